Context: an optimization exercise on an open-source flow, tuned for small area. The choices shown serve that exercise and are no tape-out recipe.
At most, simulation tests tie the RTL to the original design; equivalence was not proved.
Order is by start time. A run may have started before the one above it ended, and the first run may already hold edits.
Not every run is shown, and edits may drop behaviour that the tests do not exercise.
No functional check of the RTL was part of run 11.
Power figures rest on the tool's default switching activity, not on a simulated workload.

## design.v

```verilog
`timescale 1ns/10ps
`default_nettype none
module host_reg_decode (
    input  logic                           sys_clk,
    input  logic                           rst_n,
    input  logic                           bus_wr,
    input  logic                           bus_rd,
    input  logic [16-1:0]                          bus_addr,
    input  logic [32-1:0]                          bus_wdata,
    input  logic [32-1:0]                          gpio_out_rdata,
    input  logic [32-1:0]                          gpio_in_rdata,
    input  logic [2-1:0][32-1:0]     motor_rdata,
    output logic                           gpio_out_wr,
    output logic                           gpio_in_wr,
    output logic [2-1:0] motor_wr,
    output logic [3:0]                       reg_idx,
    output logic [32-1:0]                          wdata,
    output logic [32-1:0]                          bus_rdata,
    output logic                           rd_valid
);
    logic [7:0]                     blk;         
    logic                           hit_gpio_out;
    logic                           hit_gpio_in;
    logic [2-1:0] hit_motor;
    logic [32-1:0]                          rd_sel;
    assign blk          = bus_addr[15:8];
    assign hit_gpio_out = (blk == 8'h00);
    assign hit_gpio_in  = (blk == 8'h01);
    always_comb begin
        for (int m = 0; m < 2; m++) begin
            hit_motor[m] = (blk == 8'(8'h10 + m));
        end
    end
    assign gpio_out_wr = bus_wr && hit_gpio_out;
    assign gpio_in_wr  = bus_wr && hit_gpio_in;
    assign motor_wr    = {2{bus_wr}} & hit_motor;
    assign reg_idx     = bus_addr[3:0];
    assign wdata       = bus_wdata;
    always_comb begin
        rd_sel = '0;
        if (hit_gpio_out) begin
            rd_sel = gpio_out_rdata;
        end else if (hit_gpio_in) begin
            rd_sel = gpio_in_rdata;
        end
        for (int m = 0; m < 2; m++) begin
            if (hit_motor[m]) begin
                rd_sel = motor_rdata[m];
            end
        end
    end
    always_ff @(posedge sys_clk) begin
        if (bus_rd) begin
            bus_rdata <= rd_sel;     
        end
    end
    always_ff @(posedge sys_clk) begin
        if (!rst_n) begin
            rd_valid <= 1'b0;
        end else begin
            rd_valid <= bus_rd;
        end
    end
endmodule
`default_nettype wire
`timescale 1ns/10ps
`default_nettype none
module gpio_out_group (
    input  logic     sys_clk,
    input  logic     rst_n,
    input  logic     wr,
    input  logic [3:0] reg_idx,
    input  logic [32-1:0]    wdata,
    output logic [32-1:0]    rdata,
    output logic [32-1:0]    gpio_out
);
    logic [32-1:0] state;      
    logic [32-1:0] wr_mask;
    assign wr_mask = 32'(wdata);
    always_ff @(posedge sys_clk) begin
        if (!rst_n) begin
            state <= '0;
        end else if (wr) begin
            case (reg_idx)
                4'd0:    state <= wr_mask;               
                4'd1:    state <= state | wr_mask;       
                4'd2:    state <= state & ~wr_mask;      
                default: state <= state;
            endcase
        end
    end
    always_comb begin
        if (reg_idx <= 4'd2) begin
            rdata = 32'(state);
        end else begin
            rdata = '0;
        end
    end
    assign gpio_out = state;
endmodule
`default_nettype wire
`timescale 1ns/10ps
`default_nettype none
module gpio_in_group (
    input  logic     sys_clk,
    input  logic     rst_n,
    input  logic     wr,
    input  logic [3:0] reg_idx,
    input  logic [32-1:0]    wdata,
    input  logic [32-1:0]    gpio_in,
    output logic [32-1:0]    rdata
);
    logic [32-1:0] sync_q1;
    logic [32-1:0] sync_q2;
    logic [32-1:0] mode;         
    logic [32-1:0] sampled;
    always_ff @(posedge sys_clk) begin
        if (!rst_n) begin
            sync_q1 <= '0;
            sync_q2 <= '0;
        end else begin
            sync_q1 <= gpio_in;
            sync_q2 <= sync_q1;
        end
    end
    always_ff @(posedge sys_clk) begin
        if (!rst_n) begin
            mode <= '1;                  
        end else if (wr && reg_idx == 4'd0) begin
            mode <= 32'(wdata);
        end
    end
    always_ff @(posedge sys_clk) begin
        if (!rst_n) begin
            sampled <= '0;
        end else begin
            sampled <= (sampled & ~mode) | (sync_q2 & mode);
        end
    end
    always_comb begin
        case (reg_idx)
            4'd0:    rdata = 32'(mode);
            4'd1:    rdata = 32'(sampled);      
            default: rdata = '0;
        endcase
    end
endmodule
`default_nettype wire
`timescale 1ns/10ps
`default_nettype none
module step_pulse_gen (
    input  logic     sys_clk,
    input  logic     rst_n,
    input  logic     wr,
    input  logic [3:0] reg_idx,
    input  logic [32-1:0]    wdata,
    input  logic     motor_estop,
    output logic [32-1:0]    rdata,
    output logic     motor_enable,
    output logic     motor_dir,
    output logic     motor_pulse,
    output logic     motor_irq
);
    localparam logic [1:0] MOTOR_IDLE = 2'd0;
    localparam logic [1:0] MOTOR_HIGH = 2'd1;
    localparam logic [1:0] MOTOR_LOW  = 2'd2;
    logic         ctrl_en;
    logic         ctrl_dir;
    logic [16-1:0]      half_period;
    logic [16-1:0]    step_count;     
    logic         done;
    logic         estop_latched;
    logic [1:0] state;
    logic [16-1:0]      phase_cnt;      
    logic [16-1:0]    steps_left;
    logic [16-1:0]      hp_eff;
    logic         busy;
    logic         start;
    logic         stop;
    logic         disable_req;
    assign busy   = (state != MOTOR_IDLE);
    assign hp_eff = (half_period == '0) ? 16'(1) : half_period;    
    assign start = wr && reg_idx == 4'd2 && ctrl_en && state == MOTOR_IDLE
                   && 16'(wdata) != '0;
    assign stop        = motor_estop && busy;
    assign disable_req = wr && reg_idx == 4'd0 && !wdata[0] && busy;   
    always_ff @(posedge sys_clk) begin
        if (!rst_n) begin
            ctrl_en     <= 1'b0;
            ctrl_dir    <= 1'b0;
            half_period <= '0;
            step_count  <= '0;
        end else if (wr) begin
            case (reg_idx)
                4'd0: begin
                    ctrl_en  <= wdata[0];
                    ctrl_dir <= wdata[1];
                end
                4'd1:    half_period <= 16'(wdata);
                4'd2:    step_count  <= 16'(wdata);
                default: ;
            endcase
        end
    end
    always_ff @(posedge sys_clk) begin
        if (!rst_n) begin
            state         <= MOTOR_IDLE;
            motor_pulse   <= 1'b0;
            done          <= 1'b0;
            estop_latched <= 1'b0;
            phase_cnt     <= '0;
            steps_left    <= '0;
        end else begin
            if (wr && reg_idx == 4'd3) begin     
                done          <= 1'b0;
                estop_latched <= 1'b0;
            end
            if (stop) begin
                state         <= MOTOR_IDLE;
                motor_pulse   <= 1'b0;
                estop_latched <= 1'b1;           
            end else if (disable_req) begin
                state       <= MOTOR_IDLE;
                motor_pulse <= 1'b0;
            end else begin
                case (state)
                    MOTOR_IDLE: begin
                        if (start) begin
                            state       <= MOTOR_HIGH;
                            motor_pulse <= 1'b1;
                            done        <= 1'b0;
                            phase_cnt   <= hp_eff - 16'(1);
                            steps_left  <= 16'(wdata);
                        end
                    end
                    MOTOR_HIGH: begin
                        if (phase_cnt == '0) begin
                            state       <= MOTOR_LOW;
                            motor_pulse <= 1'b0;
                            phase_cnt   <= hp_eff - 16'(1);
                        end else begin
                            phase_cnt <= phase_cnt - 16'(1);
                        end
                    end
                    MOTOR_LOW: begin
                        if (phase_cnt != '0) begin
                            phase_cnt <= phase_cnt - 16'(1);
                        end else if (steps_left == 16'(1)) begin
                            state <= MOTOR_IDLE;         
                            done  <= 1'b1;
                        end else begin
                            state       <= MOTOR_HIGH;
                            motor_pulse <= 1'b1;
                            phase_cnt   <= hp_eff - 16'(1);
                            steps_left  <= steps_left - 16'(1);
                        end
                    end
                    default: state <= MOTOR_IDLE;
                endcase
            end
        end
    end
    always_comb begin
        case (reg_idx)
            4'd0:    rdata = 32'({ctrl_dir, ctrl_en});
            4'd1:    rdata = 32'(half_period);
            4'd2:    rdata = 32'(step_count);
            4'd3:    rdata = 32'({estop_latched, done, busy});
            default: rdata = '0;
        endcase
    end
    assign motor_enable = ctrl_en;
    assign motor_dir    = ctrl_dir;
    assign motor_irq    = done;
endmodule
`default_nettype wire
`timescale 1ns/10ps
`default_nettype none
module motion_ctrl_top (
    input  logic                           sys_clk,
    input  logic                           rst_n,
    input  logic                           bus_wr,
    input  logic                           bus_rd,
    input  logic [16-1:0]                          bus_addr,
    input  logic [32-1:0]                          bus_wdata,
    output logic [32-1:0]                          bus_rdata,
    output logic                           rd_valid,
    input  logic [32-1:0]                          gpio_in,
    output logic [32-1:0]                          gpio_out,
    input  logic [2-1:0] motor_estop,
    output logic [2-1:0] motor_enable,
    output logic [2-1:0] motor_dir,
    output logic [2-1:0] motor_pulse,
    output logic [2-1:0] motor_irq
);
    logic                           gpio_out_wr;
    logic                           gpio_in_wr;
    logic [2-1:0] motor_wr;
    logic [3:0]                       reg_idx;
    logic [32-1:0]                          wdata;
    logic [32-1:0]                          gpio_out_rdata;
    logic [32-1:0]                          gpio_in_rdata;
    logic [2-1:0][32-1:0] motor_rdata;
    host_reg_decode u_decode (
        .sys_clk        (sys_clk),
        .rst_n          (rst_n),
        .bus_wr         (bus_wr),
        .bus_rd         (bus_rd),
        .bus_addr       (bus_addr),
        .bus_wdata      (bus_wdata),
        .gpio_out_rdata (gpio_out_rdata),
        .gpio_in_rdata  (gpio_in_rdata),
        .motor_rdata    (motor_rdata),
        .gpio_out_wr    (gpio_out_wr),
        .gpio_in_wr     (gpio_in_wr),
        .motor_wr       (motor_wr),
        .reg_idx        (reg_idx),
        .wdata          (wdata),
        .bus_rdata      (bus_rdata),
        .rd_valid       (rd_valid)
    );
    gpio_out_group u_gpio_out (
        .sys_clk  (sys_clk),
        .rst_n    (rst_n),
        .wr       (gpio_out_wr),
        .reg_idx  (reg_idx),
        .wdata    (wdata),
        .rdata    (gpio_out_rdata),
        .gpio_out (gpio_out)
    );
    gpio_in_group u_gpio_in (
        .sys_clk (sys_clk),
        .rst_n   (rst_n),
        .wr      (gpio_in_wr),
        .reg_idx (reg_idx),
        .wdata   (wdata),
        .gpio_in (gpio_in),
        .rdata   (gpio_in_rdata)
    );
    for (genvar m = 0; m < 2; m++) begin : g_motor
        step_pulse_gen u_motor (
            .sys_clk      (sys_clk),
            .rst_n        (rst_n),
            .wr           (motor_wr[m]),
            .reg_idx      (reg_idx),
            .wdata        (wdata),
            .motor_estop  (motor_estop[m]),
            .rdata        (motor_rdata[m]),
            .motor_enable (motor_enable[m]),
            .motor_dir    (motor_dir[m]),
            .motor_pulse  (motor_pulse[m]),
            .motor_irq    (motor_irq[m])
        );
    end
endmodule
`default_nettype wire
```

## run.sh

```bash
#!/bin/bash
# synth_recipe.tcl (not shown) runs the flow's synth.tcl, then flattens the netlist and writes it again
# the make line also repeats each setting of config.mk as NAME=value (left out here)
make -C /OpenROAD-flow-scripts/flow DESIGN_CONFIG=/design/flow/config.mk WORK_HOME=/design/flow/orfs CLKGATE_MAP_FILE= SYNTH_SCRIPT=/design/flow/synth_recipe.tcl finish
```

## config.mk

```make
export PLATFORM = sky130hd
export DESIGN_NAME = motion_ctrl_top
export DESIGN_NICKNAME = motion_ctrl_top
export VERILOG_FILES = /design/flow/design.v
export SDC_FILE = /design/flow/constraint.sdc
export NUM_CORES = 4
export LEC_CHECK = 0
export CAP_MARGIN = 20
export CORE_MARGIN = 2
export CORE_UTILIZATION = 40
export SLEW_MARGIN = 20
```

## constraint.sdc

```tcl
create_clock -name core_clock -period 5.0 [get_ports {sys_clk}]
set_input_delay 1.0000 -clock core_clock [delete_from_list [all_inputs] [get_ports {sys_clk}]]
set_output_delay 1.0000 -clock core_clock [all_outputs]
set_load 0.01 [all_outputs]
```

==> impl_metrics.tcl, run 1 <==
set metrics [dict create \
    die_w_um 202 \
    cp.arrival_ns 4.04 \
    synth_edf_count 32 \
    ys.flop_type "dfxtp_1" \
    worst_slew_pin_slew_ns 0.942 \
    syn_nets 1956 \
    core_area_sq_um 38600 \
    nNetsFinal 2054 \
    max_slew_margin_pct 36.6 \
    viasPerCell 5.76 \
    chipHeight_um 202 \
    grt_start_max_net_pins 77 \
    cts_hold_buf 0 \
    fmax_mhz 279 \
    grt_overflow 0 \
    cts_max_path_buffers 3 \
    tns_ns 0 \
    leakage_nw 7.13 \
    syn_area_per_cell_sq_um 8.47 \
    final_max_slew_viol_count 0 \
    skew_ns 0.0129 \
    grt_pass1_wl_mm 78.7 \
    dpl.hpwl_mm 35.0 \
    drtAntennaViolNets 0 \
    drive_gt1_share_pct 8.54 \
    cts_tree "done" \
    placed_cells 2427 \
    final_cells 2497 \
    initial_utilization_pct 40.6 \
    hold_start "u_gpio_in.sync_q1[20]$_SDFF_PN0_" \
    cp.required_ns 5.45 \
    synthArstFlopShare_pct 0 \
    r2r_start "g_motor[0].u_motor.half_period[8]$_SDFFE_PN0P_" \
    finalHoldViolCount 0 \
    cts_buffers 39 \
    htreeDepth 2 \
    ctsResizeCount 0 \
    synth_commonest_cells "303 x dfxtp_1, 266 x nand2_1, 162 x nor2_1, 126 x clkbuf_1, 125 x a21oi_1" \
    drtIter0Drc 1286 \
    clock-sinks 335 \
    antenna_found_initial 0 \
    finalPower_mw 6.15 \
    maxCapViolations 0 \
    numPortBuffers 154 \
    rsz0062_at_grt "false" \
    yosysSeqAreaShare_pct 44.8 \
    clock_latency_ns 0.57 \
    gp_congestion 0.871 \
    synth_area_leaders "dfxtp_1 39%, nand2_1 6.4%, edfxtp_1 6.1%" \
    grt_pass1_vias 13500 \
    status "timing/DRC/antenna clean" \
    cts_setup_buffers 0 \
    min_period_ns 3.59 \
    diodes 0 \
    holdWs_ns 0.427 \
    setup_violations 0 \
    vias 14400 \
    crit_start "bus_wdata[8]" \
    die_area_sq_um 40800 \
    grt_util_all_layers_pct 24.6 \
    crit_type "primary input to register" \
    hold_path.class "register to register" \
    yosys.cell_count.top_type "dfxtp_1" \
    synth_top_area_share_pct 38.6 \
    cp-end-kind "register" \
    synthCells 1852 \
    fp-row-count 72 \
    routedWlPerCell_um 20.5 \
    ys_warn_count 4 \
    powerDensity_nw_per_um2 323 \
    yosysTopAreaCell "dfxtp_1" \
    root_buffer "clkbuf_16" \
    io_pins 159 \
    synthDistinctLibCells 90 \
    min_period_over_period_pct 71.7 \
    vdd.ir_drop.worst_mv 0.254 \
    drt-pass1-iter-count 7 \
    ys_ff_latch 335 \
    setup.worst_path.start_class "primary input" \
    drcViolationCount 0 \
    synthesis.area_sq_um 15700 \
    wl_mm 51.1 \
    area_delta_synth_final_pct 21.2 \
    cp_max_fo 19 \
    clk_pin_slew_ns 0.06 \
]
==> flip-flops by register name, summed over array words and instances, names as in the netlist, 4 cells and up, named ones only <==
name                         flops
g_motor.u_motor.half_period     32
g_motor.u_motor.phase_cnt       32
g_motor.u_motor.step_count      32
g_motor.u_motor.steps_left      32
u_decode.bus_rdata              32
u_gpio_in.mode                  32
u_gpio_in.sync_q1               32
u_gpio_in.sync_q2               32
u_gpio_out.state                32
g_motor.u_motor.state            4
==> power by group <==
| part | total, mW | internal, mW | switching [mW] |
|---|---|---|---|
| combinational | 0.431 | 0.169 | 0.261 |
| clock | 2.94 | 1.76 | 1.18 |
| sequential | 2.78 | 2.76 | 0.0191 |
| total | 6.15 | 4.68 | 1.46 |
==> final cells by class <==
type	count	area, sq um
clock buffers	59	1150
clock inverters	11	173
fillers	3685	19600
inverters	45	171
multi-input cells	1322	7920
flip-flops and latches	335	7030
well taps	518	648
repair buffers	207	1930
==> cells by family (layout without fill, tap and decap cells) <==
logic type | count (synthesis) | after routing | synth area share [%]
flops | 335 | 335 | 44.8
compound gates | 485 | 485 | 20.9
simple gates | 736 | 736 | 22.4
mux | 57 | 57 | 4.01
fa+ha+maj | 18 | 18 | 1.43
buf+inv | 195 | 322 | 5.05
xor+xnor | 26 | 26 | 1.45
==> per-layer routing <==
metal / global-route usage, % / up-vias / wire length [um]
li1: - / 6855 / -
met3: 5.40 / 85 / 3920
met2: 37.7 / 517 / 22700
met1: 33.8 / 6924 / 22800
met4: 9.74 / 0 / 1700
met5: 0 / - / 0
==> worst max-delay path, cell delays in order <==
cell and delay, ns:
clkdlybuf4s50_1 0.58, nor4_1 0.70, and4_1 0.45, nor3_1 0.09, buf_4 0.16, o211ai_1 0.28, buf_4 0.30, nor2_1 0.13
a221o_1 0.34
==> placed cells by master (no fill, tap or decap), types with 13 or more instances in the layout <==
cell type	netlist	routed
a31oi_1	20	20
o22ai_1	14	14
o21ai_0	80	80
nand3_1	76	76
nor4_1	25	25
inv_1	42	42
mux2i_1	46	46
dfxtp_1	303	303
nor2_1	162	161
a22oi_1	91	91
o221ai_1	16	16
nor3_1	34	34
nand4_1	20	20
and2_1	73	72
a21oi_1	125	124
xnor2_1	19	19
buf_4	9	54
o211ai_1	15	15
ha_1	18	18
clkbuf_16	0	40
o31ai_1	13	13
or3_1	15	15
nand2_1	266	266
edfxtp_1	32	32
clkdlybuf4s50_1	0	152
==> final timing paths <==
| check | endpoint | slack [ns] | depth (start not counted) |
|---|---|---|---|
| setup reg to reg | g_motor[0].u_motor.phase_cnt[6]$_SDFFE_PN0P_ | 1.81 | 11 |
| hold reg to reg | u_gpio_in.sync_q2[20]$_SDFF_PN0_ | 0.43 | 1 |
| setup / recovery | g_motor[0].u_motor.phase_cnt[15]$_SDFFE_PN0P_ | 1.41 | 9 |
| hold / removal | u_gpio_in.sync_q2[20]$_SDFF_PN0_ | 0.43 | 1 |
==> metrics by stage <==
step | setup slack (ns) | area [sq um] | utilization, %
after floorplan | 1.89 | 15700 | -
after global placement | 0.880 | 17700 | 45.8
after detailed placement | 0.874 | 17700 | 45.8
after CTS | 1.47 | 19000 | 49.2
after global routing | 1.31 | 19000 | 49.2
final | 1.41 | 19000 | 49.2
==> run 2, diff against run 1 <==
==> design.v (replaced) <==
`timescale 1ns/10ps
`default_nettype none
module gpio_out_group (
    input  logic                       sys_clk,
    input  logic                       rst_n,
    input  logic                       wr_direct,
    input  logic                       wr_set,
    input  logic                       wr_clr,
    input  logic [32-1:0]  wdata,
    output logic [32-1:0]  gpio_out
);
    logic [32-1:0] state;
    logic ld, keep;
    assign ld   = rst_n & (wr_direct | wr_set);
    assign keep = rst_n & ~wr_direct;
    always_ff @(posedge sys_clk) begin
        state <= (wdata & {32{ld}})
               | (state & {32{keep}} & ~(wdata & {32{wr_clr}}));
    end
    assign gpio_out = state;
endmodule
`default_nettype wire
`timescale 1ns/10ps
`default_nettype none
module gpio_in_group (
    input  logic                       sys_clk,
    input  logic                       rst_n,
    input  logic                       wr_mode,
    input  logic [32-1:0]  wdata,
    input  logic [32-1:0]  gpio_in,
    output logic [32-1:0]  mode,
    output logic [32-1:0]  sampled
);
    logic [32-1:0] sync_q1;
    logic [32-1:0] sync_q2;
    logic rst_d1, rst_d2;
    logic clr;
    always_ff @(posedge sys_clk) begin
        sync_q1 <= gpio_in;
        sync_q2 <= sync_q1;
    end
    always_ff @(posedge sys_clk) begin
        rst_d1 <= ~rst_n;
        rst_d2 <= rst_d1;
    end
    assign clr = ~rst_n | rst_d1 | rst_d2;
    always_ff @(posedge sys_clk) begin
        if (wr_mode || !rst_n) begin
            mode <= wdata | {32{~rst_n}};
        end
    end
    always_ff @(posedge sys_clk) begin
        sampled <= ((sampled & ~mode) | (sync_q2 & mode)) & {32{~clr}};
    end
endmodule
`default_nettype wire
`timescale 1ns/10ps
`default_nettype none
module step_pulse_gen (
    input  logic                        sys_clk,
    input  logic                        rst_n,
    input  logic                        wr_ctrl,
    input  logic                        wr_hp,
    input  logic                        wr_sc,
    input  logic                        wr_status,
    input  logic [16-1:0]   wdata,       
    input  logic [16-1:0]   wdata_r,     
    input  logic                        motor_estop,
    output logic [16-1:0] half_period,
    output logic [16-1:0]   step_count,
    output logic [2:0]                  status,
    output logic                        motor_enable,
    output logic                        motor_dir,
    output logic                        motor_pulse,
    output logic                        motor_irq
);
    logic                        ctrl_en;
    logic                        ctrl_dir;
    logic                        busy;
    logic                        done;
    logic                        estop_latched;
    logic [16-1:0] phase_cnt;
    logic [16-1:0]   steps_left;
    logic phase_end, last_step, low_end, start, abort, finish;
    always_ff @(posedge sys_clk) begin
        if (wr_ctrl || !rst_n) begin
            ctrl_en  <= wdata_r[0];
            ctrl_dir <= wdata_r[1];
        end
    end
    always_ff @(posedge sys_clk) begin
        if (wr_hp || !rst_n) begin
            half_period <= wdata_r;
        end
    end
    always_ff @(posedge sys_clk) begin
        if (wr_sc || !rst_n) begin
            step_count <= wdata_r;
        end
    end
    assign phase_end = ~|phase_cnt[16-1:1];
    assign last_step = (steps_left == 16'(1));
    assign low_end   = busy & ~motor_pulse & phase_end;
    assign start     = wr_sc & ctrl_en & ~busy & (|wdata);
    assign abort     = busy & (motor_estop | (wr_ctrl & ~wdata[0]));
    assign finish    = low_end & last_step;
    always_ff @(posedge sys_clk) begin
        if (!busy || phase_end) begin
            phase_cnt <= half_period;
        end else begin
            phase_cnt <= phase_cnt - 16'(1);
        end
    end
    always_ff @(posedge sys_clk) begin
        steps_left <= busy ? steps_left - 16'(low_end) : wdata;
    end
    always_ff @(posedge sys_clk) begin
        if (!rst_n) begin
            busy        <= 1'b0;
            motor_pulse <= 1'b0;
        end else if (abort) begin
            busy        <= 1'b0;
            motor_pulse <= 1'b0;
        end else if (!busy) begin
            busy        <= start;
            motor_pulse <= start;
        end else if (phase_end) begin
            busy        <= ~(~motor_pulse & last_step);
            motor_pulse <= ~motor_pulse & ~last_step;
        end
    end
    always_ff @(posedge sys_clk) begin
        if (!rst_n) begin
            done <= 1'b0;
        end else if (!abort && finish) begin
            done <= 1'b1;
        end else if (wr_status || start) begin
            done <= 1'b0;
        end
    end
    always_ff @(posedge sys_clk) begin
        if (!rst_n) begin
            estop_latched <= 1'b0;
        end else if (busy && motor_estop) begin
            estop_latched <= 1'b1;
        end else if (wr_status) begin
            estop_latched <= 1'b0;
        end
    end
    assign status       = {estop_latched, done, busy};
    assign motor_enable = ctrl_en;
    assign motor_dir    = ctrl_dir;
    assign motor_irq    = done;
endmodule
`default_nettype wire
`timescale 1ns/10ps
`default_nettype none
module motion_ctrl_top (
    input  logic                           sys_clk,
    input  logic                           rst_n,
    input  logic                           bus_wr,
    input  logic                           bus_rd,
    input  logic [16-1:0]      bus_addr,
    input  logic [32-1:0]      bus_wdata,
    output logic [32-1:0]      bus_rdata,
    output logic                           rd_valid,
    input  logic [32-1:0]      gpio_in,
    output logic [32-1:0]      gpio_out,
    input  logic [2-1:0] motor_estop,
    output logic [2-1:0] motor_enable,
    output logic [2-1:0] motor_dir,
    output logic [2-1:0] motor_pulse,
    output logic [2-1:0] motor_irq
);
    localparam int NM = 2;
    logic [7:0] blk;
    logic [3:0] idx;
    logic       hit_go, hit_gi;
    logic [NM-1:0] hit_m;
    logic       idx0, idx1, idx2, idx3;
    assign blk    = bus_addr[15:8];
    assign idx    = bus_addr[3:0];
    assign hit_go = (blk == 8'h00);
    assign hit_gi = (blk == 8'h01);
    for (genvar m = 0; m < NM; m++) begin : g_hit
        assign hit_m[m] = (blk == 8'(8'h10 + m));
    end
    assign idx0 = (idx == 4'd0);
    assign idx1 = (idx == 4'd1);
    assign idx2 = (idx == 4'd2);
    assign idx3 = (idx == 4'd3);
    logic [16-1:0] wdata_r;
    assign wdata_r = bus_wdata[16-1:0] & {16{rst_n}};
    gpio_out_group u_gpio_out (
        .sys_clk   (sys_clk),
        .rst_n     (rst_n),
        .wr_direct (bus_wr & hit_go & idx0),
        .wr_set    (bus_wr & hit_go & idx1),
        .wr_clr    (bus_wr & hit_go & idx2),
        .wdata     (bus_wdata[32-1:0]),
        .gpio_out  (gpio_out)
    );
    logic [32-1:0] gi_mode, gi_sampled;
    gpio_in_group u_gpio_in (
        .sys_clk (sys_clk),
        .rst_n   (rst_n),
        .wr_mode (bus_wr & hit_gi & idx0),
        .wdata   (bus_wdata[32-1:0]),
        .gpio_in (gpio_in),
        .mode    (gi_mode),
        .sampled (gi_sampled)
    );
    logic [NM-1:0][16-1:0] m_hp;
    logic [NM-1:0][16-1:0]   m_sc;
    logic [NM-1:0][2:0]                  m_status;
    for (genvar m = 0; m < NM; m++) begin : g_motor
        step_pulse_gen u_motor (
            .sys_clk      (sys_clk),
            .rst_n        (rst_n),
            .wr_ctrl      (bus_wr & hit_m[m] & idx0),
            .wr_hp        (bus_wr & hit_m[m] & idx1),
            .wr_sc        (bus_wr & hit_m[m] & idx2),
            .wr_status    (bus_wr & hit_m[m] & idx3),
            .wdata        (bus_wdata[16-1:0]),
            .wdata_r      (wdata_r),
            .motor_estop  (motor_estop[m]),
            .half_period  (m_hp[m]),
            .step_count   (m_sc[m]),
            .status       (m_status[m]),
            .motor_enable (motor_enable[m]),
            .motor_dir    (motor_dir[m]),
            .motor_pulse  (motor_pulse[m]),
            .motor_irq    (motor_irq[m])
        );
    end
    logic [32-1:0] rd_sel;
    always_comb begin
        rd_sel = 32'(gpio_out & {32{hit_go & (idx0 | idx1 | idx2)}})
               | 32'(gi_mode & {32{hit_gi & idx0}})
               | 32'(gi_sampled & {32{hit_gi & idx1}});
        for (int m = 0; m < NM; m++) begin
            rd_sel = rd_sel
                   | 32'({motor_dir[m], motor_enable[m]} & {2{hit_m[m] & idx0}})
                   | 32'(m_hp[m] & {16{hit_m[m] & idx1}})
                   | 32'(m_sc[m] & {16{hit_m[m] & idx2}})
                   | 32'(m_status[m] & {3{hit_m[m] & idx3}});
        end
    end
    always_ff @(posedge sys_clk) begin
        if (bus_rd) begin
            bus_rdata <= rd_sel;     
        end
    end
    always_ff @(posedge sys_clk) begin
        if (!rst_n) begin
            rd_valid <= 1'b0;
        end else begin
            rd_valid <= bus_rd;
        end
    end
endmodule
`default_nettype wire
==> run 2 against run 1 <==
  * Power down 0.35%
  * Combinational power decreased by about 20%
  * First-iteration DRC count down 39%
  * Flip-flop and latch count unchanged
  * Register-to-register slack better by 0.15 ns
  * Count of clock-buffer cells in the layout down 1
  * Fmax grew 9.9%
  * Synthesized cell count decreased by 40%
  * Sequential power is 11% higher
  * Largest power group is now sequential cells
==> impl_metrics.tcl, run 2 <==
set metrics [dict create \
    grt_overflow 0 \
    synthDistinctLibCells 57 \
    cts_buffers 37 \
    yosys.area_share.adder_pct 0.582 \
    cp.buffers_inverters 2 \
    yosys.cell_count.top_type "dfxtp_1" \
    clock_latency_ns 0.52 \
    tns_ns 0 \
    cp-end-kind "register" \
    yosysTopAreaCell "dfxtp_1" \
    nNetsFinal 1354 \
    die_w_um 184 \
    synth_compound_area_share_pct 11.9 \
    r2r_setup_slack_ns 1.96 \
    crit_type "primary input to register" \
    chipHeight_um 184 \
    finalHoldViolCount 0 \
    synth_xor_area_share_pct 3.33 \
    fmax_mhz 306 \
    hold_path_depth 0 \
    r2r_start "g_motor[0].u_motor.phase_cnt[6]$_DFF_P_" \
    drt-pass1-iter-count 7 \
    synthCells 1111 \
    grt_util_all_layers_pct 20.3 \
    layout_commonest_cell "dfxtp_1" \
    skew_ns 0.0229 \
    dpl.hpwl_mm 22.6 \
    synthesis.area_sq_um 12900 \
    cts_tree "done" \
    drtIter0Drc 781 \
    vdd.ir_drop.worst_mv 0.232 \
    crit_path_frequent_cell "nand2_1" \
    fp-row-count 65 \
    yosysSeqAreaShare_pct 62.2 \
    routedWlPerCell_um 20.3 \
    numPortBuffers 154 \
    core_area_sq_um 31600 \
    cp.arrival_ns 3.44 \
    cts_hold_buf 0 \
    maxCapViolations 0 \
    diodes 0 \
    die_area_sq_um 33700 \
    wl_mm 34.3 \
    synth_area_leaders "dfxtp_1 32%, edfxtp_1 31%, a222oi_1 3.0%" \
    crit_slowest_cell "and3_1" \
    vias 9159 \
    gp_congestion 0.835 \
    ys_warn_count 4 \
    synthSimpleGateAreaFrac_pct 14.9 \
    syn_nets 1203 \
    finish.utilization_pct 50.6 \
    synth_commonest_cells "203 x dfxtp_1, 132 x edfxtp_1, 97 x nor2_1, 91 x nand2_1, 59 x o21ai_1" \
    grt_pass1_wl_mm 51.9 \
    rsz0062_at_grt "false" \
    nFillCells 2838 \
    initial_utilization_pct 40.8 \
    path_cells "clkdlybuf4s50_1 -> nor4_4 -> and2_1 -> and3_1 -> nand2_1 -> nand2_1 -> buf_4" \
    viasPerCell 5.41 \
    powerDensity_nw_per_um2 383 \
    drcViolationCount 0 \
    drive_gt1_share_pct 8.14 \
    clock-sinks 335 \
    hold_path.class "register to register" \
    cp.required_ns 5.17 \
    max_slew_margin_pct 33.7 \
    final_cell_mix "203 x dfxtp_1, 152 x clkdlybuf4s50_1, 132 x edfxtp_1" \
    htreeDepth 2 \
    crit_start "bus_addr[9]" \
    synth_edf_count 132 \
    area_delta_synth_final_pct 24.1 \
    cts_max_path_buffers 3 \
    grt_start_max_net_pins 57 \
    syn_area_per_cell_sq_um 11.6 \
    root_buffer "clkbuf_16" \
    path_delay_family "simple AND/OR/NAND/NOR gates" \
    synth_comb_area_leader "simple AND/OR/NAND/NOR gates" \
    setup.worst_path.start_class "primary input" \
    worst_slew_pin_slew_ns 0.994 \
    min_period_ns 3.26 \
    hold_start "u_gpio_in.sync_q1[22]$_DFF_P_" \
    drtAntennaViolNets 0 \
    final_max_slew_viol_count 0 \
    synth_top_area_share_pct 31.5 \
    min_period_over_period_pct 65.3 \
    synthArstFlopShare_pct 0 \
    ctsResizeCount 0 \
    crit_cells 7 \
    max_stage_delay_ns 0.68 \
    setup_violations 0 \
    ys_ff_latch 335 \
    worstRegToRegCells 9 \
    cp_max_fo 16 \
    leakage_nw 6.05 \
    r2r_end "g_motor[0].u_motor.steps_left[12]$_DFF_P_" \
    ys.flop_type "dfxtp_1" \
    cts_setup_buffers 0 \
    grt_pass1_vias 9022 \
    hold_end "u_gpio_in.sync_q2[22]$_DFF_P_" \
    status "timing/DRC/antenna clean" \
    clk_pin_slew_ns 0.06 \
    antenna_found_initial 2 \
    muxShareOfSynthArea_pct 3.42 \
    io_pins 159 \
]
==> run 2: cell types whose count changed after synthesis, sizes merged, moves of 82 or more <==
| cell | before | now |
|---|---|---|
| nand2 | 266 | 92 |
| clkbuf | 126 | 24 |
| dfxtp | 303 | 203 |
| edfxtp | 32 | 132 |
| a21oi | 126 | 37 |
| a22oi | 91 | 9 |
==> run 2: cells by family after synthesis <==
group	after synthesis
multiplexers	42
XOR/XNOR	49
adder cells (fa/ha/maj)	6
flip-flops	335
AO/OA/AOI/OAI	216
AND/OR/NAND/NOR	365
buffers and inverters	98
==> run 2: routing by layer <==
layer / GRT usage (%) / wire (um) / up-vias
li1: - / - / 4341
met3: 3.39 / 2150 / 60
met2: 32.7 / 16100 / 310
met5: 0 / 0 / -
met1: 28.1 / 15300 / 4448
met4: 6.05 / 738 / 0
==> run 2: cell type report <==
cell class	instances	area (sq um)	area share, %
sequential	335	8030	50.2
multi-input combinational	678	4400	27.5
timing repair buffer	180	1740	10.9
clock buffer	58	1120	6.99
tap	402	503	3.14
inverter	30	113	0.704
clock inverter	9	103	0.641
==> run 2: worst max-delay path by stage <==
stage / to / slack (ns)
after floorplan: g_motor[0].u_motor.half_period[0]$_DFFE_PP_ / 1.74
after detailed placement: g_motor[0].u_motor.step_count[7]$_DFFE_PP_ / 1.28
after CTS: g_motor[0].u_motor.step_count[7]$_DFFE_PP_ / 1.81
after global routing: g_motor[0].u_motor.step_count[7]$_DFFE_PP_ / 1.60
final: g_motor[0].u_motor.step_count[7]$_DFFE_PP_ / 1.74
after global placement: g_motor[0].u_motor.step_count[7]$_DFFE_PP_ / 1.34
==> run 2: stage by stage <==
stage	instance area (sq um)	setup WS [ns]	cells	hold WS, ns	total power, mW
5_1_grt	16000	1.60	1692	0.329	6.33
6_report	16000	1.74	1692	0.324	6.13
3_5_place_dp	14800	1.28	1625	0.312	3.48
2_1_floorplan	12900	1.74	1111	0.310	3.28
3_3_place_gp	14800	1.34	1625	0.311	3.47
4_1_cts	16000	1.81	1692	0.322	6.18
==> run 2: report_power, final <==
| part | leakage, nW | total [mW] | internal [mW] | switching [mW] |
|---|---|---|---|---|
| Sequential | 2.99 | 3.08 | 2.99 | 0.0876 |
| Clock | 0.594 | 2.70 | 1.64 | 1.06 |
| Combinational | 2.46 | 0.345 | 0.163 | 0.181 |
==> run 3, diff against run 2 <==
--- a/config.mk
+++ b/config.mk
@@ -7,5 +7,6 @@
 export LEC_CHECK = 0
 export CAP_MARGIN = 20
 export CORE_MARGIN = 2
-export CORE_UTILIZATION = 40
+export CORE_UTILIZATION = 60
+export CTS_BUF_LIST = sky130_fd_sc_hd__clkbuf_4
 export SLEW_MARGIN = 20
==> run 3 against run 2 <==
  * Sequential power is essentially flat
  * First-iteration DRC count rose by 5.6%
  * Clock power decreased by 11%
  * Non-clock buffer count fell by 4
  * Flip-flop and latch count stayed put
  * Critical path type unchanged
  * Largest cell class unchanged
==> impl_metrics.tcl, run 3 <==
set metrics [dict create \
    grt_pass1_wl_mm 49.5 \
    drcViolationCount 0 \
    path_cells "clkdlybuf4s50_1 -> nor4_4 -> and2_1 -> and3_1 -> buf_4 -> a222oi_1 -> nand2_1" \
    antenna_found_initial 1 \
    chipHeight_um 151 \
    cp-end-kind "register" \
    drt-pass1-iter-count 7 \
    grt_pass1_vias 9471 \
    fmax_mhz 322 \
    nNetsFinal 1395 \
    synthesis.area_sq_um 12900 \
    routedWlPerCell_um 19.5 \
    synthDistinctLibCells 57 \
    fp-row-count 53 \
    io_pins 159 \
    dpl.hpwl_mm 20.9 \
    regArea_sq_um 8030 \
    drive_gt1_share_pct 13.9 \
    multiInputGateArea_sq_um 4400 \
    viasPerCell 5.71 \
    drtAntennaViolNets 0 \
    syn_nets 1203 \
    synth_top_area_share_pct 31.5 \
    final_cells 1648 \
    ys_warn_count 4 \
    maxCapViolations 0 \
    initial_utilization_pct 61.2 \
    die_area_sq_um 22700 \
    core_area_sq_um 21100 \
    worst_slew_pin_slew_ns 0.989 \
    cts_max_path_buffers 3 \
    min_period_ns 3.11 \
    cts_setup_buffers 0 \
    holdWs_ns 0.306 \
    cp_max_fo 23 \
    fin_ws_ns 1.89 \
    syn_area_per_cell_sq_um 11.6 \
    yosys.cell_count.top_type "dfxtp_1" \
    skew_ns 0.0423 \
    min_period_over_period_pct 62.1 \
    layout_commonest_cell "dfxtp_1" \
    cts_buffers 82 \
    dp_worst_setup_slack_ns 1.29 \
    clock_latency_ns 0.71 \
    clk_pin_slew_ns 0.06 \
    synthArstFlopShare_pct 0 \
    finish.utilization_pct 74.6 \
    vias 9404 \
    grt_util_all_layers_pct 28.8 \
    synth_area_leaders "dfxtp_1 32%, edfxtp_1 31%, a222oi_1 3.0%" \
    rsz0062_at_grt "false" \
    nFillCells 1506 \
    status "timing/DRC/antenna clean" \
    htreeDepth 3 \
    max_stage_delay_ns 0.70 \
    finalHoldViolCount 0 \
    yosysTopAreaCell "dfxtp_1" \
    max_slew_margin_pct 33.9 \
    crit_type "primary input to register" \
    grt_start_max_net_pins 60 \
    placed_cells 1494 \
    synth_edf_count 132 \
    synth_commonest_cells "203 x dfxtp_1, 132 x edfxtp_1, 97 x nor2_1, 91 x nand2_1, 59 x o21ai_1" \
    powerDensity_nw_per_um2 370 \
    ys.flop_type "dfxtp_1" \
    cts_hold_buf 0 \
    synthCells 1111 \
    vdd.ir_drop.worst_mv 0.219 \
    die_w_um 151 \
    ys_ff_latch 335 \
    final_cell_mix "202 x dfxtp_1, 152 x clkdlybuf4s50_1, 132 x edfxtp_1, 132 x clkbuf_4, 96 x nor2_1" \
    drtIter0Drc 825 \
    crit_slowest_cell "and3_1" \
    yosysSeqAreaShare_pct 62.2 \
    cp.required_ns 5.54 \
    root_buffer "clkbuf_4" \
    wl_mm 32.1 \
    cts_tree "done" \
    cp.arrival_ns 3.64 \
    hold_path.class "register to register" \
    setup_violations 0 \
    final_max_slew_viol_count 0 \
    setup.worst_path.start_class "primary input" \
    area_delta_synth_final_pct 22.0 \
    tns_ns 0 \
    grt_overflow 0 \
    clock-sinks 335 \
    numPortBuffers 154 \
    ctsResizeCount 0 \
    gp_congestion 0.878 \
    leakage_nw 6.12 \
]
run 3: cell counts after synthesis:
No cell type changed its count.
run 3: where the power goes:
group          internal [mW]  switching (mW)
clock network           1.35            1.05
registers               2.99          0.0887
logic                  0.163           0.175
total                   4.50            1.31
run 3: layout make-up:
| class | instances | area share, % |
|---|---|---|
| Sequential cell | 335 | 51.0 |
| Multi-Input combinational cell | 678 | 28.0 |
| Timing Repair Buffer | 176 | 10.8 |
| Clock buffer | 132 | 6.30 |
| Tap cell | 275 | 2.19 |
| Clock inverter | 20 | 0.986 |
| Inverter | 30 | 0.716 |
| Antenna cell | 2 | 0.0318 |
run 3: path summary, 6_finish.rpt:
kind	start	end	slack, ns	cells after the start
worst max-delay path	bus_addr[9]	bus_rdata[4]$_DFFE_PP_	1.89	7
worst min-delay path	u_gpio_in.sync_q1[15]$_DFF_P_	u_gpio_in.sync_q2[15]$_DFF_P_	0.31	0
worst max register to register	g_motor[0].u_motor.phase_cnt[11]$_DFF_P_	g_motor[0].u_motor.steps_left[12]$_DFF_P_	2.05	9
worst min register to register	u_gpio_in.sync_q1[15]$_DFF_P_	u_gpio_in.sync_q2[15]$_DFF_P_	0.31	0
run 3: logic make-up (layout without fill, tap and decap cells):
kind of cell | count (synthesis) | in the layout | share of synthesized area [%]
DFF | 335 | 335 | 62.2
other | 0 | 2 | 0
buffers and inverters | 98 | 358 | 3.69
xor gates and xnor gates | 49 | 49 | 3.33
adders and majority gates | 6 | 6 | 0.582
muxes | 42 | 42 | 3.42
and+or+nand+nor | 365 | 365 | 14.9
AOI/OAI and AO/OA | 216 | 216 | 11.9
run 3: per-layer routing:
metal	global-route usage [%]	routed length (um)	vias up
met1	38.5	13300	4433
met5	0	0	-
li1	-	-	4488
met4	11.6	787	0
met3	6.00	2870	61
met2	46.1	15200	422
run 3: critical path, delay by kind of cell:
| family | cells | cell delay [ns] |
|---|---|---|
| simple gates | 4 | 1.54 |
| buf+inv | 2 | 0.91 |
| compound gates | 1 | 0.17 |
run 3: metrics by stage:
step,cell area [sq um],total power [mW]
floorplan,12900,3.28
global placement,14600,3.46
detailed placement,14600,3.47
CTS,15700,5.86
global route,15700,6.04
finish,15700,5.82
==> run 4, diff against run 3 <==
==> flow/run.sh (new file) <==
#!/bin/bash
# Standard ORFS layout (standard.sh, unchanged synthesis) with:
#  - the smallest buffer for the port buffers,
#  - clock tree from small clock buffers without dummy loads,
#  - non-critical gates downsized after global routing.
set -euo pipefail
export BUFFER_PORTS_ARGS="-buffer_cell sky130_fd_sc_hd__buf_1"
export CTS_ARGS="-sink_clustering_enable -repair_clock_nets -dont_use_dummy_load -buf_list sky130_fd_sc_hd__clkbuf_4"
export RECOVER_POWER=100
bash standard.sh finish > standard_flow.log 2>&1
==> standard.sh (new file) <==
#!/bin/bash
# synth_recipe.tcl (not shown) runs the flow's synth.tcl, then flattens the netlist and writes it again
# the make line also repeats each setting of config.mk as NAME=value (left out here)
make -C /OpenROAD-flow-scripts/flow DESIGN_CONFIG=/design/flow/config.mk WORK_HOME=/design/flow/orfs CLKGATE_MAP_FILE= SYNTH_SCRIPT=/design/flow/synth_recipe.tcl "${@:-finish}"
--- a/config.mk
+++ b/config.mk
@@ -7,6 +7,5 @@
 export LEC_CHECK = 0
 export CAP_MARGIN = 20
 export CORE_MARGIN = 2
-export CORE_UTILIZATION = 60
-export CTS_BUF_LIST = sky130_fd_sc_hd__clkbuf_4
+export CORE_UTILIZATION = 40
 export SLEW_MARGIN = 20
removed: run.sh
==> run 4 against run 3 <==
  * The layout now fails its checks (max-capacitance violations, max-slew violations)
  * Synthesized cell count is the same
  * Highest routed layer unchanged
  * Largest power group unchanged
  * Area after synthesis is the same
  * Cell count grew 3.8%
  * Power shrank 13%
  * Combinational power shrank 17%
  * Fmax shrank 21%
  * Sequential share of layout area grew 4.8 points
  * Count of clock-buffer cells in the layout shrank 46
  * Critical path depth grew 1
==> impl_metrics.tcl, run 4 <==
set metrics [dict create \
    crit_slowest_cell "clkbuf_1" \
    min_period_ns 3.95 \
    syn_area_per_cell_sq_um 11.6 \
    final_max_slew_viol_count 100 \
    routedWlPerCell_um 20.4 \
    area_delta_synth_final_pct 11.4 \
    final_cells 1711 \
    initial_utilization_pct 40.8 \
    use_met1_pct 27.0 \
    hold_end "u_gpio_in.sync_q2[6]$_DFF_P_" \
    cp.required_ns 5.31 \
    cts_setup_buffers 0 \
    cp.arrival_ns 4.26 \
    drcViolationCount 0 \
    leakage_nw 5.40 \
    finish.utilization_pct 45.4 \
    ctsResizeCount 0 \
    setup.worst_path.start_class "primary input" \
    ys.flop_type "dfxtp_1" \
    layout_commonest_cell "dfxtp_1" \
    grt_overflow 0 \
    busiest_layer "met2" \
    fp-row-count 65 \
    r2r_start "g_motor[0].u_motor.phase_cnt[6]$_DFF_P_" \
    clock-sinks 335 \
    met2_usage_pct 32.2 \
    clock_latency_ns 0.71 \
    final_cell_mix "203 x dfxtp_1, 150 x buf_1, 132 x edfxtp_1" \
    dp_worst_setup_slack_ns 1.28 \
    yosys.cell_count.top_type "dfxtp_1" \
    synth_area_leaders "dfxtp_1 32%, edfxtp_1 31%, a222oi_1 3.0%" \
    drtAntennaViolNets 0 \
    r2r_end "g_motor[0].u_motor.steps_left[14]$_DFF_P_" \
    synth_top_area_share_pct 31.5 \
    check-failures "max-capacitance violations, max-slew violations" \
    finalPower_mw 5.09 \
    numPortBuffers 154 \
    synthDistinctLibCells 57 \
    vdd.ir_drop.worst_mv 0.172 \
    worstRegToRegCells 9 \
    chipHeight_um 184 \
    cp_max_fo 19 \
    skew_ns 0.0688 \
    max_slew_margin_pct -48.1 \
    die_w_um 184 \
    wl_mm 34.9 \
    holdWs_ns 0.313 \
    grt_pass1_wl_mm 51.7 \
    crit_type "primary input to register" \
    core_area_sq_um 31600 \
    dpl.hpwl_mm 22.7 \
    setup_violations 0 \
    gp_congestion 0.866 \
    powerDensity_nw_per_um2 354 \
    yosysTopAreaCell "dfxtp_1" \
    synth_commonest_cells "203 x dfxtp_1, 132 x edfxtp_1, 97 x nor2_1, 91 x nand2_1, 59 x o21ai_1" \
    cts_buffers 86 \
    synth_edf_count 132 \
    hold_path_depth 0 \
    drt-pass1-iter-count 8 \
    path_delay_family "simple AND/OR/NAND/NOR gates" \
    hold_start "u_gpio_in.sync_q1[6]$_DFF_P_" \
    r2r_setup_slack_ns 1.91 \
    synthArstFlopShare_pct 0 \
    cp-end-kind "register" \
    path_cells "buf_1 -> nor4_1 -> nand3_1 -> nor2_1 -> clkbuf_1 -> nand2_1 -> nand2_1 -> buf_4" \
    grt_util_all_layers_pct 20.5 \
    cts_tree "done" \
    finalHoldViolCount 0 \
    io_pins 159 \
    grt_start_max_net_pins 89 \
    drtIter0Drc 879 \
    die_area_sq_um 33700 \
    fin_ws_ns 1.05 \
    cts_hold_buf 0 \
    root_buffer "clkbuf_4" \
    placed_cells 1622 \
    nNetsFinal 1401 \
    grt_pass1_vias 9046 \
    cts_max_path_buffers 3 \
    rsz0062_at_grt "false" \
    drive_gt1_share_pct 9.10 \
    clk_pin_slew_ns 0.06 \
    htreeDepth 3 \
    crit_path_frequent_cell "nand2_1" \
    dpl_cell_area_sq_um 13800 \
    vias 9351 \
    maxCapViolations 3 \
    final_area_sq_um 14400 \
    tns_ns 0 \
    ys_warn_count 4 \
    fmax_mhz 253 \
    status "complete, but fails checks" \
    min_period_over_period_pct 79.0 \
    synthCells 1111 \
    yosysSeqAreaShare_pct 62.2 \
    hold_path.class "register to register" \
    cp.buffers_inverters 3 \
    grt_util_met3_pct 5.41 \
    synthesis.area_sq_um 12900 \
    viasPerCell 5.47 \
    worst_slew_pin_slew_ns 2.22 \
    ys_ff_latch 335 \
    syn_nets 1203 \
    antenna_found_initial 2 \
    max_stage_delay_ns 0.83 \
]
-- run 4: kinds of logic (layout without fill, tap and decap cells) --
| logic type | after synthesis | after routing | synth area share (%) |
|---|---|---|---|
| and+or+nand+nor | 365 | 365 | 14.9 |
| DFF | 335 | 335 | 62.2 |
| AOI/OAI and AO/OA | 216 | 216 | 11.9 |
| buffers and inverters | 98 | 294 | 3.69 |
| xor gates and xnor gates | 49 | 49 | 3.33 |
| muxes | 42 | 42 | 3.42 |
| adders and majority gates | 6 | 6 | 0.582 |
| other | 0 | 2 | 0 |
-- run 4: worst max path at each step --
stage                                                  end  cells after the start  slack, ns                                    start
2_1_floorplan  g_motor[0].u_motor.half_period[0]$_DFFE_PP_                      3       1.74                              bus_addr[9]
3_3_place_gp                   u_gpio_in.mode[8]$_DFFE_PP_                      8       1.29                              bus_addr[1]
3_5_place_dp    g_motor[0].u_motor.step_count[7]$_DFFE_PP_                      7       1.28                              bus_addr[1]
4_1_cts          g_motor[0].u_motor.steps_left[12]$_DFF_P_                      9       1.89  g_motor[0].u_motor.phase_cnt[6]$_DFF_P_
5_1_grt                       u_gpio_in.mode[17]$_DFFE_PP_                      8       0.93                              bus_addr[9]
6_report                       u_gpio_in.mode[9]$_DFFE_PP_                      8       1.05                              bus_addr[9]
-- run 4: report_power, final --
group          leakage (nW)  total (mW)  switching (mW)  internal (mW)
clock network         0.396        1.73           0.948          0.779
registers              2.99        3.08          0.0855           2.99
logic                  2.02       0.281           0.179          0.103
total                  5.40        5.09            1.21           3.87
-- run 4: cell type report --
| cell class | instances | area (sq um) |
|---|---|---|
| well taps | 402 | 503 |
| inverters | 30 | 113 |
| diodes | 2 | 5.00 |
| multi-input cells | 678 | 4350 |
| clock buffers | 86 | 646 |
| flip-flops and latches | 335 | 8030 |
| fillers | 3001 | 17300 |
| repair buffers | 178 | 728 |
-- run 4: routing by layer --
layer | part of all wire (%) | up-vias
met4 | 2.4 | 0
met5 | 0 | -
met3 | 8.2 | 77
met2 | 46 | 400
met1 | 43 | 4444
li1 | - | 4430
==> run 5, diff against run 4 <==
==> flow/run.sh (replaced) <==
#!/bin/bash
# The standard layout (standard.sh, unchanged synthesis), with the
# smallest buffer on the ports and a clock tree of a few large clusters
# without dummy loads.
set -euo pipefail
export BUFFER_PORTS_ARGS="-buffer_cell sky130_fd_sc_hd__buf_1"
export CTS_ARGS="-sink_clustering_enable -repair_clock_nets -dont_use_dummy_load -sink_clustering_size 24 -sink_clustering_max_diameter 80"
bash standard.sh finish > standard_flow.log 2>&1
==> run 5 against run 4 <==
  * Via count decreased by 4.6%
  * Register-to-register slack improved by 0.05 ns
  * Fmax increased by 22%
  * Worst setup slack improved by 0.72 ns
  * Cell count decreased by 4.1%
  * Clock skew decreased by 0.022 ns
  * Design area decreased by 0.84%
  * Critical path type unchanged
  * First-iteration DRC count decreased by 0.34%
  * Critical endpoint unchanged
  * Sequential power about the same
  * Now clean on timing, DRC and antenna
  * Sequential share of layout area increased by 0.47 points
==> impl_metrics.tcl, run 5 <==
set metrics [dict create \
    antenna_found_initial 1 \
    layout_commonest_cell "dfxtp_1" \
    synthCells 1111 \
    drive_gt1_share_pct 5.65 \
    vias 8923 \
    cts_buffers 18 \
    final_max_slew_viol_count 0 \
    diodes 0 \
    ys_ff_latch 335 \
    yosys.cell_count.top_type "dfxtp_1" \
    cp-end-kind "register" \
    area_delta_synth_final_pct 10.5 \
    cp_max_fo 19 \
    multiInputGateArea_sq_um 4400 \
    status "timing/DRC/antenna clean" \
    synth_commonest_cells "203 x dfxtp_1, 132 x edfxtp_1, 97 x nor2_1, 91 x nand2_1, 59 x o21ai_1" \
    cp.arrival_ns 3.38 \
    tns_ns 0 \
    cts_setup_buffers 0 \
    skew_ns 0.0465 \
    clock-sinks 335 \
    grt_util_all_layers_pct 19.7 \
    regArea_sq_um 8030 \
    worst_slew_pin_slew_ns 1.03 \
    synth_top_area_share_pct 31.5 \
    nFillCells 2973 \
    wl_mm 34.0 \
    swShare_pct 22.8 \
    p_comb_share_pct 6.0 \
    routedWlPerCell_um 20.8 \
    yosysSeqAreaShare_pct 62.2 \
    fp-row-count 65 \
    final_cell_mix "203 x dfxtp_1, 152 x buf_1, 132 x edfxtp_1" \
    max_slew_margin_pct 31.0 \
    rsz0062_at_grt "false" \
    syn_area_per_cell_sq_um 11.6 \
    wl_met2_mm 15.5 \
    cts_hold_buf 0 \
    r2r_start "g_motor[0].u_motor.phase_cnt[5]$_DFF_P_" \
    clock_latency_ns 0.52 \
    r2r_end "g_motor[0].u_motor.steps_left[12]$_DFF_P_" \
    drcViolationCount 0 \
    hold_start "u_gpio_in.sync_q1[8]$_DFF_P_" \
    grt_pass1_wl_mm 50.4 \
    setup.worst_path.start_class "primary input" \
    hold_end "u_gpio_in.sync_q2[8]$_DFF_P_" \
    maxCapViolations 0 \
    drtIter0Drc 876 \
    seq_power_share_pct 63.4 \
    min_period_over_period_pct 64.6 \
    routed.top_layer "met4" \
    synthDistinctLibCells 57 \
    dpl.hpwl_mm 22.7 \
    powerDensity_nw_per_um2 340 \
    synthArstFlopShare_pct 0 \
    fmax_mhz 310 \
    grt_start_max_net_pins 89 \
    finalHoldViolCount 0 \
    hold_path.class "register to register" \
    numPortBuffers 154 \
    die_area_sq_um 33700 \
    io_pins 159 \
    nNetsFinal 1332 \
    drtAntennaViolNets 0 \
    route.met3.wl_mm 2.55 \
    die_w_um 184 \
    setup_violations 0 \
    synth_edf_count 132 \
    drt-pass1-iter-count 7 \
    cts_tree "done" \
    clk_pin_slew_ns 0.06 \
    ys_warn_count 4 \
    cp.required_ns 5.15 \
    wl_met1_mm 15.3 \
    holdWs_ns 0.327 \
    root_buffer "clkbuf_16" \
    r2r_setup_slack_ns 1.96 \
    min_period_ns 3.23 \
    gp_congestion 0.866 \
    intPower_mw 3.74 \
    cts_max_path_buffers 3 \
    worstRegToRegCells 9 \
    vdd.ir_drop.worst_mv 0.173 \
    leakage_nw 5.27 \
    hold_path_depth 0 \
    pwr-share-clk_pct 30.6 \
    ctsResizeCount 0 \
    viasPerCell 5.44 \
    yosysTopAreaCell "dfxtp_1" \
    grt_pass1_vias 8479 \
    finalPower_mw 4.85 \
    htreeDepth 1 \
    core_area_sq_um 31600 \
    ys.flop_type "dfxtp_1" \
    initial_utilization_pct 40.8 \
    switching_power_mw 1.11 \
    synthesis.area_sq_um 12900 \
    synth_area_leaders "dfxtp_1 32%, edfxtp_1 31%, a222oi_1 3.0%" \
    crit_type "primary input to register" \
    syn_nets 1203 \
    chipHeight_um 184 \
    grt_overflow 0 \
]
==> run 5: cell counts after synthesis <==
Identical to the previous run, type by type.
==> run 5: cell type report <==
class / count / area share [%]
inverter: 30 / 0.790
tap: 402 / 3.53
sequential: 335 / 56.3
multi-input combinational: 678 / 30.9
clock buffer: 18 / 3.16
timing repair buffer: 177 / 5.29
==> run 5: worst max-delay path, cell delays in order <==
cell     delay [ns]
buf_1          0.33
nor2_1         0.33
nand3_1        0.33
nor2_2         0.48
buf_4          0.35
nand2_1        0.08
nand2_1        0.10
buf_4          0.35
==> run 5: layer usage <==
layer | GRT usage (%) | up-vias
met4 | 4.35 | 0
met1 | 27.6 | 4315
met2 | 31.9 | 309
met3 | 3.45 | 45
met5 | 0 | -
li1 | - | 4254
==> run 5: through the flow <==
stage	instances	instance area [sq um]	utilization (%)	setup slack (ns)
floorplan	1111	12900	-	1.74
global placement	1622	13800	43.6	1.29
detailed placement	1622	13800	43.6	1.28
CTS	1640	14200	45.0	1.79
global route	1640	14200	45.0	1.60
finish	1640	14200	45.0	1.77
==> run 5: worst max-delay path by stage <==
stage	from	end	cells past startpoint
finish	bus_addr[1]	u_gpio_in.mode[9]$_DFFE_PP_	8
floorplan	bus_addr[9]	g_motor[0].u_motor.half_period[0]$_DFFE_PP_	3
CTS	bus_addr[1]	g_motor[0].u_motor.step_count[8]$_DFFE_PP_	7
global route	bus_addr[1]	u_gpio_in.mode[9]$_DFFE_PP_	8
detailed placement	bus_addr[1]	g_motor[0].u_motor.step_count[7]$_DFFE_PP_	7
global placement	bus_addr[1]	u_gpio_in.mode[8]$_DFFE_PP_	8
==> run 5: cells by family after synthesis <==
| kind of cell | count (synthesis) | synth area share, % |
|---|---|---|
| simple gates | 365 | 14.9 |
| flops | 335 | 62.2 |
| compound gates | 216 | 11.9 |
| buf+inv | 98 | 3.69 |
| xor+xnor | 49 | 3.33 |
| mux | 42 | 3.42 |
| fa+ha+maj | 6 | 0.582 |
==> run 5: power by group through the flow <==
stage | combinational (mW) | clock (mW) | sequential (mW)
final | 0.288 | 1.49 | 3.07
after global routing | 0.318 | 1.61 | 3.09
after CTS | 0.290 | 1.53 | 3.07
after floorplan | 0.167 | 0 | 3.11
after detailed placement | 0.289 | 0 | 3.13
after global placement | 0.283 | 0 | 3.13
==> run 6, diff against run 5 <==
==> flow/run.sh (replaced) <==
#!/bin/bash
# The standard layout (standard.sh) with an area-oriented ABC script in
# synthesis, the smallest buffer on the ports and a clock tree of a few
# large clusters without dummy loads.
set -euo pipefail
here=$(pwd)
export MY_ABC_SCRIPT="$here/flow/abc_area.script"
export BUFFER_PORTS_ARGS="-buffer_cell sky130_fd_sc_hd__buf_1"
export CTS_ARGS="-sink_clustering_enable -repair_clock_nets -dont_use_dummy_load -sink_clustering_size 24 -sink_clustering_max_diameter 80"
bash standard.sh SYNTH_SCRIPT="$here/flow/synth.tcl" finish > standard_flow.log 2>&1
==> flow/abc_area.script (new file) <==
strash
&get -n
&st
&dch
&nf -a
&put
==> flow/synth.tcl (new file) <==
# synth_recipe.tcl with an area-oriented ABC script for the logic mapping;
# flip-flop mapping, flattening and renaming as in the standard synthesis.
proc synth {args} { yosys synth -nofsm -noshare {*}$args }
proc abc {args} {
  set i [lsearch -exact $args -script]
  if {$i >= 0} {
    set args [lreplace $args $i [expr {$i + 1}] -script $::env(MY_ABC_SCRIPT)]
  }
  yosys abc {*}$args
}
source $::env(SCRIPTS_DIR)/synth.tcl
# left out here: clear keep_hierarchy, flatten, clean up, hide names made inside functions, write 1_2_yosys.v
==> run 6 against run 5 <==
  * Clock skew grew 0.011 ns
  * Sequential share of layout area rose by 1.4 points
  * Global-route usage rose by 0.22 points
  * Cell count is 3.4% lower
  * Combinational power shrank 14%
  * Critical endpoint is now g_motor[0].u_motor.steps_left[15]$_DFF_P_
==> impl_metrics.tcl, run 6 <==
set metrics [dict create \
    hold_path.class "register to register" \
    grt_start_max_net_pins 59 \
    antenna_found_initial 0 \
    ys_ff_latch 335 \
    worst_slew_pin_slew_ns 1.02 \
    cts_buffers 18 \
    final_cell_mix "203 x dfxtp_1, 152 x buf_1, 132 x edfxtp_1" \
    vias 8637 \
    skew_ns 0.0570 \
    dpl.hpwl_mm 20.1 \
    intPower_mw 3.72 \
    io_pins 159 \
    maxCapViolations 0 \
    diodes 0 \
    hold_path_depth 0 \
    grt_overflow 0 \
    final_area_sq_um 13900 \
    area_delta_synth_final_pct 13.7 \
    pwr-share-clk_pct 30.6 \
    max_stage_delay_ns 0.64 \
    crit_cells 9 \
    cts_setup_buffers 0 \
    synthArstFlopShare_pct 0 \
    p_comb_share_pct 5.2 \
    crit_start "g_motor[0].u_motor.phase_cnt[6]$_DFF_P_" \
    final_max_slew_viol_count 0 \
    powerDensity_nw_per_um2 344 \
    leakage_nw 4.79 \
    clock-sinks 335 \
    finalPower_mw 4.79 \
    chipHeight_um 179 \
    yosysSeqAreaShare_pct 65.6 \
    path_delay_family "simple AND/OR/NAND/NOR gates" \
    yosys.cell_count.top_type "dfxtp_1" \
    tns_ns 0 \
    syn_nets 1101 \
    crit_type "register to register" \
    cp.required_ns 5.44 \
    status "timing/DRC/antenna clean" \
    cts_tree "done" \
    min_period_ns 3.44 \
    drtAntennaViolNets 0 \
    vdd.ir_drop.worst_mv 0.247 \
    clock_latency_ns 0.52 \
    layout_commonest_cell "dfxtp_1" \
    viasPerCell 5.45 \
    crit_slowest_cell "nor4_1" \
    syn_area_per_cell_sq_um 12.1 \
    nNetsFinal 1283 \
    drt-pass1-iter-count 6 \
    die_area_sq_um 32000 \
    cp-end-kind "register" \
    gp_congestion 0.848 \
    drive_gt1_share_pct 3.95 \
    cts_max_path_buffers 3 \
    synth_commonest_cells "203 x dfxtp_1, 132 x edfxtp_1, 94 x nor2_1, 91 x nand2_1" \
    synthCells 1009 \
    htreeDepth 1 \
    ctsResizeCount 0 \
    root_buffer "clkbuf_16" \
    die_w_um 179 \
    switching_power_mw 1.06 \
    fin_ws_ns 1.56 \
    numPortBuffers 154 \
    finalHoldViolCount 0 \
    routedWlPerCell_um 20.3 \
    cp_max_fo 6 \
    wl_mm 32.2 \
    ys.flop_type "dfxtp_1" \
    initial_utilization_pct 40.3 \
    ys_warn_count 4 \
    synthesis.area_sq_um 12200 \
    hold_start "u_gpio_in.rst_d1$_DFF_P_" \
    dp_worst_setup_slack_ns 1.40 \
    fmax_mhz 291 \
    cts_hold_buf 0 \
    setup.worst_path.start_class "register" \
    clk_pin_slew_ns 0.10 \
    cp.buffers_inverters 0 \
    drcViolationCount 0 \
    synth_top_area_share_pct 33.2 \
    grt_util_all_layers_pct 19.9 \
    synthDistinctLibCells 44 \
    setup_violations 0 \
    max_slew_margin_pct 31.8 \
    yosysTopAreaCell "dfxtp_1" \
    dpl_cell_area_sq_um 13500 \
    worstRegToRegCells 9 \
    finish.utilization_pct 45.8 \
    seq_power_share_pct 64.2 \
    synth_edf_count 132 \
    rsz0062_at_grt "false" \
    grt_pass1_wl_mm 48.2 \
    path_cells "nor4_1 -> nand4_1 -> nor3_1 -> ha_1 -> or3b_1 -> nor4_1 -> nand2_1 -> xor2_1 -> a21oi_1" \
    swShare_pct 22.2 \
    core_area_sq_um 30300 \
    min_period_over_period_pct 68.7 \
    cp.arrival_ns 3.88 \
    r2r_start "g_motor[0].u_motor.phase_cnt[6]$_DFF_P_" \
    drtIter0Drc 826 \
    fp-row-count 64 \
    synth_area_leaders "dfxtp_1 33%, edfxtp_1 32%, nor2_1 2.9%" \
    grt_pass1_vias 8280 \
    crit_path_frequent_cell "nor4_1" \
]
==> run 6: logic make-up (layout without fill, tap and decap cells) <==
| family | count (synthesis) | in the layout | share of synthesized area (%) |
|---|---|---|---|
| and+or+nand+nor | 356 | 356 | 14.3 |
| DFF | 335 | 335 | 65.6 |
| AOI/OAI and AO/OA | 190 | 190 | 11.6 |
| xor gates and xnor gates | 53 | 53 | 3.80 |
| buffers and inverters | 36 | 216 | 1.35 |
| muxes | 33 | 33 | 2.71 |
| adders and majority gates | 6 | 6 | 0.614 |
==> run 6: worst paths after layout <==
check	end	slack, ns
worst max-delay path	g_motor[0].u_motor.steps_left[15]$_DFF_P_	1.56
worst min-delay path	u_gpio_in.rst_d2$_DFF_P_	0.29
worst max register to register	g_motor[0].u_motor.steps_left[15]$_DFF_P_	1.56
worst min register to register	u_gpio_in.rst_d2$_DFF_P_	0.29
==> run 6: stage by stage <==
stage               hold WS (ns)  cells
floorplan                  0.310   1009
global placement           0.310   1567
detailed placement         0.312   1567
CTS                        0.304   1585
global route               0.314   1585
finish                     0.294   1585
==> run 6: cell type report <==
cell class	instances	area [sq um]
flip-flops and latches	335	8030
inverters	28	105
repair buffers	170	713
well taps	396	495
multi-input cells	638	4120
clock buffers	18	450
fillers	2818	16400
==> run 6: layer usage <==
metal	part of all wire (%)	routed length [um]	vias up	track usage [%]
li1	-	-	4140	-
met1	41	13400	4168	25.7
met2	49	15900	275	34.0
met3	6.8	2180	54	3.67
met4	2.3	741	0	5.52
met5	0	0	-	0
==> run 6: power by group through the flow <==
stage | Clock (mW) | Combinational, mW | Sequential (mW)
detailed placement | 0 | 0.249 | 3.14
global route | 1.60 | 0.276 | 3.09
global placement | 0 | 0.244 | 3.13
CTS | 1.52 | 0.250 | 3.07
floorplan | 0 | 0.128 | 3.11
finish | 1.47 | 0.247 | 3.07
==> run 7, diff against run 6 <==
--- a/flow/run.sh
+++ b/flow/run.sh
@@ -6,5 +6,5 @@
 here=$(pwd)
 export MY_ABC_SCRIPT="$here/flow/abc_area.script"
 export BUFFER_PORTS_ARGS="-buffer_cell sky130_fd_sc_hd__buf_1"
-export CTS_ARGS="-sink_clustering_enable -repair_clock_nets -dont_use_dummy_load -sink_clustering_size 24 -sink_clustering_max_diameter 80"
+export CTS_ARGS="-sink_clustering_enable -repair_clock_nets -dont_use_dummy_load -sink_clustering_size 16 -sink_clustering_max_diameter 60 -buf_list sky130_fd_sc_hd__clkbuf_8"
 bash standard.sh SYNTH_SCRIPT="$here/flow/synth.tcl" finish > standard_flow.log 2>&1
==> run 7 against run 6 <==
  * Synthesized cell count is the same
  * Area after synthesis unchanged
  * Sequential share of layout area rose by 0.33 points
  * Cell count grew 0.57%
  * Design area is 0.57% lower
  * Worst hold slack improved by 0.00072 ns
  * Via count increased by 1.6%
  * Clock skew increased by 0.012 ns
  * Flip-flop and latch count is the same
  * Routed wire length rose by 0.13%
  * Critical endpoint unchanged
  * Largest cell class unchanged
==> impl_metrics.tcl, run 7 <==
set metrics [dict create \
    worst_slew_pin_slew_ns 1.02 \
    initial_utilization_pct 40.3 \
    numPortBuffers 154 \
    synth_edf_count 132 \
    die_area_sq_um 32000 \
    setup.worst_path.start_class "register" \
    skew_ns 0.0693 \
    htreeDepth 1 \
    fp-row-count 64 \
    min_period_ns 3.45 \
    grt_overflow 0 \
    min_period_over_period_pct 69.0 \
    wl_mm 32.3 \
    final_cells 1594 \
    crit_path_frequent_cell "nor4_1" \
    synthDistinctLibCells 44 \
    placed_cells 1567 \
    tns_ns 0 \
    crit_start "g_motor[0].u_motor.phase_cnt[6]$_DFF_P_" \
    drive_gt1_share_pct 4.67 \
    powerDensity_nw_per_um2 334 \
    grt_pass1_vias 8298 \
    syn_nets 1101 \
    die_w_um 179 \
    root_buffer "clkbuf_8" \
    dpl.hpwl_mm 20.1 \
    finish.utilization_pct 45.6 \
    pwr-share-clk_pct 28.2 \
    cp_max_fo 6 \
    area_delta_synth_final_pct 13.1 \
    seq_power_share_pct 66.5 \
    setup_violations 0 \
    drtIter0Drc 784 \
    layout_commonest_cell "dfxtp_1" \
    cts_hold_buf 0 \
    r2r_start "g_motor[0].u_motor.phase_cnt[6]$_DFF_P_" \
    hold_start "u_gpio_in.sync_q1[0]$_DFF_P_" \
    rsz0062_at_grt "false" \
    synth_area_leaders "dfxtp_1 33%, edfxtp_1 32%, nor2_1 2.9%" \
    viasPerCell 5.50 \
    status "timing/DRC/antenna clean" \
    fmax_mhz 290 \
    synth_top_area_share_pct 33.2 \
    chipHeight_um 179 \
    path_cells "nor4_1 -> nand4_1 -> nor3_1 -> ha_1 -> or3b_1 -> nor4_1 -> nand2_1 -> xor2_1 -> a21oi_1" \
    io_pins 159 \
    final_cell_mix "203 x dfxtp_1, 152 x buf_1, 132 x edfxtp_1" \
    dp_worst_setup_slack_ns 1.40 \
    yosysTopAreaCell "dfxtp_1" \
    core_area_sq_um 30300 \
    yosysSeqAreaShare_pct 65.6 \
    maxCapViolations 0 \
    synthCells 1009 \
    fin_ws_ns 1.55 \
    clock-sinks 335 \
    synth_commonest_cells "203 x dfxtp_1, 132 x edfxtp_1, 94 x nor2_1, 91 x nand2_1" \
    drt-pass1-iter-count 8 \
    synthArstFlopShare_pct 0 \
    finalHoldViolCount 0 \
    diodes 0 \
    grt_pass1_wl_mm 48.4 \
    cp-end-kind "register" \
    intPower_mw 3.56 \
    drtAntennaViolNets 0 \
    vias 8773 \
    vdd.ir_drop.worst_mv 0.159 \
    crit_type "register to register" \
    clock_latency_ns 0.59 \
    nNetsFinal 1292 \
    gp_congestion 0.848 \
    crit_slowest_cell "nor4_1" \
    ys.flop_type "dfxtp_1" \
    routedWlPerCell_um 20.2 \
    final_max_slew_viol_count 0 \
    max_stage_delay_ns 0.64 \
    p_comb_share_pct 5.3 \
    cts_setup_buffers 0 \
    swShare_pct 23.0 \
    ys_ff_latch 335 \
    cp.required_ns 5.47 \
    antenna_found_initial 1 \
    ys_warn_count 4 \
    leakage_nw 4.76 \
    yosys.cell_count.top_type "dfxtp_1" \
    ctsResizeCount 0 \
    syn_area_per_cell_sq_um 12.1 \
    cts_tree "done" \
    max_slew_margin_pct 32.0 \
    cts_buffers 27 \
    finalPower_mw 4.62 \
    cts_max_path_buffers 3 \
    cp.arrival_ns 3.92 \
    grt_start_max_net_pins 59 \
    synthesis.area_sq_um 12200 \
    clk_pin_slew_ns 0.10 \
    hold_path.class "register to register" \
    grt_util_all_layers_pct 20.0 \
    drcViolationCount 0 \
    switching_power_mw 1.06 \
]
==> run 7: path summary, 6_finish.rpt <==
| check | endpoint | slack [ns] | depth (start not counted) |
|---|---|---|---|
| max | g_motor[0].u_motor.steps_left[15]$_DFF_P_ | 1.55 | 9 |
| max reg2reg | g_motor[0].u_motor.steps_left[15]$_DFF_P_ | 1.55 | 9 |
| min reg2reg | u_gpio_in.sync_q2[0]$_DFF_P_ | 0.29 | 0 |
| min | u_gpio_in.sync_q2[0]$_DFF_P_ | 0.29 | 0 |
==> run 7: power by group through the flow <==
stage	clock network [mW]	logic, mW	registers [mW]
after floorplan	0	0.128	3.11
after detailed placement	0	0.249	3.14
after global placement	0	0.244	3.13
after global routing	1.44	0.276	3.09
after CTS	1.35	0.250	3.07
final	1.30	0.247	3.07
==> run 7: cells by family after synthesis <==
group / after synthesis / share of synthesized area, %
fa+ha+maj: 6 / 0.614
buf+inv: 36 / 1.35
simple gates: 356 / 14.3
xor+xnor: 53 / 3.80
mux: 33 / 2.71
compound gates: 190 / 11.6
flops: 335 / 65.6
==> run 7: metrics by stage <==
| stage | area (sq um) | hold slack (ns) |
|---|---|---|
| 2_1_floorplan | 12200 | 0.310 |
| 3_3_place_gp | 13500 | 0.310 |
| 3_5_place_dp | 13500 | 0.312 |
| 4_1_cts | 13800 | 0.298 |
| 5_1_grt | 13800 | 0.291 |
| 6_report | 13800 | 0.295 |
==> run 7: cell type report <==
cell class	count	area (sq um)
sequential	335	8030
timing repair buffer	170	713
inverter	28	105
fill	2825	16500
tap	396	495
clock buffer	27	372
multi-input combinational	638	4120
==> run 7: critical path, delay by kind of cell, from the launching register on <==
family | cells | cell delay, ns
simple gates | 6 | 2.48
flops | 1 | 0.35
fa+ha+maj | 1 | 0.25
xor+xnor | 1 | 0.16
compound gates | 1 | 0.13
==> run 7: per-layer routing <==
metal / vias up / global-route usage, % / part of all wire (%)
li1: 4162 / - / -
met1: 4268 / 26.3 / 42
met2: 294 / 34.2 / 50
met3: 49 / 3.41 / 6.7
met4: 0 / 4.91 / 1.9
met5: - / 0 / 0
==> run 8, diff against run 7 <==
==> flow/run.sh (replaced) <==
#!/bin/bash
# The standard layout (standard.sh) with an area-oriented ABC script in
# synthesis, the smallest buffer on the ports and a clock tree of a few
# large clusters without dummy loads.
set -euo pipefail
here=$(pwd)
export MY_ABC_SCRIPT="$here/flow/abc_area.script"
export BUFFER_PORTS_ARGS="-buffer_cell sky130_fd_sc_hd__buf_1"
export CTS_ARGS="-sink_clustering_enable -repair_clock_nets -dont_use_dummy_load -sink_clustering_size 10 -sink_clustering_max_diameter 40 -buf_list sky130_fd_sc_hd__clkbuf_4 -root_buf sky130_fd_sc_hd__clkbuf_8 -tree_buf sky130_fd_sc_hd__clkbuf_8 -sink_clustering_buffer sky130_fd_sc_hd__clkbuf_4"
bash standard.sh SYNTH_SCRIPT="$here/flow/synth.tcl" finish > standard_flow.log 2>&1
==> flow/abc_area.script (replaced) <==
strash
&get -n
&st
&syn2
&dch -f
&nf -a
&put
==> run 8 against run 7 <==
  * Still clean
  * Fmax is 13% lower
  * Sequential power about the same
  * Via count increased by 1.7%
  * Routed wire length increased by 1.8%
  * Flip-flop and latch count stayed put
  * Clock skew decreased by 0.021 ns
  * Area after synthesis down 0.75%
  * Critical path depth is 1 higher
  * Non-clock buffer count up 4
  * Global-route usage rose by 0.69 points
  * Largest cell class unchanged
==> impl_metrics.tcl, run 8 <==
set metrics [dict create \
    status "timing/DRC/antenna clean" \
    dp_worst_setup_slack_ns 1.15 \
    regArea_sq_um 8030 \
    chipHeight_um 178 \
    synthCells 1009 \
    grt_overflow 0 \
    final_cell_mix "203 x dfxtp_1, 152 x buf_1, 132 x edfxtp_1" \
    drtAntennaViolNets 0 \
    yosys.cell_count.top_type "dfxtp_1" \
    routed.top_layer "met4" \
    wl_met2_mm 14.8 \
    clk_pin_slew_ns 0.10 \
    io_pins 159 \
    cts_max_path_buffers 3 \
    min_period_over_period_pct 79.7 \
    cts_buffers 45 \
    cts_hold_buf 0 \
    drcViolationCount 0 \
    dpl.hpwl_mm 21.4 \
    core_area_sq_um 29800 \
    final_cells 1612 \
    ys_warn_count 4 \
    crit_path_frequent_cell "nor4_1" \
    fp-row-count 63 \
    synth_top_area_share_pct 33.5 \
    final_max_slew_viol_count 0 \
    synthArstFlopShare_pct 0 \
    die_area_sq_um 31800 \
    placed_cells 1564 \
    worst_slew_pin_slew_ns 1.08 \
    dpl_cell_area_sq_um 13300 \
    crit_cells 10 \
    drt-pass1-iter-count 6 \
    fin_ws_ns 1.01 \
    synth_area_leaders "dfxtp_1 33%, edfxtp_1 33%, nor2_1 4.0%" \
    wl_mm 32.9 \
    path_cells "nor4_1 -> nand2_1 -> nor4_1 -> ha_1 -> ha_1 -> or3b_1 -> nor4_1 -> nand3b_1 -> xor2_1 -> a21oi_1" \
    rsz0062_at_grt "false" \
    vias 8921 \
    synth_commonest_cells "203 x dfxtp_1, 132 x edfxtp_1, 130 x nor2_1, 77 x nand2_1, 41 x a21oi_1" \
    ys_ff_latch 335 \
    drive_gt1_share_pct 6.07 \
    cp-end-kind "register" \
    fmax_mhz 251 \
    routedWlPerCell_um 20.4 \
    grt_pass1_vias 8628 \
    skew_ns 0.0486 \
    hold_path.class "register to register" \
    gp_congestion 0.879 \
    root_buffer "clkbuf_8" \
    clock-sinks 335 \
    layout_commonest_cell "dfxtp_1" \
    leakage_nw 4.74 \
    cp_max_fo 5 \
    grt_start_max_net_pins 48 \
    tns_ns 0 \
    numPortBuffers 154 \
    cts_tree "done" \
    setup_violations 0 \
    setup.worst_path.start_class "register" \
    vdd.ir_drop.worst_mv 0.154 \
    route.met3.wl_mm 2.83 \
    syn_area_per_cell_sq_um 12.0 \
    area_delta_synth_final_pct 12.9 \
    min_period_ns 3.99 \
    max_stage_delay_ns 0.67 \
    crit_slowest_cell "nor4_1" \
    die_w_um 178 \
    grt_pass1_wl_mm 49.4 \
    ys.flop_type "dfxtp_1" \
    multiInputGateArea_sq_um 3980 \
    htreeDepth 2 \
    final_area_sq_um 13700 \
    crit_type "register to register" \
    syn_nets 1101 \
    finalHoldViolCount 0 \
    synth_edf_count 132 \
    cp.arrival_ns 4.44 \
    maxCapViolations 0 \
    grt_util_all_layers_pct 20.7 \
    synthDistinctLibCells 42 \
    hold_path_depth 0 \
    antenna_found_initial 2 \
    wl_met1_mm 14.6 \
    viasPerCell 5.53 \
    cp.buffers_inverters 0 \
    finish.utilization_pct 46.0 \
    nNetsFinal 1314 \
    ctsResizeCount 0 \
    cp.required_ns 5.45 \
    path_delay_family "simple AND/OR/NAND/NOR gates" \
    cts_setup_buffers 0 \
    yosysSeqAreaShare_pct 66.1 \
    worstRegToRegCells 10 \
    powerDensity_nw_per_um2 337 \
    max_slew_margin_pct 28.0 \
    drtIter0Drc 883 \
    clock_latency_ns 0.55 \
    synthesis.area_sq_um 12100 \
    nFillCells 2860 \
    yosysTopAreaCell "dfxtp_1" \
    initial_utilization_pct 40.7 \
]
run 8: changes by cell type after synthesis, moves of 5 or more:
cell	delta
a31oi_1	+20
a21oi_1	+5
xnor2_1	-8
nor2_1	+36
o21ai_0	-6
xor2_1	-11
nor4_1	-9
nand2_1	-14
a222oi_1	-5
nor3_1	-15
run 8: cell type report:
cell class	count	area share [%]
flip-flops and latches	335	58.6
repair buffers	174	5.49
well taps	390	3.56
clock buffers	45	2.69
inverters	24	0.657
diodes	2	0.0365
multi-input cells	642	29.0
run 8: final timing paths:
kind	startpoint	slack, ns	to
worst max-delay path	g_motor[1].u_motor.phase_cnt[8]$_DFF_P_	1.01	g_motor[1].u_motor.steps_left[14]$_DFF_P_
worst min-delay path	u_gpio_in.sync_q1[23]$_DFF_P_	0.32	u_gpio_in.sync_q2[23]$_DFF_P_
worst max register to register	g_motor[1].u_motor.phase_cnt[8]$_DFF_P_	1.01	g_motor[1].u_motor.steps_left[14]$_DFF_P_
worst min register to register	u_gpio_in.sync_q1[23]$_DFF_P_	0.32	u_gpio_in.sync_q2[23]$_DFF_P_
run 8: report_power, final:
part / switching, mW / internal, mW
Sequential: 0.0819 / 2.99
Clock: 0.849 / 0.463
Combinational: 0.155 / 0.0902
Total: 1.09 / 3.54
run 8: worst register-to-register path, delay by kind of cell, from the launching register on:
family | cells | cell delay (ns)
xor+xnor | 1 | 0.17
flops | 1 | 0.34
simple gates | 6 | 2.74
compound gates | 1 | 0.14
fa+ha+maj | 2 | 0.51
run 8: cell families after synthesis:
family,share of synthesized area (%)
AND/OR/NAND/NOR,14.5
flip-flops,66.1
AO/OA/AOI/OAI,12.5
XOR/XNOR,2.45
buffers and inverters,1.24
multiplexers,2.64
adder cells (fa/ha/maj),0.618
run 8: stage by stage:
step | total power [mW] | hold WS [ns]
finish | 4.62 | 0.321
global route | 4.83 | 0.326
CTS | 4.67 | 0.326
detailed placement | 3.37 | 0.312
global placement | 3.37 | 0.310
floorplan | 3.23 | 0.310
run 8: layer usage:
metal	track usage, %	up-vias
li1	-	4217
met1	28.5	4316
met2	32.3	334
met3	5.26	54
met4	5.79	0
met5	0	-
==> run 9, diff against run 8 <==
==> flow/run.sh (replaced) <==
#!/bin/bash
# The standard layout (standard.sh) with an area-oriented ABC script in
# synthesis, the smallest buffer on the ports and a clock tree of a few
# large clusters without dummy loads.
set -euo pipefail
here=$(pwd)
export MY_ABC_SCRIPT="$here/flow/abc_area.script"
export BUFFER_PORTS_ARGS="-buffer_cell sky130_fd_sc_hd__buf_1"
export CTS_ARGS="-sink_clustering_enable -repair_clock_nets -dont_use_dummy_load -sink_clustering_size 16 -sink_clustering_max_diameter 60 -buf_list sky130_fd_sc_hd__clkbuf_8"
bash standard.sh SYNTH_SCRIPT="$here/flow/synth.tcl" finish > standard_flow.log 2>&1
==> run 9 against run 8 <==
  * Area after synthesis is the same
  * Cell count shrank 1.1%
  * Register-to-register slack gained 0.08 ns
  * Worst hold slack gained 0.011 ns
  * Clock power is essentially flat
  * Sequential share of layout area is essentially flat
  * Sequential power is essentially flat
  * Worst setup slack gained 0.085 ns
  * Critical path type unchanged
  * Critical endpoint unchanged
  * Largest power group unchanged
  * Highest routed layer unchanged
==> impl_metrics.tcl, run 9 <==
set metrics [dict create \
    met2_usage_pct 32.3 \
    initial_utilization_pct 40.7 \
    swShare_pct 22.8 \
    leakage_nw 4.71 \
    hold_start "u_gpio_in.sync_q1[13]$_DFF_P_" \
    drt-pass1-iter-count 6 \
    synth_compound_area_share_pct 12.5 \
    dpl_cell_area_sq_um 13300 \
    ctsResizeCount 0 \
    crit_path_frequent_cell "nor4_1" \
    cts_buffers 27 \
    final_max_slew_viol_count 0 \
    synthCells 1009 \
    layout_commonest_cell "dfxtp_1" \
    drtAntennaViolNets 0 \
    clock_latency_ns 0.58 \
    pwr-share-clk_pct 28.1 \
    maxCapViolations 0 \
    synth_comb_area_leader "simple AND/OR/NAND/NOR gates" \
    die_area_sq_um 31800 \
    vdd.ir_drop.worst_mv 0.178 \
    worstRegToRegCells 10 \
    clk_pin_slew_ns 0.09 \
    clock-sinks 335 \
    finalPower_mw 4.61 \
    drtIter0Drc 804 \
    muxShareOfSynthArea_pct 2.64 \
    drcViolationCount 0 \
    cts_tree "done" \
    grt_pass1_vias 8502 \
    p_comb_share_pct 5.3 \
    rsz0062_at_grt "false" \
    finalHoldViolCount 0 \
    area_delta_synth_final_pct 13.0 \
    r2r_setup_slack_ns 1.10 \
    grt_pass1_wl_mm 48.9 \
    r2r_end "g_motor[1].u_motor.steps_left[14]$_DFF_P_" \
    core_area_sq_um 29800 \
    cp.required_ns 5.51 \
    status "timing/DRC/antenna clean" \
    grt_start_max_net_pins 48 \
    busiest_layer "met2" \
    yosysSeqAreaShare_pct 66.1 \
    wl_mm 32.6 \
    cp_max_fo 5 \
    cp.arrival_ns 4.41 \
    tns_ns 0 \
    ys_warn_count 4 \
    htreeDepth 1 \
    yosys.cell_count.top_type "dfxtp_1" \
    ys_ff_latch 335 \
    yosys.area_share.adder_pct 0.618 \
    syn_nets 1101 \
    synthArstFlopShare_pct 0 \
    gp_congestion 0.879 \
    seq_power_share_pct 66.5 \
    die_w_um 178 \
    routedWlPerCell_um 20.4 \
    io_pins 159 \
    grt_overflow 0 \
    synth_top_area_share_pct 33.5 \
    fp-row-count 63 \
    yosysTopAreaCell "dfxtp_1" \
    vias 8838 \
    cts_hold_buf 0 \
    skew_ns 0.0295 \
    min_period_over_period_pct 78.0 \
    worst_slew_pin_slew_ns 1.07 \
    hold_path.class "register to register" \
    max_stage_delay_ns 0.67 \
    synthesis.area_sq_um 12100 \
    drive_gt1_share_pct 4.66 \
    switching_power_mw 1.05 \
    synthSimpleGateAreaFrac_pct 14.5 \
    cts_max_path_buffers 3 \
    nNetsFinal 1296 \
    cts_setup_buffers 0 \
    crit_slowest_cell "nor4_1" \
    antenna_found_initial 2 \
    fmax_mhz 256 \
    r2r_start "g_motor[1].u_motor.phase_cnt[8]$_DFF_P_" \
    finish.utilization_pct 46.0 \
    viasPerCell 5.54 \
    path_cells "nor4_1 -> nand2_1 -> nor4_1 -> ha_1 -> ha_1 -> or3b_1 -> nor4_1 -> nand3b_1 -> xor2_1 -> a21oi_1" \
    syn_area_per_cell_sq_um 12.0 \
    synth_xor_area_share_pct 2.45 \
    numPortBuffers 154 \
    grt_util_all_layers_pct 20.3 \
    root_buffer "clkbuf_8" \
    powerDensity_nw_per_um2 336 \
    setup_violations 0 \
    grt_util_met3_pct 5.29 \
    max_slew_margin_pct 28.9 \
    final_cell_mix "203 x dfxtp_1, 152 x buf_1, 132 x edfxtp_1" \
    dpl.hpwl_mm 21.4 \
    synthDistinctLibCells 42 \
    setup.worst_path.start_class "register" \
    synth_area_leaders "dfxtp_1 33%, edfxtp_1 33%, nor2_1 4.0%" \
    cp-end-kind "register" \
    hold_end "u_gpio_in.sync_q2[13]$_DFF_P_" \
    ys.flop_type "dfxtp_1" \
    use_met1_pct 28.1 \
    min_period_ns 3.90 \
    synth_edf_count 132 \
    intPower_mw 3.56 \
    crit_type "register to register" \
    hold_path_depth 0 \
    final_area_sq_um 13700 \
    chipHeight_um 178 \
    synth_commonest_cells "203 x dfxtp_1, 132 x edfxtp_1, 130 x nor2_1, 77 x nand2_1, 41 x a21oi_1" \
]
run 9: cell types whose count changed in the layout (fill, tap and decap cells not counted), sizes merged:
cell and change:
clkbuf -18
run 9: layout make-up:
cell class / instances / area (sq um)
fill: 2864 / 16100
clock buffer: 27 / 372
tap: 390 / 488
antenna: 2 / 5.00
sequential: 335 / 8030
timing repair buffer: 174 / 753
multi-input combinational: 642 / 3980
inverter: 24 / 90.1
run 9: routing by layer:
layer	vias up	wire length [um]
li1	4170	-
met1	4272	14300
met2	349	14900
met3	47	2840
met4	0	622
met5	-	0
run 9: per-stage QoR:
stage	hold slack, ns	setup WS (ns)	std cells
finish	0.332	1.10	1594
global route	0.340	0.823	1593
CTS	0.335	1.13	1591
detailed placement	0.312	1.15	1564
global placement	0.310	1.18	1564
floorplan	0.310	1.08	1009
run 9: power by group through the flow:
stage / Sequential [mW] / Clock (mW) / Combinational [mW]
6_report: 3.07 / 1.30 / 0.245
5_1_grt: 3.08 / 1.44 / 0.273
4_1_cts: 3.07 / 1.34 / 0.246
3_5_place_dp: 3.13 / 0 / 0.245
3_3_place_gp: 3.13 / 0 / 0.240
2_1_floorplan: 3.11 / 0 / 0.127
run 9: cell families after synthesis:
family                   after synthesis
AO/OA/AOI/OAI                        206
XOR/XNOR                              34
adder cells (fa/ha/maj)                6
buffers and inverters                 32
flip-flops                           335
multiplexers                          32
AND/OR/NAND/NOR                      364
run 9: worst max-delay path, delay by kind of cell (launching register included):
kind                       cells  cell delay (ns)
adders and majority gates      2             0.51
and+or+nand+nor                6             2.68
xor gates and xnor gates       1             0.17
AOI/OAI and AO/OA              1             0.14
DFF                            1             0.34
run 9: how the worst max path moves through the flow:
stage	start	to	slack (ns)
final	g_motor[1].u_motor.phase_cnt[8]$_DFF_P_	g_motor[1].u_motor.steps_left[14]$_DFF_P_	1.10
after global routing	g_motor[1].u_motor.phase_cnt[8]$_DFF_P_	g_motor[1].u_motor.steps_left[14]$_DFF_P_	0.82
after CTS	g_motor[1].u_motor.phase_cnt[8]$_DFF_P_	g_motor[1].u_motor.steps_left[14]$_DFF_P_	1.13
after detailed placement	g_motor[1].u_motor.phase_cnt[8]$_DFF_P_	g_motor[1].u_motor.steps_left[14]$_DFF_P_	1.15
after global placement	g_motor[1].u_motor.phase_cnt[8]$_DFF_P_	g_motor[1].u_motor.steps_left[14]$_DFF_P_	1.18
after floorplan	bus_addr[0]	u_gpio_in.mode[0]$_DFFE_PP_	1.08
==> run 10, diff against run 9 <==
==> flow/abc_area.script (replaced) <==
strash
&get -n
&st
&syn2
&dch -f
&nf -R 1000 -F 8 -A 8 -C 32 -p
&put
==> run 10 against run 9 <==
  * Sequential power is essentially flat
  * Die area shrank 0.57%
  * Fmax grew 30%
  * Clock power is essentially flat
  * Via count shrank 3.5%
  * Core utilization shrank 0.15 points
  * Critical path depth grew 2
  * Critical path type unchanged
  * Count of clock-buffer cells in the layout is the same
  * Design area shrank 0.85%
  * Worst hold slack lost 0.0046 ns
  * Still clean
==> impl_metrics.tcl, run 10 <==
set metrics [dict create \
    clock-sinks 335 \
    ys.flop_type "dfxtp_1" \
    synthDistinctLibCells 35 \
    io_pins 159 \
    grt_pass1_wl_mm 47.3 \
    cp_max_fo 5 \
    cts_buffers 27 \
    status "timing/DRC/antenna clean" \
    layout_commonest_cell "dfxtp_1" \
    gp_congestion 0.840 \
    htreeDepth 1 \
    powerDensity_nw_per_um2 339 \
    worst_slew_pin_slew_ns 1.10 \
    grt_pass1_vias 8303 \
    wl_mm 31.2 \
    finalHoldViolCount 0 \
    synthArstFlopShare_pct 0 \
    leakage_nw 4.65 \
    skew_ns 0.0547 \
    synth_top_area_share_pct 33.7 \
    vias 8531 \
    grt_start_max_net_pins 61 \
    drive_gt1_share_pct 4.52 \
    fmax_mhz 333 \
    synth_commonest_cells "203 x dfxtp_1, 140 x nor2_1, 132 x edfxtp_1, 75 x nand2_1, 45 x nand2b_1" \
    drtIter0Drc 796 \
    die_area_sq_um 31600 \
    final_cell_mix "203 x dfxtp_1, 152 x buf_1, 132 x nor2_1, 132 x edfxtp_1, 75 x nand2_1" \
    clock_latency_ns 0.59 \
    wl_met1_mm 13.8 \
    routed.top_layer "met4" \
    viasPerCell 5.38 \
    syn_area_per_cell_sq_um 12.0 \
    nNetsFinal 1289 \
    rsz0062_at_grt "false" \
    maxCapViolations 0 \
    synth_edf_count 132 \
    cp.required_ns 5.47 \
    drcViolationCount 0 \
    setup.worst_path.start_class "register" \
    path_cells "or3_1 -> nor2_1 -> nand4_1 -> nor2_1 -> ha_1 -> nand2_1 -> or2_0 -> nand2b_1 -> or3_1 -> o41a_1 -> nor2_1 -> a21oi_1" \
    cts_setup_buffers 0 \
    area_delta_synth_final_pct 12.7 \
    cp.arrival_ns 3.47 \
    antenna_found_initial 0 \
    setup_violations 0 \
    wl_met2_mm 14.8 \
    yosys.cell_count.top_type "dfxtp_1" \
    ctsResizeCount 0 \
    cp-end-kind "register" \
    crit_path_frequent_cell "nor2_1" \
    diodes 0 \
    min_period_ns 3.00 \
    syn_nets 1099 \
    numPortBuffers 154 \
    root_buffer "clkbuf_8" \
    max_stage_delay_ns 0.42 \
    path_delay_family "simple AND/OR/NAND/NOR gates" \
    final_cells 1585 \
    crit_slowest_cell "or3_1" \
    ys_ff_latch 335 \
    clk_pin_slew_ns 0.10 \
    cts_hold_buf 0 \
    grt_overflow 0 \
    chipHeight_um 178 \
    yosysTopAreaCell "dfxtp_1" \
    max_slew_margin_pct 26.3 \
    synthesis.area_sq_um 12100 \
    initial_utilization_pct 40.7 \
    final_max_slew_viol_count 0 \
    routedWlPerCell_um 19.7 \
    hold_path.class "register to register" \
    vdd.ir_drop.worst_mv 0.169 \
    min_period_over_period_pct 60.0 \
    tns_ns 0 \
    die_w_um 178 \
    yosysSeqAreaShare_pct 66.5 \
    core_area_sq_um 29600 \
    dpl.hpwl_mm 19.9 \
    cts_tree "done" \
    synth_area_leaders "dfxtp_1 34%, edfxtp_1 33%, nor2_1 4.4%" \
    placed_cells 1558 \
    grt_util_all_layers_pct 19.6 \
    ys_warn_count 4 \
    route.met3.wl_mm 2.14 \
    drt-pass1-iter-count 8 \
    fp-row-count 63 \
    cts_max_path_buffers 3 \
    cp.buffers_inverters 0 \
    crit_type "register to register" \
    drtAntennaViolNets 0 \
    synthCells 1007 \
]
-- run 10: cell count changes after synthesis, moves of 5 or more --
cell | previous run | this run
nand2b_1 | 39 | 45
nor3_1 | 13 | 27
o21ai_0 | 30 | 25
or4_1 | 10 | 0
a222oi_1 | 27 | 32
nand3_1 | 30 | 22
nor2_1 | 130 | 140
-- run 10: final timing paths --
kind / start / endpoint / slack, ns / cells after the start
setup / recovery: g_motor[0].u_motor.phase_cnt[12]$_DFF_P_ / g_motor[0].u_motor.steps_left[11]$_DFF_P_ / 2.00 / 12
hold / removal: u_gpio_in.sync_q1[28]$_DFF_P_ / u_gpio_in.sync_q2[28]$_DFF_P_ / 0.33 / 0
setup reg to reg: g_motor[0].u_motor.phase_cnt[12]$_DFF_P_ / g_motor[0].u_motor.steps_left[11]$_DFF_P_ / 2.00 / 12
hold reg to reg: u_gpio_in.sync_q1[28]$_DFF_P_ / u_gpio_in.sync_q2[28]$_DFF_P_ / 0.33 / 0
-- run 10: worst register-to-register path, cell delays in order, from the launching register on --
cell	delay (ns)
dfxtp_1	0.34
or3_1	0.42
nor2_1	0.12
nand4_1	0.23
nor2_1	0.22
ha_1	0.19
nand2_1	0.06
or2_0	0.23
nand2b_1	0.22
or3_1	0.38
o41a_1	0.32
nor2_1	0.09
a21oi_1	0.07
-- run 10: layout make-up --
| type | count | area (sq um) |
|---|---|---|
| multi-input combinational | 639 | 3920 |
| inverter | 25 | 93.8 |
| timing repair buffer | 169 | 693 |
| clock buffer | 27 | 372 |
| fill | 2791 | 16000 |
| tap | 390 | 488 |
| sequential | 335 | 8030 |
-- run 10: logic make-up after synthesis --
family          count (synthesis)  synth area share (%)
compound gates                194                  11.9
xor+xnor                       35                  2.54
fa+ha+maj                       6                 0.622
buf+inv                        33                  1.28
flops                         335                  66.5
mux                            32                  2.65
simple gates                  372                  14.5
-- run 10: routing by layer --
layer / up-vias / GRT usage, %
met5: - / 0
met4: 0 / 4.44
met3: 38 / 3.62
met2: 259 / 32.4
met1: 4119 / 26.7
li1: 4115 / -
-- run 10: stage by stage --
stage / instance area (sq um) / total power [mW] / hold slack (ns) / setup slack (ns) / utilization (%)
floorplan: 12100 / 3.23 / 0.310 / 0.522 / -
global placement: 13200 / 3.36 / 0.309 / 1.61 / 44.6
detailed placement: 13200 / 3.37 / 0.312 / 1.57 / 44.6
CTS: 13600 / 4.66 / 0.329 / 2.00 / 45.9
global route: 13600 / 4.80 / 0.331 / 1.80 / 45.9
finish: 13600 / 4.60 / 0.327 / 2.00 / 45.9
-- run 10: where the power goes --
part | switching (mW) | internal [mW] | total [mW]
Combinational | 0.148 | 0.0879 | 0.236
Clock | 0.820 | 0.482 | 1.30
Sequential | 0.0816 | 2.99 | 3.07
Total | 1.05 | 3.55 | 4.60
==> run 11, diff against run 10 <==
--- a/design.v
+++ b/design.v
@@ -44,11 +44,13 @@
         rst_d2 <= rst_d1;
     end
     assign clr = ~rst_n | rst_d1 | rst_d2;
+    logic [32-1:0] mode_n;
     always_ff @(posedge sys_clk) begin
         if (wr_mode || !rst_n) begin
-            mode <= wdata | {32{~rst_n}};
-        end
-    end
+            mode_n <= ~wdata & {32{rst_n}};
+        end
+    end
+    assign mode = ~mode_n;
     always_ff @(posedge sys_clk) begin
         sampled <= ((sampled & ~mode) | (sync_q2 & mode)) & {32{~clr}};
     end
@@ -104,16 +106,20 @@
     assign start     = wr_sc & ctrl_en & ~busy & (|wdata);
     assign abort     = busy & (motor_estop | (wr_ctrl & ~wdata[0]));
     assign finish    = low_end & last_step;
+    logic [16-1:0] phase_cnt_n;
+    logic [16-1:0]   steps_left_n;
     always_ff @(posedge sys_clk) begin
         if (!busy || phase_end) begin
-            phase_cnt <= half_period;
+            phase_cnt_n <= ~half_period;
         end else begin
-            phase_cnt <= phase_cnt - 16'(1);
-        end
-    end
-    always_ff @(posedge sys_clk) begin
-        steps_left <= busy ? steps_left - 16'(low_end) : wdata;
-    end
+            phase_cnt_n <= phase_cnt_n + 16'(1);
+        end
+    end
+    always_ff @(posedge sys_clk) begin
+        steps_left_n <= busy ? steps_left_n + 16'(low_end) : ~wdata;
+    end
+    assign phase_cnt  = ~phase_cnt_n;
+    assign steps_left = ~steps_left_n;
     always_ff @(posedge sys_clk) begin
         if (!rst_n) begin
             busy        <= 1'b0;
==> run 11 against run 10 <==
  * Largest power group unchanged
  * Cell count fell by 0.76%
  * Critical endpoint is now u_gpio_in.mode_n[7]$_DFFE_PP_
  * Power rose by 0.54%
  * Clock skew fell by 0.011 ns
  * Still clean on timing, DRC and antenna
==> impl_metrics.tcl, run 11 <==
set metrics [dict create \
    status "timing/DRC/antenna clean" \
    synth_edf_count 132 \
    core_area_sq_um 29600 \
    final_area_sq_um 13600 \
    tns_ns 0 \
    synthCells 990 \
    numPortBuffers 154 \
    synth_area_leaders "dfxtp_1 34%, edfxtp_1 33%, nor2_1 4.7%" \
    yosys.cell_count.top_type "dfxtp_1" \
    die_w_um 177 \
    syn_nets 1082 \
    grt_util_met3_pct 2.81 \
    path_cells "buf_1 -> nor4_1 -> nand3_1 -> or2_1 -> buf_4 -> o21ai_4 -> buf_4" \
    drtAntennaViolNets 0 \
    yosysTopAreaCell "dfxtp_1" \
    synthDistinctLibCells 37 \
    vdd.ir_drop.worst_mv 0.219 \
    layout_commonest_cell "dfxtp_1" \
    max_slew_margin_pct 29.4 \
    antenna_found_initial 2 \
    grt_pass1_wl_mm 47.3 \
    root_buffer "clkbuf_8" \
    dp_worst_setup_slack_ns 1.26 \
    nFillCells 2743 \
    skew_ns 0.0437 \
    die_area_sq_um 31400 \
    rsz0062_at_grt "false" \
    met2_usage_pct 33.0 \
    htreeDepth 1 \
    diodes 0 \
    clock_latency_ns 0.58 \
    max_stage_delay_ns 0.63 \
    drt-pass1-iter-count 5 \
    syn_area_per_cell_sq_um 12.1 \
    cts_max_path_buffers 3 \
    final_cell_mix "203 x dfxtp_1, 153 x buf_1, 145 x nor2_1" \
    nNetsFinal 1277 \
    multiInputGateArea_sq_um 3920 \
    finish.utilization_pct 45.9 \
    hold_start "u_gpio_in.sync_q1[7]$_DFF_P_" \
    initial_utilization_pct 40.5 \
    ys.flop_type "dfxtp_1" \
    cts_setup_buffers 0 \
    cts_buffers 29 \
    synth_commonest_cells "203 x dfxtp_1, 151 x nor2_1, 132 x edfxtp_1, 97 x nand2_1, 43 x a21oi_1" \
    powerDensity_nw_per_um2 341 \
    gp_congestion 0.849 \
    finalHoldViolCount 0 \
    synthesis.area_sq_um 12000 \
    finalPower_mw 4.63 \
    cp_max_fo 33 \
    viasPerCell 5.41 \
    area_delta_synth_final_pct 13.2 \
    vias 8514 \
    cts_tree "done" \
    maxCapViolations 0 \
    chipHeight_um 177 \
    ys_ff_latch 335 \
    drtIter0Drc 722 \
    busiest_layer "met2" \
    cp.arrival_ns 3.38 \
    grt_util_all_layers_pct 19.7 \
    ctsResizeCount 0 \
    cp.required_ns 5.19 \
    wl_mm 31.2 \
    setup.worst_path.start_class "primary input" \
    clock-sinks 335 \
    fmax_mhz 313 \
    setup_violations 0 \
    grt_pass1_vias 8274 \
    io_pins 159 \
    worst_slew_pin_slew_ns 1.06 \
    routedWlPerCell_um 19.8 \
    dpl_cell_area_sq_um 13200 \
    r2r_start "g_motor[0].u_motor.phase_cnt_n[4]$_DFF_P_" \
    grt_overflow 0 \
    ys_warn_count 4 \
    hold_path.class "register to register" \
    crit_type "primary input to register" \
    clk_pin_slew_ns 0.06 \
    final_max_slew_viol_count 0 \
    grt_start_max_net_pins 34 \
    dpl.hpwl_mm 20.4 \
    leakage_nw 4.71 \
    synthArstFlopShare_pct 0 \
    yosysSeqAreaShare_pct 67.0 \
    crit_path_frequent_cell "buf_4" \
    drive_gt1_share_pct 4.99 \
    drcViolationCount 0 \
    min_period_ns 3.19 \
    crit_start "bus_addr[12]" \
    regArea_sq_um 8030 \
    use_met1_pct 26.7 \
    cp-end-kind "register" \
    cts_hold_buf 0 \
    fin_ws_ns 1.81 \
    synth_top_area_share_pct 33.9 \
    fp-row-count 63 \
    crit_slowest_cell "nor4_1" \
    min_period_over_period_pct 63.9 \
]
## run 11: cell types whose count changed after synthesis, sizes merged, moves of 13 or more
cell / change
clkinv: -19
a222oi: -16
nor3: -19
nand3: +13
a22oi: -16
nand2b: -43
nand2: +22
a221o: +16
a31oi: -14
## run 11: layout make-up
cell class / count / share of cell area (%)
multi-input cells: 641 / 28.9
repair buffers: 172 / 5.27
inverters: 6 / 0.166
clock buffers: 29 / 2.94
flip-flops and latches: 335 / 59.2
well taps: 390 / 3.60
## run 11: cells by family after synthesis
logic type	share of synthesized area, %
AO/OA/AOI/OAI	11.4
buffers and inverters	0.689
multiplexers	2.84
AND/OR/NAND/NOR	13.7
XOR/XNOR	3.80
flip-flops	67.0
adder cells (fa/ha/maj)	0.626
## run 11: where the power goes
part | internal [mW] | switching (mW) | leakage [nW]
combinational | 0.0824 | 0.142 | 1.52
clock | 0.516 | 0.818 | 0.209
sequential | 2.99 | 0.0845 | 2.98
## run 11: final timing paths
| path | endpoint | slack (ns) | depth (start not counted) |
|---|---|---|---|
| worst max-delay path | u_gpio_in.mode_n[7]$_DFFE_PP_ | 1.81 | 7 |
| worst min-delay path | u_gpio_in.sync_q2[7]$_DFF_P_ | 0.33 | 0 |
| worst max register to register | g_motor[0].u_motor.steps_left_n[12]$_DFF_P_ | 1.96 | 13 |
| worst min register to register | u_gpio_in.sync_q2[7]$_DFF_P_ | 0.33 | 0 |
## run 11: layer usage
| layer | share of wire, % | wire [um] |
|---|---|---|
| met1 | 44 | 13900 |
| met2 | 48 | 14900 |
| met3 | 5.7 | 1770 |
| met4 | 2.0 | 624 |
| met5 | 0 | 0 |
## run 11: critical path, delay by kind of cell
family                 cells  cell delay [ns]
AO/OA/AOI/OAI              1             0.32
AND/OR/NAND/NOR            3             1.13
buffers and inverters      3             0.86
## run 11: metrics by stage
step / hold WS, ns / instances
2_1_floorplan: 0.310 / 990
3_3_place_gp: 0.312 / 1544
3_5_place_dp: 0.312 / 1544
4_1_cts: 0.333 / 1573
5_1_grt: 0.334 / 1573
6_report: 0.329 / 1573
==> run 12, diff against run 11 <==
--- a/design.v
+++ b/design.v
@@ -106,20 +106,16 @@
     assign start     = wr_sc & ctrl_en & ~busy & (|wdata);
     assign abort     = busy & (motor_estop | (wr_ctrl & ~wdata[0]));
     assign finish    = low_end & last_step;
-    logic [16-1:0] phase_cnt_n;
-    logic [16-1:0]   steps_left_n;
     always_ff @(posedge sys_clk) begin
         if (!busy || phase_end) begin
-            phase_cnt_n <= ~half_period;
+            phase_cnt <= half_period;
         end else begin
-            phase_cnt_n <= phase_cnt_n + 16'(1);
-        end
-    end
-    always_ff @(posedge sys_clk) begin
-        steps_left_n <= busy ? steps_left_n + 16'(low_end) : ~wdata;
-    end
-    assign phase_cnt  = ~phase_cnt_n;
-    assign steps_left = ~steps_left_n;
+            phase_cnt <= phase_cnt - 16'(1);
+        end
+    end
+    always_ff @(posedge sys_clk) begin
+        steps_left <= busy ? steps_left - 16'(low_end) : wdata;
+    end
     always_ff @(posedge sys_clk) begin
         if (!rst_n) begin
             busy        <= 1'b0;
--- a/config.mk
+++ b/config.mk
@@ -7,5 +7,6 @@
 export LEC_CHECK = 0
 export CAP_MARGIN = 20
 export CORE_MARGIN = 2
-export CORE_UTILIZATION = 40
+export CORE_UTILIZATION = 65
+export PLACE_DENSITY = 0.7
 export SLEW_MARGIN = 20
==> run 12 against run 11 <==
  * Sequential share of layout area rose by 0.84 points
  * Die area fell by 38%
  * Power fell by 1.6%
  * Core utilization rose by 28 points
  * Count of clock-buffer cells in the layout fell by 3
  * Fmax rose by 2.5%
  * Routed wire length fell by 7.0%
  * Design area fell by 1.4%
  * Combinational power rose by 6%
  * Area after synthesis rose by 0.13%
  * Critical endpoint is now g_motor[0].u_motor.steps_left[15]$_DFF_P_
==> impl_metrics.tcl, run 12 <==
set metrics [dict create \
    vdd.ir_drop.worst_mv 0.340 \
    numPortBuffers 154 \
    min_period_ns 3.12 \
    setup_violations 0 \
    yosysSeqAreaShare_pct 66.9 \
    synth_top_area_share_pct 33.9 \
    ys_warn_count 4 \
    vias 8846 \
    viasPerCell 6.16 \
    ys_ff_latch 335 \
    grt_util_all_layers_pct 29.0 \
    root_buffer "clkbuf_8" \
    cp.required_ns 5.41 \
    drtIter0Drc 836 \
    synth_commonest_cells "203 x dfxtp_1, 188 x nor2_1, 132 x edfxtp_1, 84 x nand2_1, 45 x a21oi_1" \
    drtAntennaViolNets 0 \
    clock_latency_ns 0.56 \
    fp-row-count 49 \
    chipHeight_um 140 \
    rsz0062_at_grt "false" \
    grt_pass1_vias 8391 \
    cp_max_fo 4 \
    fin_ws_ns 1.88 \
    min_period_over_period_pct 62.3 \
    leakage_nw 4.69 \
    final_cell_mix "203 x dfxtp_1, 182 x nor2_1, 153 x buf_1" \
    synth_area_leaders "dfxtp_1 34%, edfxtp_1 33%, nor2_1 5.9%" \
    grt_pass1_wl_mm 44.2 \
    synthesis.area_sq_um 12000 \
    holdWs_ns 0.293 \
    grt_overflow 0 \
    ys.flop_type "dfxtp_1" \
    synthArstFlopShare_pct 0 \
    drt-pass1-iter-count 5 \
    synthDistinctLibCells 42 \
    initial_utilization_pct 66.6 \
    yosysTopAreaCell "dfxtp_1" \
    cp-end-kind "register" \
    yosys.cell_count.top_type "dfxtp_1" \
    busiest_layer "met2" \
    met2_usage_pct 48.1 \
    dpl.hpwl_mm 19.5 \
    htreeDepth 1 \
    skew_ns 0.0485 \
    cts_hold_buf 0 \
    die_w_um 140 \
    powerDensity_nw_per_um2 341 \
    tns_ns 0 \
    grt_start_max_net_pins 40 \
    drcViolationCount 0 \
    cts_tree "done" \
    antenna_found_initial 0 \
    ctsResizeCount 0 \
    dp_worst_setup_slack_ns 1.51 \
    cts_buffers 26 \
    cts_max_path_buffers 3 \
    synthCells 1010 \
    worstRegToRegCells 10 \
    core_area_sq_um 18000 \
    routedWlPerCell_um 20.2 \
    cts_setup_buffers 0 \
    crit_type "register to register" \
    r2r_setup_slack_ns 1.88 \
    io_pins 159 \
    cp.arrival_ns 3.52 \
    fmax_mhz 321 \
    maxCapViolations 0 \
    hold_path.class "register to register" \
    max_slew_margin_pct 31.1 \
    final_max_slew_viol_count 0 \
    status "timing/DRC/antenna clean" \
    syn_nets 1102 \
    drive_gt1_share_pct 4.98 \
    nNetsFinal 1300 \
    use_met1_pct 38.3 \
    layout_commonest_cell "dfxtp_1" \
    clk_pin_slew_ns 0.10 \
    gp_congestion 0.899 \
    finalHoldViolCount 0 \
    diodes 0 \
    area_delta_synth_final_pct 11.5 \
    setup.worst_path.start_class "register" \
    die_area_sq_um 19600 \
    wl_mm 29.0 \
    clock-sinks 335 \
    hold_path_depth 0 \
    grt_util_met3_pct 6.13 \
    worst_slew_pin_slew_ns 1.03 \
    syn_area_per_cell_sq_um 11.9 \
    synth_edf_count 132 \
]
==> run 12: cells by family after synthesis <==
logic type	Yosys count	synth area share (%)
xor+xnor	35	2.55
fa+ha+maj	6	0.626
compound gates	197	12.1
mux	32	2.67
buf+inv	20	0.876
flops	335	66.9
simple gates	385	14.2
==> run 12: critical path, cell delays in order (launching register included) <==
cell and delay, ns:
dfxtp_1 0.34, nor4_1 0.45, nand4_1 0.26, nor3_1 0.28, ha_1 0.24, nand2_1 0.11
nor4_1 0.54, nand2_1 0.21, nor4_1 0.29, xnor2_1 0.16, a21oi_1 0.08
==> run 12: final timing paths <==
check                                              end                                     start
min                       u_gpio_in.sync_q2[2]$_DFF_P_              u_gpio_in.sync_q1[2]$_DFF_P_
max          g_motor[0].u_motor.steps_left[15]$_DFF_P_  g_motor[0].u_motor.phase_cnt[12]$_DFF_P_
min reg2reg               u_gpio_in.sync_q2[2]$_DFF_P_              u_gpio_in.sync_q1[2]$_DFF_P_
max reg2reg  g_motor[0].u_motor.steps_left[15]$_DFF_P_  g_motor[0].u_motor.phase_cnt[12]$_DFF_P_
==> run 12: power by group <==
group / switching, mW / leakage (nW) / internal [mW]
logic: 0.150 / 1.52 / 0.0880
registers: 0.0838 / 2.98 / 2.99
clock network: 0.785 / 0.187 / 0.465
==> run 12: final cells by class <==
type / instances / area, sq um
sequential: 335 / 8030
fill: 1314 / 4650
multi-input combinational: 655 / 3900
timing repair buffer: 178 / 759
clock buffer: 26 / 358
tap: 229 / 287
inverter: 12 / 45.0
==> run 12: stage by stage <==
stage | power, mW | instance area (sq um) | cells | util (%)
global placement | 3.36 | 13000 | 1409 | 72.2
CTS | 4.58 | 13400 | 1435 | 74.2
global route | 4.71 | 13400 | 1435 | 74.2
finish | 4.56 | 13400 | 1435 | 74.2
detailed placement | 3.37 | 13000 | 1409 | 72.2
floorplan | 3.23 | 12000 | 1010 | -
==> run 12: metal layers <==
| layer | wire length (um) | up-vias |
|---|---|---|
| met4 | 939 | 0 |
| met3 | 2780 | 65 |
| met2 | 13800 | 414 |
| met5 | 0 | - |
| met1 | 11500 | 4214 |
| li1 | - | 4153 |
==> run 13, diff against run 12 <==
--- a/config.mk
+++ b/config.mk
@@ -7,6 +7,7 @@
 export LEC_CHECK = 0
 export CAP_MARGIN = 20
 export CORE_MARGIN = 2
-export CORE_UTILIZATION = 65
-export PLACE_DENSITY = 0.7
+export CORE_UTILIZATION = 40
+export GPL_ROUTABILITY_DRIVEN = 0
+export GPL_TIMING_DRIVEN = 0
 export SLEW_MARGIN = 20
==> run 13 against run 12 <==
  * Synthesized cell count is the same
  * Design area grew 3.5%
  * Worst hold slack better by 0.037 ns
  * Largest power group unchanged
  * Highest routed layer unchanged
==> impl_metrics.tcl, run 13 <==
set metrics [dict create \
    cp-end-kind "register" \
    max_slew_margin_pct 30.8 \
    seq_power_share_pct 66.4 \
    ys_warn_count 4 \
    yosysTopAreaCell "dfxtp_1" \
    ctsResizeCount 0 \
    tns_ns 0 \
    p_comb_share_pct 5.4 \
    swShare_pct 22.9 \
    yosysSeqAreaShare_pct 66.9 \
    synthCells 1010 \
    htreeDepth 1 \
    synthDistinctLibCells 42 \
    drcViolationCount 0 \
    yosys.area_share.adder_pct 0.626 \
    vias 8657 \
    drive_gt1_share_pct 6.43 \
    r2r_end "g_motor[0].u_motor.steps_left[15]$_DFF_P_" \
    grt_util_all_layers_pct 19.7 \
    skew_ns 0.0462 \
    min_period_over_period_pct 69.8 \
    numPortBuffers 154 \
    final_area_sq_um 13900 \
    clock_latency_ns 0.58 \
    cts_setup_buffers 0 \
    grt_pass1_wl_mm 47.6 \
    clock-sinks 335 \
    status "timing/DRC/antenna clean" \
    leakage_nw 4.81 \
    nFillCells 2768 \
    r2r_start "g_motor[0].u_motor.busy$_SDFF_PP0_" \
    worstRegToRegCells 9 \
    maxCapViolations 0 \
    syn_nets 1102 \
    cp.arrival_ns 4.02 \
    powerDensity_nw_per_um2 334 \
    ys_ff_latch 335 \
    synthesis.area_sq_um 12000 \
    fp-row-count 63 \
    crit_type "primary input to register" \
    synth_area_leaders "dfxtp_1 34%, edfxtp_1 33%, nor2_1 5.9%" \
    root_buffer "clkbuf_8" \
    antenna_found_initial 0 \
    synth_commonest_cells "203 x dfxtp_1, 188 x nor2_1, 132 x edfxtp_1, 84 x nand2_1, 45 x a21oi_1" \
    worst_slew_pin_slew_ns 1.03 \
    grt_start_max_net_pins 41 \
    cp.required_ns 5.53 \
    holdWs_ns 0.331 \
    cts_hold_buf 0 \
    synth_top_area_share_pct 33.9 \
    area_delta_synth_final_pct 15.4 \
    core_area_sq_um 29600 \
    viasPerCell 5.40 \
    drt-pass1-iter-count 5 \
    synthSimpleGateAreaFrac_pct 14.2 \
    drtAntennaViolNets 0 \
    cts_tree "done" \
    rsz0062_at_grt "false" \
    final_cell_mix "201 x dfxtp_1, 181 x nor2_1, 152 x buf_1" \
    pwr-share-clk_pct 28.2 \
    drtIter0Drc 548 \
    switching_power_mw 1.06 \
    yosys.cell_count.top_type "dfxtp_1" \
    wl_mm 31.5 \
    die_w_um 177 \
    hold_path.class "register to register" \
    layout_commonest_cell "dfxtp_1" \
    vdd.ir_drop.worst_mv 0.255 \
    chipHeight_um 177 \
    io_pins 159 \
    grt_pass1_vias 8396 \
    synthArstFlopShare_pct 0 \
    routedWlPerCell_um 19.6 \
    ys.flop_type "dfxtp_1" \
    diodes 0 \
    muxShareOfSynthArea_pct 2.67 \
    synth_comb_area_leader "simple AND/OR/NAND/NOR gates" \
    synth_xor_area_share_pct 2.55 \
    grt_overflow 0 \
    finalHoldViolCount 0 \
    cp_max_fo 38 \
    synth_compound_area_share_pct 12.1 \
    fmax_mhz 286 \
    crit_path_end "u_gpio_out.state[30]$_DFF_P_" \
    final_max_slew_viol_count 0 \
    syn_area_per_cell_sq_um 11.9 \
    nNetsFinal 1307 \
    die_area_sq_um 31400 \
    cts_buffers 27 \
    synth_edf_count 132 \
    min_period_ns 3.49 \
    r2r_setup_slack_ns 1.81 \
    clk_pin_slew_ns 0.10 \
    dpl.hpwl_mm 22.4 \
    cts_max_path_buffers 3 \
    finalPower_mw 4.62 \
    setup_violations 0 \
    intPower_mw 3.56 \
    crit_start "rst_n" \
    finish.utilization_pct 46.9 \
    initial_utilization_pct 40.6 \
    setup.worst_path.start_class "primary input" \
    dpl_cell_area_sq_um 13500 \
]
-- run 13: cell count changes in the layout (fill, tap and decap cells not counted), sizes merged --
cell  previous run  this run
buf            177       184
-- run 13: power groups by stage --
stage | Clock [mW] | Sequential, mW | Combinational (mW)
2_1_floorplan | 0 | 3.11 | 0.124
3_3_place_gp | 0 | 3.13 | 0.229
3_5_place_dp | 0 | 3.13 | 0.253
4_1_cts | 1.34 | 3.07 | 0.255
5_1_grt | 1.44 | 3.08 | 0.278
6_report | 1.30 | 3.07 | 0.252
-- run 13: area by class of cell --
type,instances,area [sq um],share of cell area [%]
flip-flops and latches,335,8030,58.0
multi-input cells,655,3940,28.4
repair buffers,176,921,6.65
well taps,390,488,3.52
clock buffers,27,372,2.68
plain buffers,8,60.1,0.434
inverters,12,46.3,0.334
-- run 13: worst max-delay path, cell delays in order --
cell and delay (ns):
buf_2 0.52, clkinv_2 0.81, nor4b_2 0.86, buf_4 0.30, buf_4 0.17, buf_2 0.20
a32o_1 0.14
-- run 13: through the flow --
step / instances / setup WS [ns]
2_1_floorplan: 1010 / 0.406
3_3_place_gp: 1554 / -5.01
3_5_place_dp: 1576 / 0.927
4_1_cts: 1603 / 1.54
5_1_grt: 1603 / 1.44
6_report: 1603 / 1.51
-- run 13: routing by layer --
metal / vias up / wire length, um / track usage (%)
met1: 4141 / 13500 / 25.5
li1: 4159 / - / -
met3: 55 / 2200 / 3.74
met5: - / 0 / 0
met4: 0 / 862 / 5.99
met2: 302 / 15000 / 33.4
-- run 13: logic make-up (layout without fill, tap and decap cells) --
family,count (synthesis),after routing
buffers and inverters,20,223
AO/OA/AOI/OAI,197,197
AND/OR/NAND/NOR,385,385
multiplexers,32,32
XOR/XNOR,35,35
adder cells (fa/ha/maj),6,6
flip-flops,335,335
-- run 13: worst min-delay path by stage --
stage | startpoint | to | depth (start not counted)
floorplan | u_gpio_in.sync_q1[0]$_DFF_P_ | u_gpio_in.sync_q2[0]$_DFF_P_ | 0
global placement | u_gpio_in.sync_q1[26]$_DFF_P_ | u_gpio_in.sync_q2[26]$_DFF_P_ | 0
detailed placement | u_gpio_in.sync_q1[13]$_DFF_P_ | u_gpio_in.sync_q2[13]$_DFF_P_ | 0
CTS | u_gpio_in.sync_q1[13]$_DFF_P_ | u_gpio_in.sync_q2[13]$_DFF_P_ | 0
global route | u_gpio_in.sync_q1[21]$_DFF_P_ | u_gpio_in.sync_q2[21]$_DFF_P_ | 0
finish | u_gpio_in.sync_q1[21]$_DFF_P_ | u_gpio_in.sync_q2[21]$_DFF_P_ | 0
==> run 14, diff against run 13 <==
==> flow/run.sh (replaced) <==
#!/bin/bash
# The standard layout (standard.sh) with an area-oriented ABC script in
# synthesis, the smallest buffer on the ports and a clock tree of a few
# large clusters without dummy loads.
set -euo pipefail
here=$(pwd)
export MY_ABC_SCRIPT="$here/flow/abc_area.script"
export BUFFER_PORTS_ARGS="-buffer_cell sky130_fd_sc_hd__buf_1"
export CTS_ARGS="-sink_clustering_enable -repair_clock_nets -dont_use_dummy_load -sink_clustering_size 10 -sink_clustering_max_diameter 40 -buf_list sky130_fd_sc_hd__clkbuf_4 -root_buf sky130_fd_sc_hd__clkbuf_8 -tree_buf sky130_fd_sc_hd__clkbuf_8 -sink_clustering_buffer sky130_fd_sc_hd__clkbuf_4"
bash standard.sh SYNTH_SCRIPT="$here/flow/synth.tcl" finish > standard_flow.log 2>&1
--- a/config.mk
+++ b/config.mk
@@ -8,6 +8,4 @@
 export CAP_MARGIN = 20
 export CORE_MARGIN = 2
 export CORE_UTILIZATION = 40
-export GPL_ROUTABILITY_DRIVEN = 0
-export GPL_TIMING_DRIVEN = 0
 export SLEW_MARGIN = 20
==> run 14 against run 13 <==
  * Via count is 1.1% higher
  * Non-clock buffer count is 12 lower
  * Routed wire length is 1.1% higher
  * Register-to-register slack better by 0.17 ns
  * Sequential share of layout area is 1.2 points higher
  * Clock power hardly changed
  * Cell count is 0.56% higher
  * Worst hold slack worse by 0.019 ns
  * Global-route usage is 0.66 points higher
  * Still clean on timing, DRC and antenna
  * Area after synthesis stayed put
  * Worst setup slack better by 0.47 ns
  * Combinational power is 6% lower
==> impl_metrics.tcl, run 14 <==
set metrics [dict create \
    numPortBuffers 154 \
    ys_warn_count 4 \
    vdd.ir_drop.worst_mv 0.178 \
    synthArstFlopShare_pct 0 \
    synth_top_area_share_pct 33.9 \
    cts_setup_buffers 0 \
    grt_util_all_layers_pct 20.4 \
    cp.arrival_ns 3.41 \
    holdWs_ns 0.312 \
    io_pins 159 \
    final_cell_mix "203 x dfxtp_1, 181 x nor2_1, 153 x buf_1" \
    finalHoldViolCount 0 \
    core_area_sq_um 29600 \
    drtIter0Drc 643 \
    cts_hold_buf 0 \
    crit_type "register to register" \
    grt_pass1_vias 8622 \
    clock_latency_ns 0.56 \
    path_cells "nor4_1 -> nand4_1 -> nor3_1 -> ha_1 -> nand2_1 -> nor4_1 -> nand2_1 -> nor4_1 -> xnor2_1 -> a21oi_1" \
    min_period_over_period_pct 60.5 \
    routedWlPerCell_um 19.7 \
    cts_tree "done" \
    layout_commonest_cell "dfxtp_1" \
    viasPerCell 5.43 \
    dpl.hpwl_mm 20.4 \
    grt_pass1_wl_mm 48.9 \
    ys_ff_latch 335 \
    die_w_um 177 \
    cp.buffers_inverters 0 \
    chipHeight_um 177 \
    synthCells 1010 \
    synth_commonest_cells "203 x dfxtp_1, 188 x nor2_1, 132 x edfxtp_1, 84 x nand2_1, 45 x a21oi_1" \
    initial_utilization_pct 40.6 \
    min_period_ns 3.02 \
    nFillCells 2833 \
    htreeDepth 2 \
    dpl_cell_area_sq_um 13200 \
    cts_max_path_buffers 3 \
    crit_slowest_cell "nor4_1" \
    rsz0062_at_grt "false" \
    maxCapViolations 0 \
    cp_max_fo 4 \
    ctsResizeCount 0 \
    gp_congestion 0.837 \
    drcViolationCount 0 \
    hold_path.class "register to register" \
    syn_nets 1102 \
    status "timing/DRC/antenna clean" \
    leakage_nw 4.71 \
    grt_start_max_net_pins 41 \
    setup_violations 0 \
    nNetsFinal 1315 \
    skew_ns 0.0643 \
    crit_path_frequent_cell "nor4_1" \
    vias 8753 \
    synth_edf_count 132 \
    path_delay_family "simple AND/OR/NAND/NOR gates" \
    cp-end-kind "register" \
    yosysSeqAreaShare_pct 66.9 \
    root_buffer "clkbuf_8" \
    fmax_mhz 331 \
    final_max_slew_viol_count 0 \
    clock-sinks 335 \
    final_area_sq_um 13600 \
    grt_overflow 0 \
    drt-pass1-iter-count 5 \
    setup.worst_path.start_class "register" \
    yosysTopAreaCell "dfxtp_1" \
    clk_pin_slew_ns 0.10 \
    worst_slew_pin_slew_ns 1.07 \
    tns_ns 0 \
    area_delta_synth_final_pct 13.0 \
    powerDensity_nw_per_um2 342 \
    synthDistinctLibCells 42 \
    synthesis.area_sq_um 12000 \
    cts_buffers 47 \
    wl_mm 31.8 \
    cp.required_ns 5.39 \
    drive_gt1_share_pct 6.14 \
    max_stage_delay_ns 0.50 \
    die_area_sq_um 31400 \
    syn_area_per_cell_sq_um 11.9 \
    drtAntennaViolNets 0 \
    ys.flop_type "dfxtp_1" \
    fp-row-count 63 \
    yosys.cell_count.top_type "dfxtp_1" \
    max_slew_margin_pct 28.4 \
    antenna_found_initial 0 \
    synth_area_leaders "dfxtp_1 34%, edfxtp_1 33%, nor2_1 5.9%" \
]
==> run 14: cell counts after synthesis <==
No cell type changed its count.
==> run 14: metrics by stage <==
step / power (mW) / utilization [%] / cells / worst slack, ns
3_5_place_dp: 3.37 / 44.6 / 1564 / 1.61
4_1_cts: 4.69 / 45.9 / 1611 / 1.92
3_3_place_gp: 3.36 / 44.6 / 1564 / 1.65
2_1_floorplan: 3.23 / - / 1010 / 0.406
6_report: 4.64 / 45.9 / 1612 / 1.98
5_1_grt: 4.84 / 45.9 / 1611 / 1.56
==> run 14: routing by layer <==
metal | track usage (%) | vias up | share of wire (%)
met4 | 6.65 | 0 | 2.9
met2 | 33.7 | 320 | 47
li1 | - | 4187 | -
met5 | 0 | - | 0
met1 | 26.4 | 4175 | 43
met3 | 4.66 | 71 | 7.3
==> run 14: worst register-to-register path: stages (launching register included) <==
cell and delay, ns:
dfxtp_1 0.36, nor4_1 0.38, nand4_1 0.24, nor3_1 0.30, ha_1 0.23, nand2_1 0.11, nor4_1 0.50, nand2_1 0.19
nor4_1 0.32, xnor2_1 0.17, a21oi_1 0.08
==> run 14: cell families (layout without fill, tap and decap cells) <==
kind of cell             after synthesis  count (layout)  synth area share [%]
adder cells (fa/ha/maj)                6               6                 0.626
buffers and inverters                 20             231                 0.876
AND/OR/NAND/NOR                      385             385                  14.2
AO/OA/AOI/OAI                        197             197                  12.1
flip-flops                           335             335                  66.9
other                                  0               1                     0
XOR/XNOR                              35              35                  2.55
multiplexers                          32              32                  2.67
==> run 14: final timing paths <==
path | start | endpoint | slack [ns] | cells past startpoint
min | u_gpio_in.sync_q1[25]$_DFF_P_ | u_gpio_in.sync_q2[25]$_DFF_P_ | 0.31 | 0
min reg2reg | u_gpio_in.sync_q1[25]$_DFF_P_ | u_gpio_in.sync_q2[25]$_DFF_P_ | 0.31 | 0
max | g_motor[0].u_motor.phase_cnt[11]$_DFF_P_ | g_motor[0].u_motor.steps_left[15]$_DFF_P_ | 1.98 | 10
max reg2reg | g_motor[0].u_motor.phase_cnt[11]$_DFF_P_ | g_motor[0].u_motor.steps_left[15]$_DFF_P_ | 1.98 | 10
==> run 14: final cells by class <==
class / count / area (sq um) / area share (%)
Tap cell: 390 / 488 / 3.60
Sequential cell: 335 / 8030 / 59.2
Inverter: 12 / 45.0 / 0.332
Clock buffer: 47 / 384 / 2.83
Timing Repair Buffer: 172 / 714 / 5.27
Multi-Input combinational cell: 655 / 3900 / 28.8
Antenna cell: 1 / 2.50 / 0.0184
==> run 14: power by group <==
part           internal (mW)  total, mW  switching (mW)  leakage (nW)
clock network          0.480       1.33           0.848         0.229
registers               2.99       3.07          0.0842          2.98
logic                 0.0855      0.238           0.153          1.49
==> run 15, diff against run 14 <==
==> flow/run.sh (replaced) <==
#!/bin/bash
# The standard layout (standard.sh) with an area-oriented ABC script in
# synthesis, the smallest buffer on the ports and a clock tree of a few
# large clusters without dummy loads.
set -euo pipefail
here=$(pwd)
export MY_ABC_SCRIPT="$here/flow/abc_area.script"
export BUFFER_PORTS_ARGS="-buffer_cell sky130_fd_sc_hd__buf_1"
export CTS_ARGS="-sink_clustering_enable -repair_clock_nets -dont_use_dummy_load -sink_clustering_size 16 -sink_clustering_max_diameter 60 -buf_list sky130_fd_sc_hd__clkbuf_8"
bash standard.sh SYNTH_SCRIPT="$here/flow/synth.tcl" finish > standard_flow.log 2>&1
==> run 15 against run 14 <==
  * Routed wire length fell by 0.26%
  * Sequential power barely moved
  * Worst hold slack improved by 0.012 ns
  * Synthesized cell count did not move
  * Area after synthesis did not move
  * Worst setup slack improved by 0.0056 ns
  * First-iteration DRC count rose by 4.5%
  * Power rose by 0.16%
  * Critical endpoint unchanged
==> impl_metrics.tcl, run 15 <==
set metrics [dict create \
    status "timing/DRC/antenna clean" \
    cp.required_ns 5.46 \
    fmax_mhz 331 \
    crit_type "register to register" \
    cp-end-kind "register" \
    cts_hold_buf 0 \
    grt_pass1_vias 8410 \
    fp-row-count 63 \
    ys_ff_latch 335 \
    cp.arrival_ns 3.48 \
    synth_comb_area_leader "simple AND/OR/NAND/NOR gates" \
    synth_edf_count 132 \
    vias 8616 \
    synthesis.area_sq_um 12000 \
    numPortBuffers 154 \
    drive_gt1_share_pct 4.66 \
    yosys.cell_count.top_type "dfxtp_1" \
    powerDensity_nw_per_um2 342 \
    synthSimpleGateAreaFrac_pct 14.2 \
    synth_xor_area_share_pct 2.55 \
    clock-sinks 335 \
    hold_path.class "register to register" \
    area_delta_synth_final_pct 13.0 \
    drt-pass1-iter-count 5 \
    synth_area_leaders "dfxtp_1 34%, edfxtp_1 33%, nor2_1 5.9%" \
    placed_cells 1564 \
    io_pins 159 \
    final_area_sq_um 13600 \
    cts_setup_buffers 0 \
    routedWlPerCell_um 19.9 \
    viasPerCell 5.41 \
    layout_commonest_cell "dfxtp_1" \
    yosysSeqAreaShare_pct 66.9 \
    muxShareOfSynthArea_pct 2.67 \
    drcViolationCount 0 \
    synthArstFlopShare_pct 0 \
    die_w_um 177 \
    clock_latency_ns 0.60 \
    maxCapViolations 0 \
    max_slew_margin_pct 27.8 \
    synth_commonest_cells "203 x dfxtp_1, 188 x nor2_1, 132 x edfxtp_1, 84 x nand2_1, 45 x a21oi_1" \
    syn_nets 1102 \
    drtIter0Drc 672 \
    max_stage_delay_ns 0.50 \
    cp.buffers_inverters 0 \
    path_delay_family "simple AND/OR/NAND/NOR gates" \
    wl_mm 31.7 \
    cts_max_path_buffers 3 \
    final_cells 1592 \
    initial_utilization_pct 40.6 \
    crit_slowest_cell "nor4_1" \
    finish.utilization_pct 45.9 \
    root_buffer "clkbuf_8" \
    ys_warn_count 4 \
    dpl.hpwl_mm 20.4 \
    synth_compound_area_share_pct 12.1 \
    yosys.area_share.adder_pct 0.626 \
    min_period_over_period_pct 60.4 \
    skew_ns 0.0382 \
    setup_violations 0 \
    ys.flop_type "dfxtp_1" \
    final_cell_mix "203 x dfxtp_1, 181 x nor2_1, 153 x buf_1" \
    chipHeight_um 177 \
    syn_area_per_cell_sq_um 11.9 \
    final_max_slew_viol_count 0 \
    core_area_sq_um 29600 \
    setup.worst_path.start_class "register" \
    tns_ns 0 \
    synth_top_area_share_pct 33.9 \
    yosysTopAreaCell "dfxtp_1" \
    grt_pass1_wl_mm 48.4 \
    grt_overflow 0 \
    cts_buffers 28 \
    synthDistinctLibCells 42 \
    ctsResizeCount 0 \
    grt_util_all_layers_pct 20.1 \
    rsz0062_at_grt "false" \
    gp_congestion 0.837 \
    worst_slew_pin_slew_ns 1.08 \
    synthCells 1010 \
    antenna_found_initial 0 \
    path_cells "nor2_1 -> nand2_1 -> nor3_1 -> nand4_1 -> nor3_1 -> ha_1 -> nand2_1 -> nor4_1 -> nand2_1 -> nor4_1 -> xnor2_1 -> a21oi_1" \
    nNetsFinal 1296 \
    cts_tree "done" \
    leakage_nw 4.68 \
    diodes 0 \
    dpl_cell_area_sq_um 13200 \
    grt_start_max_net_pins 41 \
    die_area_sq_um 31400 \
    vdd.ir_drop.worst_mv 0.228 \
    htreeDepth 1 \
    min_period_ns 3.02 \
    finalHoldViolCount 0 \
    cp_max_fo 4 \
    crit_path_frequent_cell "nand2_1" \
    drtAntennaViolNets 0 \
    clk_pin_slew_ns 0.10 \
]
==> run 15: changes by cell type in the layout (fill, tap and decap cells not counted) <==
cell / change
clkbuf_4: -42
clkbuf_8: +23
diode_2: -1
==> run 15: power breakdown <==
part / switching (mW) / internal (mW) / total [mW]
clock network: 0.838 / 0.498 / 1.34
logic: 0.153 / 0.0856 / 0.238
registers: 0.0841 / 2.99 / 3.07
==> run 15: cells by family (layout without fill, tap and decap cells) <==
logic type | Yosys count | in the layout
AO/OA/AOI/OAI | 197 | 197
XOR/XNOR | 35 | 35
adder cells (fa/ha/maj) | 6 | 6
buffers and inverters | 20 | 212
flip-flops | 335 | 335
multiplexers | 32 | 32
AND/OR/NAND/NOR | 385 | 385
==> run 15: final timing paths <==
check | startpoint | endpoint | slack [ns] | depth (start not counted)
min reg2reg | u_gpio_in.sync_q1[5]$_DFF_P_ | u_gpio_in.sync_q2[5]$_DFF_P_ | 0.32 | 0
min | u_gpio_in.sync_q1[5]$_DFF_P_ | u_gpio_in.sync_q2[5]$_DFF_P_ | 0.32 | 0
max reg2reg | g_motor[0].u_motor.phase_cnt[7]$_DFF_P_ | g_motor[0].u_motor.steps_left[15]$_DFF_P_ | 1.98 | 12
max | g_motor[0].u_motor.phase_cnt[7]$_DFF_P_ | g_motor[0].u_motor.steps_left[15]$_DFF_P_ | 1.98 | 12
==> run 15: area by class of cell <==
| cell class | instances | area, sq um |
|---|---|---|
| clock buffer | 28 | 385 |
| tap | 390 | 488 |
| sequential | 335 | 8030 |
| multi-input combinational | 655 | 3900 |
| inverter | 12 | 45.0 |
| fill | 2820 | 16000 |
| timing repair buffer | 172 | 714 |
==> run 15: through the flow <==
step | hold WS (ns) | setup slack, ns | power, mW
after floorplan | 0.310 | 0.406 | 3.23
after global placement | 0.311 | 1.65 | 3.36
after detailed placement | 0.312 | 1.61 | 3.37
after CTS | 0.328 | 1.95 | 4.68
after global routing | 0.336 | 1.60 | 4.82
final | 0.324 | 1.98 | 4.64
==> run 15: per-layer routing <==
metal / routed length [um] / vias up / global-route usage [%]
met5: 0 / - / 0
li1: - / 4136 / -
met1: 13700 / 4121 / 26.6
met3: 2130 / 70 / 3.72
met4: 991 / 0 / 6.27
met2: 14900 / 289 / 33.5
==> run 16, diff against run 15 <==
--- a/design.v
+++ b/design.v
@@ -45,10 +45,11 @@
     end
     assign clr = ~rst_n | rst_d1 | rst_d2;
     logic [32-1:0] mode_n;
-    always_ff @(posedge sys_clk) begin
-        if (wr_mode || !rst_n) begin
-            mode_n <= ~wdata & {32{rst_n}};
-        end
+    logic ld, keep;
+    assign ld   = wr_mode & rst_n;
+    assign keep = ~wr_mode & rst_n;
+    always_ff @(posedge sys_clk) begin
+        mode_n <= (~wdata & {32{ld}}) | (mode_n & {32{keep}});
     end
     assign mode = ~mode_n;
     always_ff @(posedge sys_clk) begin
@@ -65,8 +66,7 @@
     input  logic                        wr_hp,
     input  logic                        wr_sc,
     input  logic                        wr_status,
-    input  logic [16-1:0]   wdata,       
-    input  logic [16-1:0]   wdata_r,     
+    input  logic [16-1:0]   wdata,
     input  logic                        motor_estop,
     output logic [16-1:0] half_period,
     output logic [16-1:0]   step_count,
@@ -84,21 +84,20 @@
     logic [16-1:0] phase_cnt;
     logic [16-1:0]   steps_left;
     logic phase_end, last_step, low_end, start, abort, finish;
-    always_ff @(posedge sys_clk) begin
-        if (wr_ctrl || !rst_n) begin
-            ctrl_en  <= wdata_r[0];
-            ctrl_dir <= wdata_r[1];
-        end
-    end
-    always_ff @(posedge sys_clk) begin
-        if (wr_hp || !rst_n) begin
-            half_period <= wdata_r;
-        end
-    end
-    always_ff @(posedge sys_clk) begin
-        if (wr_sc || !rst_n) begin
-            step_count <= wdata_r;
-        end
+    logic ld_ctrl, ld_hp, ld_sc, keep_ctrl, keep_hp, keep_sc;
+    assign ld_ctrl   = wr_ctrl & rst_n;
+    assign ld_hp     = wr_hp & rst_n;
+    assign ld_sc     = wr_sc & rst_n;
+    assign keep_ctrl = ~wr_ctrl & rst_n;
+    assign keep_hp   = ~wr_hp & rst_n;
+    assign keep_sc   = ~wr_sc & rst_n;
+    always_ff @(posedge sys_clk) begin
+        ctrl_en     <= (wdata[0] & ld_ctrl) | (ctrl_en & keep_ctrl);
+        ctrl_dir    <= (wdata[1] & ld_ctrl) | (ctrl_dir & keep_ctrl);
+        half_period <= (wdata & {16{ld_hp}})
+                     | (half_period & {16{keep_hp}});
+        step_count  <= (wdata & {16{ld_sc}})
+                     | (step_count & {16{keep_sc}});
     end
     assign phase_end = ~|phase_cnt[16-1:1];
     assign last_step = (steps_left == 16'(1));
@@ -191,8 +190,6 @@
     assign idx1 = (idx == 4'd1);
     assign idx2 = (idx == 4'd2);
     assign idx3 = (idx == 4'd3);
-    logic [16-1:0] wdata_r;
-    assign wdata_r = bus_wdata[16-1:0] & {16{rst_n}};
     gpio_out_group u_gpio_out (
         .sys_clk   (sys_clk),
         .rst_n     (rst_n),
@@ -224,7 +221,6 @@
             .wr_sc        (bus_wr & hit_m[m] & idx2),
             .wr_status    (bus_wr & hit_m[m] & idx3),
             .wdata        (bus_wdata[16-1:0]),
-            .wdata_r      (wdata_r),
             .motor_estop  (motor_estop[m]),
             .half_period  (m_hp[m]),
             .step_count   (m_sc[m]),
@@ -235,23 +231,33 @@
             .motor_irq    (motor_irq[m])
         );
     end
-    logic [32-1:0] rd_sel;
+    logic [32-1:0] rd_next;
+    logic rd_go, rd_mode, rd_smp;
+    logic [NM-1:0] rd_ctrl, rd_hp, rd_sc, rd_st;
+    assign rd_go   = bus_rd & hit_go & (idx0 | idx1 | idx2);
+    assign rd_mode = bus_rd & hit_gi & idx0;
+    assign rd_smp  = bus_rd & hit_gi & idx1;
+    for (genvar m = 0; m < NM; m++) begin : g_rsel
+        assign rd_ctrl[m] = bus_rd & hit_m[m] & idx0;
+        assign rd_hp[m]   = bus_rd & hit_m[m] & idx1;
+        assign rd_sc[m]   = bus_rd & hit_m[m] & idx2;
+        assign rd_st[m]   = bus_rd & hit_m[m] & idx3;
+    end
     always_comb begin
-        rd_sel = 32'(gpio_out & {32{hit_go & (idx0 | idx1 | idx2)}})
-               | 32'(gi_mode & {32{hit_gi & idx0}})
-               | 32'(gi_sampled & {32{hit_gi & idx1}});
+        rd_next = (bus_rdata & {32{~bus_rd}})       
+                | 32'(gpio_out & {32{rd_go}})
+                | 32'(gi_mode & {32{rd_mode}})
+                | 32'(gi_sampled & {32{rd_smp}});
         for (int m = 0; m < NM; m++) begin
-            rd_sel = rd_sel
-                   | 32'({motor_dir[m], motor_enable[m]} & {2{hit_m[m] & idx0}})
-                   | 32'(m_hp[m] & {16{hit_m[m] & idx1}})
-                   | 32'(m_sc[m] & {16{hit_m[m] & idx2}})
-                   | 32'(m_status[m] & {3{hit_m[m] & idx3}});
-        end
-    end
-    always_ff @(posedge sys_clk) begin
-        if (bus_rd) begin
-            bus_rdata <= rd_sel;     
-        end
+            rd_next = rd_next
+                    | 32'({motor_dir[m], motor_enable[m]} & {2{rd_ctrl[m]}})
+                    | 32'(m_hp[m] & {16{rd_hp[m]}})
+                    | 32'(m_sc[m] & {16{rd_sc[m]}})
+                    | 32'(m_status[m] & {3{rd_st[m]}});
+        end
+    end
+    always_ff @(posedge sys_clk) begin
+        bus_rdata <= rd_next;
     end
     always_ff @(posedge sys_clk) begin
         if (!rst_n) begin
==> run 16 against run 15 <==
  * Critical path type unchanged
  * Flip-flop and latch count is the same
  * Combinational power shrank 38%
  * Clock power is essentially flat
  * Sequential power shrank 11%
  * Via count grew 13%
  * Count of clock-buffer cells in the layout is the same
  * Largest power group unchanged
  * Critical endpoint unchanged
  * Highest routed layer unchanged
==> impl_metrics.tcl, run 16 <==
set metrics [dict create \
    fmax_mhz 322 \
    vdd.ir_drop.worst_mv 0.249 \
    drive_gt1_share_pct 4.24 \
    synth_top_area_share_pct 57.3 \
    ys_warn_count 4 \
    cts_setup_buffers 0 \
    skew_ns 0.106 \
    finish.utilization_pct 46.2 \
    core_area_sq_um 28800 \
    hold_start "u_gpio_in.sync_q1[27]$_DFF_P_" \
    grt_overflow 0 \
    worst_slew_pin_slew_ns 1.08 \
    htreeDepth 1 \
    cts_buffers 28 \
    cp-end-kind "register" \
    ys.flop_type "dfxtp_1" \
    synthDistinctLibCells 41 \
    drt-pass1-iter-count 6 \
    initial_utilization_pct 40.7 \
    tns_ns 0 \
    intPower_mw 3.26 \
    chipHeight_um 175 \
    final_max_slew_viol_count 0 \
    viasPerCell 5.50 \
    wl_mm 31.4 \
    pwr-share-clk_pct 31.6 \
    crit_type "register to register" \
    cts_tree "done" \
    rsz0062_at_grt "false" \
    vias 9767 \
    layout_commonest_cell "dfxtp_1" \
    final_cell_mix "335 x dfxtp_1, 199 x nor2_1, 153 x buf_1" \
    dp_worst_setup_slack_ns 1.73 \
    setup.worst_path.start_class "register" \
    setup_violations 0 \
    synthCells 1197 \
    holdWs_ns 0.295 \
    swShare_pct 22.8 \
    r2r_start "g_motor[0].u_motor.phase_cnt[7]$_DFF_P_" \
    cp.required_ns 5.44 \
    synth_area_leaders "dfxtp_1 57%, nor2_1 6.5%, o21ai_0 4.7%" \
    grt_start_max_net_pins 67 \
    synth_commonest_cells "335 x dfxtp_1, 202 x nor2_1, 111 x o21ai_0, 97 x nand2_1, 76 x a21oi_1" \
    seq_power_share_pct 64.9 \
    clock-sinks 335 \
    finalPower_mw 4.22 \
    status "timing/DRC/antenna clean" \
    clk_pin_slew_ns 0.10 \
    cp.arrival_ns 3.54 \
    placed_cells 1747 \
    yosysSeqAreaShare_pct 57.3 \
    cts_hold_buf 0 \
    fp-row-count 62 \
    maxCapViolations 0 \
    numPortBuffers 154 \
    min_period_over_period_pct 62.1 \
    cts_max_path_buffers 3 \
    yosysTopAreaCell "dfxtp_1" \
    dpl.hpwl_mm 20.8 \
    grt_pass1_vias 9373 \
    yosys.cell_count.top_type "dfxtp_1" \
    root_buffer "clkbuf_8" \
    leakage_nw 4.77 \
    synthArstFlopShare_pct 0 \
    diodes 0 \
    final_cells 1775 \
    drtAntennaViolNets 0 \
    crit_start "g_motor[0].u_motor.phase_cnt[7]$_DFF_P_" \
    switching_power_mw 0.960 \
    max_slew_margin_pct 27.7 \
    routedWlPerCell_um 17.7 \
    clock_latency_ns 0.63 \
    powerDensity_nw_per_um2 317 \
    drcViolationCount 0 \
    ctsResizeCount 0 \
    gp_congestion 0.811 \
    syn_area_per_cell_sq_um 9.78 \
    grt_pass1_wl_mm 50.1 \
    syn_nets 1289 \
    fin_ws_ns 1.89 \
    area_delta_synth_final_pct 13.6 \
    io_pins 159 \
    min_period_ns 3.11 \
    p_comb_share_pct 3.5 \
    synthesis.area_sq_um 11700 \
    antenna_found_initial 0 \
    grt_util_all_layers_pct 20.2 \
    synth_edf_count 0 \
    ys_ff_latch 335 \
    cp_max_fo 6 \
    nNetsFinal 1485 \
    dpl_cell_area_sq_um 12900 \
    final_area_sq_um 13300 \
    drtIter0Drc 629 \
    die_w_um 175 \
    hold_path.class "register to register" \
    finalHoldViolCount 0 \
    die_area_sq_um 30600 \
]
## run 16: cell count changes after synthesis, moves of 6 or more
cell / change
a21oi_1: +31
a221oi_1: +9
a22o_1: +32
and2_0: -16
dfxtp_1: +132
edfxtp_1: -132
nand2_1: +13
nand2b_1: +6
nand3_1: +10
nor2_1: +14
o2111ai_1: -9
o21ai_0: +83
or3_1: +7
## run 16: cells by family (layout without fill, tap and decap cells)
group	Yosys count	in the layout	synth area share [%]
and+or+nand+nor	422	422	15.8
AOI/OAI and AO/OA	350	350	20.2
buffers and inverters	19	213	0.866
adders and majority gates	6	6	0.641
xor gates and xnor gates	33	33	2.47
muxes	32	32	2.74
DFF	335	335	57.3
## run 16: final timing paths
path         depth (start not counted)                                   endpoint  slack, ns
max                                 12  g_motor[0].u_motor.steps_left[15]$_DFF_P_       1.89
max reg2reg                         12  g_motor[0].u_motor.steps_left[15]$_DFF_P_       1.89
min                                  0              u_gpio_in.sync_q2[27]$_DFF_P_       0.29
min reg2reg                          0              u_gpio_in.sync_q2[27]$_DFF_P_       0.29
## run 16: cell type report
class	instances	area, sq um
Timing Repair Buffer	174	729
Tap cell	384	480
Sequential cell	335	6710
Clock buffer	28	385
Fill cell	2836	15500
Inverter	11	41.3
Multi-Input combinational cell	843	4960
## run 16: power groups by stage
stage | Sequential [mW] | Clock, mW | Combinational [mW]
after floorplan | 2.79 | 0 | 0.0588
after global placement | 2.80 | 0 | 0.146
after detailed placement | 2.80 | 0 | 0.148
after CTS | 2.74 | 1.37 | 0.149
after global routing | 2.75 | 1.48 | 0.165
final | 2.74 | 1.33 | 0.148
## run 16: metal layers
metal,global-route usage [%],share of wire (%),up-vias
li1,-,-,4790
met1,26.8,45,4672
met2,33.9,47,257
met3,3.98,6.2,48
met4,4.69,1.8,0
met5,0,0,-
## run 16: critical path, stage by stage, from the launching register on
cell      delay (ns)
dfxtp_1         0.35
nor4_1          0.46
nand4_1         0.23
nor2_1          0.18
ha_1            0.19
nand2_1         0.07
or2_0           0.23
or3_1           0.41
nand2b_1        0.21
or3_1           0.35
nor2_1          0.13
xnor2_1         0.13
a21oi_1         0.08
==> run 17, diff against run 16 <==
==> flow/run.sh (replaced) <==
#!/bin/bash
# The standard layout (standard.sh) with these changes:
#  - synthesis: the same script as synth_recipe.tcl, but the logic mapping
#    (ABC) is tried with several area-oriented scripts and the smallest
#    mapping is kept (flip-flop mapping, flattening and names unchanged);
#  - the smallest buffer (buf_1) on the ports;
#  - a clock tree of small clusters driven by clkbuf_8, without dummy loads.
# All output goes to standard_flow.log here; ORFS keeps each step's log
# under orfs/logs/.
set -euo pipefail
here=$(pwd)
scripts=""
for s in T2 U4 W1 W4 W6 W8; do
  scripts="$scripts${scripts:+:}$here/flow/abc_$s.script"
done
export MY_ABC_SCRIPTS="$scripts"
export BUFFER_PORTS_ARGS="-buffer_cell sky130_fd_sc_hd__buf_1"
export CTS_ARGS="-sink_clustering_enable -repair_clock_nets -dont_use_dummy_load -sink_clustering_size 16 -sink_clustering_max_diameter 60 -buf_list sky130_fd_sc_hd__clkbuf_8"
bash standard.sh SYNTH_SCRIPT="$here/flow/synth.tcl" finish > standard_flow.log 2>&1
==> flow/abc_T2.script (new file) <==
strash
&get -n
&st
&syn2
&dch -f
&nf -R 1000 -F 8 -A 8 -C 32 -p
&put
==> flow/abc_U4.script (new file) <==
strash
&get -n
&st
&dc2
&dch -f
&nf -R 1000 -F 8 -A 8 -C 32 -p
&put
==> flow/abc_W1.script (new file) <==
strash
&get -n
&st
&dc2
&dc2
&dch -f
&nf -R 1000 -F 8 -A 8 -C 32 -p
&put
==> flow/abc_W4.script (new file) <==
strash
&get -n
&st
&dc2
&dch
&nf -R 1000 -F 8 -A 8 -C 32 -p
&put
==> flow/abc_W6.script (new file) <==
strash
&get -n
&st
&dc2
&dch -f
&nf -R 1000 -F 8 -A 8 -C 32 -p
&st
&dc2
&dch -f
&nf -R 1000 -F 8 -A 8 -C 32 -p
&put
==> flow/abc_W8.script (new file) <==
strash
&get -n
&st
&dc2 -l
&dch -f
&nf -R 1000 -F 8 -A 8 -C 32 -p
&put
==> flow/synth.tcl (replaced) <==
# synth_recipe.tcl, but the logic mapping (ABC) is run with each of several
# area-oriented scripts and the smallest result is kept. Flip-flop mapping,
# flattening and renaming are as in the standard synthesis.
proc synth {args} { yosys synth -nofsm -noshare {*}$args }
proc abc {args} {
  set i [lsearch -exact $args -script]
  yosys design -save my_pre_abc
  set best_area 1e30
  set best_script ""
  set best_save ""
  set n 0
  foreach s [split $::env(MY_ABC_SCRIPTS) ":"] {
    incr n
    yosys design -load my_pre_abc
    yosys abc {*}[lreplace $args $i [expr {$i + 1}] -script $s]
    set st [tee -q -s result.string stat {*}$::lib_args]
    if {![regexp {Chip area for module '[^']*': ([0-9.]+)} $st -> area]} {
      error "no area for ABC script $s"
    }
    puts "ABC script $s: area $area"
    if {$area < $best_area} {
      set best_area $area
      set best_script $s
      set best_save my_abc_$n
      yosys design -save $best_save
    }
  }
  puts "ABC script kept: $best_script (area $best_area)"
  yosys design -load $best_save
}
source $::env(SCRIPTS_DIR)/synth.tcl
# left out here: clear keep_hierarchy, flatten, clean up, hide names made inside functions, write 1_2_yosys.v
removed: flow/abc_area.script
==> run 17 against run 16 <==
  * Still clean
  * Sequential power is essentially flat
  * Clock power is essentially flat
  * First-iteration DRC count increased by 24%
  * Via count decreased by 3.5%
  * Critical path type unchanged
==> impl_metrics.tcl, run 17 <==
set metrics [dict create \
    synth_area_leaders "dfxtp_1 58%, a22o_1 4.9%, nor2_1 4.6%" \
    ys_ff_latch 335 \
    routedWlPerCell_um 19.6 \
    grt_overflow 0 \
    die_area_sq_um 30000 \
    synthCells 1117 \
    cts_buffers 29 \
    viasPerCell 5.57 \
    grt_util_all_layers_pct 21.4 \
    min_period_over_period_pct 74.0 \
    nNetsFinal 1406 \
    swShare_pct 22.9 \
    synthDistinctLibCells 40 \
    yosysTopAreaCell "dfxtp_1" \
    wl_mm 33.2 \
    die_w_um 173 \
    synth_compound_area_share_pct 20.2 \
    setup.worst_path.start_class "register" \
    switching_power_mw 0.974 \
    final_max_slew_viol_count 0 \
    tns_ns 0 \
    grt_pass1_vias 8949 \
    diodes 0 \
    max_slew_margin_pct 24.5 \
    synth_xor_area_share_pct 2.60 \
    rsz0062_at_grt "false" \
    crit_slowest_cell "or4_1" \
    synthesis.area_sq_um 11500 \
    ys.flop_type "dfxtp_1" \
    synth_comb_area_leader "compound AO/OA/AOI/OAI gates" \
    crit_type "register to register" \
    leakage_nw 4.68 \
    vias 9421 \
    fmax_mhz 270 \
    seq_power_share_pct 64.5 \
    hold_path_depth 0 \
    min_period_ns 3.70 \
    syn_area_per_cell_sq_um 10.3 \
    grt_start_max_net_pins 41 \
    final_cell_mix "335 x dfxtp_1, 154 x buf_1, 133 x nor2_1" \
    yosys.area_share.adder_pct 0.655 \
    yosysSeqAreaShare_pct 58.5 \
    worstRegToRegCells 13 \
    cp.required_ns 5.43 \
    r2r_end "g_motor[1].u_motor.steps_left[15]$_DFF_P_" \
    synthArstFlopShare_pct 0 \
    cp.arrival_ns 4.14 \
    grt_pass1_wl_mm 51.3 \
    routed.top_layer "met4" \
    path_cells "or4_1 -> nor3_1 -> nand4_1 -> nor3b_1 -> ha_1 -> nand3_1 -> or3_1 -> nor2_1 -> nand2_1 -> or4_1 -> nor2_1 -> xnor2_1 -> a21oi_1" \
    hold_end "u_gpio_in.sync_q2[8]$_DFF_P_" \
    area_delta_synth_final_pct 14.1 \
    fp-row-count 61 \
    syn_nets 1209 \
    r2r_setup_slack_ns 1.30 \
    wl_met1_mm 14.7 \
    ys_warn_count 4 \
    vdd.ir_drop.worst_mv 0.176 \
    yosys.cell_count.top_type "dfxtp_1" \
    status "timing/DRC/antenna clean" \
    fin_ws_ns 1.30 \
    drtAntennaViolNets 0 \
    route.met3.wl_mm 2.23 \
    io_pins 159 \
    path_delay_family "simple AND/OR/NAND/NOR gates" \
    cts_max_path_buffers 3 \
    skew_ns 0.0475 \
    drtIter0Drc 783 \
    synth_top_area_share_pct 58.5 \
    finalHoldViolCount 0 \
    cts_hold_buf 0 \
    cts_setup_buffers 0 \
    ctsResizeCount 0 \
    max_stage_delay_ns 0.54 \
    drt-pass1-iter-count 8 \
    clock-sinks 335 \
    dpl.hpwl_mm 21.5 \
    core_area_sq_um 28000 \
    gp_congestion 0.852 \
    dp_worst_setup_slack_ns 1.33 \
    nFillCells 2746 \
    numPortBuffers 154 \
    maxCapViolations 0 \
    muxShareOfSynthArea_pct 2.89 \
    htreeDepth 1 \
    powerDensity_nw_per_um2 325 \
    chipHeight_um 173 \
    synth_commonest_cells "335 x dfxtp_1, 140 x nor2_1, 125 x nand2_1, 86 x o21ai_0, 64 x a22o_1" \
    drcViolationCount 0 \
    hold_start "u_gpio_in.sync_q1[8]$_DFF_P_" \
    cp-end-kind "register" \
    clock_latency_ns 0.60 \
    setup_violations 0 \
    clk_pin_slew_ns 0.10 \
    r2r_start "g_motor[1].u_motor.phase_cnt[8]$_DFF_P_" \
    pwr-share-clk_pct 32.0 \
    drive_gt1_share_pct 4.73 \
    root_buffer "clkbuf_8" \
    p_comb_share_pct 3.6 \
    cts_tree "done" \
    worst_slew_pin_slew_ns 1.12 \
    wl_met2_mm 15.5 \
    antenna_found_initial 0 \
    intPower_mw 3.28 \
    layout_commonest_cell "dfxtp_1" \
    synthSimpleGateAreaFrac_pct 14.3 \
    initial_utilization_pct 40.9 \
    cp_max_fo 4 \
    cp.buffers_inverters 0 \
    synth_edf_count 0 \
    hold_path.class "register to register" \
]
## run 17: cell families (layout without fill, tap and decap cells)
group | count (synthesis) | count (layout)
simple gates | 373 | 373
flops | 335 | 335
compound gates | 316 | 316
buf+inv | 20 | 215
xor+xnor | 34 | 34
mux | 33 | 33
fa+ha+maj | 6 | 6
## run 17: layer usage
metal	GRT usage, %	vias to the layer above
li1	-	4556
met1	28.8	4507
met2	35.6	310
met3	3.90	48
met4	5.40	0
met5	0	-
## run 17: worst register-to-register path: cells and delay by family (launching register included)
| kind | cells | cell delay, ns |
|---|---|---|
| simple gates | 10 | 2.77 |
| flops | 1 | 0.34 |
| fa+ha+maj | 1 | 0.25 |
| xor+xnor | 1 | 0.13 |
| compound gates | 1 | 0.08 |
## run 17: area by class of cell
class                      instances  area, sq um  area share [%]
sequential                       335         6710            51.2
tap                              378          473            3.61
clock buffer                      29          399            3.05
inverter                          12         45.0           0.344
multi-input combinational        762         4740            36.2
timing repair buffer             174          728            5.56
## run 17: power by group through the flow
stage                     sequential, mW  clock [mW]  combinational, mW
after CTS                           2.74        1.40              0.152
after floorplan                     2.79           0             0.0572
after global placement              2.80           0              0.149
final                               2.74        1.36              0.152
after detailed placement            2.80           0              0.152
after global routing                2.75        1.51              0.166
## run 17: worst max-delay path by stage
stage	slack (ns)	start	depth (start not counted)	end
2_1_floorplan	1.34	bus_addr[13]	5	u_gpio_out.state[0]$_DFF_P_
3_3_place_gp	1.36	g_motor[1].u_motor.phase_cnt[8]$_DFF_P_	13	g_motor[1].u_motor.steps_left[15]$_DFF_P_
3_5_place_dp	1.33	g_motor[1].u_motor.phase_cnt[8]$_DFF_P_	13	g_motor[1].u_motor.steps_left[15]$_DFF_P_
4_1_cts	1.27	g_motor[1].u_motor.phase_cnt[8]$_DFF_P_	13	g_motor[1].u_motor.steps_left[15]$_DFF_P_
5_1_grt	0.98	g_motor[1].u_motor.phase_cnt[8]$_DFF_P_	13	g_motor[1].u_motor.steps_left[15]$_DFF_P_
6_report	1.30	g_motor[1].u_motor.phase_cnt[8]$_DFF_P_	13	g_motor[1].u_motor.steps_left[15]$_DFF_P_
## run 17: metrics by stage
step	hold slack [ns]	util [%]	power (mW)	cell area (sq um)	std cells
3_5_place_dp	0.312	45.3	2.95	12700	1661
4_1_cts	0.322	46.7	4.29	13100	1690
2_1_floorplan	0.310	-	2.85	11500	1117
6_report	0.321	46.7	4.25	13100	1690
3_3_place_gp	0.310	45.3	2.95	12700	1661
5_1_grt	0.329	46.7	4.42	13100	1690
==> run 18, diff against run 17 <==
--- a/flow/run.sh
+++ b/flow/run.sh
@@ -15,5 +15,5 @@
 done
 export MY_ABC_SCRIPTS="$scripts"
 export BUFFER_PORTS_ARGS="-buffer_cell sky130_fd_sc_hd__buf_1"
-export CTS_ARGS="-sink_clustering_enable -repair_clock_nets -dont_use_dummy_load -sink_clustering_size 16 -sink_clustering_max_diameter 60 -buf_list sky130_fd_sc_hd__clkbuf_8"
+export CTS_ARGS="-sink_clustering_enable -repair_clock_nets -dont_use_dummy_load -sink_clustering_size 22 -sink_clustering_max_diameter 60 -buf_list sky130_fd_sc_hd__clkbuf_8"
 bash standard.sh SYNTH_SCRIPT="$here/flow/synth.tcl" finish > standard_flow.log 2>&1
==> run 18 against run 17 <==
  * Highest routed layer unchanged
  * Sequential power is essentially flat
  * Cell count is the same
  * Still clean
  * Clock skew grew 0.035 ns
  * Critical path type unchanged
  * Design area is the same
  * Synthesized cell count is the same
  * Core utilization is the same
  * Non-clock buffer count is the same
  * Register-to-register slack gained 0.06 ns
  * Flip-flop and latch count is the same
  * Global-route usage is essentially flat
==> impl_metrics.tcl, run 18 <==
set metrics [dict create \
    viasPerCell 5.57 \
    switching_power_mw 0.969 \
    die_area_sq_um 30000 \
    synth_commonest_cells "335 x dfxtp_1, 140 x nor2_1, 125 x nand2_1, 86 x o21ai_0, 64 x a22o_1" \
    min_period_ns 3.64 \
    r2r_setup_slack_ns 1.36 \
    dpl.hpwl_mm 21.5 \
    multiInputGateArea_sq_um 4740 \
    hold_start "u_gpio_in.sync_q1[8]$_DFF_P_" \
    core_area_sq_um 28000 \
    wl_met1_mm 14.8 \
    status "timing/DRC/antenna clean" \
    die_w_um 173 \
    wl_met2_mm 15.5 \
    swShare_pct 22.8 \
    cp-end-kind "register" \
    regArea_sq_um 6710 \
    yosysTopAreaCell "dfxtp_1" \
    wl_mm 33.2 \
    maxCapViolations 0 \
    yosysSeqAreaShare_pct 58.5 \
    ys_ff_latch 335 \
    syn_nets 1209 \
    synth_top_area_share_pct 58.5 \
    worst_slew_pin_slew_ns 1.11 \
    synthesis.area_sq_um 11500 \
    numPortBuffers 154 \
    seq_power_share_pct 64.6 \
    grt_util_all_layers_pct 21.4 \
    syn_area_per_cell_sq_um 10.3 \
    cp_max_fo 4 \
    io_pins 159 \
    clk_pin_slew_ns 0.10 \
    final_cell_mix "335 x dfxtp_1, 154 x buf_1, 133 x nor2_1" \
    hold_end "u_gpio_in.sync_q2[8]$_DFF_P_" \
    ys_warn_count 4 \
    area_delta_synth_final_pct 14.1 \
    chipHeight_um 173 \
    r2r_end "g_motor[1].u_motor.steps_left[15]$_DFF_P_" \
    tns_ns 0 \
    routedWlPerCell_um 19.7 \
    setup_violations 0 \
    synthCells 1117 \
    route.met3.wl_mm 2.06 \
    synth_area_leaders "dfxtp_1 58%, a22o_1 4.9%, nor2_1 4.6%" \
    htreeDepth 1 \
    powerDensity_nw_per_um2 324 \
    setup.worst_path.start_class "register" \
    layout_commonest_cell "dfxtp_1" \
    diodes 0 \
    grt_start_max_net_pins 41 \
    worstRegToRegCells 13 \
    clock_latency_ns 0.62 \
    synthArstFlopShare_pct 0 \
    vias 9420 \
    initial_utilization_pct 40.9 \
    gp_congestion 0.852 \
    cts_hold_buf 0 \
    min_period_over_period_pct 72.8 \
    cts_tree "done" \
    drt-pass1-iter-count 5 \
    cts_max_path_buffers 3 \
    nNetsFinal 1406 \
    hold_path_depth 0 \
    synthDistinctLibCells 40 \
    clock-sinks 335 \
    crit_type "register to register" \
    cp.arrival_ns 4.11 \
    drtIter0Drc 863 \
    finalHoldViolCount 0 \
    routed.top_layer "met4" \
    antenna_found_initial 0 \
    ctsResizeCount 0 \
    synth_edf_count 0 \
    cts_buffers 29 \
    grt_overflow 0 \
    hold_path.class "register to register" \
    grt_pass1_vias 8942 \
    skew_ns 0.0827 \
    drcViolationCount 0 \
    grt_pass1_wl_mm 51.2 \
    fp-row-count 61 \
    cts_setup_buffers 0 \
    drive_gt1_share_pct 4.73 \
    root_buffer "clkbuf_8" \
    r2r_start "g_motor[1].u_motor.phase_cnt[8]$_DFF_P_" \
    leakage_nw 4.68 \
    p_comb_share_pct 3.6 \
    vdd.ir_drop.worst_mv 0.202 \
    pwr-share-clk_pct 31.9 \
    yosys.cell_count.top_type "dfxtp_1" \
    fmax_mhz 275 \
    rsz0062_at_grt "false" \
    nFillCells 2744 \
    holdWs_ns 0.318 \
    drtAntennaViolNets 0 \
    cp.required_ns 5.47 \
    crit_start "g_motor[1].u_motor.phase_cnt[8]$_DFF_P_" \
    ys.flop_type "dfxtp_1" \
    max_slew_margin_pct 25.1 \
    intPower_mw 3.28 \
    final_max_slew_viol_count 0 \
]
-- run 18: cell type report --
class	count	area share (%)
multi-input cells	762	36.2
clock buffers	29	3.05
flip-flops and latches	335	51.2
inverters	12	0.344
repair buffers	174	5.56
well taps	378	3.61
-- run 18: cells by family (layout without fill, tap and decap cells) --
kind of cell             after synthesis  count (layout)  synth area share (%)
flip-flops                           335             335                  58.5
AND/OR/NAND/NOR                      373             373                  14.3
XOR/XNOR                              34              34                  2.60
adder cells (fa/ha/maj)                6               6                 0.655
AO/OA/AOI/OAI                        316             316                  20.2
buffers and inverters                 20             215                 0.917
multiplexers                          33              33                  2.89
-- run 18: layer usage --
| layer | vias up | GRT usage (%) |
|---|---|---|
| li1 | 4549 | - |
| met1 | 4527 | 28.7 |
| met2 | 281 | 35.5 |
| met3 | 63 | 3.86 |
| met4 | 0 | 5.76 |
| met5 | - | 0 |
-- run 18: per-stage QoR --
| step | total power [mW] | util (%) | instances | cell area, sq um | worst slack, ns |
|---|---|---|---|---|---|
| 2_1_floorplan | 2.85 | - | 1117 | 11500 | 1.34 |
| 3_3_place_gp | 2.95 | 45.3 | 1661 | 12700 | 1.36 |
| 3_5_place_dp | 2.95 | 45.3 | 1661 | 12700 | 1.33 |
| 4_1_cts | 4.28 | 46.7 | 1690 | 13100 | 1.35 |
| 5_1_grt | 4.41 | 46.7 | 1690 | 13100 | 1.07 |
| 6_report | 4.24 | 46.7 | 1690 | 13100 | 1.36 |
-- run 18: worst max-delay path: stages, from the launching register on --
cell and delay (ns):
dfxtp_1 0.34, or4_1 0.54, nor3_1 0.21, nand4_1 0.29, nor3b_1 0.34, ha_1 0.25, nand3_1 0.14, or3_1 0.39
nor2_1 0.17, nand2_1 0.10, or4_1 0.44, nor2_1 0.14, xnor2_1 0.13, a21oi_1 0.08
-- run 18: how the worst max path moves through the flow --
stage / end / slack (ns) / depth (start not counted)
2_1_floorplan: u_gpio_out.state[0]$_DFF_P_ / 1.34 / 5
3_3_place_gp: g_motor[1].u_motor.steps_left[15]$_DFF_P_ / 1.36 / 13
3_5_place_dp: g_motor[1].u_motor.steps_left[15]$_DFF_P_ / 1.33 / 13
4_1_cts: g_motor[1].u_motor.steps_left[15]$_DFF_P_ / 1.35 / 13
5_1_grt: g_motor[1].u_motor.steps_left[15]$_DFF_P_ / 1.07 / 13
6_report: g_motor[1].u_motor.steps_left[15]$_DFF_P_ / 1.36 / 13
-- run 18: power groups by stage --
stage	Clock [mW]	Combinational, mW	Sequential (mW)
2_1_floorplan	0	0.0572	2.79
3_3_place_gp	0	0.149	2.80
3_5_place_dp	0	0.152	2.80
4_1_cts	1.39	0.152	2.74
5_1_grt	1.50	0.166	2.75
6_report	1.35	0.152	2.74
==> run 19, diff against run 18 <==
--- a/flow/run.sh
+++ b/flow/run.sh
@@ -15,5 +15,5 @@
 done
 export MY_ABC_SCRIPTS="$scripts"
 export BUFFER_PORTS_ARGS="-buffer_cell sky130_fd_sc_hd__buf_1"
-export CTS_ARGS="-sink_clustering_enable -repair_clock_nets -dont_use_dummy_load -sink_clustering_size 22 -sink_clustering_max_diameter 60 -buf_list sky130_fd_sc_hd__clkbuf_8"
+export CTS_ARGS="-sink_clustering_enable -repair_clock_nets -dont_use_dummy_load -sink_clustering_size 12 -sink_clustering_max_diameter 40 -buf_list sky130_fd_sc_hd__clkbuf_4 -root_buf sky130_fd_sc_hd__clkbuf_8 -tree_buf sky130_fd_sc_hd__clkbuf_8 -sink_clustering_buffer sky130_fd_sc_hd__clkbuf_4"
 bash standard.sh SYNTH_SCRIPT="$here/flow/synth.tcl" finish > standard_flow.log 2>&1
==> run 19 against run 18 <==
  * Still clean
  * Area after synthesis stayed put
  * Power is 1.4% lower
  * Via count is 0.86% higher
  * Worst hold slack worse by 0.017 ns
  * Fmax is 1.3% lower
  * Synthesized cell count stayed put
  * Critical path depth stayed put
  * Register-to-register slack worse by 0.05 ns
  * Sequential share of layout area is 0.18 points higher
  * Critical endpoint unchanged
==> impl_metrics.tcl, run 19 <==
set metrics [dict create \
    status "timing/DRC/antenna clean" \
    antenna_found_initial 0 \
    layout_commonest_cell "dfxtp_1" \
    chipHeight_um 173 \
    synth_top_area_share_pct 58.5 \
    cp-end-kind "register" \
    crit_start "g_motor[1].u_motor.phase_cnt[8]$_DFF_P_" \
    ys_ff_latch 335 \
    gp_congestion 0.852 \
    seq_power_share_pct 65.5 \
    fp-row-count 61 \
    drt-pass1-iter-count 6 \
    finalHoldViolCount 0 \
    r2r_end "g_motor[1].u_motor.steps_left[15]$_DFF_P_" \
    ys_warn_count 4 \
    io_pins 159 \
    cp_max_fo 4 \
    cp.arrival_ns 4.11 \
    switching_power_mw 0.980 \
    cts_setup_buffers 0 \
    swShare_pct 23.4 \
    final_max_slew_viol_count 0 \
    grt_pass1_vias 9111 \
    grt_overflow 0 \
    worst_slew_pin_slew_ns 1.11 \
    vdd.ir_drop.worst_mv 0.234 \
    grt_util_all_layers_pct 21.6 \
    p_comb_share_pct 3.6 \
    clock_latency_ns 0.56 \
    wl_mm 33.3 \
    fmax_mhz 271 \
    setup_violations 0 \
    final_cell_mix "335 x dfxtp_1, 154 x buf_1, 133 x nor2_1" \
    leakage_nw 4.68 \
    synthArstFlopShare_pct 0 \
    synth_commonest_cells "335 x dfxtp_1, 140 x nor2_1, 125 x nand2_1, 86 x o21ai_0, 64 x a22o_1" \
    ctsResizeCount 0 \
    clk_pin_slew_ns 0.10 \
    min_period_ns 3.69 \
    cts_hold_buf 0 \
    die_area_sq_um 30000 \
    clock-sinks 335 \
    syn_nets 1209 \
    numPortBuffers 154 \
    rsz0062_at_grt "false" \
    htreeDepth 2 \
    grt_pass1_wl_mm 51.5 \
    diodes 0 \
    core_area_sq_um 28000 \
    holdWs_ns 0.301 \
    path_cells "or4_1 -> nor3_1 -> nand4_1 -> nor3b_1 -> ha_1 -> nand3_1 -> or3_1 -> nor2_1 -> nand2_1 -> or4_1 -> nor2_1 -> xnor2_1 -> a21oi_1" \
    die_w_um 173 \
    max_slew_margin_pct 25.1 \
    crit_slowest_cell "or4_1" \
    synthDistinctLibCells 40 \
    syn_area_per_cell_sq_um 10.3 \
    cp.required_ns 5.43 \
    cts_tree "done" \
    hold_path.class "register to register" \
    root_buffer "clkbuf_8" \
    ys.flop_type "dfxtp_1" \
    worstRegToRegCells 13 \
    pwr-share-clk_pct 30.9 \
    drtAntennaViolNets 0 \
    r2r_start "g_motor[1].u_motor.phase_cnt[8]$_DFF_P_" \
    viasPerCell 5.58 \
    powerDensity_nw_per_um2 321 \
    intPower_mw 3.21 \
    synthesis.area_sq_um 11500 \
    maxCapViolations 0 \
    finish.utilization_pct 46.6 \
    vias 9501 \
    finalPower_mw 4.19 \
    drive_gt1_share_pct 5.73 \
    synth_edf_count 0 \
    dpl.hpwl_mm 21.5 \
    cts_buffers 43 \
    r2r_setup_slack_ns 1.31 \
    setup.worst_path.start_class "register" \
    initial_utilization_pct 40.9 \
    yosys.cell_count.top_type "dfxtp_1" \
    crit_path_end "g_motor[1].u_motor.steps_left[15]$_DFF_P_" \
    synth_area_leaders "dfxtp_1 58%, a22o_1 4.9%, nor2_1 4.6%" \
    crit_type "register to register" \
    max_stage_delay_ns 0.54 \
    area_delta_synth_final_pct 13.7 \
    min_period_over_period_pct 73.7 \
    nNetsFinal 1420 \
    drcViolationCount 0 \
    synthCells 1117 \
    skew_ns 0.0628 \
    cts_max_path_buffers 3 \
    drtIter0Drc 767 \
    yosysSeqAreaShare_pct 58.5 \
    routedWlPerCell_um 19.6 \
    tns_ns 0 \
    grt_start_max_net_pins 41 \
    yosysTopAreaCell "dfxtp_1" \
]
[run 19: power by group through the flow]
stage | clock network (mW) | registers [mW] | logic, mW
final | 1.29 | 2.74 | 0.152
after global routing | 1.45 | 2.75 | 0.166
after CTS | 1.34 | 2.74 | 0.152
after detailed placement | 0 | 2.80 | 0.152
after global placement | 0 | 2.80 | 0.149
after floorplan | 0 | 2.79 | 0.0572
[run 19: worst min path at each step]
stage                                  startpoint                             to  depth (start not counted)
global route        u_gpio_in.sync_q1[22]$_DFF_P_  u_gpio_in.sync_q2[22]$_DFF_P_                          0
detailed placement   u_gpio_in.sync_q1[7]$_DFF_P_   u_gpio_in.sync_q2[7]$_DFF_P_                          0
finish              u_gpio_in.sync_q1[22]$_DFF_P_  u_gpio_in.sync_q2[22]$_DFF_P_                          0
CTS                  u_gpio_in.sync_q1[2]$_DFF_P_   u_gpio_in.sync_q2[2]$_DFF_P_                          0
floorplan            u_gpio_in.sync_q1[0]$_DFF_P_   u_gpio_in.sync_q2[0]$_DFF_P_                          0
global placement     u_gpio_in.sync_q1[2]$_DFF_P_   u_gpio_in.sync_q2[2]$_DFF_P_                          0
[run 19: cells by family (layout without fill, tap and decap cells)]
kind of cell	after synthesis	after routing	share of synthesized area (%)
adders and majority gates	6	6	0.655
muxes	33	33	2.89
and+or+nand+nor	373	373	14.3
AOI/OAI and AO/OA	316	316	20.2
xor gates and xnor gates	34	34	2.60
DFF	335	335	58.5
buffers and inverters	20	229	0.917
[run 19: stage by stage]
| stage | instance area [sq um] | std cells | worst slack (ns) |
|---|---|---|---|
| 6_report | 13000 | 1704 | 1.31 |
| 3_3_place_gp | 12700 | 1661 | 1.36 |
| 4_1_cts | 13000 | 1704 | 1.31 |
| 5_1_grt | 13000 | 1704 | 1.02 |
| 2_1_floorplan | 11500 | 1117 | 1.34 |
| 3_5_place_dp | 12700 | 1661 | 1.33 |
[run 19: layout make-up]
| class | instances | area [sq um] |
|---|---|---|
| fill | 2747 | 15000 |
| sequential | 335 | 6710 |
| clock buffer | 43 | 354 |
| tap | 378 | 473 |
| multi-input combinational | 762 | 4740 |
| timing repair buffer | 174 | 728 |
| inverter | 12 | 45.0 |
[run 19: routing by layer]
layer / vias up / wire, um / global-route usage [%]
met1: 4524 / 14700 / 28.4
met3: 61 / 2300 / 4.69
met2: 320 / 15600 / 35.7
li1: 4596 / - / -
met5: - / 0 / 0
met4: 0 / 758 / 6.36
[run 19: critical path: cells and delay by family (launching register included)]
kind | cells | cell delay, ns
adder cells (fa/ha/maj) | 1 | 0.25
AND/OR/NAND/NOR | 10 | 2.76
AO/OA/AOI/OAI | 1 | 0.08
XOR/XNOR | 1 | 0.13
flip-flops | 1 | 0.35
==> run 20, diff against run 19 <==
--- a/flow/run.sh
+++ b/flow/run.sh
@@ -15,5 +15,5 @@
 done
 export MY_ABC_SCRIPTS="$scripts"
 export BUFFER_PORTS_ARGS="-buffer_cell sky130_fd_sc_hd__buf_1"
-export CTS_ARGS="-sink_clustering_enable -repair_clock_nets -dont_use_dummy_load -sink_clustering_size 12 -sink_clustering_max_diameter 40 -buf_list sky130_fd_sc_hd__clkbuf_4 -root_buf sky130_fd_sc_hd__clkbuf_8 -tree_buf sky130_fd_sc_hd__clkbuf_8 -sink_clustering_buffer sky130_fd_sc_hd__clkbuf_4"
+export CTS_ARGS="-sink_clustering_enable -repair_clock_nets -dont_use_dummy_load -sink_clustering_size 16 -sink_clustering_max_diameter 60 -buf_list sky130_fd_sc_hd__clkbuf_8"
 bash standard.sh SYNTH_SCRIPT="$here/flow/synth.tcl" finish > standard_flow.log 2>&1
--- a/config.mk
+++ b/config.mk
@@ -7,5 +7,6 @@
 export LEC_CHECK = 0
 export CAP_MARGIN = 20
 export CORE_MARGIN = 2
-export CORE_UTILIZATION = 40
+export CORE_UTILIZATION = 60
+export PLACE_DENSITY = 0.8
 export SLEW_MARGIN = 20
==> run 20 against run 19 <==
  * First-iteration DRC count grew 29%
  * Core utilization grew 22 points
  * Flip-flop and latch count unchanged
  * Non-clock buffer count increased by 1
  * Area after synthesis did not move
  * Worst setup slack improved by 0.054 ns
  * Global-route usage up 8.5 points
  * Highest routed layer unchanged
  * Still clean on timing, DRC and antenna
  * Sequential power about the same
  * Fmax is 1.5% higher
==> impl_metrics.tcl, run 20 <==
set metrics [dict create \
    core_area_sq_um 18700 \
    synthCells 1117 \
    wl_met2_mm 14.2 \
    clock-sinks 335 \
    cp.arrival_ns 4.07 \
    antenna_found_initial 0 \
    cts_max_path_buffers 3 \
    synth_top_area_share_pct 58.5 \
    grt_pass1_vias 9407 \
    yosysTopAreaCell "dfxtp_1" \
    clk_pin_slew_ns 0.10 \
    drive_gt1_share_pct 4.51 \
    yosys.cell_count.top_type "dfxtp_1" \
    dp_worst_setup_slack_ns 1.37 \
    initial_utilization_pct 61.3 \
    clock_latency_ns 0.56 \
    cp_max_fo 4 \
    cts_setup_buffers 0 \
    routedWlPerCell_um 19.8 \
    status "timing/DRC/antenna clean" \
    htreeDepth 1 \
    numPortBuffers 154 \
    drcViolationCount 0 \
    nFillCells 1478 \
    synth_commonest_cells "335 x dfxtp_1, 140 x nor2_1, 125 x nand2_1, 86 x o21ai_0, 64 x a22o_1" \
    fp-row-count 50 \
    min_period_ns 3.63 \
    tns_ns 0 \
    routed.top_layer "met4" \
    crit_type "register to register" \
    finalHoldViolCount 0 \
    cts_hold_buf 0 \
    syn_nets 1209 \
    chipHeight_um 142 \
    fmax_mhz 275 \
    min_period_over_period_pct 72.6 \
    cp-end-kind "register" \
    synthDistinctLibCells 40 \
    vias 9687 \
    route.met3.wl_mm 2.47 \
    holdWs_ns 0.333 \
    hold_path.class "register to register" \
    drt-pass1-iter-count 6 \
    max_slew_margin_pct 37.3 \
    placed_cells 1516 \
    viasPerCell 6.28 \
    die_area_sq_um 20200 \
    fin_ws_ns 1.37 \
    yosysSeqAreaShare_pct 58.5 \
    nNetsFinal 1403 \
    cts_tree "done" \
    gp_congestion 0.895 \
    worst_slew_pin_slew_ns 0.940 \
    leakage_nw 4.65 \
    powerDensity_nw_per_um2 321 \
    cts_buffers 25 \
    final_cell_mix "335 x dfxtp_1, 154 x buf_1, 134 x nor2_1" \
    die_w_um 142 \
    synthArstFlopShare_pct 0 \
    final_cells 1543 \
    layout_commonest_cell "dfxtp_1" \
    area_delta_synth_final_pct 12.4 \
    wl_met1_mm 12.8 \
    io_pins 159 \
    syn_area_per_cell_sq_um 10.3 \
    cp.required_ns 5.44 \
    rsz0062_at_grt "false" \
    diodes 0 \
    setup.worst_path.start_class "register" \
    final_max_slew_viol_count 0 \
    wl_mm 30.5 \
    grt_pass1_wl_mm 48.3 \
    vdd.ir_drop.worst_mv 0.338 \
    drtAntennaViolNets 0 \
    synth_edf_count 0 \
    grt_util_all_layers_pct 30.1 \
    synthesis.area_sq_um 11500 \
    skew_ns 0.0547 \
    maxCapViolations 0 \
    grt_start_max_net_pins 42 \
    drtIter0Drc 992 \
    grt_overflow 0 \
    dpl.hpwl_mm 19.6 \
    ys_warn_count 4 \
    root_buffer "clkbuf_8" \
    synth_area_leaders "dfxtp_1 58%, a22o_1 4.9%, nor2_1 4.6%" \
    ys_ff_latch 335 \
    ys.flop_type "dfxtp_1" \
    setup_violations 0 \
    ctsResizeCount 0 \
]
-- run 20: kinds of logic after synthesis --
group / synth area share (%)
adders and majority gates: 0.655
DFF: 58.5
xor gates and xnor gates: 2.60
AOI/OAI and AO/OA: 20.2
muxes: 2.89
buffers and inverters: 0.917
and+or+nand+nor: 14.3
-- run 20: power breakdown --
| group | total, mW | internal [mW] | switching [mW] |
|---|---|---|---|
| sequential | 2.74 | 2.72 | 0.0241 |
| clock | 1.24 | 0.448 | 0.791 |
| combinational | 0.152 | 0.0466 | 0.106 |
-- run 20: worst max-delay path, cell delays in order, from the launching register on --
cell,delay [ns]
dfxtp_1,0.35
or4_1,0.54
nor3_1,0.19
nand4_1,0.26
nor3b_1,0.36
ha_1,0.25
nand3_1,0.14
or3_1,0.39
nor2_1,0.17
nand2_1,0.10
or4_1,0.44
nor2_1,0.13
xnor2_1,0.13
a21oi_1,0.08
-- run 20: final timing paths --
kind / end / from / cells after the start / slack [ns]
hold reg to reg: u_gpio_in.sync_q2[28]$_DFF_P_ / u_gpio_in.sync_q1[28]$_DFF_P_ / 0 / 0.33
setup reg to reg: g_motor[1].u_motor.steps_left[15]$_DFF_P_ / g_motor[1].u_motor.phase_cnt[8]$_DFF_P_ / 13 / 1.37
setup / recovery: g_motor[1].u_motor.steps_left[15]$_DFF_P_ / g_motor[1].u_motor.phase_cnt[8]$_DFF_P_ / 13 / 1.37
hold / removal: u_gpio_in.sync_q2[28]$_DFF_P_ / u_gpio_in.sync_q1[28]$_DFF_P_ / 0 / 0.33
-- run 20: layer usage --
| metal | vias up | global-route usage [%] |
|---|---|---|
| li1 | 4571 | - |
| met1 | 4623 | 40.1 |
| met2 | 415 | 49.5 |
| met3 | 78 | 5.11 |
| met4 | 0 | 10.8 |
| met5 | - | 0 |
-- run 20: per-stage QoR --
| step | utilization (%) | instance area [sq um] | power, mW |
|---|---|---|---|
| 2_1_floorplan | - | 11500 | 2.85 |
| 3_3_place_gp | 66.7 | 12500 | 2.94 |
| 3_5_place_dp | 66.7 | 12500 | 2.94 |
| 4_1_cts | 68.6 | 12800 | 4.13 |
| 5_1_grt | 68.9 | 12900 | 4.26 |
| 6_report | 68.9 | 12900 | 4.13 |
-- run 20: area by class of cell --
cell class	instances	area, sq um	area share, %
well taps	234	293	2.27
repair buffers	175	776	6.02
multi-input cells	762	4720	36.7
inverters	12	45.0	0.350
clock buffers	25	344	2.67
flip-flops and latches	335	6710	52.0
==> run 21, diff against run 20 <==
--- a/config.mk
+++ b/config.mk
@@ -7,6 +7,6 @@
 export LEC_CHECK = 0
 export CAP_MARGIN = 20
 export CORE_MARGIN = 2
-export CORE_UTILIZATION = 60
-export PLACE_DENSITY = 0.8
+export CORE_UTILIZATION = 40
+export PLACE_DENSITY = 0.4
 export SLEW_MARGIN = 20
==> run 21 against run 20 <==
  * Flip-flop and latch count unchanged
  * Non-clock buffer count is 13 higher
  * Global-route usage down 6.6 points
  * Cell count is 10% higher
  * Critical path type unchanged
  * Critical endpoint unchanged
  * Highest routed layer unchanged
==> impl_metrics.tcl, run 21 <==
set metrics [dict create \
    crit_type "register to register" \
    synthSimpleGateAreaFrac_pct 14.3 \
    max_slew_margin_pct 25.1 \
    io_pins 159 \
    grt_util_all_layers_pct 23.4 \
    finish.utilization_pct 47.2 \
    final_area_sq_um 13200 \
    synth_edf_count 0 \
    synth_compound_area_share_pct 20.2 \
    nNetsFinal 1419 \
    ctsResizeCount 0 \
    routedWlPerCell_um 21.0 \
    viasPerCell 5.56 \
    cts_hold_buf 0 \
    dp_worst_setup_slack_ns 1.43 \
    synth_top_area_share_pct 58.5 \
    vias 9470 \
    ys_ff_latch 335 \
    tns_ns 0 \
    cp.required_ns 5.46 \
    synthArstFlopShare_pct 0 \
    r2r_setup_slack_ns 1.40 \
    setup_violations 0 \
    cp_max_fo 4 \
    dpl.hpwl_mm 23.1 \
    die_area_sq_um 30000 \
    min_period_ns 3.60 \
    yosys.area_share.adder_pct 0.655 \
    muxShareOfSynthArea_pct 2.89 \
    ys_warn_count 4 \
    cts_buffers 28 \
    final_cells 1703 \
    synthDistinctLibCells 40 \
    drcViolationCount 0 \
    initial_utilization_pct 40.9 \
    synth_commonest_cells "335 x dfxtp_1, 140 x nor2_1, 125 x nand2_1, 86 x o21ai_0, 64 x a22o_1" \
    clk_pin_slew_ns 0.10 \
    grt_pass1_vias 9223 \
    drt-pass1-iter-count 6 \
    grt_start_max_net_pins 41 \
    synth_comb_area_leader "compound AO/OA/AOI/OAI gates" \
    final_max_slew_viol_count 0 \
    synthCells 1117 \
    syn_nets 1209 \
    finalPower_mw 4.25 \
    die_w_um 173 \
    min_period_over_period_pct 72.1 \
    worst_slew_pin_slew_ns 1.12 \
    synth_area_leaders "dfxtp_1 58%, a22o_1 4.9%, nor2_1 4.6%" \
    cp.arrival_ns 4.06 \
    drtAntennaViolNets 0 \
    skew_ns 0.0565 \
    leakage_nw 4.75 \
    synthesis.area_sq_um 11500 \
    syn_area_per_cell_sq_um 10.3 \
    wl_mm 35.7 \
    hold_path.class "register to register" \
    grt_pass1_wl_mm 55.3 \
    vdd.ir_drop.worst_mv 0.224 \
    clock-sinks 335 \
    fp-row-count 61 \
    ys.flop_type "dfxtp_1" \
    yosysSeqAreaShare_pct 58.5 \
    dpl_cell_area_sq_um 12800 \
    synth_xor_area_share_pct 2.60 \
    fin_ws_ns 1.40 \
    core_area_sq_um 28000 \
    drtIter0Drc 760 \
    maxCapViolations 0 \
    root_buffer "clkbuf_8" \
    yosys.cell_count.top_type "dfxtp_1" \
    clock_latency_ns 0.61 \
    grt_overflow 0 \
    final_cell_mix "335 x dfxtp_1, 154 x buf_1, 133 x nor2_1" \
    finalHoldViolCount 0 \
    htreeDepth 1 \
    cts_max_path_buffers 3 \
    status "timing/DRC/antenna clean" \
    numPortBuffers 154 \
    holdWs_ns 0.333 \
    area_delta_synth_final_pct 15.3 \
    fmax_mhz 277 \
    layout_commonest_cell "dfxtp_1" \
    yosysTopAreaCell "dfxtp_1" \
    cp-end-kind "register" \
    rsz0062_at_grt "false" \
    antenna_found_initial 0 \
    cts_tree "done" \
    diodes 0 \
    drive_gt1_share_pct 5.74 \
    chipHeight_um 173 \
    powerDensity_nw_per_um2 321 \
    placed_cells 1674 \
    cts_setup_buffers 0 \
    gp_congestion 0.828 \
    setup.worst_path.start_class "register" \
]
[run 21: cell counts after synthesis]
No cell type changed its count.
[run 21: power breakdown]
group | internal, mW | switching [mW]
registers | 2.72 | 0.0235
clock network | 0.498 | 0.849
logic | 0.0496 | 0.112
[run 21: layer usage]
layer | part of all wire, % | up-vias | wire length [um] | GRT usage, %
met5 | 0 | - | 0 | 0
met4 | 1.8 | 0 | 626 | 4.24
met3 | 6.6 | 42 | 2350 | 3.99
met2 | 45 | 294 | 16000 | 38.2
met1 | 47 | 4540 | 16700 | 33.0
li1 | - | 4594 | - | -
[run 21: final cells by class]
type	count	area (sq um)
fill	2800	14800
inverter	12	45.0
multi-input combinational	762	4750
tap	378	473
clock buffer	28	385
timing repair buffer	188	866
sequential	335	6710
[run 21: final timing paths]
| kind | start | to | cells past startpoint |
|---|---|---|---|
| max | g_motor[1].u_motor.phase_cnt[8]$_DFF_P_ | g_motor[1].u_motor.steps_left[15]$_DFF_P_ | 13 |
| min | u_gpio_in.sync_q1[19]$_DFF_P_ | u_gpio_in.sync_q2[19]$_DFF_P_ | 0 |
| max reg2reg | g_motor[1].u_motor.phase_cnt[8]$_DFF_P_ | g_motor[1].u_motor.steps_left[15]$_DFF_P_ | 13 |
| min reg2reg | u_gpio_in.sync_q1[19]$_DFF_P_ | u_gpio_in.sync_q2[19]$_DFF_P_ | 0 |
[run 21: worst max-delay path, cell delays in order (launching register included)]
cell,delay [ns]
dfxtp_1,0.35
or4_1,0.53
nor3_1,0.22
nand4_1,0.23
nor3b_1,0.34
ha_1,0.25
nand3_1,0.13
or3_1,0.38
nor2_1,0.17
nand2_1,0.10
or4_1,0.44
nor2_1,0.13
xnor2_1,0.13
a21oi_1,0.08
[run 21: kinds of logic (layout without fill, tap and decap cells)]
kind of cell / count (synthesis) / after routing
and+or+nand+nor: 373 / 373
DFF: 335 / 335
AOI/OAI and AO/OA: 316 / 316
xor gates and xnor gates: 34 / 34
muxes: 33 / 33
buffers and inverters: 20 / 228
adders and majority gates: 6 / 6
==> run 22, diff against run 21 <==
--- a/config.mk
+++ b/config.mk
@@ -7,6 +7,6 @@
 export LEC_CHECK = 0
 export CAP_MARGIN = 20
 export CORE_MARGIN = 2
-export CORE_UTILIZATION = 40
-export PLACE_DENSITY = 0.4
+export CORE_UTILIZATION = 80
+export PLACE_DENSITY = 0.92
 export SLEW_MARGIN = 20
==> run 22 against run 21 <==
  * Still clean on timing, DRC and antenna
  * Routed wire length up 0.25%
  * Cell count down 12%
  * Synthesized cell count unchanged
  * Fmax down 4.3%
  * Power down 2.5%
  * Flip-flop and latch count unchanged
  * Critical path depth unchanged
  * Sequential share of layout area up 1.6 points
  * Global-route usage up 21 points
  * Core utilization up 45 points
  * Combinational power about the same
  * Worst hold slack better by 0.0028 ns
  * Critical endpoint unchanged
  * Largest power group unchanged
==> impl_metrics.tcl, run 22 <==
set metrics [dict create \
    rsz0062_at_grt "false" \
    numPortBuffers 154 \
    ys_warn_count 4 \
    clock_latency_ns 0.57 \
    grt_util_all_layers_pct 44.5 \
    drive_gt1_share_pct 4.48 \
    layout_commonest_cell "dfxtp_1" \
    die_area_sq_um 15300 \
    ctsResizeCount 0 \
    synthDistinctLibCells 40 \
    cp.arrival_ns 4.20 \
    chipHeight_um 124 \
    synthesis.area_sq_um 11500 \
    drtIter0Drc 1900 \
    min_period_ns 3.76 \
    tns_ns 0 \
    synth_top_area_share_pct 58.5 \
    cts_tree "done" \
    io_pins 159 \
    busiest_layer "met2" \
    ys.flop_type "dfxtp_1" \
    gp_congestion 0.962 \
    cts_setup_buffers 0 \
    routedWlPerCell_um 23.9 \
    maxCapViolations 0 \
    finish.utilization_pct 92.0 \
    grt_pass1_wl_mm 52.4 \
    core_area_sq_um 13900 \
    worst_slew_pin_slew_ns 1.02 \
    leakage_nw 4.68 \
    clk_pin_slew_ns 0.10 \
    syn_area_per_cell_sq_um 10.3 \
    vias 10900 \
    syn_nets 1209 \
    crit_type "register to register" \
    path_cells "or4_1 -> nor3_1 -> nand4_1 -> nor3b_1 -> ha_1 -> nand3_1 -> or3_1 -> nor2_1 -> nand2_1 -> or4_1 -> nor2_1 -> xnor2_1 -> a21oi_1" \
    cts_buffers 24 \
    die_w_um 124 \
    hold_path_depth 0 \
    yosysTopAreaCell "dfxtp_1" \
    r2r_end "g_motor[1].u_motor.steps_left[15]$_DFF_P_" \
    setup_violations 0 \
    root_buffer "clkbuf_8" \
    drt-pass1-iter-count 13 \
    use_met1_pct 53.8 \
    synthArstFlopShare_pct 0 \
    drtAntennaViolNets 0 \
    dpl.hpwl_mm 21.2 \
    area_delta_synth_final_pct 11.8 \
    clock-sinks 335 \
    vdd.ir_drop.worst_mv 0.320 \
    crit_path_end "g_motor[1].u_motor.steps_left[15]$_DFF_P_" \
    synthCells 1117 \
    cp-end-kind "register" \
    crit_slowest_cell "or4_1" \
    grt_start_max_net_pins 41 \
    met2_usage_pct 73.0 \
    crit_start "g_motor[1].u_motor.phase_cnt[8]$_DFF_P_" \
    r2r_start "g_motor[1].u_motor.phase_cnt[8]$_DFF_P_" \
    r2r_setup_slack_ns 1.24 \
    synth_commonest_cells "335 x dfxtp_1, 140 x nor2_1, 125 x nand2_1, 86 x o21ai_0, 64 x a22o_1" \
    cts_hold_buf 0 \
    fmax_mhz 266 \
    min_period_over_period_pct 75.3 \
    cp_max_fo 4 \
    synth_edf_count 0 \
    max_stage_delay_ns 0.54 \
    status "timing/DRC/antenna clean" \
    synth_area_leaders "dfxtp_1 58%, a22o_1 4.9%, nor2_1 4.6%" \
    yosysSeqAreaShare_pct 58.5 \
    ys_ff_latch 335 \
    grt_overflow 0 \
    yosys.cell_count.top_type "dfxtp_1" \
    final_cell_mix "335 x dfxtp_1, 154 x buf_1, 138 x nor2_1" \
    powerDensity_nw_per_um2 323 \
    skew_ns 0.0270 \
    finalHoldViolCount 0 \
    grt_pass1_vias 10400 \
    antenna_found_initial 1 \
    nNetsFinal 1411 \
    drcViolationCount 0 \
    cp.required_ns 5.43 \
    setup.worst_path.start_class "register" \
    max_slew_margin_pct 31.5 \
    worstRegToRegCells 13 \
    fp-row-count 43 \
    htreeDepth 1 \
    diodes 0 \
    cts_max_path_buffers 3 \
    initial_utilization_pct 82.3 \
    viasPerCell 7.29 \
    hold_path.class "register to register" \
    wl_mm 35.8 \
    grt_util_met3_pct 9.43 \
    final_max_slew_viol_count 0 \
]
[run 22: changes by cell type in the layout (fill, tap and decap cells not counted), sizes merged]
cell	delta
clkbuf	-4
buf	-4
[run 22: worst max-delay path: cells and delay by family (launching register included)]
| kind | cells | cell delay [ns] |
|---|---|---|
| AO/OA/AOI/OAI | 1 | 0.08 |
| AND/OR/NAND/NOR | 10 | 2.82 |
| flip-flops | 1 | 0.35 |
| adder cells (fa/ha/maj) | 1 | 0.26 |
| XOR/XNOR | 1 | 0.14 |
[run 22: logic make-up after synthesis]
family / count (synthesis) / share of synthesized area [%]
and+or+nand+nor: 373 / 14.3
AOI/OAI and AO/OA: 316 / 20.2
buffers and inverters: 20 / 0.917
DFF: 335 / 58.5
xor gates and xnor gates: 34 / 2.60
adders and majority gates: 6 / 0.655
muxes: 33 / 2.89
[run 22: final cells by class]
| type | count | area (sq um) |
|---|---|---|
| inverters | 12 | 45.0 |
| fillers | 552 | 1120 |
| well taps | 180 | 225 |
| clock buffers | 24 | 330 |
| flip-flops and latches | 335 | 6710 |
| multi-input cells | 762 | 4690 |
| repair buffers | 184 | 823 |
[run 22: worst min path at each step]
| stage | start | end | slack, ns |
|---|---|---|---|
| after CTS | u_gpio_in.sync_q1[27]$_DFF_P_ | u_gpio_in.sync_q2[27]$_DFF_P_ | 0.34 |
| after detailed placement | u_gpio_in.sync_q1[18]$_DFF_P_ | u_gpio_in.sync_q2[18]$_DFF_P_ | 0.31 |
| after global routing | u_gpio_in.sync_q1[3]$_DFF_P_ | u_gpio_in.sync_q2[3]$_DFF_P_ | 0.34 |
| after floorplan | u_gpio_in.sync_q1[0]$_DFF_P_ | u_gpio_in.sync_q2[0]$_DFF_P_ | 0.31 |
| final | u_gpio_in.sync_q1[12]$_DFF_P_ | u_gpio_in.sync_q2[12]$_DFF_P_ | 0.34 |
| after global placement | u_gpio_in.sync_q1[19]$_DFF_P_ | u_gpio_in.sync_q2[19]$_DFF_P_ | 0.31 |
[run 22: per-layer routing]
metal | part of all wire (%) | vias up
li1 | - | 4577
met1 | 34 | 4993
met2 | 45 | 1046
met3 | 13 | 297
met4 | 7.9 | 2
met5 | 0.031 | -
[run 22: report_power, final]
group | internal [mW] | switching [mW]
Combinational | 0.0478 | 0.113
Clock | 0.432 | 0.807
Sequential | 2.72 | 0.0271
Total | 3.20 | 0.947
[run 22: through the flow]
stage	power, mW	instance area (sq um)	cells	setup slack (ns)	hold WS (ns)
2_1_floorplan	2.85	11500	1117	1.34	0.310
3_3_place_gp	2.94	12400	1470	1.55	0.310
3_5_place_dp	2.95	12500	1471	1.43	0.312
4_1_cts	4.10	12800	1495	1.29	0.336
5_1_grt	4.22	12800	1497	0.917	0.342
6_report	4.14	12800	1497	1.24	0.336
==> run 23, diff against run 22 <==
--- a/config.mk
+++ b/config.mk
@@ -7,6 +7,6 @@
 export LEC_CHECK = 0
 export CAP_MARGIN = 20
 export CORE_MARGIN = 2
-export CORE_UTILIZATION = 80
-export PLACE_DENSITY = 0.92
+export CORE_UTILIZATION = 70
+export PLACE_DENSITY = 0.85
 export SLEW_MARGIN = 20
==> run 23 against run 22 <==
  * Global-route usage shrank 10 points
  * Power is 0.72% lower
  * Area after synthesis did not move
  * Critical path type unchanged
==> impl_metrics.tcl, run 23 <==
set metrics [dict create \
    status "timing/DRC/antenna clean" \
    drive_gt1_share_pct 4.64 \
    min_period_ns 3.63 \
    gp_congestion 0.941 \
    synthDistinctLibCells 40 \
    dpl.hpwl_mm 20.3 \
    drcViolationCount 0 \
    cts_setup_buffers 0 \
    drtAntennaViolNets 0 \
    min_period_over_period_pct 72.7 \
    rsz0062_at_grt "false" \
    placed_cells 1507 \
    worst_slew_pin_slew_ns 0.961 \
    final_area_sq_um 12900 \
    grt_pass1_wl_mm 48.4 \
    layout_commonest_cell "dfxtp_1" \
    initial_utilization_pct 71.9 \
    io_pins 159 \
    wl_mm 30.9 \
    viasPerCell 6.45 \
    die_area_sq_um 17400 \
    grt_pass1_vias 9454 \
    final_cell_mix "335 x dfxtp_1, 154 x buf_1, 136 x nor2_1" \
    syn_area_per_cell_sq_um 10.3 \
    skew_ns 0.0475 \
    synth_top_area_share_pct 58.5 \
    clk_pin_slew_ns 0.10 \
    cp-end-kind "register" \
    numPortBuffers 154 \
    yosys.cell_count.top_type "dfxtp_1" \
    tns_ns 0 \
    core_area_sq_um 15900 \
    yosysTopAreaCell "dfxtp_1" \
    ctsResizeCount 0 \
    maxCapViolations 0 \
    nNetsFinal 1409 \
    die_w_um 132 \
    synth_commonest_cells "335 x dfxtp_1, 140 x nor2_1, 125 x nand2_1, 86 x o21ai_0, 64 x a22o_1" \
    grt_overflow 0 \
    routedWlPerCell_um 20.2 \
    nFillCells 1127 \
    chipHeight_um 132 \
    syn_nets 1209 \
    setup_violations 0 \
    cts_max_path_buffers 3 \
    finalHoldViolCount 0 \
    final_cells 1531 \
    grt_start_max_net_pins 41 \
    area_delta_synth_final_pct 12.1 \
    leakage_nw 4.67 \
    vdd.ir_drop.worst_mv 0.299 \
    ys_warn_count 4 \
    drt-pass1-iter-count 6 \
    synthCells 1117 \
    htreeDepth 1 \
    yosysSeqAreaShare_pct 58.5 \
    crit_type "register to register" \
    max_slew_margin_pct 35.8 \
    synth_edf_count 0 \
    dpl_cell_area_sq_um 12500 \
    clock-sinks 335 \
    hold_path.class "register to register" \
    cp.required_ns 5.46 \
    synthArstFlopShare_pct 0 \
    finish.utilization_pct 80.7 \
    powerDensity_nw_per_um2 320 \
    antenna_found_initial 0 \
    final_max_slew_viol_count 0 \
    ys_ff_latch 335 \
    synth_area_leaders "dfxtp_1 58%, a22o_1 4.9%, nor2_1 4.6%" \
    setup.worst_path.start_class "register" \
    cts_buffers 24 \
    grt_util_all_layers_pct 34.2 \
    cp_max_fo 4 \
    synthesis.area_sq_um 11500 \
    cp.arrival_ns 4.10 \
    drtIter0Drc 1030 \
    cts_hold_buf 0 \
    vias 9875 \
    fp-row-count 46 \
    clock_latency_ns 0.58 \
    holdWs_ns 0.334 \
    ys.flop_type "dfxtp_1" \
    root_buffer "clkbuf_8" \
    cts_tree "done" \
    fmax_mhz 275 \
    diodes 0 \
]
## run 23: cell count changes in the layout (fill, tap and decap cells not counted)
cell / previous run / this run
or3_1: 7 / 6
buf_4: 29 / 27
or3_2: 0 / 1
nor3_2: 0 / 1
nor2_1: 138 / 136
nor2_2: 2 / 4
nor3_1: 25 / 24
## run 23: routing by layer
| metal | global-route usage, % | part of all wire [%] | vias to the layer above |
|---|---|---|---|
| li1 | - | - | 4577 |
| met1 | 47.2 | 40 | 4709 |
| met2 | 56.0 | 47 | 530 |
| met3 | 5.81 | 10 | 59 |
| met4 | 9.78 | 2.3 | 0 |
| met5 | 0 | 0 | - |
## run 23: worst max-delay path: stages (launching register included)
cell and delay [ns]:
dfxtp_1 0.35, or4_1 0.54, nor3_1 0.19, nand4_1 0.28, nor3b_1 0.36, ha_1 0.26, nand3_1 0.14, or3_1 0.38
nor2_1 0.18, nand2_1 0.10, or4_1 0.43, nor2_1 0.13, xnor2_1 0.13, a21oi_1 0.08
## run 23: layout make-up
class / count / area (sq um) / area share (%)
clock buffers: 24 / 330 / 2.57
inverters: 12 / 45.0 / 0.350
multi-input cells: 762 / 4700 / 36.5
flip-flops and latches: 335 / 6710 / 52.2
well taps: 216 / 270 / 2.10
repair buffers: 182 / 808 / 6.29
## run 23: power by group
group	switching (mW)	internal (mW)	total, mW
clock network	0.788	0.431	1.22
logic	0.106	0.0472	0.153
registers	0.0244	2.72	2.74
## run 23: path summary, 6_finish.rpt
kind	start	to	slack (ns)	cells after the start
worst min register to register	u_gpio_in.sync_q1[26]$_DFF_P_	u_gpio_in.sync_q2[26]$_DFF_P_	0.33	0
worst max register to register	g_motor[1].u_motor.phase_cnt[8]$_DFF_P_	g_motor[1].u_motor.steps_left[15]$_DFF_P_	1.37	13
worst max-delay path	g_motor[1].u_motor.phase_cnt[8]$_DFF_P_	g_motor[1].u_motor.steps_left[15]$_DFF_P_	1.37	13
worst min-delay path	u_gpio_in.sync_q1[26]$_DFF_P_	u_gpio_in.sync_q2[26]$_DFF_P_	0.33	0
## run 23: metrics by stage
step / power (mW) / setup slack (ns)
floorplan: 2.85 / 1.34
global placement: 2.94 / 1.41
detailed placement: 2.95 / 1.36
CTS: 4.12 / 1.38
global route: 4.23 / 1.19
finish: 4.11 / 1.37
## run 23: cells by family (layout without fill, tap and decap cells)
kind of cell	count (synthesis)	count (layout)	synth area share (%)
DFF	335	335	58.5
buffers and inverters	20	218	0.917
xor gates and xnor gates	34	34	2.60
AOI/OAI and AO/OA	316	316	20.2
and+or+nand+nor	373	373	14.3
adders and majority gates	6	6	0.655
muxes	33	33	2.89

## afterwards: timing with drivers on the ports
In the flow no input, the clock included, has a driving cell. The finished layouts below were timed again as built, in two steps.
Step 1 sets driving cells, clkbuf_16 on the clock port and buf_2 on the other inputs (assumed; they add their load-dependent delay and slew).
Step 2, shift: input delay + t, output delay - t, t = (earliest + latest rising clock arrival at the registers) / 2. This alone moves slack from input paths to output paths.
a / b / c = ideal / step 1 / step 2; a / b = the first two.
run | t, ns | slack for setup (ns) | clock arrival spread, ns | slew at the worst register clock pin (ns)
run 1 | 0.621 | 1.414 / 1.442 / 0.822 | 0.018 / 0.019 | 0.06 / 0.06
run 2 | 0.561 | 1.736 / 1.770 / 1.209 | 0.023 / 0.023 | 0.06 / 0.06
run 3 | 0.734 | 1.894 / 1.915 / 1.181 | 0.047 / 0.047 | 0.08 / 0.08
run 4 | 0.723 | 1.050 / 1.077 / 0.354 | 0.081 / 0.082 | 0.07 / 0.07
run 5 | 0.551 | 1.771 / 1.770 / 1.219 | 0.054 / 0.053 | 0.10 / 0.10
run 6 | 0.538 | 1.563 / 1.563 / 1.420 | 0.057 / 0.057 | 0.10 / 0.10
run 7 | 0.603 | 1.551 / 1.551 / 1.372 | 0.070 / 0.070 | 0.10 / 0.10
run 8 | 0.574 | 1.013 / 1.013 / 1.013 | 0.070 / 0.070 | 0.11 / 0.11
run 9 | 0.608 | 1.098 / 1.098 / 1.098 | 0.044 / 0.044 | 0.10 / 0.10
run 10 | 0.605 | 1.999 / 1.999 / 1.569 | 0.063 / 0.063 | 0.11 / 0.11
run 11 | 0.603 | 1.806 / 1.830 / 1.226 | 0.044 / 0.045 | 0.10 / 0.10
run 12 | 0.586 | 1.884 / 1.884 / 1.428 | 0.058 / 0.058 | 0.11 / 0.11
run 13 | 0.601 | 1.509 / 1.511 / 0.910 | 0.051 / 0.050 | 0.10 / 0.10
run 14 | 0.573 | 1.975 / 1.975 / 1.588 | 0.064 / 0.064 | 0.11 / 0.11
run 15 | 0.621 | 1.981 / 1.981 / 1.553 | 0.038 / 0.038 | 0.10 / 0.10
run 16 | 0.619 | 1.894 / 1.894 / 1.684 | 0.108 / 0.108 | 0.10 / 0.10
run 17 | 0.610 | 1.298 / 1.298 / 1.298 | 0.069 / 0.070 | 0.11 / 0.11
run 18 | 0.617 | 1.361 / 1.361 / 1.358 | 0.104 / 0.103 | 0.12 / 0.12
run 19 | 0.583 | 1.315 / 1.315 / 1.315 | 0.074 / 0.075 | 0.12 / 0.12
run 20 | 0.579 | 1.369 / 1.369 / 1.369 | 0.056 / 0.056 | 0.10 / 0.10
run 21 | 0.625 | 1.395 / 1.395 / 1.395 | 0.059 / 0.059 | 0.11 / 0.11
run 22 | 0.599 | 1.235 / 1.235 / 1.235 | 0.030 / 0.030 | 0.11 / 0.11
run 23 | 0.596 | 1.366 / 1.366 / 1.366 | 0.050 / 0.050 | 0.10 / 0.10
The setup slack of run 3, which loses most, moves by +0.021 ns with the drivers and by -0.713 ns with both steps.
